This is an optimization exercise on Yosys and OpenROAD, whose aim is small area, a short achievable clock period and few clock cycles per item, not a production implementation. RTL that was checked went through simulation tests only; none was proved equivalent to the original. Order is by start time. A run may have started before the one above it ended, and the first run may already hold edits. The series may have gaps, and a smaller design here may also do less where the tests do not look. For runs 2 to 12, only the layout was checked, not whether the RTL still works. Power and IR drop assume default switching activity.

`run.sh`:
```
#!/bin/bash
# synth_recipe.tcl (not shown) runs the flow's synth.tcl, then flattens the netlist and writes it again
# the make line also repeats each setting of config.mk as NAME=value (left out here)
make -C /OpenROAD-flow-scripts/flow DESIGN_CONFIG=/design/flow/config.mk WORK_HOME=/design/flow/orfs CLKGATE_MAP_FILE= SYNTH_SCRIPT=/design/flow/synth_recipe.tcl finish
```
`config.mk`:
```
export PLATFORM = sky130hd
export DESIGN_NAME = led_pattern_generator_unit
export DESIGN_NICKNAME = led_pattern_generator_unit
export VERILOG_FILES = /design/flow/design.v
export SDC_FILE = /design/flow/constraint.sdc
export NUM_CORES = 4
export LEC_CHECK = 0
export CAP_MARGIN = 20
export CORE_MARGIN = 2
export CORE_UTILIZATION = 40
export SLEW_MARGIN = 20
```
`constraint.sdc`:
```
create_clock -name core_clock -period 9.0 [get_ports {clk}]
set_input_delay 1.8000 -clock core_clock [delete_from_list [all_inputs] [get_ports {clk}]]
set_output_delay 1.8000 -clock core_clock [all_outputs]
set_load 0.01 [all_outputs]
```
`design.v`:
```
package lpg_pkg;
    localparam logic [2:0] MODE_OFF     = 3'd0;
    localparam logic [2:0] MODE_ON      = 3'd1;
    localparam logic [2:0] MODE_SLOW    = 3'd2;
    localparam logic [2:0] MODE_FAST    = 3'd3;
    localparam logic [2:0] MODE_BREATHE = 3'd4;
    localparam logic [2:0] CFG_MODE      = 3'd0;
    localparam logic [2:0] CFG_SLOW_ON   = 3'd1;
    localparam logic [2:0] CFG_SLOW_OFF  = 3'd2;
    localparam logic [2:0] CFG_FAST_HALF = 3'd3;
    localparam logic [2:0] CFG_INHALE    = 3'd4;
    localparam logic [2:0] CFG_EXHALE    = 3'd5;
    localparam logic [2:0] CFG_PAUSE     = 3'd6;
    localparam logic [15:0] RST_SLOW_ON   = 16'd50;
    localparam logic [15:0] RST_SLOW_OFF  = 16'd2000;
    localparam logic [15:0] RST_FAST_HALF = 16'd100;
    localparam logic [15:0] RST_INHALE    = 16'd2000;
    localparam logic [15:0] RST_EXHALE    = 16'd2500;
    localparam logic [15:0] RST_PAUSE     = 16'd1200;
    localparam logic [6:0] PCT_FULL     = 7'd100;
    localparam logic [6:0] BREATH_FLOOR = 7'd10;
    localparam logic [9:0] PWM_TOP      = 10'd1023;
    localparam int QUO_W = 7;
    localparam int REM_W = 24;
    localparam int DEN_W = 16;
    typedef struct packed {
        logic load;
        logic eval;
        logic finish;
    } lpg_cmd_t;
    typedef struct packed {
        logic div_busy;
    } lpg_sts_t;
endpackage
import lpg_pkg::*;
module lpg_divider (
    input  logic                      clk,
    input  logic                      rst_n,
    input  logic                      start,
    input  logic [lpg_pkg::DEN_W-1:0] num,
    input  logic [lpg_pkg::DEN_W-1:0] den,
    output logic                      busy,
    output logic [lpg_pkg::QUO_W-1:0] quotient
);
    localparam logic [2:0] LAST_STEP = 3'(QUO_W - 1);
    logic [REM_W-1:0] rem_reg;
    logic [REM_W-1:0] rem_next;
    logic [DEN_W:0]   dsor_reg;
    logic [QUO_W-1:0] quo_reg;
    logic [QUO_W-1:0] quo_next;
    logic [2:0]       step_reg;
    logic             busy_reg;
    logic [REM_W-1:0] num_ext;
    logic [REM_W-1:0] dividend;
    logic [REM_W-1:0] trial;
    logic             fits;
    assign num_ext  = REM_W'(num);
    assign dividend = (num_ext << 7) + (num_ext << 6) + (num_ext << 3) + REM_W'(den);
    assign trial = REM_W'(dsor_reg) << step_reg;
    assign fits  = (rem_reg >= trial);
    always_comb
    begin
        rem_next = rem_reg;
        quo_next = quo_reg;
        if (fits) begin
            rem_next = rem_reg - trial;
            quo_next[step_reg] = 1'b1;
        end
    end
    always_ff @(posedge clk or negedge rst_n)
    begin
        if (!rst_n) begin
            busy_reg <= 1'b0;
            step_reg <= 3'd0;
        end else if (start) begin
            busy_reg <= 1'b1;
            step_reg <= LAST_STEP;
        end else if (busy_reg) begin
            if (step_reg == 3'd0) begin
                busy_reg <= 1'b0;
            end else begin
                step_reg <= step_reg - 3'd1;
            end
        end
    end
    always_ff @(posedge clk)
    begin
        if (start) begin
            rem_reg  <= dividend;
            dsor_reg <= {den, 1'b0};
            quo_reg  <= '0;
        end else if (busy_reg) begin
            rem_reg <= rem_next;
            quo_reg <= quo_next;
        end
    end
    assign busy     = busy_reg;
    assign quotient = quo_reg;
endmodule
import lpg_pkg::*;
module lpg_datapath (
    input  logic              clk,
    input  logic              rst_n,
    input  logic              cfg_we,
    input  logic [2:0]        cfg_index,
    input  logic [15:0]       cfg_data,
    input  logic [31:0]       now_ms,
    input  lpg_pkg::lpg_cmd_t cmd,
    output lpg_pkg::lpg_sts_t sts,
    output logic [9:0]        pwm_level,
    output logic [6:0]        brightness_pct
);
    logic [2:0]  mode_reg;
    logic [15:0] slow_on_reg;
    logic [15:0] slow_off_reg;
    logic [15:0] fast_half_reg;
    logic [15:0] inhale_reg;
    logic [15:0] exhale_reg;
    logic [15:0] pause_reg;
    logic [6:0]  brightness_reg;
    logic [31:0] last_change_reg;
    logic [31:0] now_reg;
    logic [31:0] elapsed_reg;
    logic [16:0] ramp_sum_reg;
    logic [17:0] cycle_reg;
    logic [6:0]  br_pend_reg;
    logic        div_used_reg;
    logic [9:0]  pwm_reg;
    logic [6:0]  pct_reg;
    logic [6:0]  br_eval;
    logic        touch;
    logic        do_div;
    logic [15:0] div_num;
    logic [15:0] div_den;
    logic        restart;
    logic [31:0] breath_e;
    logic        below_inhale;
    logic        below_ramps;
    logic [16:0] exhale_left;
    logic [6:0]  br_pre;
    logic [6:0]  br_floor;
    logic [6:0]  br_fin;
    logic [9:0]  curve_val;
    logic        div_busy;
    logic [6:0]  div_quo;
    always_ff @(posedge clk or negedge rst_n)
    begin
        if (!rst_n) begin
            mode_reg      <= MODE_OFF;
            slow_on_reg   <= RST_SLOW_ON;
            slow_off_reg  <= RST_SLOW_OFF;
            fast_half_reg <= RST_FAST_HALF;
            inhale_reg    <= RST_INHALE;
            exhale_reg    <= RST_EXHALE;
            pause_reg     <= RST_PAUSE;
        end else if (cfg_we) begin
            unique case (cfg_index)
                CFG_MODE:      mode_reg      <= cfg_data[2:0];
                CFG_SLOW_ON:   slow_on_reg   <= cfg_data;
                CFG_SLOW_OFF:  slow_off_reg  <= cfg_data;
                CFG_FAST_HALF: fast_half_reg <= cfg_data;
                CFG_INHALE:    inhale_reg    <= cfg_data;
                CFG_EXHALE:    exhale_reg    <= cfg_data;
                CFG_PAUSE:     pause_reg     <= cfg_data;
                default:       ;
            endcase
        end
    end
    always_ff @(posedge clk)
    begin
        ramp_sum_reg <= 17'(inhale_reg) + 17'(exhale_reg);
        cycle_reg    <= 18'(inhale_reg) + 18'(exhale_reg) + 18'(pause_reg);
    end
    always_ff @(posedge clk)
    begin
        if (cmd.load) begin
            now_reg     <= now_ms;
            elapsed_reg <= now_ms - last_change_reg;
        end
    end
    assign restart      = (elapsed_reg > 32'(cycle_reg));
    assign breath_e     = restart ? 32'd0 : elapsed_reg;
    assign below_inhale = (breath_e < 32'(inhale_reg));
    assign below_ramps  = (breath_e < 32'(ramp_sum_reg));
    assign exhale_left  = ramp_sum_reg - breath_e[16:0];
    always_comb
    begin
        br_eval = brightness_reg;
        touch   = 1'b0;
        do_div  = 1'b0;
        div_num = '0;
        div_den = inhale_reg;
        unique case (mode_reg)
            MODE_OFF: begin
                br_eval = '0;
            end
            MODE_ON: begin
                br_eval = PCT_FULL;
            end
            MODE_SLOW: begin
                if (brightness_reg == PCT_FULL) begin
                    if (elapsed_reg > 32'(slow_on_reg)) begin
                        br_eval = '0;
                        touch   = 1'b1;
                    end
                end else if (elapsed_reg > 32'(slow_off_reg)) begin
                    br_eval = PCT_FULL;
                    touch   = 1'b1;
                end
            end
            MODE_FAST: begin
                if (elapsed_reg >= 32'(fast_half_reg)) begin
                    br_eval = (brightness_reg == '0) ? PCT_FULL : 7'd0;
                    touch   = 1'b1;
                end
            end
            MODE_BREATHE: begin
                touch  = restart;
                do_div = below_ramps;
                if (below_inhale) begin
                    div_num = breath_e[15:0];
                    div_den = inhale_reg;
                end else begin
                    div_num = exhale_left[15:0];
                    div_den = exhale_reg;
                end
            end
            default: ;
        endcase
    end
    always_ff @(posedge clk)
    begin
        if (cmd.eval) begin
            br_pend_reg  <= br_eval;
            div_used_reg <= do_div;
        end
    end
    lpg_divider u_divider (
        .clk      (clk),
        .rst_n    (rst_n),
        .start    (cmd.eval & do_div),
        .num      (div_num),
        .den      (div_den),
        .busy     (div_busy),
        .quotient (div_quo)
    );
    assign br_pre   = div_used_reg ? div_quo : br_pend_reg;
    assign br_floor = ((mode_reg == MODE_BREATHE) && (br_pre < BREATH_FLOOR)) ?
                      BREATH_FLOOR : br_pre;
    assign br_fin   = (br_floor > PCT_FULL) ? PCT_FULL : br_floor;
    always_ff @(posedge clk or negedge rst_n)
    begin
        if (!rst_n) begin
            brightness_reg <= '0;
        end else if (cfg_we && (cfg_index == CFG_MODE) && (cfg_data[2:0] != mode_reg)) begin
            brightness_reg <= '0;
        end else if (cmd.finish) begin
            brightness_reg <= br_fin;
        end
    end
    always_ff @(posedge clk or negedge rst_n)
    begin
        if (!rst_n) begin
            last_change_reg <= '0;
        end else if (cmd.eval && touch) begin
            last_change_reg <= now_reg;
        end
    end
    always_comb
    begin
        case (br_fin)
            7'd0: curve_val = 10'd0;
            7'd1: curve_val = 10'd0;
            7'd2: curve_val = 10'd0;
            7'd3: curve_val = 10'd0;
            7'd4: curve_val = 10'd0;
            7'd5: curve_val = 10'd0;
            7'd6: curve_val = 10'd0;
            7'd7: curve_val = 10'd0;
            7'd8: curve_val = 10'd0;
            7'd9: curve_val = 10'd0;
            7'd10: curve_val = 10'd1;
            7'd11: curve_val = 10'd1;
            7'd12: curve_val = 10'd1;
            7'd13: curve_val = 10'd1;
            7'd14: curve_val = 10'd1;
            7'd15: curve_val = 10'd1;
            7'd16: curve_val = 10'd2;
            7'd17: curve_val = 10'd2;
            7'd18: curve_val = 10'd2;
            7'd19: curve_val = 10'd2;
            7'd20: curve_val = 10'd3;
            7'd21: curve_val = 10'd3;
            7'd22: curve_val = 10'd3;
            7'd23: curve_val = 10'd3;
            7'd24: curve_val = 10'd4;
            7'd25: curve_val = 10'd4;
            7'd26: curve_val = 10'd5;
            7'd27: curve_val = 10'd5;
            7'd28: curve_val = 10'd5;
            7'd29: curve_val = 10'd6;
            7'd30: curve_val = 10'd7;
            7'd31: curve_val = 10'd7;
            7'd32: curve_val = 10'd8;
            7'd33: curve_val = 10'd8;
            7'd34: curve_val = 10'd9;
            7'd35: curve_val = 10'd10;
            7'd36: curve_val = 10'd11;
            7'd37: curve_val = 10'd11;
            7'd38: curve_val = 10'd12;
            7'd39: curve_val = 10'd13;
            7'd40: curve_val = 10'd15;
            7'd41: curve_val = 10'd16;
            7'd42: curve_val = 10'd17;
            7'd43: curve_val = 10'd18;
            7'd44: curve_val = 10'd20;
            7'd45: curve_val = 10'd21;
            7'd46: curve_val = 10'd23;
            7'd47: curve_val = 10'd24;
            7'd48: curve_val = 10'd26;
            7'd49: curve_val = 10'd28;
            7'd50: curve_val = 10'd31;
            7'd51: curve_val = 10'd33;
            7'd52: curve_val = 10'd35;
            7'd53: curve_val = 10'd38;
            7'd54: curve_val = 10'd41;
            7'd55: curve_val = 10'd44;
            7'd56: curve_val = 10'd47;
            7'd57: curve_val = 10'd50;
            7'd58: curve_val = 10'd54;
            7'd59: curve_val = 10'd58;
            7'd60: curve_val = 10'd63;
            7'd61: curve_val = 10'd67;
            7'd62: curve_val = 10'd72;
            7'd63: curve_val = 10'd77;
            7'd64: curve_val = 10'd83;
            7'd65: curve_val = 10'd89;
            7'd66: curve_val = 10'd96;
            7'd67: curve_val = 10'd102;
            7'd68: curve_val = 10'd110;
            7'd69: curve_val = 10'd118;
            7'd70: curve_val = 10'd127;
            7'd71: curve_val = 10'd136;
            7'd72: curve_val = 10'd146;
            7'd73: curve_val = 10'd156;
            7'd74: curve_val = 10'd167;
            7'd75: curve_val = 10'd180;
            7'd76: curve_val = 10'd193;
            7'd77: curve_val = 10'd206;
            7'd78: curve_val = 10'd221;
            7'd79: curve_val = 10'd237;
            7'd80: curve_val = 10'd255;
            7'd81: curve_val = 10'd273;
            7'd82: curve_val = 10'd293;
            7'd83: curve_val = 10'd314;
            7'd84: curve_val = 10'd336;
            7'd85: curve_val = 10'd361;
            7'd86: curve_val = 10'd387;
            7'd87: curve_val = 10'd414;
            7'd88: curve_val = 10'd444;
            7'd89: curve_val = 10'd476;
            7'd90: curve_val = 10'd511;
            7'd91: curve_val = 10'd547;
            7'd92: curve_val = 10'd587;
            7'd93: curve_val = 10'd629;
            7'd94: curve_val = 10'd674;
            7'd95: curve_val = 10'd723;
            7'd96: curve_val = 10'd775;
            7'd97: curve_val = 10'd830;
            7'd98: curve_val = 10'd890;
            7'd99: curve_val = 10'd954;
            7'd100: curve_val = 10'd1023;
            default: curve_val = 10'd0;
        endcase
    end
    always_ff @(posedge clk)
    begin
        if (cmd.finish) begin
            pwm_reg <= PWM_TOP - curve_val;
            pct_reg <= br_fin;
        end
    end
    assign sts.div_busy   = div_busy;
    assign pwm_level      = pwm_reg;
    assign brightness_pct = pct_reg;
endmodule
import lpg_pkg::*;
module lpg_ctrl (
    input  logic              clk,
    input  logic              rst_n,
    input  logic              in_valid,
    output logic              in_ready,
    output logic              out_valid,
    input  logic              out_ready,
    input  lpg_pkg::lpg_sts_t sts,
    output lpg_pkg::lpg_cmd_t cmd
);
    typedef enum logic [1:0] {
        S_IDLE,
        S_EVAL,
        S_WAIT,
        S_FINISH
    } state_t;
    state_t state_reg;
    state_t state_next;
    logic   out_valid_reg;
    logic   out_valid_next;
    logic   out_free;
    assign out_free = !out_valid_reg || out_ready;
    assign cmd.load   = (state_reg == S_IDLE) && in_valid;
    assign cmd.eval   = (state_reg == S_EVAL);
    assign cmd.finish = (state_reg == S_FINISH) && out_free;
    always_comb
    begin
        state_next     = state_reg;
        out_valid_next = out_valid_reg && !out_ready;
        unique case (state_reg)
            S_IDLE: begin
                if (in_valid) begin
                    state_next = S_EVAL;
                end
            end
            S_EVAL: begin
                state_next = S_WAIT;
            end
            S_WAIT: begin
                if (!sts.div_busy) begin
                    state_next = S_FINISH;
                end
            end
            S_FINISH: begin
                if (out_free) begin
                    state_next     = S_IDLE;
                    out_valid_next = 1'b1;
                end
            end
            default: state_next = S_IDLE;
        endcase
    end
    always_ff @(posedge clk or negedge rst_n)
    begin
        if (!rst_n) begin
            state_reg     <= S_IDLE;
            out_valid_reg <= 1'b0;
        end else begin
            state_reg     <= state_next;
            out_valid_reg <= out_valid_next;
        end
    end
    assign in_ready  = (state_reg == S_IDLE);
    assign out_valid = out_valid_reg;
endmodule
import lpg_pkg::*;
module led_pattern_generator_unit (
    input  logic        clk,
    input  logic        rst_n,
    input  logic        cfg_we,
    input  logic [2:0]  cfg_index,
    input  logic [15:0] cfg_data,
    input  logic        in_valid,
    output logic        in_ready,
    input  logic [31:0] now_ms,
    output logic        out_valid,
    input  logic        out_ready,
    output logic [9:0]  pwm_level,
    output logic [6:0]  brightness_pct
);
    lpg_pkg::lpg_cmd_t cmd;
    lpg_pkg::lpg_sts_t sts;
    lpg_ctrl u_ctrl (
        .clk       (clk),
        .rst_n     (rst_n),
        .in_valid  (in_valid),
        .in_ready  (in_ready),
        .out_valid (out_valid),
        .out_ready (out_ready),
        .sts       (sts),
        .cmd       (cmd)
    );
    lpg_datapath u_datapath (
        .clk            (clk),
        .rst_n          (rst_n),
        .cfg_we         (cfg_we),
        .cfg_index      (cfg_index),
        .cfg_data       (cfg_data),
        .now_ms         (now_ms),
        .cmd            (cmd),
        .sts            (sts),
        .pwm_level      (pwm_level),
        .brightness_pct (brightness_pct)
    );
endmodule
```
==> flow_metrics.tcl, run 1 <==
set metrics [dict create \
    slew_headroom 0.3333 \
    tightest_slew_ns 1.000 \
    hold_path_class "register to register" \
    rsz0062_at_grt "false" \
    synth_edf_count 129 \
    setup_viol 0 \
    finalCritPeriodShare 0.9118 \
    power.leakage_nw 11.02 \
    syn_area_um2 22170 \
    synth_cells 2242 \
    cts_resized 0 \
    h-tree-depth 2 \
    worstSkewPairLatency_ns 0.56 \
    nets 2646 \
    power.total_mw 9.229 \
    grt_pass1_vias 16830 \
    num_rows 86 \
    setup.worst_path.class "register to register" \
    synth_common_cells "ha_1 (251), inv_1 (210), nand2_1 (174)" \
    cp_slowest_cell "o31a_1" \
    utilization 0.4551 \
    grt_start_max_net_pins 65 \
    min-delay-start "u_datapath.now_reg[3]" \
    r2r_end "u_datapath.u_divider.rem_reg[23]" \
    globalplace.congestion 0.8929 \
    critical_path.top_delay_family "compound AO/OA/AOI/OAI gates" \
    gr-usage-all-layers 0.2052 \
    synthArstFlopShare 0.4589 \
    reg2reg_depth 30 \
    min_path_cells 1 \
    synth.most_common_cell "ha_1" \
    routed_wl_mm 58.29 \
    gr-total-overflow 0 \
    final_max_slew_viol_count 0 \
    required_ns 9.29 \
    synth-seq-area-share 0.3778 \
    numCtsBuffers 38 \
    first_pass_iters 6 \
    cts_hold_buf 0 \
    cp_num_cells 30 \
    synth_top_area_frac 0.1747 \
    hpwl_mm 44.81 \
    die_y_um 239.4 \
    wl_per_cell_um 18.86 \
    worstSetupEndpointType "register" \
    ir_drop_mv 0.1822 \
    synth-warning-count 3 \
    cts.reportedPaths.clkPinSlew_ns 0.06 \
    clock_path_buffers 3 \
    cts_setup_buffers 0 \
    port_buffers 74 \
    min_to "u_datapath.last_change_reg[3]" \
    vias 16850 \
    synth_top_cell_by_area "edfxtp_1" \
    final.setup_skew_ns 0.01686 \
    synth-main-ff-cell "edfxtp_1" \
    max_stage_delay_ns 0.59 \
    grt_pass1_wl_mm 92.58 \
    place_ws_ns 0.8460 \
    hold_viol_final 0 \
    yosysUniqueCellTypes 94 \
    timing.fmax_ghz 0.1219 \
    fp.dieW_um 239.4 \
    drive_above_1_share 0.1059 \
    syn_area_per_cell_um2 9.890 \
    setup_tns_ns 0 \
    root_buffer "clkbuf_16" \
    ioPinCount 75 \
    routed_via_density 5.452 \
    reg2reg_from "u_datapath.elapsed_reg[13]" \
    clock_sinks 316 \
    synth-seq-cells 316 \
    worst_hold_slack_ns 0.4541 \
    cellPowerDensity_nw_per_um2 368.8 \
    worstPathMaxFanout 10 \
    cp-start-kind "register" \
    design.die.area_um2 57330 \
    post-route-min-period_ns 8.206 \
    initial_utilization 0.4032 \
    cp.arrival_ns 8.50 \
    cts_tree "done" \
    crit_buf_inv 5 \
    synth.net_count 2576 \
    outcome "timing/DRC/antenna clean" \
    core_um2 54990 \
    ys_top_cells_by_area "edfxtp_1 (17%), ha_1 (14%), dfrtp_1 (13%)" \
    antenna_found_initial 1 \
    drt_iter0_markers 921 \
    rrSetupSlack_ns 0.79 \
    cap_violations 0 \
    syn2layout_area_growth_pct 12.86 \
    drtAntennaViolNets 0 \
    n_fill_cell 5209 \
    drcViolationCount 0 \
    setup_slack_ns 0.7940 \
]
==> worst max path at each step <==
stage,startpoint,endpoint,slack [ns]
2_1_floorplan,u_datapath.elapsed_reg[13],u_datapath.u_divider.rem_reg[23],1.75
3_3_place_gp,u_datapath.elapsed_reg[13],u_datapath.u_divider.rem_reg[23],1.11
3_5_place_dp,u_datapath.elapsed_reg[13],u_datapath.u_divider.rem_reg[23],0.85
4_1_cts,u_datapath.elapsed_reg[13],u_datapath.u_divider.rem_reg[23],0.83
5_1_grt,u_datapath.elapsed_reg[13],u_datapath.u_divider.rem_reg[23],0.27
6_report,u_datapath.elapsed_reg[13],u_datapath.u_divider.rem_reg[23],0.79
==> worst register-to-register path: cells and delay by family (launching register included) <==
kind / cells / cell delay [ns]
mux: 2 / 0.44
simple gates: 9 / 1.86
flops: 1 / 0.50
buf+inv: 5 / 0.71
xor+xnor: 1 / 0.19
fa+ha+maj: 5 / 1.79
compound gates: 8 / 2.46
==> final cells by class <==
type | count | area (um2) | share of cell area
antenna | 1 | 2.502 | 0.0001000
multi-input combinational | 1643 | 12730 | 0.5087
timing repair buffer | 97 | 918.4 | 0.03670
clock inverter | 12 | 126.4 | 0.005050
inverter | 216 | 812.0 | 0.03245
tap | 748 | 935.9 | 0.03740
sequential | 316 | 8377 | 0.3347
clock buffer | 58 | 1124 | 0.04490
==> placed cells by master, fill, tap and decap left out, drive strengths merged, types with 15 or more instances in the layout <==
cell type / instances
inv: 217
xor2: 35
a211oi: 31
o21ai: 132
dfxtp: 42
dfstp: 27
nand2: 176
nor2b: 31
dfrtp: 118
buf: 24
a21o: 46
and2: 15
nor2: 137
a31oi: 15
clkdlybuf4s50: 73
nand2b: 19
nor3: 35
edfxtp: 129
clkbuf: 58
nand4: 26
mux2i: 48
fa: 27
mux2: 110
o211ai: 19
or3: 17
xnor2: 63
and3: 16
o21a: 38
a21oi: 123
ha: 251
nand3: 43
==> layer usage <==
metal | wire length [um] | global-route usage | vias up
li1 | - | - | 8247
met1 | 26410 | 0.2701 | 8162
met2 | 27920 | 0.3509 | 355
met3 | 2346 | 0.02766 | 87
met4 | 1621 | 0.06098 | 0
met5 | 0 | 0 | -
==> stage by stage <==
stage | std cells | cell area (um2)
floorplan | 2242 | 22170
global placement | 3019 | 23760
detailed placement | 3019 | 23760
CTS | 3089 | 25010
global route | 3090 | 25020
finish | 3091 | 25020
==> cell families (layout without fill, tap and decap cells) <==
family	Yosys count	count (layout)	share of synthesized area
XOR/XNOR	98	98	0.03871
adder cells (fa/ha/maj)	278	278	0.1660
buffers and inverters	283	383	0.05045
flip-flops	316	316	0.3778
AO/OA/AOI/OAI	545	545	0.1642
multiplexers	161	161	0.08075
AND/OR/NAND/NOR	561	561	0.1221
other	0	1	0
==> where the power goes <==
| group | switching [mW] | internal (mW) |
|---|---|---|
| clock | 0.636 | 0.925 |
| sequential | 0.319 | 2.22 |
| combinational | 3.00 | 2.14 |
| total | 3.95 | 5.28 |
Testbench counts, summed over its fixed seeds: cycles 58,625, items 8,000.
==> run 2, diff against run 1 <==
==> design.v (replaced) <==
package lpg_pkg;
    localparam logic [2:0] MODE_OFF     = 3'd0;
    localparam logic [2:0] MODE_ON      = 3'd1;
    localparam logic [2:0] MODE_SLOW    = 3'd2;
    localparam logic [2:0] MODE_FAST    = 3'd3;
    localparam logic [2:0] MODE_BREATHE = 3'd4;
    localparam logic [2:0] CFG_MODE      = 3'd0;
    localparam logic [2:0] CFG_SLOW_ON   = 3'd1;
    localparam logic [2:0] CFG_SLOW_OFF  = 3'd2;
    localparam logic [2:0] CFG_FAST_HALF = 3'd3;
    localparam logic [2:0] CFG_INHALE    = 3'd4;
    localparam logic [2:0] CFG_EXHALE    = 3'd5;
    localparam logic [2:0] CFG_PAUSE     = 3'd6;
    localparam logic [15:0] RST_SLOW_ON   = 16'd50;
    localparam logic [15:0] RST_SLOW_OFF  = 16'd2000;
    localparam logic [15:0] RST_FAST_HALF = 16'd100;
    localparam logic [15:0] RST_INHALE    = 16'd2000;
    localparam logic [15:0] RST_EXHALE    = 16'd2500;
    localparam logic [15:0] RST_PAUSE     = 16'd1200;
    localparam logic [1:0] K_ZERO = 2'd0;   
    localparam logic [1:0] K_FULL = 2'd1;   
    localparam logic [1:0] K_KEEP = 2'd2;   
    localparam logic [1:0] K_DIV  = 2'd3;   
endpackage
module lpg_div_step (
    input  logic [16:0] rem_in,
    input  logic [15:0] den,
    input  logic        next_bit,
    output logic        q,
    output logic [16:0] rem_out
);
    logic [17:0] diff;
    logic [15:0] kept;
    assign diff    = {1'b0, rem_in} - {2'b0, den};
    assign q       = !diff[17];
    assign kept    = q ? diff[15:0] : rem_in[15:0];
    assign rem_out = {kept, next_bit};
endmodule
import lpg_pkg::*;
module led_pattern_generator_unit (
    input  logic        clk,
    input  logic        rst_n,
    input  logic        cfg_we,
    input  logic [2:0]  cfg_index,
    input  logic [15:0] cfg_data,
    input  logic        in_valid,
    output logic        in_ready,
    input  logic [31:0] now_ms,
    output logic        out_valid,
    input  logic        out_ready,
    output logic [9:0]  pwm_level,
    output logic [6:0]  brightness_pct
);
    localparam logic [7:0] DIV_CUT = 8'b0101_0101;
    logic [2:0]  mode_reg;
    logic [15:0] slow_on_reg;
    logic [15:0] slow_off_reg;
    logic [15:0] fast_half_reg;
    logic [15:0] inhale_reg;
    logic [15:0] exhale_reg;
    logic [15:0] pause_reg;
    logic        mode_clear;
    always_ff @(posedge clk or negedge rst_n)
    begin
        if (!rst_n) begin
            mode_reg      <= MODE_OFF;
            slow_on_reg   <= RST_SLOW_ON;
            slow_off_reg  <= RST_SLOW_OFF;
            fast_half_reg <= RST_FAST_HALF;
            inhale_reg    <= RST_INHALE;
            exhale_reg    <= RST_EXHALE;
            pause_reg     <= RST_PAUSE;
        end else if (cfg_we) begin
            case (cfg_index)
                CFG_MODE:      mode_reg      <= cfg_data[2:0];
                CFG_SLOW_ON:   slow_on_reg   <= cfg_data;
                CFG_SLOW_OFF:  slow_off_reg  <= cfg_data;
                CFG_FAST_HALF: fast_half_reg <= cfg_data;
                CFG_INHALE:    inhale_reg    <= cfg_data;
                CFG_EXHALE:    exhale_reg    <= cfg_data;
                CFG_PAUSE:     pause_reg     <= cfg_data;
                default:       ;
            endcase
        end
    end
    assign mode_clear = cfg_we && (cfg_index == CFG_MODE) && (cfg_data[2:0] != mode_reg);
    logic [16:0] ramp_sum_reg;    
    logic [17:0] cycle_reg;       
    logic [23:0] fall_off_reg;    
    always_ff @(posedge clk)
    begin
        ramp_sum_reg <= 17'(inhale_reg) + 17'(exhale_reg);
        cycle_reg    <= 18'(inhale_reg) + 18'(exhale_reg) + 18'(pause_reg);
        fall_off_reg <= 24'(exhale_reg) - 24'd1 - (24'(inhale_reg) * 24'd200);
    end
    logic adv;         
    logic skid_v;
    assign adv      = !skid_v;
    assign in_ready = !skid_v;
    logic [31:0] t0;
    logic        v0;
    always_ff @(posedge clk)
    begin
        if (adv) t0 <= now_ms;
    end
    always_ff @(posedge clk or negedge rst_n)
    begin
        if (!rst_n)   v0 <= 1'b0;
        else if (adv) v0 <= in_valid;
    end
    logic [31:0] last_change_reg;    
    logic        lit_reg;            
    logic [31:0] elapsed;
    logic        touch;
    logic        restart;
    logic [1:0]  kind1;
    assign elapsed = t0 - last_change_reg;
    assign restart = (elapsed > 32'(cycle_reg));
    always_comb
    begin
        touch = 1'b0;
        kind1 = K_KEEP;
        case (mode_reg)
            MODE_OFF: kind1 = K_ZERO;
            MODE_ON:  kind1 = K_FULL;
            MODE_SLOW: begin
                touch = lit_reg ? (elapsed > 32'(slow_on_reg)) : (elapsed > 32'(slow_off_reg));
                kind1 = (lit_reg ^ touch) ? K_FULL : K_ZERO;
            end
            MODE_FAST: begin
                touch = (elapsed >= 32'(fast_half_reg));
                kind1 = (lit_reg ^ touch) ? K_FULL : K_ZERO;
            end
            MODE_BREATHE: begin
                touch = restart;
                kind1 = K_DIV;
            end
            default: ;
        endcase
    end
    always_ff @(posedge clk or negedge rst_n)
    begin
        if (!rst_n) begin
            last_change_reg <= '0;
        end else if (adv && v0 && touch) begin
            last_change_reg <= t0;
        end
    end
    always_ff @(posedge clk or negedge rst_n)
    begin
        if (!rst_n) begin
            lit_reg <= 1'b0;
        end else if (mode_clear) begin
            lit_reg <= 1'b0;
        end else if (adv && v0 && ((mode_reg == MODE_SLOW) || (mode_reg == MODE_FAST))) begin
            lit_reg <= lit_reg ^ touch;
        end
    end
    logic [17:0] e1;
    logic        restart1;
    logic [1:0]  kind1_reg;
    logic        v1;
    always_ff @(posedge clk)
    begin
        if (adv) begin
            e1        <= elapsed[17:0];
            restart1  <= restart;
            kind1_reg <= kind1;
        end
    end
    always_ff @(posedge clk or negedge rst_n)
    begin
        if (!rst_n)   v1 <= 1'b0;
        else if (adv) v1 <= v0;
    end
    logic        below_inh;
    logic        below_ramps;
    logic [23:0] num_rise;
    logic [23:0] num_fall;
    logic [23:0] num2;
    logic        sel2;           
    logic [1:0]  kind2;
    assign below_inh   = (e1 < 18'(inhale_reg));
    assign below_ramps = (e1 < 18'(ramp_sum_reg));
    assign num_rise    = (24'(e1) * 24'd200) + 24'(inhale_reg);
    assign num_fall    = (24'(e1) * 24'd200) + fall_off_reg;
    assign num2        = below_inh ? num_rise : num_fall;
    assign sel2        = below_inh;
    always_comb
    begin
        kind2 = kind1_reg;
        if (kind1_reg == K_DIV) begin
            if (restart1) begin
                if (inhale_reg != 16'd0)      kind2 = K_ZERO;
                else if (exhale_reg != 16'd0) kind2 = K_FULL;
                else                          kind2 = K_KEEP;
            end else if (!below_ramps) begin
                kind2 = K_KEEP;
            end
        end
    end
    logic [16:0] rem_a  [8];
    logic [23:0] num_a  [8];
    logic [6:0]  quo_a  [8];
    logic        sel_a  [8];
    logic [1:0]  kind_a [8];
    logic        v_a    [8];
    logic [16:0] rem_b  [8];
    logic [23:0] num_b  [8];
    logic [6:0]  quo_b  [8];
    logic        sel_b  [8];
    logic [1:0]  kind_b [8];
    logic        v_b    [8];
    assign rem_a[0]  = '0;
    assign num_a[0]  = num2;
    assign quo_a[0]  = '0;
    assign sel_a[0]  = sel2;
    assign kind_a[0] = kind2;
    assign v_a[0]    = v1;
    for (genvar j = 0; j < 8; j++) begin : g_bnd
        if (DIV_CUT[j]) begin : g_reg
            always_ff @(posedge clk)
            begin
                if (adv) begin
                    if (j != 0) rem_b[j] <= rem_a[j];
                    num_b[j]  <= num_a[j];
                    quo_b[j]  <= quo_a[j];
                    sel_b[j]  <= sel_a[j];
                    kind_b[j] <= kind_a[j];
                end
            end
            if (j == 0) begin : g_r0
                assign rem_b[j] = num_b[j][23:7];
            end
            always_ff @(posedge clk or negedge rst_n)
            begin
                if (!rst_n)   v_b[j] <= 1'b0;
                else if (adv) v_b[j] <= v_a[j];
            end
        end else begin : g_wire
            assign rem_b[j]  = (j == 0) ? num_a[j][23:7] : rem_a[j];
            assign num_b[j]  = num_a[j];
            assign quo_b[j]  = quo_a[j];
            assign sel_b[j]  = sel_a[j];
            assign kind_b[j] = kind_a[j];
            assign v_b[j]    = v_a[j];
        end
    end
    for (genvar j = 0; j < 7; j++) begin : g_step
        logic [15:0] den;
        logic        qbit;
        assign den = sel_b[j] ? inhale_reg : exhale_reg;
        lpg_div_step u_step (
            .rem_in   (rem_b[j]),
            .den      (den),
            .next_bit ((j < 6) ? num_b[j][6 - j] : 1'b0),
            .q        (qbit),
            .rem_out  (rem_a[j + 1])
        );
        always_comb
        begin
            quo_a[j + 1]         = quo_b[j];
            quo_a[j + 1][6 - j]  = qbit;
        end
        assign num_a[j + 1]  = num_b[j];
        assign sel_a[j + 1]  = sel_b[j];
        assign kind_a[j + 1] = kind_b[j];
        assign v_a[j + 1]    = v_b[j];
    end
    logic [6:0]  quo_f;
    logic [6:0]  br_sel;
    logic [6:0]  br_fin;
    logic [6:0]  br_reg;     
    logic        v6;
    assign quo_f = quo_a[7];
    always_comb
    begin
        case (kind_a[7])
            K_ZERO:  br_sel = 7'd0;
            K_FULL:  br_sel = 7'd100;
            K_KEEP:  br_sel = br_reg;
            default: br_sel = sel_a[7] ? quo_f : (7'd100 - quo_f);
        endcase
        br_fin = ((mode_reg == MODE_BREATHE) && (br_sel < 7'd10)) ? 7'd10 : br_sel;
    end
    always_ff @(posedge clk or negedge rst_n)
    begin
        if (!rst_n) begin
            br_reg <= '0;
        end else if (mode_clear) begin
            br_reg <= '0;
        end else if (adv && v_a[7]) begin
            br_reg <= br_fin;
        end
    end
    always_ff @(posedge clk or negedge rst_n)
    begin
        if (!rst_n)   v6 <= 1'b0;
        else if (adv) v6 <= v_a[7];
    end
    logic [6:0]  skid_br;
    logic [6:0]  out_br_next;
    logic [9:0]  pwm_lut;
    logic [9:0]  pwm_reg;
    logic [6:0]  pct_reg;
    logic        out_valid_reg;
    logic        out_free;
    assign out_free    = !out_valid_reg || out_ready;
    assign out_br_next = skid_v ? skid_br : br_reg;
    always_comb
    begin
        case (out_br_next)
            7'd0: pwm_lut = 10'd1023;
            7'd1: pwm_lut = 10'd1023;
            7'd2: pwm_lut = 10'd1023;
            7'd3: pwm_lut = 10'd1023;
            7'd4: pwm_lut = 10'd1023;
            7'd5: pwm_lut = 10'd1023;
            7'd6: pwm_lut = 10'd1023;
            7'd7: pwm_lut = 10'd1023;
            7'd8: pwm_lut = 10'd1023;
            7'd9: pwm_lut = 10'd1023;
            7'd10: pwm_lut = 10'd1022;
            7'd11: pwm_lut = 10'd1022;
            7'd12: pwm_lut = 10'd1022;
            7'd13: pwm_lut = 10'd1022;
            7'd14: pwm_lut = 10'd1022;
            7'd15: pwm_lut = 10'd1022;
            7'd16: pwm_lut = 10'd1021;
            7'd17: pwm_lut = 10'd1021;
            7'd18: pwm_lut = 10'd1021;
            7'd19: pwm_lut = 10'd1021;
            7'd20: pwm_lut = 10'd1020;
            7'd21: pwm_lut = 10'd1020;
            7'd22: pwm_lut = 10'd1020;
            7'd23: pwm_lut = 10'd1020;
            7'd24: pwm_lut = 10'd1019;
            7'd25: pwm_lut = 10'd1019;
            7'd26: pwm_lut = 10'd1018;
            7'd27: pwm_lut = 10'd1018;
            7'd28: pwm_lut = 10'd1018;
            7'd29: pwm_lut = 10'd1017;
            7'd30: pwm_lut = 10'd1016;
            7'd31: pwm_lut = 10'd1016;
            7'd32: pwm_lut = 10'd1015;
            7'd33: pwm_lut = 10'd1015;
            7'd34: pwm_lut = 10'd1014;
            7'd35: pwm_lut = 10'd1013;
            7'd36: pwm_lut = 10'd1012;
            7'd37: pwm_lut = 10'd1012;
            7'd38: pwm_lut = 10'd1011;
            7'd39: pwm_lut = 10'd1010;
            7'd40: pwm_lut = 10'd1008;
            7'd41: pwm_lut = 10'd1007;
            7'd42: pwm_lut = 10'd1006;
            7'd43: pwm_lut = 10'd1005;
            7'd44: pwm_lut = 10'd1003;
            7'd45: pwm_lut = 10'd1002;
            7'd46: pwm_lut = 10'd1000;
            7'd47: pwm_lut = 10'd999;
            7'd48: pwm_lut = 10'd997;
            7'd49: pwm_lut = 10'd995;
            7'd50: pwm_lut = 10'd992;
            7'd51: pwm_lut = 10'd990;
            7'd52: pwm_lut = 10'd988;
            7'd53: pwm_lut = 10'd985;
            7'd54: pwm_lut = 10'd982;
            7'd55: pwm_lut = 10'd979;
            7'd56: pwm_lut = 10'd976;
            7'd57: pwm_lut = 10'd973;
            7'd58: pwm_lut = 10'd969;
            7'd59: pwm_lut = 10'd965;
            7'd60: pwm_lut = 10'd960;
            7'd61: pwm_lut = 10'd956;
            7'd62: pwm_lut = 10'd951;
            7'd63: pwm_lut = 10'd946;
            7'd64: pwm_lut = 10'd940;
            7'd65: pwm_lut = 10'd934;
            7'd66: pwm_lut = 10'd927;
            7'd67: pwm_lut = 10'd921;
            7'd68: pwm_lut = 10'd913;
            7'd69: pwm_lut = 10'd905;
            7'd70: pwm_lut = 10'd896;
            7'd71: pwm_lut = 10'd887;
            7'd72: pwm_lut = 10'd877;
            7'd73: pwm_lut = 10'd867;
            7'd74: pwm_lut = 10'd856;
            7'd75: pwm_lut = 10'd843;
            7'd76: pwm_lut = 10'd830;
            7'd77: pwm_lut = 10'd817;
            7'd78: pwm_lut = 10'd802;
            7'd79: pwm_lut = 10'd786;
            7'd80: pwm_lut = 10'd768;
            7'd81: pwm_lut = 10'd750;
            7'd82: pwm_lut = 10'd730;
            7'd83: pwm_lut = 10'd709;
            7'd84: pwm_lut = 10'd687;
            7'd85: pwm_lut = 10'd662;
            7'd86: pwm_lut = 10'd636;
            7'd87: pwm_lut = 10'd609;
            7'd88: pwm_lut = 10'd579;
            7'd89: pwm_lut = 10'd547;
            7'd90: pwm_lut = 10'd512;
            7'd91: pwm_lut = 10'd476;
            7'd92: pwm_lut = 10'd436;
            7'd93: pwm_lut = 10'd394;
            7'd94: pwm_lut = 10'd349;
            7'd95: pwm_lut = 10'd300;
            7'd96: pwm_lut = 10'd248;
            7'd97: pwm_lut = 10'd193;
            7'd98: pwm_lut = 10'd133;
            7'd99: pwm_lut = 10'd69;
            7'd100: pwm_lut = 10'd0;
            default: pwm_lut = 10'd1023;
        endcase
    end
    always_ff @(posedge clk or negedge rst_n)
    begin
        if (!rst_n) begin
            out_valid_reg <= 1'b0;
            skid_v        <= 1'b0;
        end else if (skid_v) begin
            if (out_free) begin
                out_valid_reg <= 1'b1;
                skid_v        <= 1'b0;
            end
        end else if (v6) begin
            if (out_free) begin
                out_valid_reg <= 1'b1;
            end else begin
                skid_v        <= 1'b1;
            end
        end else if (out_ready) begin
            out_valid_reg <= 1'b0;
        end
    end
    always_ff @(posedge clk)
    begin
        if (!skid_v && v6 && !out_free) skid_br <= br_reg;
        if ((skid_v || v6) && out_free) begin
            pwm_reg <= pwm_lut;
            pct_reg <= out_br_next;
        end
    end
    assign out_valid      = out_valid_reg;
    assign pwm_level      = pwm_reg;
    assign brightness_pct = pct_reg;
endmodule
==> flow_metrics.tcl, run 2 <==
set metrics [dict create \
    outcome "timing/DRC/antenna clean" \
    hold_viol_final 0 \
    layout_common_cells "ha_1 (438), inv_1 (349), nand2_1 (237)" \
    gr-total-overflow 0 \
    min-delay-start "num_a[3][1]" \
    final_common_cell "ha_1" \
    gr-usage-all-layers 0.2006 \
    worst_hold_slack_ns 0.4099 \
    numCtsBuffers 48 \
    grt_pass1_wl_mm 133.6 \
    setup_viol 0 \
    hpwl_mm 62.95 \
    min_path_cells 0 \
    setup.worst_path.class "register to register" \
    synth.net_count 3931 \
    cts_hold_buf 0 \
    clock_sinks 387 \
    synth-main-ff-cell "edfxtp_1" \
    nets 3978 \
    ys_top_cells_by_area "ha_1 (17%), edfxtp_1 (17%), dfrtp_1 (9.3%)" \
    synth-seq-area-share 0.3186 \
    n_fill_cell 7786 \
    num_rows 104 \
    cts.reportedPaths.clkPinSlew_ns 0.07 \
    min_to "num_a[5][1]" \
    reg2reg_depth 22 \
    grt_start_max_net_pins 86 \
    grt_pass1_vias 24080 \
    routed_wl_mm 83.31 \
    cts_tree "done" \
    required_ns 9.34 \
    syn_area_per_cell_um2 9.579 \
    first_pass_iters 6 \
    synth-warning-count 71 \
    post-route-min-period_ns 6.997 \
    die_y_um 288.8 \
    cts_resized 0 \
    clock_path_buffers 3 \
    vias 24920 \
    num_antenna_cells 0 \
    synth_top_cell_by_area "ha_1" \
    cap_violations 0 \
    design.die.area_um2 83380 \
    ioPinCount 75 \
    reg2reg_from "sel_b[0]" \
    multi_input_area_um2 20370 \
    syn_area_um2 32430 \
    root_buffer "clkbuf_16" \
    synth.most_common_cell "ha_1" \
    globalplace.congestion 0.8736 \
    initial_utilization 0.4033 \
    seqCellArea_um2 10330 \
    worstSetupEndpointType "register" \
    cp_slowest_cell "edfxtp_1" \
    synth_top_area_frac 0.1690 \
    final.setup_skew_ns 0.03031 \
    drt_iter0_markers 1719 \
    largest_reg_flops 51 \
    r2r_end "rem_b[2][14]" \
    synth_common_cells "ha_1 (438), inv_1 (350), nand2_1 (237)" \
    worstPathCellList "mux2i_1 > ha_1 > o21a_1 > o21ai_0 > a211oi_1 > nor3_2 > nor3_1 > o41ai_4 > nand2_2 > mux2_2 > inv_1 > ha_1 > nor2b_1 > o21a_1 > o21ai_0 > a211oi_1 > nor4_1 > o31ai_1 > a31o_2 > nand2_1 > nand2_1 > mux2_2" \
    wl_per_cell_um 18.38 \
    timing.fmax_ghz 0.1429 \
    synth_edf_count 181 \
    yosysUniqueCellTypes 103 \
    place_area_um2 34330 \
    cp-start-kind "register" \
    drive_above_1_share 0.1045 \
    max_stage_delay_ns 0.89 \
    antenna_found_initial 0 \
    cp.arrival_ns 7.34 \
    synth-seq-cells 387 \
    syn2layout_area_growth_pct 11.01 \
    final_max_slew_viol_count 0 \
    h-tree-depth 2 \
    finalCritPeriodShare 0.7774 \
    port_buffers 74 \
    fp.dieW_um 288.8 \
    setup_tns_ns 0 \
    cts_setup_buffers 0 \
    hold_path_class "register to register" \
    routed_via_density 5.497 \
    rsz0062_at_grt "false" \
    design_area_um2 36000 \
    core_um2 80420 \
    worstPathMaxFanout 19 \
    synthArstFlopShare 0.3824 \
    rrSetupSlack_ns 2.00 \
    drtAntennaViolNets 0 \
    tightest_slew_ns 1.049 \
    synth_cells 3386 \
    worstSkewPairLatency_ns 0.60 \
    drcViolationCount 0 \
    slew_headroom 0.2969 \
]
run 2: cell types whose count changed in the layout (fill, tap and decap cells not counted), sizes merged, moves of 25 or more:
cell     previous run  this run
ha                251       438
inv               217       356
xnor2              63       149
nor2              137       216
nand2             176       239
a21oi             123       184
edfxtp            129       181
nor3               35        73
o21ai             132       165
a2bb2oi             1        33
a41oi               5        37
o311ai              9        40
mux2i              48        78
nand3              43        68
run 2: how the worst max path moves through the flow:
stage | startpoint | end | slack (ns) | cells past startpoint
after CTS | sel_b[0] | rem_b[2][14] | 2.02 | 22
after global routing | sel_b[4] | rem_b[6][3] | 1.40 | 23
after detailed placement | sel_b[0] | rem_b[2][14] | 2.05 | 22
final | sel_b[0] | rem_b[2][14] | 2.00 | 22
after floorplan | sel_b[2] | rem_b[4][11] | 2.68 | 26
after global placement | sel_b[0] | rem_b[2][3] | 2.21 | 22
run 2: per-layer routing:
metal	track usage	up-vias	share of wire
met5	0	-	0
met4	0.05258	0	0.026
met3	0.02646	122	0.041
met2	0.3292	454	0.46
met1	0.2781	11980	0.47
li1	-	12370	-
run 2: worst max-delay path, delay by kind of cell (launching register included):
kind / cells / cell delay, ns
DFF: 1 / 0.89
muxes: 3 / 1.15
adders and majority gates: 2 / 0.64
and+or+nand+nor: 7 / 2.09
buffers and inverters: 1 / 0.07
AOI/OAI and AO/OA: 9 / 1.87
run 2: logic make-up (layout without fill, tap and decap cells):
logic type      after synthesis  after routing  synth area share
mux                         213            213           0.07152
flops                       387            387            0.3186
compound gates              812            812            0.1784
fa+ha+maj                   489            489            0.2004
xor+xnor                    202            202           0.05455
simple gates                824            824            0.1217
buf+inv                     459            546           0.05478
run 2: final cells by class:
cell class	instances	share of cell area
multi-input cells	2540	0.5657
flip-flops and latches	387	0.2870
clock buffers	63	0.03715
inverters	352	0.03684
well taps	1060	0.03684
repair buffers	104	0.02697
clock inverters	27	0.009487
run 2: per-stage QoR:
| step | util | worst slack, ns | cells |
|---|---|---|---|
| global route | 0.4477 | 1.403 | 4533 |
| CTS | 0.4477 | 2.023 | 4533 |
| floorplan | - | 2.678 | 3386 |
| finish | 0.4477 | 2.003 | 4533 |
| detailed placement | 0.4268 | 2.046 | 4443 |
| global placement | 0.4267 | 2.205 | 4442 |
Power of run 2 is not shown: default switching activity piles up to over one toggle a cycle in this logic, so the estimate is an artifact.
==> run 3, diff against run 2 <==
--- a/config.mk
+++ b/config.mk
@@ -5,7 +5,9 @@
 export SDC_FILE = /design/flow/constraint.sdc
 export NUM_CORES = 4
 export LEC_CHECK = 0
+export ABC_CLOCK_PERIOD_IN_PS = 4000
 export CAP_MARGIN = 20
 export CORE_MARGIN = 2
 export CORE_UTILIZATION = 40
+export SETUP_SLACK_MARGIN = 5
 export SLEW_MARGIN = 20
==> flow_metrics.tcl, run 3 <==
set metrics [dict create \
    layout_common_cells "ha_1 (371), inv_1 (325), nand2_1 (227)" \
    cp_common_cell "a21o_1" \
    fp.dieW_um 288.8 \
    worstPathMaxFanout 11 \
    setup.worst_path.class "register to register" \
    initial_utilization 0.4033 \
    h-tree-depth 2 \
    worstSetupEndpointType "register" \
    routed_wl_mm 93.73 \
    numCtsBuffers 48 \
    grt_pass1_wl_mm 143.4 \
    globalplace.congestion 0.8708 \
    final_common_cell "ha_1" \
    largest_reg_flops 51 \
    final.setup_skew_ns 0.02466 \
    worstSkewPairLatency_ns 0.60 \
    num_antenna_cells 0 \
    finalCritPeriodShare 0.6079 \
    antenna_found_initial 1 \
    slew_headroom 0.2339 \
    final_max_slew_viol_count 0 \
    drtAntennaViolNets 0 \
    nets 4209 \
    die_y_um 288.8 \
    rsz0062_at_grt "true" \
    syn_area_per_cell_um2 9.579 \
    yosysUniqueCellTypes 103 \
    hold_path_class "register to register" \
    gr-total-overflow 0 \
    setup_viol 0 \
    cp-start-kind "register" \
    cp.arrival_ns 5.82 \
    cap_violations 0 \
    critical_path.top_delay_family "compound AO/OA/AOI/OAI gates" \
    vias 26680 \
    post-route-min-period_ns 5.471 \
    synth.net_count 3931 \
    synth_edf_count 181 \
    routed_via_density 5.602 \
    cts_hold_buf 0 \
    ioPinCount 75 \
    drive_above_1_share 0.2622 \
    first_pass_iters 7 \
    cts.reportedPaths.clkPinSlew_ns 0.06 \
    cts_tree "done" \
    clock_sinks 387 \
    synth-seq-area-share 0.3186 \
    seqCellArea_um2 10400 \
    cp_slowest_cell "edfxtp_1" \
    n_fill_cell 7146 \
    drt_iter0_markers 1760 \
    setup_tns_ns 0 \
    syn2layout_area_growth_pct 26.71 \
    num_rows 104 \
    design.die.area_um2 83380 \
    synth-main-ff-cell "edfxtp_1" \
    hpwl_mm 63.88 \
    outcome "timing/DRC/antenna clean" \
    synth_cells 3386 \
    tightest_slew_ns 1.149 \
    multi_input_area_um2 23240 \
    place_area_um2 35140 \
    syn_area_um2 32430 \
    hold_viol_final 0 \
    grt_pass1_vias 25490 \
    wl_per_cell_um 19.68 \
    design_area_um2 41100 \
    crit_buf_inv 4 \
    clock_path_buffers 3 \
    ys_top_cells_by_area "ha_1 (17%), edfxtp_1 (17%), dfrtp_1 (9.3%)" \
    core_um2 80420 \
    port_buffers 74 \
    max_stage_delay_ns 0.49 \
    synth-warning-count 71 \
    synth-seq-cells 387 \
    root_buffer "clkbuf_16" \
    gr-usage-all-layers 0.2179 \
    synthArstFlopShare 0.3824 \
    synth_top_cell_by_area "ha_1" \
    synth_common_cells "ha_1 (438), inv_1 (350), nand2_1 (237)" \
    grt_start_max_net_pins 81 \
    required_ns 9.35 \
    drcViolationCount 0 \
    synth_top_area_frac 0.1690 \
    synth.most_common_cell "ha_1" \
    worstPathCellList "buf_6 > mux2i_4 > ha_4 > a21o_1 > a21o_1 > a21o_1 > or3_4 > o2111ai_4 > a31oi_2 > a211o_1 > buf_4 > buf_4 > bufbuf_16 > mux2_4 > ha_4 > or3_1 > o21ai_2 > a211oi_2 > o31ai_4 > nand2_4 > mux2_4" \
    timing.fmax_ghz 0.1828 \
]
[run 3: logic make-up after synthesis]
group                      count (synthesis)  synth area share
adders and majority gates                489            0.2004
DFF                                      387            0.3186
xor gates and xnor gates                 202           0.05455
AOI/OAI and AO/OA                        812            0.1784
muxes                                    213           0.07152
buffers and inverters                    459           0.05478
and+or+nand+nor                          824            0.1217
[run 3: path summary, 6_finish.rpt]
check / start / to / slack (ns) / cells past startpoint
worst max-delay path: sel_b[4] / rem_b[6][3] / 3.53 / 21
worst min-delay path: num_a[3][1] / num_a[5][1] / 0.41 / 0
worst max register to register: sel_b[4] / rem_b[6][3] / 3.53 / 21
worst min register to register: num_a[3][1] / num_a[5][1] / 0.41 / 0
max in group asynchronous: rst_n / exhale_reg[13] / 6.62 / 2
min in group asynchronous: rst_n / out_valid_reg / 1.21 / 1
[run 3: layer usage]
layer | vias to the layer above | wire length, um | part of all wire | track usage
met5 | - | 0 | 0 | 0
li1 | 12850 | - | - | -
met1 | 13090 | 42620 | 0.45 | 0.3000
met3 | 121 | 4794 | 0.051 | 0.03310
met2 | 616 | 44150 | 0.47 | 0.3612
met4 | 0 | 2168 | 0.023 | 0.04729
[run 3: layout make-up]
type	count	area share
multi-input combinational	2544	0.5654
sequential	387	0.2530
timing repair buffer	331	0.07718
clock buffer	67	0.03373
inverter	352	0.03300
tap	1060	0.03227
clock inverter	22	0.005480
[run 3: timing repair]
item	in CTS	in global routing
endpoints found under the setup margin	118	119
hold endpoints to repair	0	0
setup buffers	150	70
cloned	10	1
pin swaps	163	135
gates resized for setup	264	197
[run 3: per-stage QoR]
stage               cells  worst slack (ns)  hold slack, ns    util
floorplan            3386             3.685          0.4003       -
global placement     4442             2.813          0.4012  0.4370
detailed placement   4442             2.717          0.4045  0.4370
CTS                  4691             3.454          0.4120  0.4915
global route         4763             3.377          0.4273  0.5111
finish               4763             3.529          0.4120  0.5111
Power of run 3 is left out for the same reason.
==> run 4, diff against run 3 <==
--- a/config.mk
+++ b/config.mk
@@ -5,9 +5,8 @@
 export SDC_FILE = /design/flow/constraint.sdc
 export NUM_CORES = 4
 export LEC_CHECK = 0
-export ABC_CLOCK_PERIOD_IN_PS = 4000
+export ABC_AREA = 1
 export CAP_MARGIN = 20
 export CORE_MARGIN = 2
 export CORE_UTILIZATION = 40
-export SETUP_SLACK_MARGIN = 5
 export SLEW_MARGIN = 20
==> flow_metrics.tcl, run 4 <==
set metrics [dict create \
    outcome "timing/DRC/antenna clean" \
    reg2reg_depth 24 \
    vias 26790 \
    finalCritPeriodShare 0.6863 \
    synth-warning-count 71 \
    largest_reg_flops 51 \
    ioPinCount 75 \
    hold_path_class "register to register" \
    worstPathMaxFanout 33 \
    yosysUniqueCellTypes 67 \
    num_antenna_cells 0 \
    reg2reg_from "sel_b[2]" \
    synth-seq-area-share 0.3241 \
    worstSetupEndpointType "register" \
    antenna_found_initial 0 \
    final_max_slew_viol_count 0 \
    ys_top_cells_by_area "ha_1 (17%), edfxtp_1 (17%), nand2_1 (12%)" \
    rrSetupSlack_ns 2.82 \
    crit_buf_inv 3 \
    initial_utilization 0.4036 \
    cts_hold_buf 0 \
    max_stage_delay_ns 0.75 \
    design.die.area_um2 81990 \
    synth_common_cells "nand2_1 (988), inv_1 (617), ha_1 (438)" \
    final_common_cell "nand2_1" \
    cp_common_cell "nand2_1" \
    worstPathCellList "o21ai_0 > ha_1 > a21oi_1 > o21ai_0 > a2111oi_0 > nand3_1 > inv_2 > o21ai_0 > ha_1 > inv_1 > nor3_1 > nand2_1 > o211ai_1 > a21boi_1 > o21ai_2 > nand2_1 > o21ai_1 > nand2_1 > nand2_1 > a21oi_2 > buf_4 > nand2_4 > nand2_1 > nand2_1" \
    slew_headroom 0.3199 \
    synth.net_count 4632 \
    r2r_end "rem_b[4][15]" \
    cp.arrival_ns 6.52 \
    synth_cells 4087 \
    port_buffers 74 \
    fp.dieW_um 286.3 \
    core_um2 79000 \
    nets 4692 \
    worstSkewPairLatency_ns 0.61 \
    busiest_layer "met2" \
    tightest_slew_ns 1.020 \
    setup.worst_path.class "register to register" \
    cp_slowest_cell "o21ai_0" \
    syn2layout_area_growth_pct 10.87 \
    min-delay-start "num_a[5][1]" \
    layout_common_cells "nand2_1 (986), inv_1 (617), ha_1 (438)" \
    rsz0062_at_grt "false" \
    synth-main-ff-cell "edfxtp_1" \
    drt_iter0_markers 1949 \
    hold_viol_final 0 \
    syn_area_um2 31890 \
    grt_start_max_net_pins 101 \
    crit_end "rem_b[4][15]" \
    drive_above_1_share 0.04347 \
    cts_tree "done" \
    timing.fmax_ghz 0.1619 \
    use_met3 0.02297 \
    first_pass_iters 5 \
    root_buffer "clkbuf_16" \
    met1_usage 0.3047 \
    cap_violations 0 \
    cts_setup_buffers 0 \
    globalplace.congestion 0.9137 \
    drtAntennaViolNets 0 \
    post-route-min-period_ns 6.177 \
    critical_path.top_delay_family "compound AO/OA/AOI/OAI gates" \
    hpwl_mm 67.56 \
    crit_start "sel_b[2]" \
    final.setup_skew_ns 0.02144 \
    clock_sinks 387 \
    h-tree-depth 2 \
    routed_via_density 5.116 \
    cp_num_cells 24 \
    synth_top_area_frac 0.1719 \
    die_y_um 286.3 \
    required_ns 9.34 \
    routed_wl_mm 86.31 \
    gr-total-overflow 0 \
    synth.most_common_cell "nand2_1" \
    setup_tns_ns 0 \
    numCtsBuffers 48 \
    clock_path_buffers 3 \
    grt_pass1_wl_mm 138.2 \
    cp-start-kind "register" \
    num_rows 103 \
    synth-seq-cells 387 \
    met2_usage 0.3327 \
    cts.reportedPaths.clkPinSlew_ns 0.06 \
    gr-usage-all-layers 0.2108 \
    syn_area_per_cell_um2 7.802 \
    drcViolationCount 0 \
    setup_viol 0 \
    synthArstFlopShare 0.3824 \
    grt_pass1_vias 25000 \
    synth_top_cell_by_area "ha_1" \
    wl_per_cell_um 16.48 \
    synth_edf_count 181 \
    cts_resized 0 \
]
==> run 4: cell types whose count changed in the layout (fill, tap and decap cells not counted), sizes merged, moves of 94 or more <==
| cell | before | now |
|---|---|---|
| buf | 256 | 20 |
| nand2 | 241 | 999 |
| nand3 | 68 | 189 |
| o21ai | 166 | 368 |
| a21oi | 184 | 278 |
| inv | 353 | 627 |
| mux2 | 134 | 1 |
==> run 4: routing by layer <==
metal  vias to the layer above  routed length [um]  part of all wire
li1                      13640                   -                 -
met1                     12450               41930              0.49
met2                       583               38070              0.44
met3                       119                3935             0.046
met4                         0                2377             0.028
met5                         -                   0                 0
==> run 4: stage by stage <==
| stage | hold WS [ns] | util | cell area (um2) | worst slack, ns | instances |
|---|---|---|---|---|---|
| floorplan | 0.4003 | - | 31890 | 2.128 | 4087 |
| global placement | 0.4024 | 0.4268 | 33720 | 2.901 | 5147 |
| detailed placement | 0.4045 | 0.4268 | 33720 | 2.846 | 5147 |
| CTS | 0.4187 | 0.4472 | 35330 | 2.877 | 5237 |
| global route | 0.4265 | 0.4475 | 35360 | 2.174 | 5237 |
| finish | 0.4190 | 0.4475 | 35360 | 2.823 | 5237 |
==> run 4: worst min-delay path by stage <==
stage                         to  slack, ns  cells after the start
floorplan           kind_b[2][0]       0.40                      0
global placement     num_a[3][2]       0.40                      0
detailed placement   num_a[3][2]       0.40                      0
CTS                  rem_b[6][0]       0.42                      0
global route         num_a[5][2]       0.43                      0
finish               rem_b[6][0]       0.42                      0
==> run 4: cell families (layout without fill, tap and decap cells) <==
kind of cell / after synthesis / in the layout / share of synthesized area
buffers and inverters: 708 / 808 / 0.08530
DFF: 387 / 387 / 0.3241
and+or+nand+nor: 1527 / 1527 / 0.1980
AOI/OAI and AO/OA: 767 / 767 / 0.1313
adders and majority gates: 489 / 489 / 0.2039
xor gates and xnor gates: 208 / 208 / 0.05713
muxes: 1 / 1 / 0.0003531
==> run 4: final cells by class <==
class / instances / area (um2)
timing repair buffer: 93 / 884.6
fill: 7909 / 43640
multi-input combinational: 2992 / 18860
clock inverter: 27 / 272.8
clock buffer: 63 / 1339
inverter: 625 / 2351
tap: 1050 / 1314
sequential: 387 / 10330
Power of run 4 is left out for the same reason.
==> run 5, diff against run 4 <==
--- a/design.v
+++ b/design.v
@@ -51,7 +51,7 @@
     output logic [9:0]  pwm_level,
     output logic [6:0]  brightness_pct
 );
-    localparam logic [7:0] DIV_CUT = 8'b0101_0101;
+    localparam logic [7:0] DIV_CUT = 8'b0111_1111;
     logic [2:0]  mode_reg;
     logic [15:0] slow_on_reg;
     logic [15:0] slow_off_reg;
@@ -84,14 +84,10 @@
         end
     end
     assign mode_clear = cfg_we && (cfg_index == CFG_MODE) && (cfg_data[2:0] != mode_reg);
-    logic [16:0] ramp_sum_reg;    
     logic [17:0] cycle_reg;       
-    logic [23:0] fall_off_reg;    
     always_ff @(posedge clk)
     begin
-        ramp_sum_reg <= 17'(inhale_reg) + 17'(exhale_reg);
-        cycle_reg    <= 18'(inhale_reg) + 18'(exhale_reg) + 18'(pause_reg);
-        fall_off_reg <= 24'(exhale_reg) - 24'd1 - (24'(inhale_reg) * 24'd200);
+        cycle_reg <= 18'(inhale_reg) + 18'(exhale_reg) + 18'(pause_reg);
     end
     logic adv;         
     logic skid_v;
@@ -114,8 +110,26 @@
     logic        touch;
     logic        restart;
     logic [1:0]  kind1;
+    logic [17:0] thr;            
+    logic        thr_eq;         
+    logic [32:0] thr_cmp;
+    logic        cmp;
     assign elapsed = t0 - last_change_reg;
-    assign restart = (elapsed > 32'(cycle_reg));
+    always_comb
+    begin
+        thr_eq = 1'b0;
+        case (mode_reg)
+            MODE_SLOW: thr = lit_reg ? 18'(slow_on_reg) : 18'(slow_off_reg);
+            MODE_FAST: begin
+                thr    = 18'(fast_half_reg);
+                thr_eq = 1'b1;
+            end
+            default:   thr = cycle_reg;
+        endcase
+    end
+    assign thr_cmp = {1'b0, elapsed} + {1'b0, ~{14'd0, thr}} + 33'(thr_eq);
+    assign cmp     = thr_cmp[32];
+    assign restart = cmp;
     always_comb
     begin
         touch = 1'b0;
@@ -123,16 +137,12 @@
         case (mode_reg)
             MODE_OFF: kind1 = K_ZERO;
             MODE_ON:  kind1 = K_FULL;
-            MODE_SLOW: begin
-                touch = lit_reg ? (elapsed > 32'(slow_on_reg)) : (elapsed > 32'(slow_off_reg));
-                kind1 = (lit_reg ^ touch) ? K_FULL : K_ZERO;
-            end
-            MODE_FAST: begin
-                touch = (elapsed >= 32'(fast_half_reg));
-                kind1 = (lit_reg ^ touch) ? K_FULL : K_ZERO;
+            MODE_SLOW, MODE_FAST: begin
+                touch = cmp;
+                kind1 = (lit_reg ^ cmp) ? K_FULL : K_ZERO;
             end
             MODE_BREATHE: begin
-                touch = restart;
+                touch = cmp;
                 kind1 = K_DIV;
             end
             default: ;
@@ -173,18 +183,23 @@
         if (!rst_n)   v1 <= 1'b0;
         else if (adv) v1 <= v0;
     end
+    logic [18:0] past_inh;       
+    logic [18:0] past_ramps;     
     logic        below_inh;
     logic        below_ramps;
-    logic [23:0] num_rise;
-    logic [23:0] num_fall;
+    logic [15:0] x2;
+    logic [15:0] d2;
     logic [23:0] num2;
     logic        sel2;           
     logic [1:0]  kind2;
-    assign below_inh   = (e1 < 18'(inhale_reg));
-    assign below_ramps = (e1 < 18'(ramp_sum_reg));
-    assign num_rise    = (24'(e1) * 24'd200) + 24'(inhale_reg);
-    assign num_fall    = (24'(e1) * 24'd200) + fall_off_reg;
-    assign num2        = below_inh ? num_rise : num_fall;
+    assign past_inh    = {1'b0, e1} - {3'b0, inhale_reg};
+    assign below_inh   = past_inh[18];
+    assign past_ramps  = {1'b0, past_inh[17:0]} - {3'b0, exhale_reg};
+    assign below_ramps = below_inh || past_ramps[18];
+    assign x2          = below_inh ? e1[15:0] : past_inh[15:0];
+    assign d2          = below_inh ? inhale_reg : exhale_reg;
+    assign num2        = (24'(x2) << 7) + (24'(x2) << 6) + (24'(x2) << 3) + 24'(d2)
+                         - 24'(!below_inh);
     assign sel2        = below_inh;
     always_comb
     begin
--- a/config.mk
+++ b/config.mk
@@ -9,4 +9,5 @@
 export CAP_MARGIN = 20
 export CORE_MARGIN = 2
 export CORE_UTILIZATION = 40
+export SETUP_SLACK_MARGIN = 5
 export SLEW_MARGIN = 20
==> flow_metrics.tcl, run 5 <==
set metrics [dict create \
    outcome "timing/DRC/antenna clean" \
    setup_tns_ns 0 \
    cts_tree "done" \
    routed_wl_mm 83.09 \
    clock_path_buffers 3 \
    cts.reportedPaths.clkPinSlew_ns 0.06 \
    gr-usage-all-layers 0.2121 \
    cts_hold_buf 0 \
    num_rows 99 \
    first_pass_iters 5 \
    rsz0062_at_grt "true" \
    required_ns 9.35 \
    drtAntennaViolNets 0 \
    cp_slowest_cell "fa_1" \
    max_stage_delay_ns 0.54 \
    timing.fmax_ghz 0.1906 \
    hold_viol_final 0 \
    cap_violations 0 \
    cp_common_cell "inv_2" \
    synth-seq-area-share 0.4027 \
    fp.dieW_um 276.4 \
    die_y_um 276.4 \
    synth_top_cell_by_area "edfxtp_1" \
    grt_pass1_wl_mm 129.1 \
    final_common_cell "nand2_1" \
    design.die.area_um2 76380 \
    synth-main-ff-cell "edfxtp_1" \
    final.setup_skew_ns 0.04097 \
    numCtsBuffers 49 \
    grt_pass1_vias 23200 \
    h-tree-depth 2 \
    syn2layout_area_growth_pct 18.45 \
    ioPinCount 75 \
    worst_hold_slack_ns 0.3907 \
    nets 4075 \
    initial_utilization 0.4054 \
    wl_per_cell_um 17.67 \
    synth_edf_count 259 \
    synth.net_count 3939 \
    globalplace.congestion 0.9034 \
    gr-total-overflow 0 \
    worstPathMaxFanout 7 \
    setup.worst_path.class "register to register" \
    worstSetupEndpointType "register" \
    tightest_slew_ns 1.067 \
    hpwl_mm 60.13 \
    cp-start-kind "register" \
    worstSkewPairLatency_ns 0.63 \
    ys_top_cells_by_area "edfxtp_1 (26%), ha_1 (11%), dfrtp_1 (10%)" \
    post-route-min-period_ns 5.245 \
    setup_viol 0 \
    syn_area_um2 29670 \
    place_ws_ns 2.938 \
    port_buffers 74 \
    synth_cells 3566 \
    synth.most_common_cell "nand2_1" \
    hold_path_class "register to register" \
    synth-warning-count 37 \
    vias 24610 \
    crit_buf_inv 7 \
    final_max_slew_viol_count 0 \
    finalCritPeriodShare 0.5828 \
    drt_iter0_markers 1997 \
    slew_headroom 0.2867 \
    antenna_found_initial 1 \
    grt_start_max_net_pins 85 \
    routed_via_density 5.232 \
    synthArstFlopShare 0.3528 \
    syn_area_per_cell_um2 8.322 \
    largest_reg_flops 102 \
    core_um2 73210 \
    synth-seq-cells 428 \
    setup_slack_ns 3.755 \
    n_fill_cell 7032 \
    synth_common_cells "nand2_1 (823), inv_1 (408), o21ai_0 (365)" \
    yosysUniqueCellTypes 62 \
    drcViolationCount 0 \
    cp.arrival_ns 5.59 \
    drive_above_1_share 0.1317 \
    clock_sinks 428 \
    synth_top_area_frac 0.2621 \
    layout_common_cells "nand2_1 (798), inv_1 (391), o21ai_0 (341)" \
    root_buffer "clkbuf_16" \
    critical_path.top_delay_family "adder cells" \
]
==> run 5: metal layers <==
metal | vias to the layer above | GRT usage | wire [um]
met2 | 641 | 0.3508 | 38680
met5 | - | 0 | 13
met4 | 2 | 0.05745 | 2594
li1 | 12240 | - | -
met1 | 11570 | 0.2924 | 37590
met3 | 156 | 0.02729 | 4212
==> run 5: cell families after synthesis <==
logic type	after synthesis	share of synthesized area
simple gates	1326	0.1856
mux	4	0.001349
fa+ha+maj	317	0.1455
buf+inv	532	0.07029
compound gates	809	0.1502
xor+xnor	150	0.04427
flops	428	0.4027
==> run 5: layout make-up <==
type                       instances  area [um2]  area share
clock inverter                    21       381.6     0.01086
antenna                            1       2.502  0.00007119
sequential                       428       11960      0.3404
timing repair buffer             178        1684     0.04791
multi-input combinational       2609       16690      0.4747
timing repair inverter             2       15.01   0.0004272
clock buffer                      71        1473     0.04190
tap                              959        1200     0.03414
inverter                         434        1743     0.04959
==> run 5: repair_timing <==
action,CTS,global route
cloned,3,4
setup endpoints to repair,126,124
gates resized for setup,150,73
pin swaps,60,39
setup buffers,46,40
==> run 5: worst paths after layout <==
kind | slack, ns | depth (start not counted) | startpoint | end
min | 0.39 | 0 | num_a[2][5] | rem_b[2][0]
max | 3.75 | 29 | e1[0] | num_b[0][17]
min reg2reg | 0.39 | 0 | num_a[2][5] | rem_b[2][0]
max reg2reg | 3.75 | 29 | e1[0] | num_b[0][17]
min in group asynchronous | 1.23 | 1 | rst_n | last_change_reg[14]
max in group asynchronous | 6.28 | 2 | rst_n | exhale_reg[1]
==> run 5: through the flow <==
step           instances    util  area (um2)
2_1_floorplan       3566       -       29950
3_3_place_gp        4515  0.4307       31530
3_5_place_dp        4515  0.4307       31530
4_1_cts             4656  0.4708       34460
5_1_grt             4702  0.4801       35150
6_report            4703  0.4801       35150
Power of run 5 is left out for the same reason.
==> run 6, diff against run 5 <==
--- a/config.mk
+++ b/config.mk
@@ -9,5 +9,4 @@
 export CAP_MARGIN = 20
 export CORE_MARGIN = 2
 export CORE_UTILIZATION = 40
-export SETUP_SLACK_MARGIN = 5
 export SLEW_MARGIN = 20
==> flow_metrics.tcl, run 6 <==
set metrics [dict create \
    outcome "timing/DRC/antenna clean" \
    grt_pass1_vias 22590 \
    gr-usage-all-layers 0.2057 \
    hpwl_mm 59.31 \
    rsz0062_at_grt "false" \
    grt_start_max_net_pins 91 \
    globalplace.congestion 0.9190 \
    final.setup_skew_ns 0.04450 \
    synth.net_count 3939 \
    r2r_end "num_b[0][20]" \
    wl_per_cell_um 17.05 \
    routed_via_density 5.172 \
    grt_pass1_wl_mm 125.6 \
    hold_path_class "register to register" \
    numCtsBuffers 50 \
    synth-seq-cells 428 \
    yosysUniqueCellTypes 62 \
    syn_area_um2 29670 \
    cts_tree "done" \
    syn_area_per_cell_um2 8.322 \
    crit_end "num_b[0][20]" \
    synth.most_common_cell "nand2_1" \
    cts_resized 0 \
    synthArstFlopShare 0.3528 \
    num_rows 99 \
    worstPathMaxFanout 39 \
    reg2reg_from "inhale_reg[0]" \
    seqCellArea_um2 11950 \
    post-route-min-period_ns 7.067 \
    synth-main-ff-cell "edfxtp_1" \
    port_buffers 74 \
    core_um2 73210 \
    fp.dieW_um 276.4 \
    cts_setup_buffers 0 \
    cp-start-kind "register" \
    final_max_slew_viol_count 0 \
    drcViolationCount 0 \
    synth_top_area_frac 0.2621 \
    synth-warning-count 37 \
    cts_hold_buf 0 \
    antenna_found_initial 0 \
    worstSkewPairLatency_ns 0.62 \
    initial_utilization 0.4054 \
    first_pass_iters 6 \
    min-delay-start "num_a[2][1]" \
    setup_viol 0 \
    num_antenna_cells 0 \
    drive_above_1_share 0.06214 \
    cp_slowest_cell "dfrtp_1" \
    h-tree-depth 2 \
    max_stage_delay_ns 0.64 \
    cp.arrival_ns 7.39 \
    finalCritPeriodShare 0.7852 \
    drt_iter0_markers 1857 \
    required_ns 9.33 \
    setup.worst_path.class "register to register" \
    synth-seq-area-share 0.4027 \
    design.die.area_um2 76380 \
    syn2layout_area_growth_pct 11.37 \
    nets 3984 \
    routed_wl_mm 78.65 \
    synth_edf_count 259 \
    crit_start "inhale_reg[0]" \
    vias 23850 \
    final_common_cell "nand2_1" \
    clock_sinks 428 \
    clock_path_buffers 3 \
    tightest_slew_ns 1.069 \
    synth_cells 3566 \
    cp_common_cell "nand2_1" \
    multi_input_area_um2 15650 \
    ioPinCount 75 \
    hold_viol_final 0 \
    synth_common_cells "nand2_1 (823), inv_1 (408), o21ai_0 (365)" \
    layout_common_cells "nand2_1 (821), inv_1 (408), o21ai_0 (365)" \
    n_fill_cell 7168 \
    reg2reg_depth 28 \
    root_buffer "clkbuf_16" \
    synth_top_cell_by_area "edfxtp_1" \
    die_y_um 276.4 \
    utilization 0.4515 \
    largest_reg_flops 102 \
    worstSetupEndpointType "register" \
    ys_top_cells_by_area "edfxtp_1 (26%), ha_1 (11%), dfrtp_1 (10%)" \
    timing.fmax_ghz 0.1415 \
    cts.reportedPaths.clkPinSlew_ns 0.06 \
    cap_violations 0 \
    rrSetupSlack_ns 1.93 \
    gr-total-overflow 0 \
    setup_tns_ns 0 \
    drtAntennaViolNets 0 \
    slew_headroom 0.2876 \
]
run 6: critical path: cells and delay by family, from the launching register on:
family / cells / cell delay [ns]
AOI/OAI and AO/OA: 9 / 2.23
adders and majority gates: 5 / 1.92
DFF: 1 / 0.64
xor gates and xnor gates: 1 / 0.15
buffers and inverters: 4 / 0.99
and+or+nand+nor: 9 / 0.84
run 6: layout make-up:
type | count | area share
Timing Repair Buffer | 91 | 0.02646
Sequential cell | 428 | 0.3616
Inverter | 434 | 0.04952
Clock inverter | 25 | 0.008935
Tap cell | 959 | 0.03631
Clock buffer | 69 | 0.04369
Multi-Input combinational cell | 2606 | 0.4735
run 6: worst min path at each step:
| stage | to | slack, ns | cells after the start |
|---|---|---|---|
| after floorplan | kind_b[1][0] | 0.40 | 0 |
| after detailed placement | num_a[3][1] | 0.41 | 0 |
| after CTS | num_a[3][1] | 0.39 | 0 |
| after global placement | quo_b[3][6] | 0.40 | 0 |
| after global routing | num_a[3][1] | 0.41 | 0 |
| final | num_a[3][1] | 0.41 | 0 |
run 6: through the flow:
stage,hold WS (ns),instances,instance area (um2),setup slack (ns)
after floorplan,0.4003,3566,29670,0.1159
after global placement,0.4004,4516,31280,2.159
after detailed placement,0.4051,4516,31280,2.041
after CTS,0.3929,4610,33020,1.997
after global routing,0.4095,4612,33050,1.234
final,0.4064,4612,33050,1.933
run 6: cell families (layout without fill, tap and decap cells):
logic type | after synthesis | in the layout | share of synthesized area
simple gates | 1326 | 1326 | 0.1856
compound gates | 809 | 809 | 0.1502
buf+inv | 532 | 619 | 0.07029
flops | 428 | 428 | 0.4027
fa+ha+maj | 317 | 317 | 0.1455
xor+xnor | 150 | 150 | 0.04427
mux | 4 | 4 | 0.001349
run 6: per-layer routing:
| metal | vias to the layer above | track usage | part of all wire | wire length, um |
|---|---|---|---|---|
| met2 | 572 | 0.3364 | 0.46 | 36250 |
| met5 | - | 0 | 0 | 0 |
| met1 | 11100 | 0.2857 | 0.46 | 36170 |
| met4 | 0 | 0.05843 | 0.028 | 2222 |
| li1 | 12060 | - | - | - |
| met3 | 120 | 0.02628 | 0.051 | 4014 |
Power of run 6 is left out for the same reason.
==> run 7, diff against run 6 <==
--- a/design.v
+++ b/design.v
@@ -51,7 +51,7 @@
     output logic [9:0]  pwm_level,
     output logic [6:0]  brightness_pct
 );
-    localparam logic [7:0] DIV_CUT = 8'b0111_1111;
+    localparam logic [7:0] DIV_CUT = 8'b1111_1111;
     logic [2:0]  mode_reg;
     logic [15:0] slow_on_reg;
     logic [15:0] slow_off_reg;
@@ -106,15 +106,13 @@
     end
     logic [31:0] last_change_reg;    
     logic        lit_reg;            
-    logic [31:0] elapsed;
+    logic [17:0] thr;                
+    logic        thr_eq;             
+    logic [32:0] t_ge_l;             
+    logic [33:0] t_cmp;              
+    logic        cmp;                
     logic        touch;
-    logic        restart;
     logic [1:0]  kind1;
-    logic [17:0] thr;            
-    logic        thr_eq;         
-    logic [32:0] thr_cmp;
-    logic        cmp;
-    assign elapsed = t0 - last_change_reg;
     always_comb
     begin
         thr_eq = 1'b0;
@@ -127,9 +125,10 @@
             default:   thr = cycle_reg;
         endcase
     end
-    assign thr_cmp = {1'b0, elapsed} + {1'b0, ~{14'd0, thr}} + 33'(thr_eq);
-    assign cmp     = thr_cmp[32];
-    assign restart = cmp;
+    assign t_ge_l = {1'b0, t0} - {1'b0, last_change_reg};
+    assign t_cmp  = {2'b0, t0} + {2'b0, ~last_change_reg} + {2'b0, ~{14'd0, thr}}
+                    + 34'd1 + 34'(thr_eq);
+    assign cmp    = t_ge_l[32] ? t_cmp[32] : t_cmp[33];
     always_comb
     begin
         touch = 1'b0;
@@ -166,16 +165,29 @@
             lit_reg <= lit_reg ^ touch;
         end
     end
-    logic [17:0] e1;
+    logic [18:0] e_lo;
+    logic [19:0] p_lo;
+    logic        below_inh;          
+    logic [15:0] x1;                 
+    assign e_lo      = {1'b0, t0[17:0]} + {1'b0, ~last_change_reg[17:0]} + 19'd1;
+    assign p_lo      = {2'b0, t0[17:0]} + {2'b0, ~last_change_reg[17:0]} + {4'hF, ~inhale_reg}
+                       + 20'd2;
+    assign below_inh = e_lo[18] ? (p_lo[19:18] == 2'b00) : (p_lo[19:18] == 2'b11);
+    assign x1        = below_inh ? e_lo[15:0] : p_lo[15:0];
+    logic [15:0] x1_reg;
+    logic        below_inh1;
+    logic        big1;               
     logic        restart1;
     logic [1:0]  kind1_reg;
     logic        v1;
     always_ff @(posedge clk)
     begin
         if (adv) begin
-            e1        <= elapsed[17:0];
-            restart1  <= restart;
-            kind1_reg <= kind1;
+            x1_reg     <= x1;
+            below_inh1 <= below_inh;
+            big1       <= (p_lo[17:16] != 2'b00);
+            restart1   <= cmp;
+            kind1_reg  <= kind1;
         end
     end
     always_ff @(posedge clk or negedge rst_n)
@@ -183,24 +195,14 @@
         if (!rst_n)   v1 <= 1'b0;
         else if (adv) v1 <= v0;
     end
-    logic [18:0] past_inh;       
-    logic [18:0] past_ramps;     
-    logic        below_inh;
     logic        below_ramps;
-    logic [15:0] x2;
     logic [15:0] d2;
     logic [23:0] num2;
-    logic        sel2;           
     logic [1:0]  kind2;
-    assign past_inh    = {1'b0, e1} - {3'b0, inhale_reg};
-    assign below_inh   = past_inh[18];
-    assign past_ramps  = {1'b0, past_inh[17:0]} - {3'b0, exhale_reg};
-    assign below_ramps = below_inh || past_ramps[18];
-    assign x2          = below_inh ? e1[15:0] : past_inh[15:0];
-    assign d2          = below_inh ? inhale_reg : exhale_reg;
-    assign num2        = (24'(x2) << 7) + (24'(x2) << 6) + (24'(x2) << 3) + 24'(d2)
-                         - 24'(!below_inh);
-    assign sel2        = below_inh;
+    assign below_ramps = below_inh1 || (!big1 && (x1_reg < exhale_reg));
+    assign d2          = below_inh1 ? inhale_reg : exhale_reg;
+    assign num2        = (24'(x1_reg) << 7) + (24'(x1_reg) << 6) + (24'(x1_reg) << 3)
+                         + 24'(d2) - 24'(!below_inh1);
     always_comb
     begin
         kind2 = kind1_reg;
@@ -229,7 +231,7 @@
     assign rem_a[0]  = '0;
     assign num_a[0]  = num2;
     assign quo_a[0]  = '0;
-    assign sel_a[0]  = sel2;
+    assign sel_a[0]  = below_inh1;
     assign kind_a[0] = kind2;
     assign v_a[0]    = v1;
     for (genvar j = 0; j < 8; j++) begin : g_bnd
@@ -286,15 +288,16 @@
     logic [6:0]  br_sel;
     logic [6:0]  br_fin;
     logic [6:0]  br_reg;     
-    logic        v6;
-    assign quo_f = quo_a[7];
+    logic        v7;
+    assign quo_f = quo_b[7];
+    assign v7    = v_b[7];
     always_comb
     begin
-        case (kind_a[7])
+        case (kind_b[7])
             K_ZERO:  br_sel = 7'd0;
             K_FULL:  br_sel = 7'd100;
             K_KEEP:  br_sel = br_reg;
-            default: br_sel = sel_a[7] ? quo_f : (7'd100 - quo_f);
+            default: br_sel = sel_b[7] ? quo_f : (7'd100 - quo_f);
         endcase
         br_fin = ((mode_reg == MODE_BREATHE) && (br_sel < 7'd10)) ? 7'd10 : br_sel;
     end
@@ -304,15 +307,10 @@
             br_reg <= '0;
         end else if (mode_clear) begin
             br_reg <= '0;
-        end else if (adv && v_a[7]) begin
+        end else if (adv && v7) begin
             br_reg <= br_fin;
         end
     end
-    always_ff @(posedge clk or negedge rst_n)
-    begin
-        if (!rst_n)   v6 <= 1'b0;
-        else if (adv) v6 <= v_a[7];
-    end
     logic [6:0]  skid_br;
     logic [6:0]  out_br_next;
     logic [9:0]  pwm_lut;
@@ -321,7 +319,7 @@
     logic        out_valid_reg;
     logic        out_free;
     assign out_free    = !out_valid_reg || out_ready;
-    assign out_br_next = skid_v ? skid_br : br_reg;
+    assign out_br_next = skid_v ? skid_br : br_fin;
     always_comb
     begin
         case (out_br_next)
@@ -439,7 +437,7 @@
                 out_valid_reg <= 1'b1;
                 skid_v        <= 1'b0;
             end
-        end else if (v6) begin
+        end else if (v7) begin
             if (out_free) begin
                 out_valid_reg <= 1'b1;
             end else begin
@@ -451,8 +449,8 @@
     end
     always_ff @(posedge clk)
     begin
-        if (!skid_v && v6 && !out_free) skid_br <= br_reg;
-        if ((skid_v || v6) && out_free) begin
+        if (!skid_v && v7 && !out_free) skid_br <= br_fin;
+        if ((skid_v || v7) && out_free) begin
             pwm_reg <= pwm_lut;
             pct_reg <= out_br_next;
         end
--- a/config.mk
+++ b/config.mk
@@ -9,4 +9,5 @@
 export CAP_MARGIN = 20
 export CORE_MARGIN = 2
 export CORE_UTILIZATION = 40
+export SETUP_SLACK_MARGIN = 5
 export SLEW_MARGIN = 20
==> flow_metrics.tcl, run 7 <==
set metrics [dict create \
    grt_pass1_vias 22710 \
    cts.reportedPaths.clkPinSlew_ns 0.06 \
    met1_usage 0.2836 \
    rsz0062_at_grt "true" \
    worstSetupEndpointType "register" \
    drive_above_1_share 0.08668 \
    antenna_found_initial 1 \
    clock_path_buffers 3 \
    hpwl_mm 57.46 \
    ioPinCount 75 \
    post-route-min-period_ns 3.951 \
    rrSetupSlack_ns 5.05 \
    setup_slack_ns 5.049 \
    h-tree-depth 2 \
    synth_top_cell_by_area "edfxtp_1" \
    drt_iter0_markers 1962 \
    wl_per_cell_um 18.12 \
    hold_path_class "register to register" \
    clock_sinks 438 \
    synth-main-ff-cell "edfxtp_1" \
    grt_start_max_net_pins 196 \
    routed_via_density 5.281 \
    synth-seq-area-share 0.4048 \
    setup_tns_ns 0 \
    cts_tree "done" \
    num_rows 100 \
    synth_top_area_frac 0.2669 \
    layout_common_cells "nand2_1 (723), inv_1 (395), o21ai_0 (363)" \
    min_to "rem_b[5][0]" \
    final.setup_skew_ns 0.03317 \
    slew_headroom 0.1750 \
    synth.net_count 3917 \
    n_fill_cell 7113 \
    use_met3 0.03991 \
    timing.fmax_ghz 0.2531 \
    ys_top_cells_by_area "edfxtp_1 (27%), ha_1 (13%), dfrtp_1 (10%)" \
    core_um2 74700 \
    first_pass_iters 8 \
    place_ws_ns 4.230 \
    hold_viol_final 0 \
    worst_hold_slack_ns 0.4092 \
    synth_edf_count 269 \
    globalplace.congestion 0.9055 \
    die_y_um 279.1 \
    worstSkewPairLatency_ns 0.61 \
    r2r_end "last_change_reg[3]" \
    busiest_layer "met2" \
    numCtsBuffers 49 \
    synth_cells 3465 \
    final_max_slew_viol_count 0 \
    syn2layout_area_growth_pct 14.62 \
    finalCritPeriodShare 0.4390 \
    cts_hold_buf 0 \
    syn_area_per_cell_um2 8.735 \
    drcViolationCount 0 \
    reg2reg_depth 25 \
    synthArstFlopShare 0.3447 \
    synth.most_common_cell "nand2_1" \
    vias 24070 \
    reg2reg_from "mode_reg[1]" \
    cp-start-kind "register" \
    min_path_cells 0 \
    cap_violations 0 \
    root_buffer "clkbuf_16" \
    design.die.area_um2 77880 \
    setup_viol 0 \
    cp.arrival_ns 4.43 \
    port_buffers 74 \
    required_ns 9.48 \
    largest_reg_flops 102 \
    min-delay-start "num_a[5][2]" \
    grt_pass1_wl_mm 127.1 \
    gr-total-overflow 0 \
    fp.dieW_um 279.1 \
    outcome "timing/DRC/antenna clean" \
    worstPathMaxFanout 8 \
    seqCellArea_um2 12270 \
    met2_usage 0.3346 \
    setup.worst_path.class "register to register" \
    tightest_slew_ns 1.238 \
    routed_wl_mm 82.59 \
    yosysUniqueCellTypes 55 \
    drtAntennaViolNets 0 \
    initial_utilization 0.4052 \
    synth_common_cells "nand2_1 (729), inv_1 (398), o21ai_0 (371)" \
    multi_input_area_um2 16470 \
    gr-usage-all-layers 0.2083 \
    syn_area_um2 30270 \
    synth-seq-cells 438 \
    synth-warning-count 25 \
    nets 3999 \
    final_common_cell "nand2_1" \
]
## run 7: cell types whose count changed after synthesis, sizes merged, moves of 13 or more
cell,before,now
nor2,297,209
nand2,835,749
xor2,95,82
a21oi,301,269
nand3,93,122
o21ai,401,418
ha,270,315
fa,47,81
## run 7: repair_timing
action	in CTS	in global routing
setup buffers	13	22
pin swaps	9	17
resized for setup	61	59
gates cloned	8	4
setup endpoints to repair	81	109
## run 7: cell type report
type | instances | share of cell area
diodes | 1 | 0.00007213
inverters | 422 | 0.04786
repair inverters | 4 | 0.0009738
repair buffers | 124 | 0.03509
well taps | 969 | 0.03495
clock buffers | 67 | 0.04176
flip-flops and latches | 438 | 0.3536
clock inverters | 25 | 0.01100
multi-input cells | 2508 | 0.4747
## run 7: worst max-delay path: stages, from the launching register on
cell        delay (ns)
dfrtp_1           0.37
inv_1             0.10
nor2_4            0.14
buf_12            0.14
clkinvlp_4        0.13
nor2_4            0.14
buf_4             0.17
o21ai_1           0.11
o221ai_4          0.08
fa_1              0.45
ha_1              0.34
a21oi_2           0.14
nor2_1            0.05
a211oi_1          0.19
nand2_1           0.08
nand2_1           0.08
nand2_1           0.06
nand2_1           0.08
nand2_2           0.07
nor2_4            0.16
inv_1             0.07
nand2_2           0.12
nand2_8           0.12
buf_12            0.16
nand2_4           0.14
a21oi_1           0.09
## run 7: worst max-delay path by stage
stage	from	to	cells after the start
2_1_floorplan	skid_v	in_ready	4
3_3_place_gp	mode_reg[2]	last_change_reg[23]	22
3_5_place_dp	mode_reg[2]	last_change_reg[23]	20
4_1_cts	inhale_reg[4]	num_b[0][21]	19
5_1_grt	inhale_reg[4]	num_b[0][21]	19
6_report	mode_reg[1]	last_change_reg[3]	25
## run 7: metal layers
layer | part of all wire | up-vias
met1 | 0.45 | 11380
li1 | - | 11890
met2 | 0.46 | 647
met3 | 0.065 | 154
met5 | 0.00016 | -
met4 | 0.030 | 2
## run 7: kinds of logic (layout without fill, tap and decap cells)
group	count (synthesis)	count (layout)	share of synthesized area
AND/OR/NAND/NOR	1166	1171	0.1611
AO/OA/AOI/OAI	808	809	0.1448
buffers and inverters	525	642	0.06742
flip-flops	438	438	0.4048
adder cells (fa/ha/maj)	396	396	0.1838
XOR/XNOR	132	132	0.03820
other	0	1	0
## run 7: metrics by stage
stage / cell area, um2 / instances / utilization
finish: 34690 / 4558 / 0.4644
global route: 34690 / 4557 / 0.4644
CTS: 34100 / 4530 / 0.4565
detailed placement: 31880 / 4417 / 0.4268
global placement: 31880 / 4417 / 0.4268
floorplan: 30270 / 3465 / -
Power of run 7 is left out for the same reason.
==> run 8, diff against run 7 <==
--- a/config.mk
+++ b/config.mk
@@ -5,7 +5,6 @@
 export SDC_FILE = /design/flow/constraint.sdc
 export NUM_CORES = 4
 export LEC_CHECK = 0
-export ABC_AREA = 1
 export CAP_MARGIN = 20
 export CORE_MARGIN = 2
 export CORE_UTILIZATION = 40
==> flow_metrics.tcl, run 8 <==
set metrics [dict create \
    largest_reg_flops 102 \
    globalplace.congestion 0.8955 \
    synth_cells 2917 \
    synth.net_count 3369 \
    hold_path_class "register to register" \
    first_pass_iters 5 \
    required_ns 9.33 \
    final_max_slew_viol_count 0 \
    antenna_found_initial 0 \
    wl_per_cell_um 20.63 \
    initial_utilization 0.4051 \
    synth_top_area_frac 0.2617 \
    worstSetupEndpointType "register" \
    hpwl_mm 59.01 \
    worstPathMaxFanout 7 \
    hold_viol_final 0 \
    synth_common_cells "ha_1 (315), inv_1 (276), edfxtp_1 (269)" \
    final_common_cell "ha_1" \
    setup_tns_ns 0 \
    routed_wl_mm 85.62 \
    rsz0062_at_grt "true" \
    synth-seq-cells 438 \
    cts.reportedPaths.clkPinSlew_ns 0.06 \
    synth-warning-count 25 \
    drtAntennaViolNets 0 \
    numCtsBuffers 52 \
    routed_via_density 5.528 \
    cp_slowest_cell "dfrtp_4" \
    use_met3 0.03613 \
    n_fill_cell 6842 \
    tightest_slew_ns 1.073 \
    grt_pass1_wl_mm 132.1 \
    synth.most_common_cell "ha_1" \
    final.setup_skew_ns 0.01732 \
    synth_edf_count 269 \
    cts_hold_buf 0 \
    layout_common_cells "ha_1 (291), edfxtp_1 (269), inv_1 (268)" \
    synth-main-ff-cell "edfxtp_1" \
    nets 3529 \
    worstPathCellList "buf_12 > mux2i_1 > nor2_1 > a21oi_1 > nor2_1 > a21oi_2 > fa_1 > ha_4 > and4_4 > a2111oi_4 > o21ai_1 > o21ba_4 > o21ai_4 > a211o_1 > buf_4 > buf_4 > nand4_1 > o221ai_2" \
    clock_path_buffers 3 \
    met2_usage 0.3580 \
    cp-start-kind "register" \
    h-tree-depth 2 \
    cap_violations 0 \
    critical_path.top_delay_family "compound AO/OA/AOI/OAI gates" \
    syn2layout_area_growth_pct 17.74 \
    outcome "timing/DRC/antenna clean" \
    grt_start_max_net_pins 80 \
    fp.dieW_um 281.8 \
    finalCritPeriodShare 0.4591 \
    setup.worst_path.class "register to register" \
    busiest_layer "met2" \
    gr-total-overflow 0 \
    ys_top_cells_by_area "edfxtp_1 (26%), ha_1 (13%), dfrtp_1 (10%)" \
    post-route-min-period_ns 4.132 \
    crit_buf_inv 3 \
    timing.fmax_ghz 0.2420 \
    syn_area_per_cell_um2 10.58 \
    worstSkewPairLatency_ns 0.61 \
    root_buffer "clkbuf_16" \
    drt_iter0_markers 1637 \
    die_y_um 281.8 \
    core_um2 76200 \
    syn_area_um2 30870 \
    cts_tree "done" \
    vias 22950 \
    slew_headroom 0.2848 \
    met1_usage 0.2792 \
    yosysUniqueCellTypes 86 \
    num_antenna_cells 0 \
    drcViolationCount 0 \
    drive_above_1_share 0.1794 \
    grt_pass1_vias 23190 \
    port_buffers 74 \
    synth_top_cell_by_area "edfxtp_1" \
    gr-usage-all-layers 0.2148 \
    max_stage_delay_ns 0.50 \
    clock_sinks 438 \
    ioPinCount 75 \
    design.die.area_um2 79410 \
    setup_viol 0 \
    cp.arrival_ns 4.46 \
    synthArstFlopShare 0.3447 \
    num_rows 101 \
    synth-seq-area-share 0.3969 \
]
[run 8: cell count changes after synthesis, sizes merged, moves of 37 or more]
cell   change
nand2    -566
o21ai    -236
mux2i    +168
mux2     +154
inv      -128
a21oi    -122
nand3     -69
nor2      -50
o21a      +49
a21o      +42
xor2      -38
nor3      +37
[run 8: worst paths after layout]
path | slack (ns) | cells after the start | to | startpoint
max in group asynchronous | 6.49 | 2 | skid_v | rst_n
min | 0.41 | 0 | num_a[6][1] | num_a[5][1]
min reg2reg | 0.41 | 0 | num_a[6][1] | num_a[5][1]
min in group asynchronous | 1.20 | 1 | last_change_reg[23] | rst_n
max reg2reg | 4.87 | 18 | kind1_reg[0] | lit_reg
max | 4.87 | 18 | kind1_reg[0] | lit_reg
[run 8: layout make-up]
class	instances	area, um2	area share
Clock buffer	63	1393	0.03832
Clock inverter	35	425.4	0.01170
Inverter	279	1074	0.02954
Multi-Input combinational cell	2090	17770	0.4890
Sequential cell	438	12300	0.3385
Tap cell	1030	1289	0.03546
Timing Repair Buffer	214	2073	0.05704
Timing Repair inverter	2	17.52	0.0004820
[run 8: what timing repair did]
| item | 4_1_cts | 5_1_grt |
|---|---|---|
| setup endpoints to repair | 171 | 89 |
| gates resized for setup | 110 | 73 |
| gates cloned | 7 | 1 |
| pin swaps | 40 | 43 |
| setup buffers | 71 | 39 |
[run 8: cell families after synthesis]
| family | count (synthesis) | synth area share |
|---|---|---|
| flip-flops | 438 | 0.3969 |
| multiplexers | 322 | 0.1121 |
| buffers and inverters | 392 | 0.04998 |
| AND/OR/NAND/NOR | 614 | 0.09400 |
| XOR/XNOR | 118 | 0.03348 |
| AO/OA/AOI/OAI | 637 | 0.1334 |
| adder cells (fa/ha/maj) | 396 | 0.1802 |
[run 8: per-stage QoR]
step                      utilization  cell area (um2)  worst slack [ns]  cells  hold slack [ns]
final                          0.4770            36340             4.868   4151           0.4139
after global routing           0.4770            36340             4.687   4151           0.4221
after CTS                      0.4676            35630             4.918   4108           0.4145
after detailed placement       0.4283            32640             3.663   3932           0.4052
after global placement         0.4281            32620             3.354   3931           0.4005
after floorplan                     -            30910             5.015   2917           0.4003
[run 8: per-layer routing]
| metal | vias to the layer above | part of all wire |
|---|---|---|
| li1 | 10850 | - |
| met1 | 11340 | 0.44 |
| met2 | 597 | 0.47 |
| met3 | 159 | 0.052 |
| met4 | 0 | 0.037 |
| met5 | - | 0 |
Power of run 8 is left out for the same reason.
==> run 9, diff against run 8 <==
==> flow/run.sh (new file) <==
#!/bin/bash
# The standard layout, with timing repair aiming at a 3 ns clock (setup margin 6 ns).
set -euo pipefail
bash standard.sh SETUP_SLACK_MARGIN=6 finish > standard_flow.log 2>&1
==> standard.sh (new file) <==
#!/bin/bash
# synth_recipe.tcl (not shown) runs the flow's synth.tcl, then flattens the netlist and writes it again
# the make line also repeats each setting of config.mk as NAME=value (left out here)
make -C /OpenROAD-flow-scripts/flow DESIGN_CONFIG=/design/flow/config.mk WORK_HOME=/design/flow/orfs CLKGATE_MAP_FILE= SYNTH_SCRIPT=/design/flow/synth_recipe.tcl "${@:-finish}"
removed: run.sh
==> flow_metrics.tcl, run 9 <==
set metrics [dict create \
    outcome "timing/DRC/antenna clean" \
    place_area_um2 33320 \
    synth_common_cells "ha_1 (315), inv_1 (276), edfxtp_1 (269)" \
    globalplace.congestion 0.8587 \
    tightest_slew_ns 0.9968 \
    timing.fmax_ghz 0.2449 \
    design.die.area_um2 79410 \
    hold_viol_final 0 \
    drive_above_1_share 0.3150 \
    h-tree-depth 2 \
    use_met3 0.02751 \
    root_buffer "clkbuf_16" \
    largest_reg_flops 102 \
    drcViolationCount 0 \
    core_um2 76200 \
    synth-warning-count 25 \
    cp-start-kind "register" \
    layout_common_cells "edfxtp_1 (269), ha_1 (264), inv_1 (245)" \
    syn_area_um2 30870 \
    yosysUniqueCellTypes 86 \
    setup_viol 0 \
    first_pass_iters 6 \
    grt_start_max_net_pins 80 \
    routed_via_density 5.588 \
    clock_path_buffers 3 \
    synth_edf_count 269 \
    antenna_found_initial 1 \
    routed_wl_mm 95.21 \
    port_buffers 74 \
    cts_hold_buf 0 \
    drtAntennaViolNets 0 \
    ioPinCount 75 \
    num_antenna_cells 0 \
    worstPathMaxFanout 7 \
    ys_top_cells_by_area "edfxtp_1 (26%), ha_1 (13%), dfrtp_1 (10%)" \
    rrSetupSlack_ns 4.92 \
    reg2reg_depth 18 \
    synthArstFlopShare 0.3447 \
    synth-main-ff-cell "edfxtp_1" \
    final_max_slew_viol_count 0 \
    cts_tree "done" \
    vias 24320 \
    grt_pass1_vias 24840 \
    grt_pass1_wl_mm 144.7 \
    initial_utilization 0.4051 \
    synth_cells 2917 \
    min_to "num_a[5][1]" \
    design_area_um2 40390 \
    setup_tns_ns 0 \
    hpwl_mm 61.14 \
    busiest_layer "met2" \
    cp.arrival_ns 4.58 \
    die_y_um 281.8 \
    syn_area_per_cell_um2 10.58 \
    r2r_end "last_change_reg[8]" \
    slew_headroom 0.3355 \
    post-route-min-period_ns 4.083 \
    reg2reg_from "lit_reg" \
    drt_iter0_markers 1853 \
    synth.net_count 3369 \
    cap_violations 0 \
    finalCritPeriodShare 0.4537 \
    clock_sinks 438 \
    nets 3729 \
    gr-usage-all-layers 0.2369 \
    worstSkewPairLatency_ns 0.62 \
    min-delay-start "num_a[4][1]" \
    hold_path_class "register to register" \
    worst_hold_slack_ns 0.4186 \
    required_ns 9.49 \
    synth.most_common_cell "ha_1" \
    setup.worst_path.class "register to register" \
    synth_top_cell_by_area "edfxtp_1" \
    met1_usage 0.3084 \
    utilization 0.5301 \
    synth-seq-area-share 0.3969 \
    fp.dieW_um 281.8 \
    num_rows 101 \
    wl_per_cell_um 21.88 \
    min_path_cells 0 \
    worstSetupEndpointType "register" \
    syn2layout_area_growth_pct 30.85 \
    final_common_cell "edfxtp_1" \
    final.setup_skew_ns 0.02121 \
    gr-total-overflow 0 \
    numCtsBuffers 52 \
    rsz0062_at_grt "true" \
    met2_usage 0.4063 \
    synth_top_area_frac 0.2617 \
    synth-seq-cells 438 \
    cts.reportedPaths.clkPinSlew_ns 0.06 \
]
[run 9: kinds of logic after synthesis]
group,count (synthesis),synth area share
buf+inv,392,0.04998
simple gates,614,0.09400
flops,438,0.3969
compound gates,637,0.1334
mux,322,0.1121
fa+ha+maj,396,0.1802
xor+xnor,118,0.03348
[run 9: how the worst max path moves through the flow]
stage	startpoint	to	slack [ns]	cells after the start
2_1_floorplan	lit_reg	last_change_reg[14]	5.09	18
3_3_place_gp	lit_reg	last_change_reg[14]	3.98	17
3_5_place_dp	lit_reg	last_change_reg[6]	3.91	17
4_1_cts	lit_reg	last_change_reg[8]	4.96	18
5_1_grt	lit_reg	last_change_reg[8]	4.70	17
6_report	lit_reg	last_change_reg[8]	4.92	18
[run 9: layer usage]
metal / vias to the layer above / share of wire / wire length [um]
met4: 2 / 0.035 / 3314
met3: 179 / 0.052 / 4929
li1: 11250 / - / -
met1: 12160 / 0.42 / 40250
met2: 721 / 0.49 / 46710
met5: - / 0.00013 / 12
[run 9: timing repair]
item / CTS / global route
setup endpoints to repair: 362 / 218
resized for setup: 465 / 240
pin swaps: 190 / 133
gates cloned: 21 / 0
setup buffers: 231 / 59
[run 9: critical path, stage by stage (launching register included)]
cell and delay (ns):
dfrtp_4 0.55, buf_6 0.17, mux2i_1 0.14, nor2_1 0.05
a21oi_1 0.12, nor2_1 0.06, a21oi_2 0.14, fa_1 0.47
ha_4 0.26, a21oi_4 0.14, a21boi_4 0.07, a2111oi_4 0.31
o21ai_1 0.09, o21ba_4 0.25, o21ai_4 0.06, a211oi_4 0.30
nand3_4 0.24, buf_12 0.22, mux2_4 0.29
[run 9: metrics by stage]
stage	setup slack, ns	instances
final	4.917	4351
after global routing	4.695	4351
after CTS	4.956	4292
after detailed placement	3.910	3942
after global placement	3.980	3940
after floorplan	5.088	2917
[run 9: layout make-up]
type / instances / area, um2
well taps: 1030 / 1289
repair buffers: 412 / 4175
repair inverters: 3 / 48.80
clock buffers: 68 / 1518
clock inverters: 30 / 377.9
multi-input cells: 2091 / 19530
flip-flops and latches: 438 / 12310
inverters: 279 / 1145
fillers: 6429 / 35810
Power of run 9 is left out for the same reason.
==> run 10, diff against run 9 <==
--- a/config.mk
+++ b/config.mk
@@ -5,6 +5,7 @@
 export SDC_FILE = /design/flow/constraint.sdc
 export NUM_CORES = 4
 export LEC_CHECK = 0
+export ABC_AREA = 1
 export CAP_MARGIN = 20
 export CORE_MARGIN = 2
 export CORE_UTILIZATION = 40
==> flow_metrics.tcl, run 10 <==
set metrics [dict create \
    hold_path_class "register to register" \
    num_rows 100 \
    tightest_slew_ns 1.139 \
    vias 25780 \
    design.die.area_um2 77880 \
    synth_top_area_frac 0.2669 \
    grt_start_max_net_pins 157 \
    port_buffers 74 \
    synth-main-ff-cell "edfxtp_1" \
    min_to "num_a[5][1]" \
    gr-usage-all-layers 0.2284 \
    final.setup_skew_ns 0.03721 \
    timing.fmax_ghz 0.2776 \
    r2r_end "last_change_reg[27]" \
    min-delay-start "num_a[4][1]" \
    nets 4260 \
    h-tree-depth 2 \
    fp.dieW_um 279.1 \
    largest_reg_flops 102 \
    reg2reg_depth 23 \
    synthArstFlopShare 0.3447 \
    drtAntennaViolNets 0 \
    finalCritPeriodShare 0.4002 \
    grt_pass1_wl_mm 138.9 \
    die_y_um 279.1 \
    slew_headroom 0.2380 \
    wl_per_cell_um 19.21 \
    worstSetupEndpointType "register" \
    cp_slowest_cell "fa_1" \
    numCtsBuffers 50 \
    globalplace.congestion 0.9080 \
    ioPinCount 75 \
    clock_sinks 438 \
    yosysUniqueCellTypes 55 \
    synth_edf_count 269 \
    hold_viol_final 0 \
    setup.worst_path.class "register to register" \
    clock_path_buffers 3 \
    ys_top_cells_by_area "edfxtp_1 (27%), ha_1 (13%), dfrtp_1 (10%)" \
    antenna_found_initial 0 \
    place_ws_ns 4.298 \
    first_pass_iters 6 \
    routed_wl_mm 92.53 \
    gr-total-overflow 0 \
    setup_slack_ns 5.398 \
    num_antenna_cells 0 \
    setup_tns_ns 0 \
    worstSkewPairLatency_ns 0.61 \
    syn_area_um2 30270 \
    hpwl_mm 57.77 \
    drcViolationCount 0 \
    synth_common_cells "nand2_1 (729), inv_1 (398), o21ai_0 (371)" \
    final_common_cell "nand2_1" \
    synth.net_count 3917 \
    cts_hold_buf 0 \
    root_buffer "clkbuf_16" \
    core_um2 74700 \
    synth_top_cell_by_area "edfxtp_1" \
    cts_tree "done" \
    max_stage_delay_ns 0.48 \
    rrSetupSlack_ns 5.40 \
    drt_iter0_markers 2052 \
    post-route-min-period_ns 3.602 \
    syn2layout_area_growth_pct 31.45 \
    final_max_slew_viol_count 0 \
    cp.arrival_ns 4.10 \
    routed_via_density 5.351 \
    worstPathMaxFanout 8 \
    setup_viol 0 \
    synth-seq-area-share 0.4048 \
    synth-warning-count 25 \
    min_path_cells 0 \
    outcome "timing/DRC/antenna clean" \
    synth_cells 3465 \
    synth.most_common_cell "nand2_1" \
    drive_above_1_share 0.2645 \
    syn_area_per_cell_um2 8.735 \
    cap_violations 0 \
    cts.reportedPaths.clkPinSlew_ns 0.06 \
    initial_utilization 0.4052 \
    synth-seq-cells 438 \
    layout_common_cells "nand2_1 (642), inv_1 (370), o21ai_0 (273)" \
    reg2reg_from "mode_reg[1]" \
    worstPathCellList "inv_4 > nor2_4 > inv_4 > nor2_4 > buf_6 > clkinv_8 > o221ai_2 > fa_1 > ha_4 > a21oi_2 > o21bai_1 > a21o_1 > a21oi_1 > nand2_1 > nand2_1 > nand2_2 > nor2_4 > nand3_4 > nand2_8 > buf_12 > nand2_8 > nand2_1 > o21ai_1" \
    required_ns 9.50 \
    cp-start-kind "register" \
    rsz0062_at_grt "true" \
    grt_pass1_vias 24760 \
]
run 10: cell count changes in the layout (fill, tap and decap cells not counted), moves of 48 or more:
| cell | delta |
|---|---|
| mux2_2 | -112 |
| o21ai_0 | +177 |
| inv_1 | +125 |
| o21a_1 | -48 |
| mux2i_1 | -155 |
| a21oi_1 | +79 |
| nand2_2 | +49 |
| nand2_1 | +494 |
run 10: cell type report:
cell class	instances	area, um2
Clock buffer	70	1474
Clock inverter	23	175.2
Fill cell	6482	34910
Inverter	422	1829
Multi-Input combinational cell	2518	19250
Sequential cell	438	12290
Tap cell	969	1212
Timing Repair Buffer	367	3425
Timing Repair inverter	11	130.1
run 10: metal layers:
metal | track usage | share of wire | vias to the layer above
met4 | 0.08726 | 0.041 | 0
met2 | 0.3631 | 0.46 | 790
met3 | 0.05062 | 0.077 | 190
li1 | - | - | 12440
met5 | 0 | 0 | -
met1 | 0.3039 | 0.42 | 12370
run 10: cells by family after synthesis:
logic type | synth area share
and+or+nand+nor | 0.1611
AOI/OAI and AO/OA | 0.1448
buffers and inverters | 0.06742
DFF | 0.4048
adders and majority gates | 0.1838
xor gates and xnor gates | 0.03820
run 10: worst max-delay path by stage:
stage | slack [ns] | startpoint | cells past startpoint | end
floorplan | 5.56 | skid_v | 4 | in_ready
global placement | 4.37 | mode_reg[1] | 22 | last_change_reg[5]
detailed placement | 4.30 | mode_reg[1] | 22 | last_change_reg[3]
CTS | 5.45 | mode_reg[2] | 22 | kind1_reg[0]
global route | 5.20 | mode_reg[1] | 25 | lit_reg
finish | 5.40 | mode_reg[1] | 23 | last_change_reg[27]
run 10: through the flow:
step	instances	hold slack [ns]	cell area, um2	utilization
3_3_place_gp	4420	0.4002	32080	0.4295
4_1_cts	4725	0.3920	37150	0.4974
3_5_place_dp	4420	0.4045	32080	0.4295
5_1_grt	4818	0.3975	39790	0.5326
6_report	4818	0.3964	39790	0.5326
2_1_floorplan	3465	0.4003	30530	-
run 10: critical path: cells and delay by family (launching register included):
kind | cells | cell delay, ns
adder cells (fa/ha/maj) | 2 | 0.72
AO/OA/AOI/OAI | 6 | 0.67
buffers and inverters | 5 | 0.52
flip-flops | 1 | 0.39
AND/OR/NAND/NOR | 10 | 1.16
run 10: repair_timing:
item	CTS	global route
resized for setup	526	419
pin swaps	129	154
gates cloned	24	6
setup endpoints to repair	319	268
endpoints found under the hold margin	0	0
setup buffers	188	87
Power of run 10 is left out for the same reason.
==> run 11, diff against run 10 <==
--- a/design.v
+++ b/design.v
@@ -51,7 +51,7 @@
     output logic [9:0]  pwm_level,
     output logic [6:0]  brightness_pct
 );
-    localparam logic [7:0] DIV_CUT = 8'b1111_1111;
+    localparam logic [7:0] DIV_CUT = 8'b0111_1111;
     logic [2:0]  mode_reg;
     logic [15:0] slow_on_reg;
     logic [15:0] slow_off_reg;
@@ -60,6 +60,9 @@
     logic [15:0] exhale_reg;
     logic [15:0] pause_reg;
     logic        mode_clear;
+    logic        is_slow;        
+    logic        is_fast;
+    logic        is_breathe;
     always_ff @(posedge clk or negedge rst_n)
     begin
         if (!rst_n) begin
@@ -83,6 +86,18 @@
             endcase
         end
     end
+    always_ff @(posedge clk or negedge rst_n)
+    begin
+        if (!rst_n) begin
+            is_slow    <= 1'b0;
+            is_fast    <= 1'b0;
+            is_breathe <= 1'b0;
+        end else if (cfg_we && (cfg_index == CFG_MODE)) begin
+            is_slow    <= (cfg_data[2:0] == MODE_SLOW);
+            is_fast    <= (cfg_data[2:0] == MODE_FAST);
+            is_breathe <= (cfg_data[2:0] == MODE_BREATHE);
+        end
+    end
     assign mode_clear = cfg_we && (cfg_index == CFG_MODE) && (cfg_data[2:0] != mode_reg);
     logic [17:0] cycle_reg;       
     always_ff @(posedge clk)
@@ -108,27 +123,23 @@
     logic        lit_reg;            
     logic [17:0] thr;                
     logic        thr_eq;             
-    logic [32:0] t_ge_l;             
-    logic [33:0] t_cmp;              
+    logic [18:0] e_lo;               
+    logic [13:0] t0_hi_m1;           
+    logic        e_hi_zero;          
+    logic [19:0] c_lo;               
     logic        cmp;                
     logic        touch;
     logic [1:0]  kind1;
-    always_comb
-    begin
-        thr_eq = 1'b0;
-        case (mode_reg)
-            MODE_SLOW: thr = lit_reg ? 18'(slow_on_reg) : 18'(slow_off_reg);
-            MODE_FAST: begin
-                thr    = 18'(fast_half_reg);
-                thr_eq = 1'b1;
-            end
-            default:   thr = cycle_reg;
-        endcase
-    end
-    assign t_ge_l = {1'b0, t0} - {1'b0, last_change_reg};
-    assign t_cmp  = {2'b0, t0} + {2'b0, ~last_change_reg} + {2'b0, ~{14'd0, thr}}
-                    + 34'd1 + 34'(thr_eq);
-    assign cmp    = t_ge_l[32] ? t_cmp[32] : t_cmp[33];
+    assign thr_eq = is_fast;
+    assign thr    = is_slow ? (lit_reg ? 18'(slow_on_reg) : 18'(slow_off_reg)) :
+                    is_fast ? 18'(fast_half_reg) : cycle_reg;
+    assign e_lo      = {1'b0, t0[17:0]} + {1'b0, ~last_change_reg[17:0]} + 19'd1;
+    assign t0_hi_m1  = t0[31:18] - 14'd1;
+    assign e_hi_zero = e_lo[18] ? (t0[31:18] == last_change_reg[31:18])
+                                : (t0_hi_m1 == last_change_reg[31:18]);
+    assign c_lo      = {2'b0, t0[17:0]} + {2'b0, ~last_change_reg[17:0]} + {2'b11, ~thr}
+                       + 20'd1 + 20'(thr_eq);
+    assign cmp       = !e_hi_zero || (e_lo[18] ? (c_lo[19:18] == 2'b01) : (c_lo[19:18] == 2'b00));
     always_comb
     begin
         touch = 1'b0;
@@ -137,15 +148,14 @@
             MODE_OFF: kind1 = K_ZERO;
             MODE_ON:  kind1 = K_FULL;
             MODE_SLOW, MODE_FAST: begin
-                touch = cmp;
                 kind1 = (lit_reg ^ cmp) ? K_FULL : K_ZERO;
             end
             MODE_BREATHE: begin
-                touch = cmp;
                 kind1 = K_DIV;
             end
             default: ;
         endcase
+        touch = (is_slow || is_fast || is_breathe) && cmp;
     end
     always_ff @(posedge clk or negedge rst_n)
     begin
@@ -161,15 +171,13 @@
             lit_reg <= 1'b0;
         end else if (mode_clear) begin
             lit_reg <= 1'b0;
-        end else if (adv && v0 && ((mode_reg == MODE_SLOW) || (mode_reg == MODE_FAST))) begin
+        end else if (adv && v0 && (is_slow || is_fast)) begin
             lit_reg <= lit_reg ^ touch;
         end
     end
-    logic [18:0] e_lo;
     logic [19:0] p_lo;
     logic        below_inh;          
     logic [15:0] x1;                 
-    assign e_lo      = {1'b0, t0[17:0]} + {1'b0, ~last_change_reg[17:0]} + 19'd1;
     assign p_lo      = {2'b0, t0[17:0]} + {2'b0, ~last_change_reg[17:0]} + {4'hF, ~inhale_reg}
                        + 20'd2;
     assign below_inh = e_lo[18] ? (p_lo[19:18] == 2'b00) : (p_lo[19:18] == 2'b11);
@@ -193,7 +201,7 @@
     always_ff @(posedge clk or negedge rst_n)
     begin
         if (!rst_n)   v1 <= 1'b0;
-        else if (adv) v1 <= v0;
+        else if (adv) v1 <= v0 && is_breathe;
     end
     logic        below_ramps;
     logic [15:0] d2;
@@ -285,21 +293,34 @@
         assign v_a[j + 1]    = v_b[j];
     end
     logic [6:0]  quo_f;
+    logic        sel_f;
+    logic [1:0]  kind_f;
+    logic        v7;
+    always_ff @(posedge clk)
+    begin
+        if (adv) begin
+            quo_f  <= quo_a[7];
+            sel_f  <= sel_a[7];
+            kind_f <= is_breathe ? kind_a[7] : kind1;
+        end
+    end
+    always_ff @(posedge clk or negedge rst_n)
+    begin
+        if (!rst_n)   v7 <= 1'b0;
+        else if (adv) v7 <= is_breathe ? v_a[7] : v0;
+    end
     logic [6:0]  br_sel;
     logic [6:0]  br_fin;
     logic [6:0]  br_reg;     
-    logic        v7;
-    assign quo_f = quo_b[7];
-    assign v7    = v_b[7];
     always_comb
     begin
-        case (kind_b[7])
+        case (kind_f)
             K_ZERO:  br_sel = 7'd0;
             K_FULL:  br_sel = 7'd100;
             K_KEEP:  br_sel = br_reg;
-            default: br_sel = sel_b[7] ? quo_f : (7'd100 - quo_f);
+            default: br_sel = sel_f ? quo_f : (7'd100 - quo_f);
         endcase
-        br_fin = ((mode_reg == MODE_BREATHE) && (br_sel < 7'd10)) ? 7'd10 : br_sel;
+        br_fin = (is_breathe && (br_sel < 7'd10)) ? 7'd10 : br_sel;
     end
     always_ff @(posedge clk or negedge rst_n)
     begin
@@ -311,7 +332,6 @@
             br_reg <= br_fin;
         end
     end
-    logic [6:0]  skid_br;
     logic [6:0]  out_br_next;
     logic [9:0]  pwm_lut;
     logic [9:0]  pwm_reg;
@@ -319,7 +339,7 @@
     logic        out_valid_reg;
     logic        out_free;
     assign out_free    = !out_valid_reg || out_ready;
-    assign out_br_next = skid_v ? skid_br : br_fin;
+    assign out_br_next = skid_v ? br_reg : br_fin;
     always_comb
     begin
         case (out_br_next)
@@ -449,7 +469,6 @@
     end
     always_ff @(posedge clk)
     begin
-        if (!skid_v && v7 && !out_free) skid_br <= br_fin;
         if ((skid_v || v7) && out_free) begin
             pwm_reg <= pwm_lut;
             pct_reg <= out_br_next;
==> flow_metrics.tcl, run 11 <==
set metrics [dict create \
    syn2layout_area_growth_pct 38.30 \
    setup_viol 0 \
    grt_start_max_net_pins 167 \
    port_buffers 74 \
    worstPathCellList "ha_4 > nand2_1 > nor2_1 > inv_1 > nor3_2 > nand2_1 > nand3_1 > xor2_2 > ha_1 > ha_4 > a21o_1 > a31oi_1 > o21bai_1 > a21oi_2 > nand2_1 > nand4_1 > nand3b_1 > nand2_4 > nand3_4 > nand4_1 > nand2_1" \
    clock_sinks 434 \
    worstSkewPairLatency_ns 0.64 \
    synth_top_area_frac 0.2641 \
    cp_slowest_cell "edfxtp_1" \
    ioPinCount 75 \
    vias 26890 \
    num_antenna_cells 0 \
    globalplace.congestion 0.8862 \
    synthArstFlopShare 0.3548 \
    drt_iter0_markers 2086 \
    antenna_found_initial 0 \
    finalCritPeriodShare 0.4804 \
    synth_common_cells "nand2_1 (793), o21ai_0 (355), inv_1 (350)" \
    gr-total-overflow 0 \
    layout_common_cells "nand2_1 (652), inv_1 (304), buf_4 (269)" \
    root_buffer "clkbuf_16" \
    wl_per_cell_um 19.52 \
    synth_cells 3484 \
    synth.net_count 3889 \
    final.setup_skew_ns 0.06329 \
    final_max_slew_viol_count 0 \
    final_common_cell "nand2_1" \
    syn_area_um2 29790 \
    die_y_um 276.9 \
    nets 4323 \
    hold_path_class "register to register" \
    synth.most_common_cell "nand2_1" \
    drtAntennaViolNets 0 \
    syn_area_per_cell_um2 8.552 \
    slew_headroom 0.3257 \
    cts.reportedPaths.clkPinSlew_ns 0.06 \
    fp.dieW_um 276.9 \
    cp-start-kind "register" \
    hpwl_mm 56.27 \
    synth_edf_count 262 \
    h-tree-depth 2 \
    synth_top_cell_by_area "edfxtp_1" \
    seqCellArea_um2 12160 \
    synth-seq-area-share 0.4066 \
    routed_wl_mm 96.26 \
    outcome "timing/DRC/antenna clean" \
    max_stage_delay_ns 0.46 \
    worstSetupEndpointType "register" \
    synth-seq-cells 434 \
    drive_above_1_share 0.3290 \
    numCtsBuffers 51 \
    tightest_slew_ns 1.009 \
    initial_utilization 0.4022 \
    cap_violations 0 \
    first_pass_iters 5 \
    num_rows 100 \
    largest_reg_flops 102 \
    yosysUniqueCellTypes 62 \
    design.die.area_um2 76680 \
    hold_viol_final 0 \
    core_um2 74070 \
    drcViolationCount 0 \
    routed_via_density 5.454 \
    required_ns 9.34 \
    n_fill_cell 6316 \
    clock_path_buffers 3 \
    setup_tns_ns 0 \
    cp_common_cell "nand2_1" \
    gr-usage-all-layers 0.2370 \
    grt_pass1_wl_mm 143.7 \
    multi_input_area_um2 20110 \
    rsz0062_at_grt "true" \
    setup.worst_path.class "register to register" \
    design_area_um2 41200 \
    grt_pass1_vias 25550 \
    synth-main-ff-cell "edfxtp_1" \
    place_area_um2 31800 \
    worstPathMaxFanout 6 \
    cp.arrival_ns 4.66 \
    synth-warning-count 37 \
    cts_hold_buf 0 \
    cts_tree "done" \
    post-route-min-period_ns 4.324 \
    timing.fmax_ghz 0.2313 \
    ys_top_cells_by_area "edfxtp_1 (26%), ha_1 (13%), dfrtp_1 (11%)" \
]
==> run 11: cell count changes after synthesis, moves of 17 or more <==
| cell | previous run | this run |
|---|---|---|
| a21oi_1 | 266 | 285 |
| clkbuf_1 | 66 | 83 |
| fa_1 | 81 | 50 |
| inv_1 | 398 | 350 |
| nand2_1 | 729 | 793 |
| nand3_1 | 116 | 136 |
| nand4_1 | 18 | 37 |
| o21ai_1 | 39 | 9 |
| xnor2_1 | 50 | 71 |
==> run 11: final cells by class <==
| class | count | share of cell area |
|---|---|---|
| timing repair buffer | 469 | 0.1068 |
| tap | 969 | 0.02942 |
| clock buffer | 69 | 0.03513 |
| timing repair inverter | 3 | 0.0006377 |
| sequential | 434 | 0.2950 |
| clock inverter | 27 | 0.008077 |
| multi-input combinational | 2587 | 0.4879 |
| inverter | 372 | 0.03702 |
==> run 11: layer usage <==
metal,wire length [um],GRT usage,vias up,share of wire
met3,6226,0.03678,241,0.065
li1,-,-,12740,-
met2,45450,0.3923,859,0.47
met4,4327,0.09016,0,0.045
met1,40260,0.3129,13050,0.42
met5,0,0,-,0
==> run 11: kinds of logic (layout without fill, tap and decap cells) <==
kind of cell,count (synthesis),after routing,share of synthesized area
adders and majority gates,349,349,0.1592
xor gates and xnor gates,164,164,0.04821
and+or+nand+nor,1263,1289,0.1765
DFF,434,434,0.4066
muxes,3,3,0.001134
buffers and inverters,489,940,0.06442
AOI/OAI and AO/OA,782,782,0.1439
==> run 11: path summary, 6_finish.rpt <==
| check | from | slack, ns | depth (start not counted) | endpoint |
|---|---|---|---|---|
| min in group asynchronous | rst_n | 1.19 | 1 | last_change_reg[7] |
| min reg2reg | num_b[0][6] | 0.39 | 0 | rem_b[1][0] |
| max in group asynchronous | rst_n | 6.46 | 2 | exhale_reg[9] |
| min | num_b[0][6] | 0.39 | 0 | rem_b[1][0] |
| max reg2reg | t0[9] | 4.68 | 21 | x1_reg[13] |
| max | t0[9] | 4.68 | 21 | x1_reg[13] |
==> run 11: worst max-delay path: cells and delay by family (launching register included) <==
family,cells,cell delay [ns]
XOR/XNOR,1,0.21
AO/OA/AOI/OAI,4,0.62
buffers and inverters,1,0.10
adder cells (fa/ha/maj),3,0.91
flip-flops,1,0.46
AND/OR/NAND/NOR,12,1.72
==> run 11: timing repair <==
item	CTS	global route
resized for setup	584	563
setup buffers	255	115
setup endpoints to repair	250	221
cloned	33	2
pin swaps	170	250
==> run 11: metrics by stage <==
step                hold WS (ns)  setup slack (ns)  instances  utilization
floorplan                 0.4003             5.241       3484            -
global placement          0.4006             4.115       4429       0.4293
detailed placement        0.4045             4.072       4429       0.4293
CTS                       0.3857             4.662       4813       0.5131
global route              0.3987             4.522       4930       0.5563
finish                    0.3903             4.676       4930       0.5563
Power of run 11 is left out for the same reason.
==> run 12, diff against run 11 <==
==> run.sh (new file) <==
#!/bin/bash
# synth_recipe.tcl (not shown) runs the flow's synth.tcl, then flattens the netlist and writes it again
# the make line also repeats each setting of config.mk as NAME=value (left out here)
make -C /OpenROAD-flow-scripts/flow DESIGN_CONFIG=/design/flow/config.mk WORK_HOME=/design/flow/orfs CLKGATE_MAP_FILE= SYNTH_SCRIPT=/design/flow/synth_recipe.tcl finish
removed: flow/run.sh
removed: standard.sh
==> flow_metrics.tcl, run 12 <==
set metrics [dict create \
    synth-seq-cells 434 \
    cp.arrival_ns 4.58 \
    worst_hold_slack_ns 0.4026 \
    synth_common_cells "nand2_1 (793), o21ai_0 (355), inv_1 (350)" \
    multi_input_area_um2 17310 \
    worstSetupEndpointType "register" \
    worstPathMaxFanout 4 \
    required_ns 9.37 \
    synth.net_count 3889 \
    outcome "timing/DRC/antenna clean" \
    yosysUniqueCellTypes 62 \
    rsz0062_at_grt "true" \
    final_max_slew_viol_count 0 \
    synth_top_cell_by_area "edfxtp_1" \
    use_met3 0.02953 \
    num_antenna_cells 0 \
    post-route-min-period_ns 4.211 \
    grt_start_max_net_pins 197 \
    initial_utilization 0.4022 \
    grt_pass1_wl_mm 127.7 \
    cts_hold_buf 0 \
    ys_top_cells_by_area "edfxtp_1 (26%), ha_1 (13%), dfrtp_1 (11%)" \
    timing.fmax_ghz 0.2375 \
    max_stage_delay_ns 0.43 \
    seqCellArea_um2 12120 \
    grt_pass1_vias 23530 \
    cp-start-kind "register" \
    final_common_cell "nand2_1" \
    hold_viol_final 0 \
    syn_area_um2 29790 \
    worstSkewPairLatency_ns 0.62 \
    synth-main-ff-cell "edfxtp_1" \
    fp.dieW_um 276.9 \
    drtAntennaViolNets 0 \
    port_buffers 74 \
    design.die.area_um2 76680 \
    num_rows 100 \
    drcViolationCount 0 \
    synth-seq-area-share 0.4066 \
    setup.worst_path.class "register to register" \
    busiest_layer "met2" \
    layout_common_cells "nand2_1 (740), inv_1 (333), o21ai_0 (328)" \
    gr-usage-all-layers 0.2086 \
    first_pass_iters 5 \
    syn_area_per_cell_um2 8.552 \
    largest_reg_flops 102 \
    synth_cells 3484 \
    globalplace.congestion 0.9065 \
    synth_edf_count 262 \
    hpwl_mm 55.88 \
    routed_via_density 5.291 \
    synth.most_common_cell "nand2_1" \
    syn2layout_area_growth_pct 20.17 \
    die_y_um 276.9 \
    nets 4038 \
    tightest_slew_ns 1.156 \
    synth-warning-count 37 \
    drt_iter0_markers 1978 \
    setup_viol 0 \
    slew_headroom 0.2296 \
    n_fill_cell 6915 \
    h-tree-depth 2 \
    clock_sinks 434 \
    cts_tree "done" \
    routed_wl_mm 82.45 \
    drive_above_1_share 0.1450 \
    setup_tns_ns 0 \
    met1_usage 0.2743 \
    clock_path_buffers 3 \
    cts.reportedPaths.clkPinSlew_ns 0.06 \
    finalCritPeriodShare 0.4679 \
    numCtsBuffers 51 \
    vias 24580 \
    wl_per_cell_um 17.75 \
    ioPinCount 75 \
    root_buffer "clkbuf_16" \
    hold_path_class "register to register" \
    synthArstFlopShare 0.3548 \
    cap_violations 0 \
    gr-total-overflow 0 \
    cp_slowest_cell "edfxtp_1" \
    synth_top_area_frac 0.2641 \
    core_um2 74070 \
    antenna_found_initial 0 \
    met2_usage 0.3465 \
    final.setup_skew_ns 0.02429 \
    cp_common_cell "buf_4" \
]
## run 12: cell type report
cell class	instances	area share
inverter	372	0.04092
sequential	434	0.3386
clock inverter	31	0.01052
multi-input combinational	2573	0.4835
tap	969	0.03386
timing repair inverter	1	0.0003145
timing repair buffer	200	0.05284
clock buffer	65	0.03945
## run 12: layer usage
metal / part of all wire / vias up
li1: - / 12150
met1: 0.43 / 11590
met2: 0.47 / 671
met3: 0.055 / 162
met4: 0.040 / 0
met5: 0 / -
## run 12: worst paths after layout
check	to	slack, ns	cells past startpoint	from
setup / recovery	x1_reg[15]	4.79	26	t0[8]
hold / removal	rem_b[6][0]	0.40	0	num_a[6][1]
setup reg to reg	x1_reg[15]	4.79	26	t0[8]
hold reg to reg	rem_b[6][0]	0.40	0	num_a[6][1]
max in group asynchronous	exhale_reg[5]	6.24	2	rst_n
min in group asynchronous	last_change_reg[27]	1.27	1	rst_n
## run 12: metrics by stage
stage / instances / utilization / area [um2] / setup WS (ns)
2_1_floorplan: 3484 / - / 29800 / 5.035
3_3_place_gp: 4432 / 0.4241 / 31410 / 4.103
3_5_place_dp: 4432 / 0.4241 / 31410 / 4.028
4_1_cts: 4603 / 0.4704 / 34840 / 4.822
5_1_grt: 4645 / 0.4834 / 35800 / 4.639
6_report: 4645 / 0.4834 / 35800 / 4.789
## run 12: cell families (layout without fill, tap and decap cells)
logic type | after synthesis | in the layout | share of synthesized area
mux | 3 | 3 | 0.001134
compound gates | 782 | 782 | 0.1439
xor+xnor | 164 | 164 | 0.04821
flops | 434 | 434 | 0.4066
simple gates | 1263 | 1275 | 0.1765
buf+inv | 489 | 669 | 0.06442
fa+ha+maj | 349 | 349 | 0.1592
## run 12: critical path, delay by kind of cell (launching register included)
kind	cells	cell delay [ns]
buf+inv	10	1.18
fa+ha+maj	3	0.76
compound gates	5	0.64
simple gates	6	0.58
flops	1	0.43
xor+xnor	2	0.38
## run 12: what timing repair did
action / CTS / global route
pin swaps: 88 / 62
cloned: 12 / 3
resized for setup: 207 / 146
setup endpoints to repair: 142 / 144
setup buffers: 63 / 38
Power of run 12 is left out for the same reason.
==> run 13, diff against run 12 <==
--- a/design.v
+++ b/design.v
@@ -36,6 +36,21 @@
     assign kept    = q ? diff[15:0] : rem_in[15:0];
     assign rem_out = {kept, next_bit};
 endmodule
+module lpg_csa #(
+    parameter int W = 8
+) (
+    input  logic [W-1:0] a,
+    input  logic [W-1:0] b,
+    input  logic [W-1:0] c,
+    input  logic         cin,
+    output logic [W-1:0] s,
+    output logic [W-1:0] k
+);
+    logic [W-1:0] maj;
+    assign s   = a ^ b ^ c;
+    assign maj = (a & b) | (a & c) | (b & c);
+    assign k   = {maj[W-2:0], cin};
+endmodule
 import lpg_pkg::*;
 module led_pattern_generator_unit (
     input  logic        clk,
@@ -100,9 +115,11 @@
     end
     assign mode_clear = cfg_we && (cfg_index == CFG_MODE) && (cfg_data[2:0] != mode_reg);
     logic [17:0] cycle_reg;       
+    logic [15:0] exh_m1_reg;      
     always_ff @(posedge clk)
     begin
-        cycle_reg <= 18'(inhale_reg) + 18'(exhale_reg) + 18'(pause_reg);
+        cycle_reg  <= 18'(inhale_reg) + 18'(exhale_reg) + 18'(pause_reg);
+        exh_m1_reg <= exhale_reg - 16'd1;
     end
     logic adv;         
     logic skid_v;
@@ -127,19 +144,28 @@
     logic [13:0] t0_hi_m1;           
     logic        e_hi_zero;          
     logic [19:0] c_lo;               
+    logic [19:0] c_sum;              
+    logic [19:0] c_cry;
     logic        cmp;                
     logic        touch;
     logic [1:0]  kind1;
     assign thr_eq = is_fast;
     assign thr    = is_slow ? (lit_reg ? 18'(slow_on_reg) : 18'(slow_off_reg)) :
                     is_fast ? 18'(fast_half_reg) : cycle_reg;
-    assign e_lo      = {1'b0, t0[17:0]} + {1'b0, ~last_change_reg[17:0]} + 19'd1;
+    assign e_lo      = {1'b0, t0[17:0]} - {1'b0, last_change_reg[17:0]};
     assign t0_hi_m1  = t0[31:18] - 14'd1;
-    assign e_hi_zero = e_lo[18] ? (t0[31:18] == last_change_reg[31:18])
-                                : (t0_hi_m1 == last_change_reg[31:18]);
-    assign c_lo      = {2'b0, t0[17:0]} + {2'b0, ~last_change_reg[17:0]} + {2'b11, ~thr}
-                       + 20'd1 + 20'(thr_eq);
-    assign cmp       = !e_hi_zero || (e_lo[18] ? (c_lo[19:18] == 2'b01) : (c_lo[19:18] == 2'b00));
+    assign e_hi_zero = e_lo[18] ? (t0_hi_m1 == last_change_reg[31:18])
+                                : (t0[31:18] == last_change_reg[31:18]);
+    lpg_csa #(.W(20)) u_csa_c (
+        .a   ({2'b00, t0[17:0]}),
+        .b   ({2'b00, ~last_change_reg[17:0]}),
+        .c   ({2'b11, ~thr}),
+        .cin (thr_eq),
+        .s   (c_sum),
+        .k   (c_cry)
+    );
+    assign c_lo      = c_sum - ~c_cry;
+    assign cmp       = !e_hi_zero || (e_lo[18] ? (c_lo[19:18] == 2'b00) : (c_lo[19:18] == 2'b01));
     always_comb
     begin
         touch = 1'b0;
@@ -176,11 +202,20 @@
         end
     end
     logic [19:0] p_lo;
+    logic [19:0] p_sum;
+    logic [19:0] p_cry;
     logic        below_inh;          
     logic [15:0] x1;                 
-    assign p_lo      = {2'b0, t0[17:0]} + {2'b0, ~last_change_reg[17:0]} + {4'hF, ~inhale_reg}
-                       + 20'd2;
-    assign below_inh = e_lo[18] ? (p_lo[19:18] == 2'b00) : (p_lo[19:18] == 2'b11);
+    lpg_csa #(.W(20)) u_csa_p (
+        .a   ({2'b00, t0[17:0]}),
+        .b   ({2'b00, ~last_change_reg[17:0]}),
+        .c   ({4'hF, ~inhale_reg}),
+        .cin (1'b1),
+        .s   (p_sum),
+        .k   (p_cry)
+    );
+    assign p_lo      = p_sum - ~p_cry;
+    assign below_inh = e_lo[18] ? (p_lo[19:18] == 2'b11) : (p_lo[19:18] == 2'b00);
     assign x1        = below_inh ? e_lo[15:0] : p_lo[15:0];
     logic [15:0] x1_reg;
     logic        below_inh1;
@@ -201,16 +236,35 @@
     always_ff @(posedge clk or negedge rst_n)
     begin
         if (!rst_n)   v1 <= 1'b0;
-        else if (adv) v1 <= v0 && is_breathe;
+        else if (adv) v1 <= v0;
     end
     logic        below_ramps;
     logic [15:0] d2;
+    logic [23:0] n_sum1;
+    logic [23:0] n_cry1;
+    logic [23:0] n_sum2;
+    logic [23:0] n_cry2;
     logic [23:0] num2;
     logic [1:0]  kind2;
     assign below_ramps = below_inh1 || (!big1 && (x1_reg < exhale_reg));
-    assign d2          = below_inh1 ? inhale_reg : exhale_reg;
-    assign num2        = (24'(x1_reg) << 7) + (24'(x1_reg) << 6) + (24'(x1_reg) << 3)
-                         + 24'(d2) - 24'(!below_inh1);
+    assign d2          = below_inh1 ? inhale_reg : exh_m1_reg;
+    lpg_csa #(.W(24)) u_csa_n1 (
+        .a   (24'(x1_reg) << 7),
+        .b   (24'(x1_reg) << 6),
+        .c   (24'(x1_reg) << 3),
+        .cin (1'b0),
+        .s   (n_sum1),
+        .k   (n_cry1)
+    );
+    lpg_csa #(.W(24)) u_csa_n2 (
+        .a   (n_sum1),
+        .b   (n_cry1),
+        .c   (24'(d2)),
+        .cin (1'b0),
+        .s   (n_sum2),
+        .k   (n_cry2)
+    );
+    assign num2        = n_sum2 + n_cry2;
     always_comb
     begin
         kind2 = kind1_reg;
@@ -241,7 +295,7 @@
     assign quo_a[0]  = '0;
     assign sel_a[0]  = below_inh1;
     assign kind_a[0] = kind2;
-    assign v_a[0]    = v1;
+    assign v_a[0]    = v1 && is_breathe;
     for (genvar j = 0; j < 8; j++) begin : g_bnd
         if (DIV_CUT[j]) begin : g_reg
             always_ff @(posedge clk)
@@ -301,13 +355,13 @@
         if (adv) begin
             quo_f  <= quo_a[7];
             sel_f  <= sel_a[7];
-            kind_f <= is_breathe ? kind_a[7] : kind1;
+            kind_f <= is_breathe ? kind_a[7] : kind1_reg;
         end
     end
     always_ff @(posedge clk or negedge rst_n)
     begin
         if (!rst_n)   v7 <= 1'b0;
-        else if (adv) v7 <= is_breathe ? v_a[7] : v0;
+        else if (adv) v7 <= is_breathe ? v_a[7] : v1;
     end
     logic [6:0]  br_sel;
     logic [6:0]  br_fin;
==> flow/run.sh (new file) <==
#!/bin/bash
set -euo pipefail
bash standard.sh SETUP_SLACK_MARGIN=5.5 finish > standard_flow.log 2>&1
==> standard.sh (new file) <==
#!/bin/bash
# synth_recipe.tcl (not shown) runs the flow's synth.tcl, then flattens the netlist and writes it again
# the make line also repeats each setting of config.mk as NAME=value (left out here)
make -C /OpenROAD-flow-scripts/flow DESIGN_CONFIG=/design/flow/config.mk WORK_HOME=/design/flow/orfs CLKGATE_MAP_FILE= SYNTH_SCRIPT=/design/flow/synth_recipe.tcl "${@:-finish}"
--- a/config.mk
+++ b/config.mk
@@ -8,6 +8,6 @@
 export ABC_AREA = 1
 export CAP_MARGIN = 20
 export CORE_MARGIN = 2
-export CORE_UTILIZATION = 40
+export CORE_UTILIZATION = 55
 export SETUP_SLACK_MARGIN = 5
 export SLEW_MARGIN = 20
removed: run.sh
==> flow_metrics.tcl, run 13 <==
set metrics [dict create \
    globalplace.congestion 0.8982 \
    synth_cells 3272 \
    required_ns 9.35 \
    setup_tns_ns 0 \
    post-route-min-period_ns 3.687 \
    antenna_found_initial 0 \
    routed_wl_mm 84.72 \
    layout_common_cells "nand2_1 (751), o21ai_0 (295), a21oi_1 (274)" \
    wl_per_cell_um 20.39 \
    fp.dieW_um 233.7 \
    core_um2 52340 \
    synth-seq-cells 449 \
    max_stage_delay_ns 0.51 \
    timing.fmax_ghz 0.2713 \
    tightest_slew_ns 0.9708 \
    synth-warning-count 37 \
    gr-usage-all-layers 0.3110 \
    grt_pass1_vias 22820 \
    worstPathCellList "clkinvlp_4 > buf_12 > a32o_2 > fa_1 > ha_4 > nand2_4 > nor2_4 > and3_4 > nand4_1 > nand3_1 > nand2_1 > nand3_1 > nand2_1 > inv_1 > nand3_2 > nor2_4 > buf_4 > nand3_2 > nand3_2 > nand3_2" \
    port_buffers 74 \
    design.die.area_um2 54600 \
    ys_top_cells_by_area "edfxtp_1 (27%), dfrtp_1 (11%), ha_1 (10%)" \
    cp_slowest_cell "fa_1" \
    synth_top_cell_by_area "edfxtp_1" \
    synth-main-ff-cell "edfxtp_1" \
    synth.net_count 3651 \
    cp_common_cell "nand3_2" \
    root_buffer "clkbuf_16" \
    slew_headroom 0.3513 \
    syn_area_um2 29010 \
    first_pass_iters 7 \
    yosysUniqueCellTypes 54 \
    final.setup_skew_ns 0.01540 \
    cp.arrival_ns 4.04 \
    syn_area_per_cell_um2 8.866 \
    setup.worst_path.class "register to register" \
    hold_viol_final 0 \
    ioPinCount 75 \
    routed_via_density 5.782 \
    vias 24020 \
    synth_edf_count 262 \
    n_fill_cell 4305 \
    cp-start-kind "register" \
    cts.reportedPaths.clkPinSlew_ns 0.06 \
    worstPathMaxFanout 8 \
    synth_common_cells "nand2_1 (779), o21ai_0 (335), a21oi_1 (296)" \
    final_common_cell "nand2_1" \
    worstSkewPairLatency_ns 0.61 \
    synthArstFlopShare 0.3430 \
    finalCritPeriodShare 0.4096 \
    clock_sinks 449 \
    critical_path.top_delay_family "simple AND/OR/NAND/NOR gates" \
    clock_path_buffers 3 \
    gr-total-overflow 0 \
    h-tree-depth 2 \
    drtAntennaViolNets 0 \
    hpwl_mm 56.12 \
    die_y_um 233.7 \
    final_max_slew_viol_count 0 \
    synth_top_area_frac 0.2712 \
    outcome "timing/DRC/antenna clean" \
    drt_iter0_markers 2125 \
    numCtsBuffers 50 \
    crit_buf_inv 4 \
    drive_above_1_share 0.1252 \
    grt_start_max_net_pins 164 \
    synth-seq-area-share 0.4280 \
    rsz0062_at_grt "true" \
    num_antenna_cells 0 \
    hold_path_class "register to register" \
    largest_reg_flops 102 \
    setup_viol 0 \
    cts_tree "done" \
    syn2layout_area_growth_pct 17.40 \
    nets 3803 \
    grt_pass1_wl_mm 129.5 \
    synth.most_common_cell "nand2_1" \
    drcViolationCount 0 \
    num_rows 84 \
    initial_utilization 0.5542 \
    worstSetupEndpointType "register" \
    cap_violations 0 \
]
## run 13: cell types whose count changed after synthesis, moves of 12 or more
cell      change
a21oi_2      -13
inv_1        -97
nand4_1      -21
dfxtp_1      +15
o21ai_0      -20
fa_1         +31
nand2_1      -14
nand2_2      -17
ha_1         -57
a21boi_0     +12
nand3b_1     +21
## run 13: cells by family after synthesis
| logic type | synth area share |
|---|---|
| muxes | 0.0006901 |
| AOI/OAI and AO/OA | 0.1398 |
| xor gates and xnor gates | 0.04878 |
| and+or+nand+nor | 0.1705 |
| adders and majority gates | 0.1603 |
| DFF | 0.4280 |
| buffers and inverters | 0.05189 |
## run 13: worst reg2reg max path, stage by stage (launching register included)
cell and delay [ns]:
dfrtp_2 0.41, clkinvlp_4 0.18, buf_12 0.18, a32o_2 0.30
fa_1 0.51, ha_4 0.31, nand2_4 0.05, nor2_4 0.11
and3_4 0.19, nand4_1 0.13, nand3_1 0.14, nand2_1 0.06
nand3_1 0.07, nand2_1 0.06, inv_1 0.06, nand3_2 0.09
nor2_4 0.14, buf_4 0.13, nand3_2 0.12, nand3_2 0.13
nand3_2 0.06
## run 13: path summary, 6_finish.rpt
path / slack [ns] / endpoint / cells after the start / from
setup / recovery: 5.31 / kind1_reg[0] / 20 / is_slow
hold / removal: 0.41 / num_a[2][2] / 0 / num_b[0][2]
setup reg to reg: 5.31 / kind1_reg[0] / 20 / is_slow
hold reg to reg: 0.41 / num_a[2][2] / 0 / num_b[0][2]
max in group asynchronous: 6.51 / is_fast / 2 / rst_n
min in group asynchronous: 1.24 / out_valid_reg / 1 / rst_n
## run 13: metal layers
metal | part of all wire | vias to the layer above | global-route usage | wire [um]
met3 | 0.062 | 162 | 0.03516 | 5242
met1 | 0.44 | 11620 | 0.4349 | 36880
met4 | 0.033 | 0 | 0.09790 | 2776
met5 | 0 | - | 0 | 0
li1 | - | 11470 | - | -
met2 | 0.47 | 771 | 0.5077 | 39820
## run 13: layout make-up
cell class                      instances  area [um2]  share of cell area
Clock buffer                           77        1612             0.04732
Clock inverter                         17       140.1            0.004115
Inverter                              274        1194             0.03505
Multi-Input combinational cell       2449       15950              0.4682
Sequential cell                       449       12450              0.3655
Tap cell                              688       860.8             0.02528
Timing Repair Buffer                  192        1794             0.05268
Timing Repair inverter                  8       62.56            0.001837
## run 13: what timing repair did
| action | 4_1_cts | 5_1_grt |
|---|---|---|
| setup buffers | 51 | 50 |
| cloned | 15 | 1 |
| setup endpoints to repair | 178 | 171 |
| pin swaps | 19 | 35 |
| hold buffers | 0 | 0 |
| gates resized for setup | 141 | 169 |
## run 13: per-stage QoR
step	cells	util	setup WS, ns	hold slack, ns	instance area [um2]
final	4154	0.6507	5.313	0.4063	34060
after global routing	4154	0.6507	5.170	0.4072	34060
after CTS	4102	0.6316	5.343	0.4116	33060
after detailed placement	3942	0.5783	4.152	0.4045	30270
after global placement	3942	0.5783	4.167	0.4031	30270
after floorplan	3272	-	5.511	0.4003	29030
Testbench counts for the RTL of run 13, summed over its fixed seeds: cycles 8,930, items 8,000.
Power of run 13 is left out for the same reason.
==> run 14, diff against run 13 <==
==> run.sh (new file) <==
#!/bin/bash
# synth_recipe.tcl (not shown) runs the flow's synth.tcl, then flattens the netlist and writes it again
# the make line also repeats each setting of config.mk as NAME=value (left out here)
make -C /OpenROAD-flow-scripts/flow DESIGN_CONFIG=/design/flow/config.mk WORK_HOME=/design/flow/orfs CLKGATE_MAP_FILE= SYNTH_SCRIPT=/design/flow/synth_recipe.tcl finish
removed: flow/run.sh
removed: standard.sh
==> flow_metrics.tcl, run 14 <==
set metrics [dict create \
    cts.reportedPaths.clkPinSlew_ns 0.06 \
    grt_pass1_wl_mm 124.0 \
    gr-usage-all-layers 0.2961 \
    synthArstFlopShare 0.3430 \
    syn2layout_area_growth_pct 12.33 \
    violations "max-capacitance violations, max-slew violations" \
    layout_common_cells "nand2_1 (770), o21ai_0 (333), a21oi_1 (295)" \
    max_stage_delay_ns 0.81 \
    tightest_slew_ns 2.178 \
    drtAntennaViolNets 0 \
    nets 3716 \
    use_met3 0.04114 \
    drcViolationCount 0 \
    synth_fa_ha_area_frac 0.1603 \
    die_y_um 233.7 \
    drive_above_1_share 0.06866 \
    yosysUniqueCellTypes 54 \
    cp.arrival_ns 2.10 \
    rrSetupSlack_ns 5.12 \
    grt_pass1_vias 22140 \
    synth_top_area_frac 0.2712 \
    synth_simple_gate_area_share 0.1705 \
    timing.fmax_ghz 0.2561 \
    outcome "finished with violations" \
    synth_cells 3272 \
    h-tree-depth 2 \
    initial_utilization 0.5542 \
    ioPinCount 75 \
    largest_reg_flops 102 \
    port_buffers 74 \
    numCtsBuffers 51 \
    synth-xor-area-share 0.04878 \
    cp-start-kind "register" \
    final_max_slew_viol_count 15 \
    num_rows 84 \
    worstPathCellList "inv_16 > clkdlybuf4s50_1" \
    grt_start_max_net_pins 89 \
    reg2reg_from "lit_reg" \
    r2r_end "kind1_reg[0]" \
    synth-compound-area-share 0.1398 \
    syn_area_per_cell_um2 8.866 \
    synth-warning-count 37 \
    muxShareOfSynthArea 0.0006901 \
    rsz0062_at_grt "false" \
    cp_slowest_cell "dfrtp_2" \
    clock_path_buffers 3 \
    setup_tns_ns 0 \
    cts_tree "done" \
    busiest_layer "met2" \
    root_buffer "clkbuf_16" \
    met2_usage 0.4805 \
    synth.most_common_cell "nand2_1" \
    hpwl_mm 56.13 \
    ys_top_cells_by_area "edfxtp_1 (27%), dfrtp_1 (11%), ha_1 (10%)" \
    min-delay-start "quo_b[5][5]" \
    num_antenna_cells 0 \
    finalCritPeriodShare 0.4339 \
    hold_path_class "register to register" \
    required_ns 7.20 \
    slew_headroom -0.4523 \
    synth_top_cell_by_area "edfxtp_1" \
    synth-main-ff-cell "edfxtp_1" \
    crit_buf_inv 2 \
    globalplace.congestion 0.9158 \
    syn_area_um2 29010 \
    antenna_found_initial 1 \
    synth_comb_area_leader "simple AND/OR/NAND/NOR gates" \
    min_to "quo_b[6][5]" \
    synth_common_cells "nand2_1 (779), o21ai_0 (335), a21oi_1 (296)" \
    cap_violations 1 \
    clock_sinks 449 \
    routed_via_density 5.750 \
    design.die.area_um2 54600 \
    final_common_cell "nand2_1" \
    post-route-min-period_ns 3.905 \
    setup_viol 0 \
    synth_edf_count 262 \
    worstSkewPairLatency_ns 0.61 \
    synth-seq-area-share 0.4280 \
    wl_per_cell_um 19.89 \
    vias 23390 \
    worstPathMaxFanout 27 \
    setup.worst_path.class "register to primary output" \
    reg2reg_depth 19 \
    min_path_cells 0 \
    drt_iter0_markers 2389 \
    synth.net_count 3651 \
    core_um2 52340 \
    fp.dieW_um 233.7 \
    gr-total-overflow 0 \
    met1_usage 0.4145 \
    n_fill_cell 4517 \
    worstSetupEndpointType "primary output" \
    routed_wl_mm 80.90 \
    synth-seq-cells 449 \
    critical_path.top_delay_family "flip-flops" \
    final.setup_skew_ns 0.02171 \
    hold_viol_final 0 \
    first_pass_iters 7 \
]
run 14: repair_timing:
item	4_1_cts	5_1_grt
endpoints found under the setup margin	154	154
setup buffers	3	19
resized for setup	40	42
cloned	3	8
hold buffers	0	0
pin swaps	0	4
run 14: kinds of logic (layout without fill, tap and decap cells):
family                   after synthesis  after routing
buffers and inverters                381            481
flip-flops                           449            449
adder cells (fa/ha/maj)              323            323
AO/OA/AOI/OAI                        747            747
multiplexers                           2              2
XOR/XNOR                             160            160
AND/OR/NAND/NOR                     1210           1217
run 14: layer usage:
metal  part of all wire  wire length (um)
met1               0.44             35920
met2               0.46             37600
met3              0.062              5022
met4              0.029              2362
met5                  0                 0
run 14: worst max-delay path by stage:
| stage | start | cells after the start | to |
|---|---|---|---|
| CTS | is_fast | 20 | last_change_reg[22] |
| detailed placement | lit_reg | 20 | last_change_reg[22] |
| finish | skid_v | 2 | in_ready |
| floorplan | skid_v | 4 | in_ready |
| global placement | lit_reg | 20 | last_change_reg[28] |
| global route | is_fast | 19 | kind1_reg[0] |
run 14: metrics by stage:
stage          cell area, um2  hold WS, ns  setup slack, ns  cells    util
3_5_place_dp            30230       0.4045            4.128   3939  0.5776
6_report                32590       0.4142            5.095   4067  0.6226
4_1_cts                 32220       0.4177            4.984   4040  0.6157
2_1_floorplan           29020       0.4003            5.016   3272       -
3_3_place_gp            30230       0.4011            4.181   3939  0.5776
5_1_grt                 32590       0.4210            4.947   4067  0.6226
run 14: area by class of cell:
class	count	area (um2)	area share
Clock inverter	23	276.5	0.008486
Tap cell	688	860.8	0.02642
Sequential cell	449	12430	0.3816
Timing Repair Buffer	108	1049	0.03218
Timing Repair inverter	4	32.53	0.0009983
Clock buffer	72	1573	0.04827
Multi-Input combinational cell	2449	15260	0.4682
Inverter	274	1105	0.03391
Power of run 14 is left out for the same reason.
==> run 15, diff against run 14 <==
==> flow/run.sh (new file) <==
#!/bin/bash
set -euo pipefail
bash standard.sh SETUP_SLACK_MARGIN=6 finish > standard_flow.log 2>&1
==> standard.sh (new file) <==
#!/bin/bash
# synth_recipe.tcl (not shown) runs the flow's synth.tcl, then flattens the netlist and writes it again
# the make line also repeats each setting of config.mk as NAME=value (left out here)
make -C /OpenROAD-flow-scripts/flow DESIGN_CONFIG=/design/flow/config.mk WORK_HOME=/design/flow/orfs CLKGATE_MAP_FILE= SYNTH_SCRIPT=/design/flow/synth_recipe.tcl "${@:-finish}"
--- a/config.mk
+++ b/config.mk
@@ -9,5 +9,8 @@
 export CAP_MARGIN = 20
 export CORE_MARGIN = 2
 export CORE_UTILIZATION = 55
+export CTS_CLUSTER_DIAMETER = 100
+export CTS_CLUSTER_SIZE = 25
 export SETUP_SLACK_MARGIN = 5
 export SLEW_MARGIN = 20
+export TNS_END_PERCENT = 10
removed: run.sh
==> flow_metrics.tcl, run 15 <==
set metrics [dict create \
    outcome "timing/DRC/antenna clean" \
    core_um2 52340 \
    gr-total-overflow 0 \
    worst_hold_slack_ns 0.4171 \
    cap_violations 0 \
    h-tree-depth 1 \
    die_y_um 233.7 \
    worstSetupEndpointType "register" \
    dpl.cell_count 3939 \
    rsz0062_at_grt "true" \
    grt_pass1_vias 22550 \
    min-delay-start "quo_b[3][6]" \
    ys_top_cells_by_area "edfxtp_1 (27%), dfrtp_1 (11%), ha_1 (10%)" \
    cts_hold_buf 0 \
    post-route-min-period_ns 3.634 \
    timing.fmax_ghz 0.2752 \
    setup_tns_ns 0 \
    nets 3834 \
    first_pass_iters 6 \
    setup_viol 0 \
    seqCellArea_um2 12460 \
    design_area_um2 33890 \
    drive_above_1_share 0.1435 \
    cp-start-kind "register" \
    worstSkewPairLatency_ns 0.59 \
    syn_area_per_cell_um2 8.866 \
    syn_area_um2 29010 \
    grt_start_max_net_pins 164 \
    clock_sinks 449 \
    synth.most_common_cell "nand2_1" \
    synth.net_count 3651 \
    reg2reg_from "lit_reg" \
    yosysUniqueCellTypes 54 \
    syn2layout_area_growth_pct 16.83 \
    hpwl_mm 55.79 \
    layout_common_cells "nand2_1 (744), o21ai_0 (293), a21oi_1 (268)" \
    antenna_found_initial 0 \
    n_fill_cell 4374 \
    tightest_slew_ns 1.146 \
    gr-usage-all-layers 0.3045 \
    grt_pass1_wl_mm 127.5 \
    hold_path_class "register to register" \
    synth_top_cell_by_area "edfxtp_1" \
    final_common_cell "nand2_1" \
    num_rows 84 \
    routed_wl_mm 86.15 \
    drtAntennaViolNets 0 \
    synthArstFlopShare 0.3430 \
    final_cells 4159 \
    drt_iter0_markers 2280 \
    setup.worst_path.class "register to register" \
    wl_per_cell_um 20.72 \
    root_buffer "clkbuf_16" \
    synth_top_area_frac 0.2712 \
    ioPinCount 75 \
    drcViolationCount 0 \
    synth_edf_count 262 \
    r2r_end "last_change_reg[6]" \
    synth_cells 3272 \
    cp.arrival_ns 4.15 \
    cts.reportedPaths.clkPinSlew_ns 0.11 \
    required_ns 9.51 \
    fp.dieW_um 233.7 \
    reg2reg_depth 22 \
    place_area_um2 30270 \
    synth-main-ff-cell "edfxtp_1" \
    synth-seq-cells 449 \
    design.die.area_um2 54600 \
    numCtsBuffers 22 \
    finalCritPeriodShare 0.4038 \
    rrSetupSlack_ns 5.37 \
    worstPathMaxFanout 8 \
    vias 24240 \
    num_antenna_cells 0 \
    clock_path_buffers 3 \
    initial_utilization 0.5542 \
    cts_tree "done" \
    largest_reg_flops 102 \
    final_max_slew_viol_count 0 \
    crit_start "lit_reg" \
    min_to "quo_b[4][6]" \
    multi_input_area_um2 16450 \
    final.setup_skew_ns 0.02772 \
    globalplace.congestion 0.9139 \
    hold_viol_final 0 \
    slew_headroom 0.2332 \
    port_buffers 74 \
    synth-seq-area-share 0.4280 \
    routed_via_density 5.828 \
    synth_common_cells "nand2_1 (779), o21ai_0 (335), a21oi_1 (296)" \
    min_path_cells 0 \
    synth-warning-count 37 \
]
==> run 15: layout make-up <==
| class | count | share of cell area |
|---|---|---|
| Timing Repair inverter | 8 | 0.002178 |
| Tap cell | 688 | 0.02540 |
| Timing Repair Buffer | 241 | 0.06420 |
| Multi-Input combinational cell | 2459 | 0.4853 |
| Clock buffer | 37 | 0.01883 |
| Sequential cell | 449 | 0.3677 |
| Clock inverter | 3 | 0.0009230 |
| Inverter | 274 | 0.03544 |
==> run 15: routing by layer <==
| metal | track usage | share of wire | vias to the layer above |
|---|---|---|---|
| li1 | - | - | 11510 |
| met4 | 0.09059 | 0.040 | 0 |
| met3 | 0.03870 | 0.069 | 198 |
| met1 | 0.4219 | 0.42 | 11650 |
| met2 | 0.5010 | 0.47 | 884 |
| met5 | 0 | 0 | - |
==> run 15: cells by family after synthesis <==
family,synth area share
fa+ha+maj,0.1603
mux,0.0006901
flops,0.4280
simple gates,0.1705
xor+xnor,0.04878
compound gates,0.1398
buf+inv,0.05189
==> run 15: stage by stage <==
stage,setup slack (ns),util
5_1_grt,5.196,0.6475
2_1_floorplan,5.765,-
4_1_cts,5.408,0.6146
6_report,5.366,0.6475
3_5_place_dp,4.479,0.5784
3_3_place_gp,4.575,0.5784
==> run 15: worst max path at each step <==
stage                     depth (start not counted)                   to
after floorplan                                  23  last_change_reg[10]
after global placement                           14            x1_reg[4]
after detailed placement                         16          rem_b[4][1]
after CTS                                        12         num_b[0][21]
after global routing                             23   last_change_reg[0]
final                                            22   last_change_reg[6]
==> run 15: critical path, stage by stage (launching register included) <==
cell,delay (ns)
dfrtp_4,0.50
buf_12,0.17
buf_6,0.13
a21oi_2,0.11
a32o_2,0.20
fa_1,0.47
ha_4,0.30
nand2_4,0.05
nor2_4,0.12
and3_4,0.21
nand4_1,0.11
nand3_1,0.13
nand2_1,0.07
nand3_2,0.06
nand2_1,0.05
inv_1,0.06
nand3_2,0.09
nor2_4,0.17
nand2_4,0.10
buf_8,0.16
nand2_8,0.10
nor2_1,0.05
a21oi_1,0.14
==> run 15: what timing repair did <==
action | 4_1_cts | 5_1_grt
setup buffers | 68 | 86
setup endpoints to repair | 272 | 295
resized for setup | 161 | 246
pin swaps | 20 | 95
cloned | 15 | 10
Power of run 15 is left out for the same reason.
==> run 16, diff against run 15 <==
==> flow/run.sh (replaced) <==
#!/bin/bash
set -euo pipefail
bash standard.sh SETUP_SLACK_MARGIN=5.5 finish > standard_flow.log 2>&1
==> flow_metrics.tcl, run 16 <==
set metrics [dict create \
    hpwl_mm 56.12 \
    post-route-min-period_ns 3.737 \
    num_rows 84 \
    wl_per_cell_um 20.20 \
    yosysUniqueCellTypes 54 \
    layout_common_cells "nand2_1 (763), o21ai_0 (321), a21oi_1 (286)" \
    cts.reportedPaths.clkPinSlew_ns 0.10 \
    slew_headroom 0.2906 \
    n_fill_cell 4529 \
    finalCritPeriodShare 0.4152 \
    critical_path.top_delay_family "simple AND/OR/NAND/NOR gates" \
    timing.fmax_ghz 0.2676 \
    antenna_found_initial 0 \
    gr-total-overflow 0 \
    cts_hold_buf 0 \
    utilization 0.6141 \
    setup_viol 0 \
    worstSkewPairLatency_ns 0.59 \
    outcome "timing/DRC/antenna clean" \
    final_max_slew_viol_count 0 \
    max_stage_delay_ns 0.58 \
    cp-start-kind "register" \
    fp.dieW_um 233.7 \
    syn2layout_area_growth_pct 10.80 \
    gr-usage-all-layers 0.3019 \
    routed_wl_mm 81.95 \
    design.die.area_um2 54600 \
    core_um2 52340 \
    drtAntennaViolNets 0 \
    initial_utilization 0.5542 \
    synth_cells 3272 \
    required_ns 9.33 \
    rsz0062_at_grt "true" \
    worstPathMaxFanout 10 \
    worstSetupEndpointType "register" \
    num_antenna_cells 0 \
    synth-main-ff-cell "edfxtp_1" \
    routed_via_density 5.800 \
    synth-seq-cells 449 \
    final_common_cell "nand2_1" \
    h-tree-depth 1 \
    nets 3732 \
    synth_common_cells "nand2_1 (779), o21ai_0 (335), a21oi_1 (296)" \
    drt_iter0_markers 2097 \
    vias 23530 \
    largest_reg_flops 102 \
    synth.most_common_cell "nand2_1" \
    die_y_um 233.7 \
    synth_top_cell_by_area "edfxtp_1" \
    ioPinCount 75 \
    synth.net_count 3651 \
    syn_area_um2 29010 \
    cap_violations 0 \
    ys_top_cells_by_area "edfxtp_1 (27%), dfrtp_1 (11%), ha_1 (10%)" \
    hold_viol_final 0 \
    synth_top_area_frac 0.2712 \
    root_buffer "clkbuf_16" \
    port_buffers 74 \
    tightest_slew_ns 1.062 \
    dpl.cell_count 3942 \
    numCtsBuffers 22 \
    clock_sinks 449 \
    cp.arrival_ns 4.06 \
    final_cells 4057 \
    worst_hold_slack_ns 0.4273 \
    worstPathCellList "clkinv_8 > nand2_1 > a32o_2 > fa_1 > ha_4 > nand2_2 > nor2_2 > and3_4 > nand4_1 > nand3_1 > nand2_1 > nand3_1 > nand2_1 > inv_1 > nand3_2 > nor2_4 > buf_4 > nand3_4 > nand3_1 > nand3_1" \
    setup.worst_path.class "register to register" \
    grt_start_max_net_pins 164 \
    grt_pass1_vias 22450 \
    drive_above_1_share 0.07658 \
    synth-warning-count 37 \
    synth_edf_count 262 \
    drcViolationCount 0 \
    syn_area_per_cell_um2 8.866 \
    grt_pass1_wl_mm 126.5 \
    final.setup_skew_ns 0.02081 \
    hold_path_class "register to register" \
    clock_path_buffers 3 \
    first_pass_iters 6 \
    cp_slowest_cell "dfrtp_4" \
    cp_common_cell "nand3_1" \
    crit_buf_inv 3 \
    synth-seq-area-share 0.4280 \
    synthArstFlopShare 0.3430 \
    setup_tns_ns 0 \
    cts_tree "done" \
    globalplace.congestion 0.8982 \
]
## run 16: cell types whose count changed in the layout (fill, tap and decap cells not counted), sizes merged
cell and delta:
buf -90, nand2 -10, clkinv -5, inv +2
bufinv +1, clkbuf -1, clkdlybuf4s50 +1
## run 16: metal layers
layer	GRT usage	wire length, um
met4	0.08742	2572
met3	0.03113	4611
met2	0.4987	38490
met5	0	0
met1	0.4223	36280
## run 16: logic make-up after synthesis
| kind of cell | count (synthesis) | share of synthesized area |
|---|---|---|
| simple gates | 1210 | 0.1705 |
| fa+ha+maj | 323 | 0.1603 |
| buf+inv | 381 | 0.05189 |
| flops | 449 | 0.4280 |
| compound gates | 747 | 0.1398 |
| xor+xnor | 160 | 0.04878 |
| mux | 2 | 0.0006901 |
## run 16: worst paths after layout
| path | startpoint | end | slack (ns) | cells after the start |
|---|---|---|---|---|
| max in group asynchronous | rst_n | lit_reg | 6.46 | 2 |
| min | num_b[0][2] | num_a[2][2] | 0.43 | 0 |
| min reg2reg | num_b[0][2] | num_a[2][2] | 0.43 | 0 |
| max | is_fast | kind1_reg[0] | 5.26 | 20 |
| min in group asynchronous | rst_n | out_valid_reg | 1.24 | 1 |
| max reg2reg | is_fast | kind1_reg[0] | 5.26 | 20 |
## run 16: timing repair
item | in CTS | in global routing
resized for setup | 101 | 59
pin swaps | 15 | 13
cloned | 13 | 1
setup buffers | 29 | 31
endpoints found under the setup margin | 178 | 180
## run 16: layout make-up
class	count	area, um2	area share
Sequential cell	449	12440	0.3870
Inverter	274	1145	0.03562
Timing Repair inverter	6	48.80	0.001518
Clock inverter	3	40.04	0.001246
Clock buffer	37	671.9	0.02090
Timing Repair Buffer	151	1455	0.04527
Multi-Input combinational cell	2449	15480	0.4817
Tap cell	688	860.8	0.02678
## run 16: stage by stage
| stage | worst slack, ns | area (um2) |
|---|---|---|
| floorplan | 5.511 | 29030 |
| finish | 5.263 | 32140 |
| CTS | 5.326 | 31680 |
| global placement | 4.167 | 30270 |
| global route | 5.158 | 32140 |
| detailed placement | 4.152 | 30270 |
## run 16: worst register-to-register path, delay by kind of cell, from the launching register on
kind / cells / cell delay, ns
DFF: 1 / 0.58
buffers and inverters: 3 / 0.32
AOI/OAI and AO/OA: 1 / 0.31
adders and majority gates: 2 / 0.81
and+or+nand+nor: 14 / 1.47
Power of run 16 is left out for the same reason.
==> run 17, diff against run 16 <==
==> flow/run.sh (replaced) <==
#!/bin/bash
set -euo pipefail
bash standard.sh SETUP_SLACK_MARGIN=5.7 finish > standard_flow.log 2>&1
--- a/config.mk
+++ b/config.mk
@@ -8,7 +8,7 @@
 export ABC_AREA = 1
 export CAP_MARGIN = 20
 export CORE_MARGIN = 2
-export CORE_UTILIZATION = 55
+export CORE_UTILIZATION = 70
 export CTS_CLUSTER_DIAMETER = 100
 export CTS_CLUSTER_SIZE = 25
 export SETUP_SLACK_MARGIN = 5
==> flow_metrics.tcl, run 17 <==
set metrics [dict create \
    outcome "timing/DRC/antenna clean" \
    cts_tree "done" \
    syn_area_um2 29010 \
    nets 3737 \
    hold_viol_final 0 \
    synth_simple_gate_area_share 0.1705 \
    ys_top_cells_by_area "edfxtp_1 (27%), dfrtp_1 (11%), ha_1 (10%)" \
    ioPinCount 75 \
    grt_start_max_net_pins 205 \
    timing.fmax_ghz 0.2647 \
    drive_above_1_share 0.08477 \
    synth.most_common_cell "nand2_1" \
    tightest_slew_ns 1.168 \
    drtAntennaViolNets 0 \
    gr-usage-all-layers 0.3658 \
    synth_edf_count 262 \
    syn2layout_area_growth_pct 10.65 \
    synth.net_count 3651 \
    synth_cells 3272 \
    worstSkewPairLatency_ns 0.58 \
    antenna_found_initial 1 \
    syn_area_per_cell_um2 8.866 \
    routed_via_density 6.342 \
    synth_common_cells "nand2_1 (779), o21ai_0 (335), a21oi_1 (296)" \
    hold_path_class "register to register" \
    synth_top_area_frac 0.2712 \
    final_max_slew_viol_count 0 \
    cp.arrival_ns 4.28 \
    vias 24770 \
    numCtsBuffers 22 \
    clock_sinks 449 \
    initial_utilization 0.7105 \
    synth-xor-area-share 0.04878 \
    setup_tns_ns 0 \
    synth_fa_ha_area_frac 0.1603 \
    place_area_um2 30050 \
    grt_pass1_wl_mm 124.5 \
    post-route-min-period_ns 3.777 \
    root_buffer "clkbuf_16" \
    yosysUniqueCellTypes 54 \
    worstSetupEndpointType "register" \
    synth-seq-area-share 0.4280 \
    num_rows 74 \
    rsz0062_at_grt "true" \
    max_stage_delay_ns 0.51 \
    cts.reportedPaths.clkPinSlew_ns 0.10 \
    worstPathMaxFanout 8 \
    routed_wl_mm 82.22 \
    first_pass_iters 7 \
    synth-seq-cells 449 \
    core_um2 40830 \
    hpwl_mm 54.97 \
    h-tree-depth 1 \
    num_antenna_cells 0 \
    layout_common_cells "nand2_1 (757), o21ai_0 (317), a21oi_1 (280)" \
    required_ns 9.50 \
    synth_top_cell_by_area "edfxtp_1" \
    cp-start-kind "register" \
    synth_comb_area_leader "simple AND/OR/NAND/NOR gates" \
    port_buffers 74 \
    synth-warning-count 37 \
    synth-compound-area-share 0.1398 \
    worstPathCellList "clkinvlp_4 > buf_6 > a32o_2 > fa_1 > ha_4 > nand2_2 > nor2_2 > and3_4 > nand4_1 > nand3_2 > nand2_1 > nand3_1 > nand2_1 > inv_1 > nand3_2 > nor2_4 > buf_12 > nand2_8 > nand2_8 > nor2_1 > a21oi_1" \
    final_common_cell "nand2_1" \
    die_y_um 207.6 \
    drcViolationCount 0 \
    fp.dieW_um 207.6 \
    gr-total-overflow 0 \
    setup_viol 0 \
    cts_hold_buf 0 \
    grt_pass1_vias 23420 \
    final.setup_skew_ns 0.02561 \
    wl_per_cell_um 21.05 \
    finalCritPeriodShare 0.4197 \
    globalplace.congestion 0.9541 \
    slew_headroom 0.2213 \
    cp_slowest_cell "fa_1" \
    design.die.area_um2 43090 \
    setup.worst_path.class "register to register" \
    largest_reg_flops 102 \
    cap_violations 0 \
    drt_iter0_markers 3077 \
    synthArstFlopShare 0.3430 \
    synth-main-ff-cell "edfxtp_1" \
    clock_path_buffers 3 \
    design_area_um2 32100 \
    muxShareOfSynthArea 0.0006901 \
]
## run 17: changes by cell type in the layout (fill, tap and decap cells not counted), moves of 6 or more
cell / change
buf_4: +9
a21oi_2: +7
a21oi_1: -6
nand2_1: -6
## run 17: path summary, 6_finish.rpt
path                                    from                   to  slack, ns  cells after the start
worst max register to register       is_slow  last_change_reg[15]       5.22                     21
min in group asynchronous              rst_n        out_valid_reg       1.25                      1
worst min-delay path            kind_b[5][0]         kind_b[6][0]       0.42                      0
worst max-delay path                 is_slow  last_change_reg[15]       5.22                     21
worst min register to register  kind_b[5][0]         kind_b[6][0]       0.42                      0
max in group asynchronous              rst_n        exhale_reg[3]       6.13                      2
## run 17: metal layers
layer,track usage,wire (um),up-vias
met1,0.5008,31320,11760
met5,0,0,-
met4,0.1672,4026,0
li1,-,-,11300
met3,0.04100,8146,291
met2,0.5924,38730,1418
## run 17: logic make-up (layout without fill, tap and decap cells)
| logic type | after synthesis | in the layout |
|---|---|---|
| AND/OR/NAND/NOR | 1210 | 1219 |
| multiplexers | 2 | 2 |
| XOR/XNOR | 160 | 160 |
| AO/OA/AOI/OAI | 747 | 747 |
| flip-flops | 449 | 449 |
| buffers and inverters | 381 | 474 |
| adder cells (fa/ha/maj) | 323 | 323 |
## run 17: final cells by class
type / count / area [um2]
clock buffers: 38 / 653.1
clock inverters: 2 / 25.02
fillers: 2649 / 8733
inverters: 274 / 1169
multi-input cells: 2451 / 15670
flip-flops and latches: 449 / 12450
well taps: 532 / 665.6
repair buffers: 157 / 1450
repair inverters: 3 / 23.77
## run 17: through the flow
stage                     utilization  cells  hold WS [ns]  setup WS (ns)
after CTS                      0.7674   3864        0.4262          5.379
after global routing           0.7861   3906        0.4341          5.032
after detailed placement       0.7359   3782        0.4045          4.350
after floorplan                     -   3272        0.4003          5.693
final                          0.7861   3906        0.4231          5.223
after global placement         0.7359   3782        0.4008          4.440
## run 17: what timing repair did
action,CTS,global route
gates resized for setup,96,104
setup buffers,36,34
cloned,6,6
endpoints found under the setup margin,189,191
pin swaps,7,16
## run 17: worst max-delay path: cells and delay by family, from the launching register on
kind / cells / cell delay [ns]
buf+inv: 4 / 0.63
simple gates: 13 / 1.36
compound gates: 2 / 0.41
fa+ha+maj: 2 / 0.82
flops: 1 / 0.45
Power of run 17 is left out for the same reason.
==> run 18, diff against run 17 <==
--- a/config.mk
+++ b/config.mk
@@ -8,9 +8,10 @@
 export ABC_AREA = 1
 export CAP_MARGIN = 20
 export CORE_MARGIN = 2
-export CORE_UTILIZATION = 70
+export CORE_UTILIZATION = 55
 export CTS_CLUSTER_DIAMETER = 100
 export CTS_CLUSTER_SIZE = 25
+export PLACE_DENSITY = 0.8
 export SETUP_SLACK_MARGIN = 5
 export SLEW_MARGIN = 20
 export TNS_END_PERCENT = 10
==> flow_metrics.tcl, run 18 <==
set metrics [dict create \
    outcome "timing/DRC/antenna clean" \
    gr-total-overflow 0 \
    setup_slack_ns 5.380 \
    globalplace.congestion 0.9457 \
    numCtsBuffers 23 \
    cp-start-kind "register" \
    drcViolationCount 0 \
    clock_sinks 449 \
    final.setup_skew_ns 0.02098 \
    post-route-min-period_ns 3.620 \
    dr_wl_met2_mm 34.83 \
    worstSetupEndpointType "register" \
    place_ws_ns 4.428 \
    design_area_um2 32250 \
    dr.max_layer_used "met4" \
    r2r_end "kind1_reg[0]" \
    setup_viol 0 \
    drive_above_1_share 0.08257 \
    routed_wl_mm 76.01 \
    final_common_cell "nand2_1" \
    met1_length_mm 30.49 \
    port_buffers 74 \
    setup_tns_ns 0 \
    synthArstFlopShare 0.3430 \
    rsz0062_at_grt "true" \
    syn_area_per_cell_um2 8.866 \
    cts_tree "done" \
    num_antenna_cells 0 \
    antenna_found_initial 0 \
    h-tree-depth 1 \
    vias 23840 \
    finalCritPeriodShare 0.4023 \
    synth_top_cell_by_area "edfxtp_1" \
    yosysUniqueCellTypes 54 \
    syn_area_um2 29010 \
    root_buffer "clkbuf_16" \
    ys_top_cells_by_area "edfxtp_1 (27%), dfrtp_1 (11%), ha_1 (10%)" \
    cap_violations 0 \
    setup.worst_path.class "register to register" \
    min-delay-start "quo_b[6][4]" \
    grt_start_max_net_pins 199 \
    required_ns 9.33 \
    cts.reportedPaths.clkPinSlew_ns 0.10 \
    first_pass_iters 8 \
    rrSetupSlack_ns 5.38 \
    cts_hold_buf 0 \
    gr-usage-all-layers 0.2757 \
    timing.fmax_ghz 0.2762 \
    synth.net_count 3651 \
    synth_cells 3272 \
    clock_path_buffers 3 \
    ioPinCount 75 \
    synth-seq-area-share 0.4280 \
    hpwl_mm 50.53 \
    hold_viol_final 0 \
    min_path_cells 0 \
    final_max_slew_viol_count 0 \
    drtAntennaViolNets 0 \
    worst_hold_slack_ns 0.4254 \
    synth-main-ff-cell "edfxtp_1" \
    drt_iter0_markers 2565 \
    wl_per_cell_um 18.69 \
    die_y_um 233.7 \
    synth-seq-cells 449 \
    core_um2 52340 \
    synth_edf_count 262 \
    synth_top_area_frac 0.2712 \
    initial_utilization 0.5542 \
    place_area_um2 30240 \
    routed_via_density 5.862 \
    synth.most_common_cell "nand2_1" \
    grt_pass1_wl_mm 118.3 \
    synth_common_cells "nand2_1 (779), o21ai_0 (335), a21oi_1 (296)" \
    fp.dieW_um 233.7 \
    largest_reg_flops 102 \
    cp.arrival_ns 3.95 \
    hold_path_class "register to register" \
    worstPathMaxFanout 13 \
    grt_pass1_vias 22240 \
    syn2layout_area_growth_pct 11.18 \
    layout_common_cells "nand2_1 (761), o21ai_0 (312), a21oi_1 (286)" \
    reg2reg_depth 20 \
    min_to "quo_f[4]" \
    design.die.area_um2 54600 \
    num_rows 84 \
    worstSkewPairLatency_ns 0.59 \
    nets 3741 \
    slew_headroom 0.2587 \
    reg2reg_from "is_fast" \
    wl_met3_mm 7.170 \
    tightest_slew_ns 1.112 \
    synth-warning-count 37 \
]
[run 18: cell types whose count changed in the layout (fill, tap and decap cells not counted), moves of 4 or more]
cell / previous run / this run
nand2_4: 15 / 11
a21oi_2: 17 / 11
nor2_4: 8 / 3
o21ai_1: 19 / 23
a21oi_1: 280 / 286
buf_4: 70 / 75
a21boi_0: 13 / 9
inv_6: 2 / 7
nand2_1: 757 / 761
nor2_1: 205 / 211
o21ai_0: 317 / 312
[run 18: critical path: stages, from the launching register on]
cell and delay (ns):
dfrtp_4 0.57, clkinv_8 0.11, nand2_1 0.06, a32o_2 0.29, fa_1 0.53, ha_4 0.31, nand2_2 0.05, nor2_2 0.12
and3_4 0.20, nand4_1 0.14, nand3_2 0.13, nand2_2 0.05, nand3_2 0.05, nand2_1 0.05, inv_1 0.06, nand3_2 0.09
nor2_4 0.13, buf_6 0.14, nand3_4 0.11, nand3_2 0.10, nand3_2 0.07
[run 18: kinds of logic (layout without fill, tap and decap cells)]
group | after synthesis | count (layout) | synth area share
muxes | 2 | 2 | 0.0006901
xor gates and xnor gates | 160 | 160 | 0.04878
adders and majority gates | 323 | 323 | 0.1603
DFF | 449 | 449 | 0.4280
buffers and inverters | 381 | 480 | 0.05189
and+or+nand+nor | 1210 | 1218 | 0.1705
AOI/OAI and AO/OA | 747 | 747 | 0.1398
[run 18: worst max-delay path by stage]
stage / startpoint / to / slack (ns) / cells past startpoint
final: is_fast / kind1_reg[0] / 5.38 / 20
after global routing: is_fast / kind1_reg[0] / 5.20 / 20
after CTS: exhale_reg[2] / rem_b[5][4] / 5.45 / 13
after detailed placement: inhale_reg[10] / x1_reg[3] / 4.43 / 14
after global placement: inhale_reg[10] / x1_reg[4] / 4.52 / 14
after floorplan: inhale_reg[4] / x1_reg[5] / 5.69 / 15
[run 18: area by class of cell]
type,count,area (um2)
inverter,274,1172
timing repair buffer,159,1459
clock buffer,35,620.6
clock inverter,7,85.08
sequential,449,12440
fill,4310,20090
tap,688,860.8
timing repair inverter,5,37.54
multi-input combinational,2450,15570
[run 18: routing by layer]
layer / up-vias / GRT usage
li1: 11310 / -
met1: 11160 / 0.3751
met2: 1153 / 0.4364
met3: 218 / 0.05176
met4: 0 / 0.1102
met5: - / 0
[run 18: per-stage QoR]
stage,utilization,instances
2_1_floorplan,-,3272
3_3_place_gp,0.5778,3938
3_5_place_dp,0.5778,3938
4_1_cts,0.6049,4025
5_1_grt,0.6162,4067
6_report,0.6162,4067
[run 18: timing repair]
action | in CTS | in global routing
setup buffers | 36 | 36
cloned | 9 | 5
resized for setup | 103 | 91
pin swaps | 6 | 23
setup endpoints to repair | 186 | 202
Power of run 18 is left out for the same reason.
==> run 19, diff against run 18 <==
==> flow/run.sh (replaced) <==
#!/bin/bash
set -euo pipefail
bash standard.sh SETUP_SLACK_MARGIN=5.7 \
    "BUFFER_PORTS_ARGS=-buffer_cell sky130_fd_sc_hd__buf_2" finish > standard_flow.log 2>&1
==> flow_metrics.tcl, run 19 <==
set metrics [dict create \
    cts_hold_buf 0 \
    num_rows 84 \
    syn_area_um2 29010 \
    gr-total-overflow 0 \
    worstPathMaxFanout 6 \
    synth_fa_ha_area_frac 0.1603 \
    drive_above_1_share 0.1128 \
    cp_slowest_cell "dfrtp_2" \
    synth.net_count 3651 \
    cp-start-kind "register" \
    seqCellArea_um2 12440 \
    numCtsBuffers 22 \
    synth.most_common_cell "nand2_1" \
    syn2layout_area_growth_pct 11.02 \
    synth-seq-cells 449 \
    gr-usage-all-layers 0.2757 \
    synth_edf_count 262 \
    synth_top_cell_by_area "edfxtp_1" \
    cts_tree "done" \
    post-route-min-period_ns 3.699 \
    design.die.area_um2 54600 \
    yosysUniqueCellTypes 54 \
    tightest_slew_ns 1.318 \
    drtAntennaViolNets 0 \
    routed_wl_mm 77.31 \
    routed_via_density 5.902 \
    slew_headroom 0.1181 \
    ioPinCount 75 \
    syn_area_per_cell_um2 8.866 \
    synth-seq-area-share 0.4280 \
    timing.fmax_ghz 0.2703 \
    synth-warning-count 37 \
    initial_utilization 0.5542 \
    layout_common_cells "nand2_1 (759), o21ai_0 (313), a21oi_1 (285)" \
    setup_tns_ns 0 \
    synth-xor-area-share 0.04878 \
    synth-compound-area-share 0.1398 \
    synth_common_cells "nand2_1 (779), o21ai_0 (335), a21oi_1 (296)" \
    core_um2 52340 \
    synth_simple_gate_area_share 0.1705 \
    antenna_found_initial 0 \
    hold_viol_final 0 \
    grt_start_max_net_pins 95 \
    ys_top_cells_by_area "edfxtp_1 (27%), dfrtp_1 (11%), ha_1 (10%)" \
    root_buffer "clkbuf_16" \
    worstSetupEndpointType "register" \
    crit_buf_inv 4 \
    required_ns 9.33 \
    final_max_slew_viol_count 0 \
    die_y_um 233.7 \
    port_buffers 74 \
    cap_violations 0 \
    clock_path_buffers 3 \
    synth-main-ff-cell "edfxtp_1" \
    drt_iter0_markers 2658 \
    grt_pass1_wl_mm 118.2 \
    grt_pass1_vias 22220 \
    nets 3757 \
    hold_path_class "register to register" \
    rsz0062_at_grt "true" \
    h-tree-depth 1 \
    final_common_cell "nand2_1" \
    setup_viol 0 \
    wl_per_cell_um 18.94 \
    synth_comb_area_leader "simple AND/OR/NAND/NOR gates" \
    worst_hold_slack_ns 0.4198 \
    worstSkewPairLatency_ns 0.58 \
    globalplace.congestion 0.9218 \
    max_stage_delay_ns 0.47 \
    muxShareOfSynthArea 0.0006901 \
    rrSetupSlack_ns 5.30 \
    first_pass_iters 5 \
    n_fill_cell 4235 \
    critical_path.top_delay_family "simple AND/OR/NAND/NOR gates" \
    hpwl_mm 50.65 \
    multi_input_area_um2 15700 \
    synth_cells 3272 \
    cp.arrival_ns 4.03 \
    largest_reg_flops 102 \
    vias 24100 \
    drcViolationCount 0 \
    finalCritPeriodShare 0.4110 \
    cts.reportedPaths.clkPinSlew_ns 0.10 \
    worstPathCellList "clkinvlp_4 > buf_12 > a21oi_1 > a32o_1 > fa_1 > ha_1 > a21o_1 > nand4_1 > buf_4 > nand4_1 > nand3_1 > nand2_1 > inv_1 > nand3_2 > nor2_4 > nand3_4 > nand3_2 > nand3_1" \
    setup.worst_path.class "register to register" \
    fp.dieW_um 233.7 \
    final.setup_skew_ns 0.02112 \
    clock_sinks 449 \
    synth_top_area_frac 0.2712 \
    synthArstFlopShare 0.3430 \
    outcome "timing/DRC/antenna clean" \
]
==> run 19: cell counts after synthesis <==
No cell type changed its count.
==> run 19: path summary, 6_finish.rpt <==
path,depth (start not counted),startpoint,endpoint
worst max-delay path,18,is_slow,kind1_reg[0]
worst min-delay path,0,quo_b[4][3],quo_b[5][3]
worst max register to register,18,is_slow,kind1_reg[0]
worst min register to register,0,quo_b[4][3],quo_b[5][3]
max in group asynchronous,2,rst_n,inhale_reg[0]
min in group asynchronous,1,rst_n,last_change_reg[30]
==> run 19: cell families (layout without fill, tap and decap cells) <==
logic type | Yosys count | count (layout)
AO/OA/AOI/OAI | 747 | 747
XOR/XNOR | 160 | 160
flip-flops | 449 | 449
buffers and inverters | 381 | 495
adder cells (fa/ha/maj) | 323 | 323
multiplexers | 2 | 2
AND/OR/NAND/NOR | 1210 | 1218
other | 0 | 1
==> run 19: through the flow <==
step	area, um2	setup slack [ns]	instances	util
floorplan	29060	5.693	3272	-
global placement	29880	4.610	3940	0.5709
detailed placement	29880	4.435	3940	0.5709
CTS	31460	5.432	4038	0.6011
global route	32200	5.158	4082	0.6153
finish	32210	5.301	4083	0.6153
==> run 19: area by class of cell <==
class / instances / share of cell area
Multi-Input combinational cell: 2450 / 0.4876
Sequential cell: 449 / 0.3863
Timing Repair Buffer: 174 / 0.04009
Inverter: 274 / 0.03710
Tap cell: 688 / 0.02673
Clock buffer: 37 / 0.01950
Timing Repair inverter: 7 / 0.001632
Clock inverter: 3 / 0.0009712
Antenna cell: 1 / 0.00007770
==> run 19: layer usage <==
| layer | share of wire | global-route usage | vias up |
|---|---|---|---|
| met5 | 0 | 0 | - |
| met3 | 0.083 | 0.04175 | 222 |
| met4 | 0.042 | 0.09415 | 0 |
| li1 | - | - | 11330 |
| met1 | 0.41 | 0.3753 | 11470 |
| met2 | 0.47 | 0.4511 | 1068 |
==> run 19: what timing repair did <==
item	in CTS	in global routing
gates cloned	11	5
endpoints found under the hold margin	0	0
setup buffers	47	37
pin swaps	9	21
setup endpoints to repair	191	180
resized for setup	113	105
==> run 19: worst register-to-register path, stage by stage, from the launching register on <==
cell and delay [ns]:
dfrtp_2 0.47, clkinvlp_4 0.22, buf_12 0.18, a21oi_1 0.11, a32o_1 0.24, fa_1 0.46, ha_1 0.30, a21o_1 0.18
nand4_1 0.12, buf_4 0.13, nand4_1 0.09, nand3_1 0.10, nand2_1 0.06, inv_1 0.08, nand3_2 0.10, nor2_4 0.26
nand3_4 0.15, nand3_2 0.11, nand3_1 0.09
Power of run 19 is left out for the same reason.
==> run 20, diff against run 19 <==
--- a/design.v
+++ b/design.v
@@ -328,11 +328,21 @@
     for (genvar j = 0; j < 7; j++) begin : g_step
         logic [15:0] den;
         logic        qbit;
+        logic        nb;
         assign den = sel_b[j] ? inhale_reg : exhale_reg;
+        if (j == 4) begin : g_nb2
+            assign nb = sel_b[j] ? inhale_reg[2] : exh_m1_reg[2];
+        end else if (j == 5) begin : g_nb1
+            assign nb = sel_b[j] ? inhale_reg[1] : exh_m1_reg[1];
+        end else if (j < 4) begin : g_nbn
+            assign nb = num_b[j][6 - j];
+        end else begin : g_nb0
+            assign nb = 1'b0;
+        end
         lpg_div_step u_step (
             .rem_in   (rem_b[j]),
             .den      (den),
-            .next_bit ((j < 6) ? num_b[j][6 - j] : 1'b0),
+            .next_bit (nb),
             .q        (qbit),
             .rem_out  (rem_a[j + 1])
         );
==> flow/run.sh (replaced) <==
#!/bin/bash
set -euo pipefail
bash standard.sh SETUP_SLACK_MARGIN=5.7 finish > standard_flow.log 2>&1
==> flow_metrics.tcl, run 20 <==
set metrics [dict create \
    numCtsBuffers 23 \
    cp_slowest_cell "fa_1" \
    synthArstFlopShare 0.3516 \
    synth.net_count 3727 \
    die_y_um 233.6 \
    drtAntennaViolNets 0 \
    syn_area_um2 29000 \
    syn2layout_area_growth_pct 10.87 \
    syn_area_per_cell_um2 8.663 \
    reg2reg_depth 18 \
    outcome "timing/DRC/antenna clean" \
    muxShareOfSynthArea 0.0006903 \
    num_antenna_cells 0 \
    first_pass_iters 8 \
    largest_reg_flops 102 \
    slew_headroom 0.2491 \
    rsz0062_at_grt "true" \
    grt_start_max_net_pins 93 \
    setup_viol 0 \
    min-delay-start "kind_b[4][1]" \
    cts.reportedPaths.clkPinSlew_ns 0.11 \
    synth_fa_ha_area_frac 0.1603 \
    final_common_cell "nand2_1" \
    ioPinCount 75 \
    min_path_cells 0 \
    cp_common_cell "nand3_2" \
    worstSkewPairLatency_ns 0.60 \
    reg2reg_from "is_slow" \
    layout_common_cells "nand2_1 (810), o21ai_0 (311), inv_1 (269)" \
    num_rows 84 \
    setup.worst_path.class "register to register" \
    synth_top_cell_by_area "edfxtp_1" \
    worstPathMaxFanout 17 \
    wl_per_cell_um 18.72 \
    grt_pass1_vias 22730 \
    drt_iter0_markers 2529 \
    clock_sinks 438 \
    h-tree-depth 1 \
    design.die.area_um2 54590 \
    synth_simple_gate_area_share 0.1823 \
    fp.dieW_um 233.6 \
    finalCritPeriodShare 0.4020 \
    synth-warning-count 37 \
    synth_comb_area_leader "simple AND/OR/NAND/NOR gates" \
    synth_edf_count 251 \
    synth-seq-area-share 0.4167 \
    hold_path_class "register to register" \
    rrSetupSlack_ns 5.38 \
    setup_tns_ns 0 \
    synth-compound-area-share 0.1345 \
    tightest_slew_ns 1.124 \
    gr-total-overflow 0 \
    synth-xor-area-share 0.04922 \
    post-route-min-period_ns 3.618 \
    critical_path.top_delay_family "simple AND/OR/NAND/NOR gates" \
    cap_violations 0 \
    ys_top_cells_by_area "edfxtp_1 (26%), dfrtp_1 (11%), nand2_1 (11%)" \
    cts_hold_buf 0 \
    cp-start-kind "register" \
    yosysUniqueCellTypes 49 \
    routed_wl_mm 77.27 \
    place_ws_ns 4.569 \
    port_buffers 74 \
    worstSetupEndpointType "register" \
    crit_buf_inv 4 \
    synth_common_cells "nand2_1 (832), o21ai_0 (329), a21oi_1 (280)" \
    final_max_slew_viol_count 0 \
    min_to "kind_b[5][1]" \
    r2r_end "last_change_reg[29]" \
    globalplace.congestion 0.9321 \
    clock_path_buffers 3 \
    synth_top_area_frac 0.2599 \
    drcViolationCount 0 \
    vias 24320 \
    synth_cells 3348 \
    core_um2 52340 \
    synth-main-ff-cell "edfxtp_1" \
    hpwl_mm 52.45 \
    antenna_found_initial 1 \
    hold_viol_final 0 \
    worstPathCellList "clkinvlp_4 > buf_12 > a32o_1 > fa_1 > ha_4 > nand4_1 > nor3_2 > nand4_1 > nand3_2 > nand2_1 > nand3_2 > nand3_2 > nor3_4 > nand4_4 > buf_12 > buf_16 > nand3_1 > nand2_1" \
    cp.arrival_ns 4.08 \
    synth.most_common_cell "nand2_1" \
    initial_utilization 0.5541 \
    root_buffer "clkbuf_16" \
    setup_slack_ns 5.382 \
    synth-seq-cells 438 \
    timing.fmax_ghz 0.2764 \
    max_stage_delay_ns 0.48 \
    nets 3801 \
    required_ns 9.47 \
    drive_above_1_share 0.07997 \
    final.setup_skew_ns 0.04041 \
    gr-usage-all-layers 0.2773 \
    cts_tree "done" \
    routed_via_density 5.894 \
    grt_pass1_wl_mm 119.3 \
]
## run 20: final cells by class
type	instances	area, um2
inverter	300	1260
timing repair inverter	4	32.53
timing repair buffer	155	1453
sequential	438	12110
tap	688	860.8
clock inverter	8	95.09
clock buffer	34	626.9
multi-input combinational	2500	15720
fill	4359	20180
## run 20: worst max-delay path by stage
stage,start,cells after the start,endpoint
after floorplan,lit_reg,17,restart1
after detailed placement,lit_reg,20,last_change_reg[12]
final,is_slow,18,last_change_reg[29]
after global routing,is_slow,18,last_change_reg[29]
after global placement,is_fast,20,last_change_reg[29]
after CTS,is_slow,17,last_change_reg[31]
## run 20: stage by stage
step | util | hold WS, ns | area (um2) | instances
after floorplan | - | 0.4003 | 29040 | 3348
after global placement | 0.5770 | 0.4008 | 30200 | 4007
after detailed placement | 0.5773 | 0.4045 | 30220 | 4008
after CTS | 0.6038 | 0.4185 | 31610 | 4092
after global routing | 0.6144 | 0.4291 | 32160 | 4127
final | 0.6144 | 0.4193 | 32160 | 4127
## run 20: layer usage
layer | global-route usage | routed length [um]
met5 | 0 | 0
met4 | 0.1104 | 3719
met3 | 0.04272 | 6292
met2 | 0.4577 | 36310
met1 | 0.3670 | 30940
## run 20: what timing repair did
item	4_1_cts	5_1_grt
setup buffers	35	32
gates cloned	7	3
setup endpoints to repair	184	208
pin swaps	9	19
gates resized for setup	109	74
## run 20: kinds of logic after synthesis
| kind of cell | Yosys count |
|---|---|
| adders and majority gates | 323 |
| buffers and inverters | 414 |
| AOI/OAI and AO/OA | 724 |
| xor gates and xnor gates | 163 |
| and+or+nand+nor | 1284 |
| muxes | 2 |
| DFF | 438 |
Testbench counts for the RTL of run 20, summed over its fixed seeds: cycles 8,930, items 8,000.
Power of run 20 is left out for the same reason.
==> run 21, diff against run 20 <==
--- a/design.v
+++ b/design.v
@@ -328,21 +328,11 @@
     for (genvar j = 0; j < 7; j++) begin : g_step
         logic [15:0] den;
         logic        qbit;
-        logic        nb;
         assign den = sel_b[j] ? inhale_reg : exhale_reg;
-        if (j == 4) begin : g_nb2
-            assign nb = sel_b[j] ? inhale_reg[2] : exh_m1_reg[2];
-        end else if (j == 5) begin : g_nb1
-            assign nb = sel_b[j] ? inhale_reg[1] : exh_m1_reg[1];
-        end else if (j < 4) begin : g_nbn
-            assign nb = num_b[j][6 - j];
-        end else begin : g_nb0
-            assign nb = 1'b0;
-        end
         lpg_div_step u_step (
             .rem_in   (rem_b[j]),
             .den      (den),
-            .next_bit (nb),
+            .next_bit ((j < 6) ? num_b[j][6 - j] : 1'b0),
             .q        (qbit),
             .rem_out  (rem_a[j + 1])
         );
--- a/config.mk
+++ b/config.mk
@@ -11,6 +11,7 @@
 export CORE_UTILIZATION = 55
 export CTS_CLUSTER_DIAMETER = 100
 export CTS_CLUSTER_SIZE = 25
+export GPL_ROUTABILITY_DRIVEN = 0
 export PLACE_DENSITY = 0.8
 export SETUP_SLACK_MARGIN = 5
 export SLEW_MARGIN = 20
==> flow_metrics.tcl, run 21 <==
set metrics [dict create \
    ioPinCount 75 \
    min-delay-start "kind_b[2][0]" \
    synthArstFlopShare 0.3430 \
    max_stage_delay_ns 0.54 \
    ys_top_cells_by_area "edfxtp_1 (27%), dfrtp_1 (11%), ha_1 (10%)" \
    tightest_slew_ns 1.062 \
    drcViolationCount 0 \
    core_um2 52340 \
    final.setup_skew_ns 0.02006 \
    fp.dieW_um 233.7 \
    setup_viol 0 \
    synth.net_count 3651 \
    synth-seq-area-share 0.4280 \
    root_buffer "clkbuf_16" \
    synth-warning-count 37 \
    cts_tree "done" \
    drive_above_1_share 0.09126 \
    hpwl_mm 50.92 \
    syn_area_um2 29010 \
    wl_per_cell_um 19.36 \
    vias 24270 \
    first_pass_iters 6 \
    outcome "timing/DRC/antenna clean" \
    synth-seq-cells 449 \
    setup.worst_path.class "register to register" \
    clock_sinks 449 \
    hold_viol_final 0 \
    cp_common_cell "nand2_1" \
    crit_buf_inv 5 \
    cp.arrival_ns 4.20 \
    routed_wl_mm 79.10 \
    worstSkewPairLatency_ns 0.60 \
    worstPathCellList "clkinvlp_4 > buf_12 > a32o_2 > fa_1 > ha_4 > nand2_1 > nor2_2 > and3_4 > nand4_1 > nand3_1 > nand2_1 > nand3_1 > nand2_1 > inv_1 > nand3_2 > nor2_4 > buf_12 > nand2_8 > nand2_8 > clkbuf_16 > o21ai_2" \
    cts_hold_buf 0 \
    routed_via_density 5.939 \
    place_ws_ns 4.531 \
    grt_pass1_wl_mm 118.6 \
    worstPathMaxFanout 16 \
    cp-start-kind "register" \
    h-tree-depth 1 \
    die_y_um 233.7 \
    crit_end "last_change_reg[18]" \
    hold_path_class "register to register" \
    numCtsBuffers 22 \
    cp_num_cells 21 \
    antenna_found_initial 2 \
    rsz0062_at_grt "true" \
    drt_iter0_markers 3114 \
    rrSetupSlack_ns 5.29 \
    setup_tns_ns 0 \
    finalCritPeriodShare 0.4117 \
    syn_area_per_cell_um2 8.866 \
    cap_violations 0 \
    gr-usage-all-layers 0.2784 \
    place_area_um2 30230 \
    setup_slack_ns 5.295 \
    required_ns 9.49 \
    grt_pass1_vias 22330 \
    critical_path.top_delay_family "simple AND/OR/NAND/NOR gates" \
    port_buffers 74 \
    final_common_cell "nand2_1" \
    timing.fmax_ghz 0.2699 \
    synth_top_cell_by_area "edfxtp_1" \
    largest_reg_flops 102 \
    yosysUniqueCellTypes 54 \
    nets 3760 \
    synth.most_common_cell "nand2_1" \
    crit_start "is_slow" \
    design.die.area_um2 54600 \
    layout_common_cells "nand2_1 (760), o21ai_0 (312), a21oi_1 (285)" \
    final_cells 4086 \
    cts.reportedPaths.clkPinSlew_ns 0.11 \
    worstSetupEndpointType "register" \
    post-route-min-period_ns 3.705 \
    synth_top_area_frac 0.2712 \
    gr-total-overflow 0 \
    reg2reg_depth 21 \
    cp_slowest_cell "fa_1" \
    synth_cells 3272 \
    design_area_um2 32520 \
    synth_edf_count 262 \
    r2r_end "last_change_reg[18]" \
    clock_path_buffers 3 \
    syn2layout_area_growth_pct 12.11 \
    synth_common_cells "nand2_1 (779), o21ai_0 (335), a21oi_1 (296)" \
    slew_headroom 0.2904 \
    reg2reg_from "is_slow" \
    num_rows 84 \
    final_max_slew_viol_count 0 \
    grt_start_max_net_pins 97 \
    drtAntennaViolNets 0 \
    synth-main-ff-cell "edfxtp_1" \
    dpl.cell_count 3938 \
    initial_utilization 0.5542 \
    min_path_cells 0 \
]
[run 21: cell types whose count changed after synthesis, moves of 9 or more]
cell,previous run,this run
o21ai_2,0,9
nand4_1,25,16
nand2_1,832,779
edfxtp_1,251,262
a21oi_1,280,296
inv_1,276,253
nand3_1,155,132
[run 21: how the worst min path moves through the flow]
| stage | end |
|---|---|
| after global placement | quo_b[6][3] |
| after CTS | kind_b[3][0] |
| after global routing | kind_b[3][0] |
| final | kind_b[3][0] |
| after floorplan | kind_b[1][0] |
| after detailed placement | num_a[5][2] |
[run 21: cells by family (layout without fill, tap and decap cells)]
kind of cell | count (synthesis) | after routing | share of synthesized area
buffers and inverters | 381 | 499 | 0.05189
adder cells (fa/ha/maj) | 323 | 323 | 0.1603
XOR/XNOR | 160 | 160 | 0.04878
flip-flops | 449 | 449 | 0.4280
AO/OA/AOI/OAI | 747 | 747 | 0.1398
other | 0 | 1 | 0
AND/OR/NAND/NOR | 1210 | 1217 | 0.1705
multiplexers | 2 | 2 | 0.0006901
[run 21: area by class of cell]
type | count | area [um2]
Timing Repair inverter | 7 | 56.30
Clock buffer | 36 | 613.1
Inverter | 274 | 1169
Fill cell | 4172 | 19820
Multi-Input combinational cell | 2449 | 15670
Timing Repair Buffer | 178 | 1662
Antenna cell | 1 | 2.502
Tap cell | 688 | 860.8
Sequential cell | 449 | 12440
Clock inverter | 4 | 50.05
[run 21: metrics by stage]
stage	hold WS, ns	util
2_1_floorplan	0.4003	-
3_3_place_gp	0.4009	0.5774
3_5_place_dp	0.4045	0.5776
4_1_cts	0.4156	0.6012
5_1_grt	0.4308	0.6213
6_report	0.4108	0.6213
[run 21: timing repair]
| action | 4_1_cts | 5_1_grt |
|---|---|---|
| pin swaps | 2 | 34 |
| endpoints found under the setup margin | 193 | 215 |
| gates resized for setup | 78 | 141 |
| setup buffers | 33 | 57 |
| gates cloned | 8 | 7 |
[run 21: layer usage]
layer / part of all wire / GRT usage / vias to the layer above / routed length (um)
li1: - / - / 11350 / -
met1: 0.39 / 0.3781 / 11320 / 30910
met2: 0.46 / 0.4455 / 1312 / 36340
met3: 0.099 / 0.04016 / 284 / 7801
met4: 0.051 / 0.1214 / 2 / 4029
met5: 0.00015 / 0 / - / 12
Testbench counts for the RTL of run 21, summed over its fixed seeds: cycles 8,930, items 8,000.
Power of run 21 is left out for the same reason.

## separate check: timing with driven ports
Ports are ideal in the flow. The routed layouts listed here were re-timed in OpenROAD.
Step 1, drivers: a clkbuf_16 drives clk and a buf_2 each remaining input, both assumed.
Step 2 also shifts input and output timing later by t, the mid clock arrival at the registers, as if the neighbouring blocks saw the same clock.
Three values: ideal, step 1, step 2; two values: the first two.
| run | shift t [ns] | setup slack, ns | hold WS [ns] | clock arrival spread, ns | worst register clock-pin slew, ns |
|---|---|---|---|---|---|
| run 1 | 0.607 | 0.794 / 0.794 / 0.794 | 0.454 / 0.454 / 0.454 | 0.017 / 0.017 | 0.06 / 0.06 |
| run 2 | 0.652 | 2.003 / 2.003 / 2.003 | 0.410 / 0.410 / 0.410 | 0.034 / 0.034 | 0.07 / 0.07 |
| run 3 | 0.655 | 3.529 / 3.529 / 3.529 | 0.412 / 0.412 / 0.412 | 0.025 / 0.025 | 0.06 / 0.06 |
| run 4 | 0.661 | 2.823 / 2.823 / 2.823 | 0.419 / 0.419 / 0.419 | 0.022 / 0.022 | 0.07 / 0.07 |
| run 5 | 0.680 | 3.755 / 3.755 / 3.755 | 0.391 / 0.391 / 0.391 | 0.043 / 0.043 | 0.06 / 0.06 |
| run 6 | 0.663 | 1.933 / 1.933 / 1.933 | 0.406 / 0.406 / 0.406 | 0.045 / 0.045 | 0.06 / 0.06 |
| run 7 | 0.668 | 5.049 / 5.049 / 5.049 | 0.409 / 0.409 / 0.409 | 0.036 / 0.036 | 0.07 / 0.07 |
| run 8 | 0.665 | 4.868 / 4.868 / 4.868 | 0.414 / 0.414 / 0.414 | 0.020 / 0.021 | 0.07 / 0.07 |
| run 9 | 0.677 | 4.917 / 4.917 / 4.917 | 0.419 / 0.419 / 0.419 | 0.023 / 0.022 | 0.07 / 0.07 |
| run 10 | 0.655 | 5.398 / 5.398 / 5.398 | 0.396 / 0.396 / 0.396 | 0.037 / 0.037 | 0.07 / 0.07 |
| run 11 | 0.676 | 4.676 / 4.676 / 4.676 | 0.390 / 0.390 / 0.390 | 0.065 / 0.065 | 0.07 / 0.07 |
| run 12 | 0.679 | 4.789 / 4.789 / 4.626 | 0.403 / 0.403 / 0.403 | 0.025 / 0.025 | 0.06 / 0.06 |
| run 13 | 0.667 | 5.313 / 5.313 / 5.076 | 0.406 / 0.406 / 0.406 | 0.018 / 0.018 | 0.06 / 0.06 |
| run 14 | 0.664 | 5.095 / 5.034 / 5.061 | 0.414 / 0.414 / 0.414 | 0.021 / 0.022 | 0.06 / 0.06 |
| run 15 | 0.647 | 5.366 / 5.366 / 5.089 | 0.417 / 0.417 / 0.417 | 0.031 / 0.031 | 0.11 / 0.11 |
| run 16 | 0.641 | 5.263 / 5.263 / 5.072 | 0.427 / 0.427 / 0.427 | 0.021 / 0.021 | 0.11 / 0.11 |
| run 17 | 0.631 | 5.223 / 5.223 / 4.980 | 0.423 / 0.423 / 0.423 | 0.027 / 0.027 | 0.11 / 0.11 |
| run 18 | 0.642 | 5.380 / 5.380 / 5.114 | 0.425 / 0.425 / 0.425 | 0.026 / 0.026 | 0.10 / 0.10 |
| run 19 | 0.637 | 5.301 / 5.301 / 5.301 | 0.420 / 0.420 / 0.420 | 0.022 / 0.021 | 0.11 / 0.11 |
| run 20 | 0.637 | 5.382 / 5.382 / 5.115 | 0.419 / 0.419 / 0.419 | 0.040 / 0.041 | 0.11 / 0.11 |
| run 21 | 0.653 | 5.295 / 5.295 / 5.103 | 0.411 / 0.411 / 0.411 | 0.021 / 0.020 | 0.11 / 0.11 |
The setup slack of run 15, which loses most, moves by 0.000 ns with the drivers and by -0.277 ns with both steps.
